Context: an optimization exercise on an open-source flow, tuned for small area, a short achievable clock period and few clock cycles per item. The choices shown serve that exercise and are no tape-out recipe.
RTL that was checked went through simulation tests only; none was proved equivalent to the original.
The runs stand in the order in which they began. Some may have run side by side, so a run need not build on the results above it, and the first need not be the original design.
Some runs may be left out. An edit can pass the tests and still lose a function that they never use.
For runs 5 to 8, 11 to 13, 16 to 20 and 23, only the layout was checked, not whether the RTL still works.
Power figures rest on the tool's default switching activity, not on a simulated workload.

==> design/flow/design.v <==
package pdec_pkg;
  localparam int num_path   = 8;
  localparam int path_idx_w = 3;
  localparam int pm_idx_w   = 5;
  localparam int num_cand   = 32;    
  localparam int num_k      = 164;
  localparam int info_cnt_w = 8;
  localparam int num_dcrc   = 3;
  typedef logic [path_idx_w-1:0] path_idx_t;
  typedef logic [pm_idx_w-1:0]   pm_idx_t;
  typedef logic [info_cnt_w-1:0] info_cnt_t;
  typedef logic [num_dcrc-1:0]   dcrc_vec_t;
  typedef logic [num_path-1:0]   path_bmp_t;
  typedef logic [3:0]            leaf_bits_t;   
  typedef logic [1:0]            step_idx_t;    
  typedef enum logic [2:0] {
    jt_frozen  = 3'd0,
    jt_rep     = 3'd1,
    jt_bit2_t0 = 3'd2,
    jt_bit2_t1 = 3'd3,
    jt_bit3    = 3'd4,
    jt_bit4    = 3'd5,
    jt_normal  = 3'd7
  } jump_type_e;
  typedef enum logic [1:0] {
    stat_ck      = 2'd0,
    stat_valid   = 2'd1,
    stat_invalid = 2'd3
  } path_stat_e;
  typedef enum logic {
    mode_cd = 1'b0,    
    mode_ck = 1'b1     
  } dcrc_mode_e;
  typedef enum logic [1:0] {
    st_idle,
    st_step,
    st_done
  } seq_state_e;
  typedef struct packed {
    logic                      leaf_mode;
    jump_type_e                jump_type;
    logic [1:0]                dcrc_num;    
    dcrc_mode_e                dcrc_mode;
    dcrc_vec_t                 dcrc_ini;
    info_cnt_t [num_dcrc-1:0]  dcrc_idx;    
  } node_cfg_t;
  typedef struct packed {
    logic      first;      
    logic      fire;       
    step_idx_t idx;
    info_cnt_t info_cnt;
  } step_t;
  typedef struct packed {
    logic      dec;
    path_idx_t idx;
  } list_ent_t;
  typedef struct packed {
    path_bmp_t                 wen;
    info_cnt_t                 waddr;
    list_ent_t [num_path-1:0]  wdata;
  } list_wr_t;
endpackage
`timescale 1ns/1ps
module pdec_bit_seq (
  input  logic                clk,
  input  logic                rst_n,
  input  pdec_pkg::node_cfg_t node_cfg,
  input  logic                dec_start,
  input  logic                upd_valid,
  output logic                upd_ready,
  output pdec_pkg::step_t     step,
  output logic                upd_done
);
  pdec_pkg::seq_state_e state_q;
  pdec_pkg::seq_state_e state_d;
  pdec_pkg::step_idx_t  step_cnt_q;
  pdec_pkg::step_idx_t  last_idx;
  pdec_pkg::info_cnt_t  info_cnt_q;
  logic                 accept;
  logic                 in_step;
  assign accept  = upd_valid & upd_ready;
  assign in_step = (state_q == pdec_pkg::st_step);
  always_comb begin
    last_idx = 2'd0;
    if (node_cfg.leaf_mode) begin
      case (node_cfg.jump_type)
        pdec_pkg::jt_bit2_t0,
        pdec_pkg::jt_bit2_t1: last_idx = 2'd1;
        pdec_pkg::jt_bit3:    last_idx = 2'd2;
        pdec_pkg::jt_bit4:    last_idx = 2'd3;
        default:              last_idx = 2'd0;   
      endcase
    end
  end
  always_comb begin
    state_d = state_q;
    case (state_q)
      pdec_pkg::st_idle: begin
        if (accept) begin
          state_d = node_cfg.leaf_mode ? pdec_pkg::st_step : pdec_pkg::st_done;
        end
      end
      pdec_pkg::st_step: begin
        if (step_cnt_q == last_idx) state_d = pdec_pkg::st_done;
      end
      pdec_pkg::st_done: state_d = pdec_pkg::st_idle;
      default:           state_d = pdec_pkg::st_idle;
    endcase
  end
  always_ff @(posedge clk or negedge rst_n) begin
    if (!rst_n) begin
      state_q <= pdec_pkg::st_idle;
    end else begin
      state_q <= state_d;
    end
  end
  always_ff @(posedge clk or negedge rst_n) begin
    if (!rst_n) begin
      step_cnt_q <= '0;
    end else if (accept) begin
      step_cnt_q <= '0;
    end else if (in_step) begin
      step_cnt_q <= step_cnt_q + 2'd1;
    end
  end
  always_ff @(posedge clk or negedge rst_n) begin
    if (!rst_n) begin
      info_cnt_q <= '0;
    end else if (dec_start) begin
      info_cnt_q <= '0;
    end else if (step.fire) begin
      info_cnt_q <= info_cnt_q + 1'b1;
    end
  end
  assign step.first    = accept;
  assign step.fire     = (accept & ~node_cfg.leaf_mode) | in_step;
  assign step.idx      = in_step ? step_cnt_q : 2'd0;
  assign step.info_cnt = info_cnt_q;
  assign upd_ready = (state_q == pdec_pkg::st_idle);
  assign upd_done  = (state_q == pdec_pkg::st_done);   
endmodule
`timescale 1ns/1ps
module pdec_dec_bit (
  input  logic                                            clk,
  input  logic                                            rst_n,
  input  pdec_pkg::node_cfg_t                             node_cfg,
  input  pdec_pkg::step_t                                 step,
  input  pdec_pkg::path_bmp_t                             srvl_bmp,
  input  pdec_pkg::pm_idx_t    [pdec_pkg::num_path-1:0]   pm_idx,
  input  pdec_pkg::leaf_bits_t [pdec_pkg::num_cand-1:0]   bit_val,
  output pdec_pkg::path_bmp_t                             dec_bit,
  output pdec_pkg::path_idx_t  [pdec_pkg::num_path-1:0]   parent,
  output pdec_pkg::path_bmp_t                             list_wen,
  output pdec_pkg::info_cnt_t                             list_waddr,
  output logic                [4*pdec_pkg::num_path-1:0]  list_wdata
);
  function automatic logic leaf_bit(input pdec_pkg::jump_type_e jt,
                                    input pdec_pkg::step_idx_t  idx,
                                    input pdec_pkg::leaf_bits_t b);
    logic r;
    r = 1'b0;
    case (jt)
      pdec_pkg::jt_bit2_t0: r = (idx == 2'd0) ? (b[3] ^ b[1]) : b[3];
      pdec_pkg::jt_bit2_t1: r = (idx == 2'd0) ? (b[3] ^ b[2]) : b[3];
      pdec_pkg::jt_bit3: begin
        case (idx)
          2'd0:    r = b[3] ^ b[1];
          2'd1:    r = b[3] ^ b[2];
          default: r = b[3];
        endcase
      end
      pdec_pkg::jt_bit4: begin
        case (idx)
          2'd0:    r = ^b;             
          2'd1:    r = b[3] ^ b[1];
          2'd2:    r = b[3] ^ b[2];
          default: r = b[3];
        endcase
      end
      default: r = 1'b0;    
    endcase
    leaf_bit = r;
  endfunction
  pdec_pkg::leaf_bits_t [pdec_pkg::num_path-1:0] nib_q;
  pdec_pkg::path_bmp_t                           wen_q;
  pdec_pkg::info_cnt_t                           waddr_q;
  pdec_pkg::path_bmp_t                           wdec_q;
  pdec_pkg::path_idx_t  [pdec_pkg::num_path-1:0] widx_q;
  logic                 [4*pdec_pkg::num_path-1:0] wdata_flat;
  logic                                          is_rep;
  logic                                          use_parent;
  assign is_rep     = (node_cfg.jump_type == pdec_pkg::jt_rep);
  assign use_parent = (step.idx == 2'd0) | is_rep;   
  for (genvar i = 0; i < pdec_pkg::num_path; i++) begin : g_path
    assign parent[i] = is_rep ? pm_idx[i][3:1] : pm_idx[i][4:2];
    always_ff @(posedge clk) begin
      if (step.first && node_cfg.leaf_mode) begin
        nib_q[i] <= bit_val[pm_idx[i]];
      end
    end
    always_comb begin
      if (!node_cfg.leaf_mode || is_rep) begin
        dec_bit[i] = pm_idx[i][0];
      end else begin
        dec_bit[i] = leaf_bit(node_cfg.jump_type, step.idx, nib_q[i]);
      end
    end
    always_ff @(posedge clk) begin
      if (step.fire) begin
        wdec_q[i] <= dec_bit[i];
        widx_q[i] <= use_parent ? parent[i] : pdec_pkg::path_idx_t'(i);
      end
    end
  end
  always_ff @(posedge clk or negedge rst_n) begin
    if (!rst_n) begin
      wen_q <= '0;
    end else begin
      wen_q <= step.fire ? srvl_bmp : '0;   
    end
  end
  always_ff @(posedge clk) begin
    if (step.fire) begin
      waddr_q <= step.info_cnt;
    end
  end
  always_comb begin
    for (int i = 0; i < pdec_pkg::num_path; i++) begin
      wdata_flat[4*i +: 4] = {wdec_q[i], widx_q[i]};
    end
  end
  assign list_wen   = wen_q;
  assign list_waddr = waddr_q;
  assign list_wdata = wdata_flat;
endmodule
`timescale 1ns/1ps
module pdec_dcrc_path (
  input  logic                                           clk,
  input  logic                                           rst_n,
  input  pdec_pkg::node_cfg_t                            node_cfg,
  input  logic                                           dec_start,
  input  pdec_pkg::step_t                                step,
  input  pdec_pkg::path_bmp_t                            srvl_bmp,
  input  pdec_pkg::path_bmp_t                            dec_bit,
  input  pdec_pkg::path_idx_t  [pdec_pkg::num_path-1:0]  parent,
  input  pdec_pkg::dcrc_vec_t  [pdec_pkg::num_k-1:0]     dcrc_info,
  output pdec_pkg::path_stat_e [pdec_pkg::num_path-1:0]  path_stat,
  output logic                                           early_term
);
  pdec_pkg::dcrc_vec_t  [pdec_pkg::num_path-1:0] dcrc_q;
  pdec_pkg::dcrc_vec_t  [pdec_pkg::num_path-1:0] dcrc_base;
  pdec_pkg::path_stat_e [pdec_pkg::num_path-1:0] stat_q;
  pdec_pkg::dcrc_vec_t                           num_mask;
  pdec_pkg::dcrc_vec_t                           info_mask;
  pdec_pkg::dcrc_vec_t                           chk_d;
  pdec_pkg::dcrc_vec_t                           chk_q;
  pdec_pkg::path_bmp_t                           chk_bmp_q;
  pdec_pkg::path_bmp_t                           fail;
  logic                                          all_invalid;
  logic                                          any_valid;
  always_comb begin
    for (int j = 0; j < pdec_pkg::num_dcrc; j++) begin
      num_mask[j] = (j < node_cfg.dcrc_num);
      chk_d[j]    = step.fire & (j < node_cfg.dcrc_num) &
                    (step.info_cnt == node_cfg.dcrc_idx[j]);
    end
  end
  assign info_mask = (step.fire && (step.info_cnt < pdec_pkg::num_k)) ?
                     (dcrc_info[step.info_cnt] & num_mask) : '0;
  always_ff @(posedge clk or negedge rst_n) begin
    if (!rst_n) begin
      chk_q     <= '0;
      chk_bmp_q <= '0;
    end else begin
      chk_q     <= chk_d;
      chk_bmp_q <= step.fire ? srvl_bmp : '0;   
    end
  end
  for (genvar i = 0; i < pdec_pkg::num_path; i++) begin : g_path
    assign dcrc_base[i] = step.first ? dcrc_q[parent[i]] : dcrc_q[i];
    always_ff @(posedge clk or negedge rst_n) begin
      if (!rst_n) begin
        dcrc_q[i] <= '0;
      end else if (dec_start) begin
        dcrc_q[i] <= node_cfg.dcrc_ini;
      end else if (srvl_bmp[i] && (step.first || step.fire)) begin
        dcrc_q[i] <= dcrc_base[i] ^ (info_mask & {pdec_pkg::num_dcrc{dec_bit[i]}});
      end
    end
    assign fail[i] = chk_bmp_q[i] & (|(chk_q & dcrc_q[i]));
    always_ff @(posedge clk or negedge rst_n) begin
      if (!rst_n) begin
        stat_q[i] <= pdec_pkg::stat_invalid;
      end else if (dec_start) begin
        stat_q[i] <= (i == 0) ? pdec_pkg::stat_valid : pdec_pkg::stat_invalid;
      end else if (step.first) begin
        if (!srvl_bmp[i]) begin
          stat_q[i] <= pdec_pkg::stat_invalid;
        end else if (stat_q[parent[i]] == pdec_pkg::stat_ck) begin
          stat_q[i] <= pdec_pkg::stat_ck;     
        end else begin
          stat_q[i] <= pdec_pkg::stat_valid;
        end
      end else if (fail[i]) begin
        stat_q[i] <= (node_cfg.dcrc_mode == pdec_pkg::mode_cd) ?
                     pdec_pkg::stat_invalid : pdec_pkg::stat_ck;
      end
    end
  end
  assign path_stat = stat_q;
  always_comb begin
    all_invalid = 1'b1;
    any_valid   = 1'b0;
    for (int p = 0; p < pdec_pkg::num_path; p++) begin
      all_invalid = all_invalid & (stat_q[p] == pdec_pkg::stat_invalid);
      any_valid   = any_valid | (stat_q[p] == pdec_pkg::stat_valid);
    end
  end
  assign early_term = (node_cfg.dcrc_mode == pdec_pkg::mode_cd) ? all_invalid : ~any_valid;
endmodule
`timescale 1ns/1ps
module pdec_updt_path (
  input  logic                                           clk,
  input  logic                                           rst_n,
  input  pdec_pkg::node_cfg_t                            node_cfg,
  input  logic                                           dec_start,
  input  logic                                           upd_valid,
  input  pdec_pkg::path_bmp_t                            srvl_bmp,
  input  pdec_pkg::pm_idx_t    [pdec_pkg::num_path-1:0]  pm_idx,
  input  pdec_pkg::leaf_bits_t [pdec_pkg::num_cand-1:0]  bit_val,
  input  pdec_pkg::dcrc_vec_t  [pdec_pkg::num_k-1:0]     dcrc_info,
  output logic                                           upd_ready,
  output logic                                           upd_done,
  output pdec_pkg::path_bmp_t                            list_wen,
  output pdec_pkg::info_cnt_t                            list_waddr,
  output logic                 [4*pdec_pkg::num_path-1:0] list_wdata,
  output pdec_pkg::path_stat_e [pdec_pkg::num_path-1:0]  path_stat,
  output logic                                           early_term
);
  pdec_pkg::step_t                              step;
  pdec_pkg::path_bmp_t                          dec_bit;
  pdec_pkg::path_idx_t [pdec_pkg::num_path-1:0] parent;
  pdec_bit_seq u_bit_seq (
    .clk       (clk),
    .rst_n     (rst_n),
    .node_cfg  (node_cfg),
    .dec_start (dec_start),
    .upd_valid (upd_valid),
    .upd_ready (upd_ready),
    .step      (step),
    .upd_done  (upd_done)
  );
  pdec_dec_bit u_dec_bit (
    .clk      (clk),
    .rst_n    (rst_n),
    .node_cfg (node_cfg),
    .step     (step),
    .srvl_bmp (srvl_bmp),
    .pm_idx   (pm_idx),
    .bit_val  (bit_val),
    .dec_bit  (dec_bit),
    .parent   (parent),
    .list_wen   (list_wen),
    .list_waddr (list_waddr),
    .list_wdata (list_wdata)
  );
  pdec_dcrc_path u_dcrc_path (
    .clk        (clk),
    .rst_n      (rst_n),
    .node_cfg   (node_cfg),
    .dec_start  (dec_start),
    .step       (step),
    .srvl_bmp   (srvl_bmp),
    .dec_bit    (dec_bit),
    .parent     (parent),
    .dcrc_info  (dcrc_info),
    .path_stat  (path_stat),
    .early_term (early_term)
  );
endmodule
`timescale 1ns/1ps
module pdec_updt_top (
  input  logic         clk,
  input  logic         rst_n,
  input  logic         cfg_leaf_mode,
  input  logic [2:0]   cfg_jump_type,
  input  logic [1:0]   cfg_dcrc_num,
  input  logic         cfg_dcrc_mode,
  input  logic [2:0]   cfg_dcrc_ini,
  input  logic [23:0]  cfg_dcrc_idx,
  input  logic         dec_start,
  input  logic         upd_valid,
  input  logic [7:0]   srvl_bmp,
  input  logic [39:0]  pm_idx,
  input  logic [127:0] bit_val,
  input  logic [491:0] dcrc_info,
  output logic         upd_ready,
  output logic         upd_done,
  output logic [7:0]   list_wen,
  output logic [7:0]   list_waddr,
  output logic [31:0]  list_wdata,
  output logic [15:0]  path_stat,
  output logic         early_term
);
  pdec_pkg::node_cfg_t                           node_cfg;
  pdec_pkg::path_stat_e [pdec_pkg::num_path-1:0] stat;
  assign node_cfg = {cfg_leaf_mode, cfg_jump_type, cfg_dcrc_num, cfg_dcrc_mode,
                     cfg_dcrc_ini, cfg_dcrc_idx};
  pdec_updt_path u_updt_path (
    .clk        (clk),
    .rst_n      (rst_n),
    .node_cfg   (node_cfg),
    .dec_start  (dec_start),
    .upd_valid  (upd_valid),
    .srvl_bmp   (srvl_bmp),
    .pm_idx     (pm_idx),
    .bit_val    (bit_val),
    .dcrc_info  (dcrc_info),
    .upd_ready  (upd_ready),
    .upd_done   (upd_done),
    .list_wen   (list_wen),
    .list_waddr (list_waddr),
    .list_wdata (list_wdata),
    .path_stat  (stat),
    .early_term (early_term)
  );
  assign path_stat  = stat;
endmodule
==> design/flow/run.sh <==
#!/bin/bash
# synth_recipe.tcl (not shown) runs the flow's synth.tcl, then flattens the netlist and writes it again
# the make line also repeats each setting of config.mk as NAME=value (left out here)
make -C /OpenROAD-flow-scripts/flow DESIGN_CONFIG=/design/flow/config.mk WORK_HOME=/design/flow/orfs CLKGATE_MAP_FILE= SYNTH_SCRIPT=/design/flow/synth_recipe.tcl finish
==> design/flow/config.mk <==
export PLATFORM = sky130hd
export DESIGN_NAME = pdec_updt_top
export DESIGN_NICKNAME = pdec_updt_top
export VERILOG_FILES = /design/flow/design.v
export SDC_FILE = /design/flow/constraint.sdc
export NUM_CORES = 4
export LEC_CHECK = 0
export CAP_MARGIN = 20
export CORE_MARGIN = 2
export CORE_UTILIZATION = 40
export SLEW_MARGIN = 20
==> design/flow/constraint.sdc <==
create_clock -name core_clock -period 5.0 [get_ports {clk}]
set_input_delay 1.0000 -clock core_clock [delete_from_list [all_inputs] [get_ports {clk}]]
set_output_delay 1.0000 -clock core_clock [all_outputs]
set_load 0.01 [all_outputs]
==> results.yml, run 1 <==
outcome:
  outcome: "no timing/DRC/antenna violations"
worst_setup_path:
  critPathSlowestCell: "nor4_4"
  worstPathMaxFanout: 34
  critPathMaxStageDelay_ns: 0.89
  arrival_ns: 4.32
  cp-end-kind: "flip-flop"
  path_class: "reg -> reg"
  cp-start-kind: "flip-flop"
  required_ns: 5.32
  worstPathCellList: "buf_12 -> buf_4 -> mux4_2 -> a22oi_1 -> a21oi_1 -> o21ai_0 -> and4b_1 -> nor4_4 -> mux2i_1 -> nor2_1"
routing:
  first_pass_iters: 6
  vias_per_cell: 7.03
  ant_nets: 0
  post_drt_wl_per_cell_um: 37.4
  drtIter0Drc: 3881
  vias: 24200
  wl_mm: 129
  drc: 0
worst_hold_path:
  hold_path.class: "reg -> reg"
sta:
  hold_viol: 0
  period_share_pct: 80.0
  tns_ns: 0
  period_needed_ns: 4.00
  rsz0062_at_grt: "no"
  maxSlewViolCount: 0
  slew_headroom_pct: 22.6
  skew_ns: 0.0100
  worstMarginPinSlew_ns: 1.16
  setup_violations: 0
  fmax_mhz: 250
  setup_slack_ns: 1.00
global_routing:
  globalRouteOverflowTotal: 0
  grt_pass1_wl_mm: 177
  grt_use_total_pct: 43.6
  grt_pass1_vias: 23400
  antenna_found_initial: 44
  grt_start_max_net_pins: 67
final_layout:
  nNetsFinal: 3364
  syn2layout_area_growth_pct: 40.8
  final_util_pct: 57.2
  fillers: 4683
  drive_gt1_share_pct: 25.9
floorplanning:
  io_pins: 773
  start_util_pct: 40.6
  rows: 86
  die_width_um: 241
  fp.dieH_um: 241
  dieArea_um2: 58100
  fp.coreArea_um2: 55300
yosys:
  synth_area_per_cell_um2: 11.3
  synth.area.top_cells: "mux4_2 43%, edfxtp_1 9.6%, dfrtp_1 5.2%"
  async_flop_share_pct: 46.7
  synth_ff_type: "edfxtp_1"
  yosysSeqAreaShare_pct: 16.7
  synthDistinctLibCells: 82
  yosys.area.top_type_share_pct: 42.6
  synth_cells: 1981
  synth_common_cells: "425 x mux4_2, 170 x nand2_1, 139 x clkbuf_1, 99 x nor2_1, 85 x a211oi_1"
  ys_ff_latch: 135
  synth_edf_count: 72
  yosys_warnings: 3
  yosysTopAreaCell: "mux4_2"
  syn-cell-area_um2: 22500
  yosysMostFrequentCell: "mux4_2"
clocking:
  ctsHoldBuffers: 0
  cts_tree: "done"
  insertion_delay_ns: 0.44
  cts_setup_buffers: 0
  htree_levels: 4
  cts_sinks: 135
  path_clk_slew_ns: 0.07
  cts_made_buffers: 17
  cts_buffer_depth: 2
  cts_resized: 0
  cts-root-buf: "clkbuf_16"
flow_run:
  cap_violations: 0
placed_design:
  post-place-ws_ns: 0.599
  place.gp.congestion: 1.06
  portBuffers: 772
  hpwlAfterDp_mm: 102
pwr:
  p_leak_nw: 10.8
  powerDensity_nw_per_um2: 288
  peakVddDrop_uv: 288
-- per-stage QoR --
step	area [um^2]	hold slack (ns)	power, W	std cells
final	31600	0.532	0.00910	3441
after global routing	31600	0.549	0.00941	3433
after CTS	31600	0.533	0.00894	3414
after detailed placement	31000	0.524	0.00767	3382
after global placement	31000	0.522	0.00765	3382
after floorplan	22500	0.423	0.00522	1981
-- path summary, 6_finish.rpt --
check	startpoint	end	slack [ns]	depth (start not counted)
worst min register to register	u_updt_path.u_dcrc_path.stat_q[8]	u_updt_path.u_dcrc_path.stat_q[8]	0.53	2
min in group asynchronous	rst_n	u_updt_path.u_dcrc_path.chk_bmp_q[1]	0.58	1
worst max register to register	u_updt_path.u_bit_seq.info_cnt_q[0]	u_updt_path.u_dcrc_path.dcrc_q[14]	1.00	10
max in group asynchronous	rst_n	u_updt_path.u_dcrc_path.stat_q[12]	3.56	2
worst min-delay path	u_updt_path.u_dcrc_path.stat_q[8]	u_updt_path.u_dcrc_path.stat_q[8]	0.53	2
worst max-delay path	u_updt_path.u_bit_seq.info_cnt_q[0]	u_updt_path.u_dcrc_path.dcrc_q[14]	1.00	10
-- layout make-up --
| class | count | area [um^2] | share of cell area, % |
|---|---|---|---|
| multi-input cells | 1572 | 17500 | 55.4 |
| repair buffers | 886 | 8600 | 27.2 |
| flip-flops and latches | 135 | 3770 | 11.9 |
| well taps | 748 | 936 | 2.96 |
| clock buffers | 20 | 479 | 1.51 |
| inverters | 43 | 161 | 0.510 |
| clock inverters | 12 | 88.8 | 0.281 |
| diodes | 25 | 62.6 | 0.198 |
-- logic make-up after synthesis --
kind of cell	share of synthesized area, %
adders and majority gates	0.167
AOI/OAI and AO/OA	15.2
DFF	16.7
buffers and inverters	5.38
xor gates and xnor gates	2.77
muxes	50.2
and+or+nand+nor	9.64
-- flip-flops by register name, summed over array words and instances, names as in the netlist --
name and flops:
u_updt_path.u_dec_bit.nib_q 32, u_updt_path.u_dcrc_path.chk_bmp_q 8, u_updt_path.u_bit_seq.step_cnt_q 2, u_updt_path.u_dcrc_path.chk_q 3, u_updt_path.u_dec_bit.waddr_q 8, u_updt_path.u_bit_seq.info_cnt_q 8
u_updt_path.u_dec_bit.wdec_q 8, u_updt_path.u_bit_seq.state_q 2, u_updt_path.u_dec_bit.widx_q 24, u_updt_path.u_dcrc_path.stat_q 16, u_updt_path.u_dcrc_path.dcrc_q 24
-- power breakdown --
group          total [W]  internal [W]  leakage [nW]  switching [W]
clock            0.00126      0.000700         0.288       0.000560
combinational    0.00565       0.00278          9.03        0.00287
sequential       0.00219       0.00154          1.44       0.000648
total            0.00910       0.00502          10.8        0.00408
-- critical path: cells and delay by family (launching register included) --
kind,cells,cell delay (ns)
AND/OR/NAND/NOR,3,1.26
multiplexers,2,0.60
flip-flops,1,0.81
AO/OA/AOI/OAI,3,0.51
buffers and inverters,2,0.65
-- cells in the final DEF (no fill, tap or decap), types with 14 or more instances in the layout --
master	Yosys	final
nand2_1	170	170
a22oi_1	25	25
nand4_1	16	16
mux4_2	425	425
xnor2_1	57	57
a211oi_1	85	85
o21a_1	14	14
a31oi_1	19	19
mux2i_1	76	73
or2_2	19	19
o31ai_1	16	16
and2_1	30	30
dfstp_2	16	16
nand3_1	34	34
o21ai_0	71	71
xor2_1	14	14
o211ai_1	40	40
nand2b_1	17	17
dfrtp_1	47	44
a21oi_1	71	71
clkbuf_16	0	19
buf_4	7	110
nor2_1	99	96
mux2_2	53	53
o22ai_1	14	14
a311oi_1	19	19
clkdlybuf4s50_1	0	763
edfxtp_1	72	72
diode_2	0	25
a211o_1	17	17
inv_1	41	41
-- routing by layer --
metal | share of wire, % | global-route usage [%]
met2 | 43 | 62.8
met5 | 0.14 | 0.421
met1 | 36 | 55.4
met3 | 14 | 16.8
met4 | 7.0 | 26.2
Testbench counts, summed over its fixed seeds: cycles 10,369, updates 3,072.
==> inputs of run 2 (changes only) <==
==> design/flow/design.v (replaced) <==
package pdec_pkg;
  localparam int num_path = 8;
  localparam int num_k    = 164;
  localparam int num_dcrc = 3;
endpackage
`timescale 1ns/1ps
module pdec_updt_top (
  input  logic         clk,
  input  logic         rst_n,
  input  logic         cfg_leaf_mode,
  input  logic [2:0]   cfg_jump_type,
  input  logic [1:0]   cfg_dcrc_num,
  input  logic         cfg_dcrc_mode,
  input  logic [2:0]   cfg_dcrc_ini,
  input  logic [23:0]  cfg_dcrc_idx,
  input  logic         dec_start,
  input  logic         upd_valid,
  input  logic [7:0]   srvl_bmp,
  input  logic [39:0]  pm_idx,
  input  logic [127:0] bit_val,
  input  logic [491:0] dcrc_info,
  output logic         upd_ready,
  output logic         upd_done,
  output logic [7:0]   list_wen,
  output logic [7:0]   list_waddr,
  output logic [31:0]  list_wdata,
  output logic [15:0]  path_stat,
  output logic         early_term
);
  localparam int NP = pdec_pkg::num_path;
  localparam int NK = pdec_pkg::num_k;
  localparam logic [1:0] ST_CK  = 2'd0;
  localparam logic [1:0] ST_VAL = 2'd1;
  localparam logic [1:0] ST_INV = 2'd3;
  logic [1:0] step_q;            
  logic [7:0] cnt_q;             
  logic [2:0] par_q  [NP];
  logic [1:0] stat_q [NP];
  logic       busy, accept, wr, last, is_rep, leaf_sel;
  logic [1:0] last_idx;
  assign busy   = (step_q != 2'd0);
  assign accept = upd_valid & ~busy;
  assign wr     = accept | busy;
  assign is_rep = (cfg_jump_type == 3'd1);
  always_comb begin
    last_idx = 2'd0;
    if (cfg_leaf_mode) begin
      case (cfg_jump_type)
        3'd2, 3'd3: last_idx = 2'd1;
        3'd4:       last_idx = 2'd2;
        3'd5:       last_idx = 2'd3;
        default:    last_idx = 2'd0;
      endcase
    end
  end
  assign last = (step_q == last_idx);
  always_ff @(posedge clk or negedge rst_n) begin
    if (!rst_n)            step_q <= 2'd0;
    else if (wr && !last)  step_q <= step_q + 2'd1;
    else                   step_q <= 2'd0;
  end
  always_ff @(posedge clk or negedge rst_n) begin
    if (!rst_n)         cnt_q <= 8'd0;
    else if (dec_start) cnt_q <= 8'd0;
    else if (wr)        cnt_q <= cnt_q + 8'd1;
  end
  assign upd_ready = ~busy;
  assign upd_done  = wr & last;
  logic [3:0]  mask;
  logic [31:0] cand_bit;
  logic [NP-1:0] dec_bit;
  logic [2:0]  parent [NP];
  always_comb begin
    mask = 4'b1000;
    case (cfg_jump_type)
      3'd2: if (step_q == 2'd0) mask = 4'b1010;
      3'd3: if (step_q == 2'd0) mask = 4'b1100;
      3'd4: if (step_q == 2'd0) mask = 4'b1010;
            else if (step_q == 2'd1) mask = 4'b1100;
      3'd5: if (step_q == 2'd0) mask = 4'b1111;
            else if (step_q == 2'd1) mask = 4'b1010;
            else if (step_q == 2'd2) mask = 4'b1100;
      default: mask = 4'b0000;
    endcase
  end
  always_comb begin
    for (int c = 0; c < 32; c++) cand_bit[c] = ^(bit_val[4*c +: 4] & mask);
  end
  assign leaf_sel = cfg_leaf_mode & ~is_rep;
  always_comb begin
    for (int i = 0; i < NP; i++) begin
      parent[i]  = is_rep ? pm_idx[5*i+1 +: 3] : pm_idx[5*i+2 +: 3];
      dec_bit[i] = leaf_sel ? cand_bit[pm_idx[5*i +: 5]] : pm_idx[5*i];
      list_wdata[4*i +: 4] = {dec_bit[i], ((step_q == 2'd0) || is_rep) ? parent[i] : 3'(i)};
    end
  end
  assign list_wen   = wr ? srvl_bmp : 8'd0;
  assign list_waddr = cnt_q;
  logic [2:0] num_mask, info, chk;
  always_comb begin
    for (int j = 0; j < 3; j++) begin
      num_mask[j] = (j < cfg_dcrc_num);
      chk[j]      = num_mask[j] & (cnt_q == cfg_dcrc_idx[8*j +: 8]);
    end
    info = (cnt_q < NK) ? (dcrc_info[3*cnt_q +: 3] & num_mask) : 3'd0;
  end
  logic [2:0] par_src [NP];
  logic [2:0] par_nxt [NP];
  logic [1:0] stat_src [NP];
  logic [NP-1:0] fail;
  always_comb begin
    for (int i = 0; i < NP; i++) begin
      if (step_q == 2'd0) begin
        par_src[i]  = par_q[parent[i]];
        stat_src[i] = (stat_q[parent[i]] == ST_CK) ? ST_CK : ST_VAL;
      end else begin
        par_src[i]  = par_q[i];
        stat_src[i] = stat_q[i];
      end
      par_nxt[i] = par_src[i] ^ (info & {3{dec_bit[i]}});
      fail[i]    = |(chk & par_nxt[i]);
    end
  end
  for (genvar i = 0; i < NP; i++) begin : g_path
    always_ff @(posedge clk or negedge rst_n) begin
      if (!rst_n) begin
        par_q[i] <= 3'd0;
      end else if (dec_start) begin
        par_q[i] <= cfg_dcrc_ini;
      end else if (wr && srvl_bmp[i]) begin
        par_q[i] <= par_nxt[i];
      end
    end
    always_ff @(posedge clk or negedge rst_n) begin
      if (!rst_n) begin
        stat_q[i] <= ST_INV;
      end else if (dec_start) begin
        stat_q[i] <= (i == 0) ? ST_VAL : ST_INV;
      end else if (wr) begin
        if (!srvl_bmp[i])   stat_q[i] <= ST_INV;
        else if (fail[i])   stat_q[i] <= cfg_dcrc_mode ? ST_CK : ST_INV;
        else                stat_q[i] <= stat_src[i];
      end
    end
    assign path_stat[2*i +: 2] = stat_q[i];
  end
  logic all_inv, any_val;
  always_comb begin
    all_inv = 1'b1;
    any_val = 1'b0;
    for (int p = 0; p < NP; p++) begin
      all_inv = all_inv & (stat_q[p] == ST_INV);
      any_val = any_val | (stat_q[p] == ST_VAL);
    end
  end
  assign early_term = cfg_dcrc_mode ? ~any_val : all_inv;
endmodule
==> run 2 against run 1 <==
Compared with the run above: the flow now stops in 3_2_place_iop; synthesized area fell by 24%; synthesized cell count rose by 13%.
==> results.yml, run 2 <==
floorplanning:
  start_util_pct: 40.7
  fp.dieH_um: 211
  rows: 75
  die_width_um: 211
yosys:
  async_flop_share_pct: 100
  yosys_warnings: 7
  yosysMostFrequentCell: "nand2_1"
  synth_edf_count: 0
  synth_ff_type: "dfrtp_1"
  yosysSeqAreaShare_pct: 7.41
  synth_area_per_cell_um2: 7.69
  ys_ff_latch: 50
  synth_cells: 2230
  yosys.area.top_type_share_pct: 20.6
  syn-cell-area_um2: 17200
  synthDistinctLibCells: 101
  yosysTopAreaCell: "mux4_2"
  synth_common_cells: "301 x nand2_1, 184 x nor2_1, 157 x mux4_2, 145 x clkbuf_1, 110 x o21ai_0"
  synth.area.top_cells: "mux4_2 21%, nand2_1 6.6%, mux2i_1 6.1%"
outcome:
  stop_stage: "3_2_place_iop"
  toolErrorMsg: "[ERROR PPL-0024] Number of IO pins (773) exceeds maximum number of available positions (758). Increase the die perimeter from 844.32um to 1051.28um."
  outcome: "did not finish"
-- run 2: logic make-up after synthesis --
family / synth area share, %
AO/OA/AOI/OAI: 26.2
XOR/XNOR: 6.11
adder cells (fa/ha/maj): 0.292
buffers and inverters: 7.22
flip-flops: 7.41
multiplexers: 28.4
AND/OR/NAND/NOR: 24.4
Testbench counts for the RTL of run 2, summed over its fixed seeds: cycles 5,388, updates 3,072.
==> inputs of run 3 (changes only) <==
--- a/design/flow/config.mk
+++ b/design/flow/config.mk
@@ -8,4 +8,4 @@
 export CAP_MARGIN = 20
-export CORE_MARGIN = 2
-export CORE_UTILIZATION = 40
+export CORE_AREA = 5 5 265 265
+export DIE_AREA = 0 0 270 270
 export SLEW_MARGIN = 20
==> run 3 against run 2 <==
Compared with the run above: now fails the layout checks on negative setup slack; synthesized cell count stayed put; synthesized area stayed put.
==> results.yml, run 3 <==
clocking:
  htree_levels: 2
  cts_tree: "done"
  cts_sinks: 50
  cts_made_buffers: 5
  cts_buffer_depth: 2
  insertion_delay_ns: 0.31
  path_clk_slew_ns: 0.08
  cts-root-buf: "clkbuf_16"
global_routing:
  globalRouteOverflowTotal: 0
  antenna_found_initial: 24
  grt_use_total_pct: 33.1
  grt_pass1_wl_mm: 179
  grt_start_max_net_pins: 45
  grt_pass1_vias: 24800
sta:
  period_share_pct: 105
  slew_headroom_pct: 47.7
  period_needed_ns: 5.23
  rsz0062_at_grt: "yes"
  skew_ns: 0.00547
  fmax_mhz: 191
  hold_viol: 0
  holdWs_ns: 0.552
  setup_slack_ns: -0.228
  tns_ns: -1.11
  setup_violations: 8
  maxSlewViolCount: 0
  worstMarginPinSlew_ns: 0.777
final_layout:
  largest_reg_flops: 24
  fillers: 6508
  top_register: "par_q"
  stdcell_count: 4247
  syn2layout_area_growth_pct: 81.3
  largestRegisters: "par_q x24, stat_q x16, cnt_q x8"
  nNetsFinal: 4076
  final_common_cell: "clkdlybuf4s50_1"
  layout_common_cells: "759 x clkdlybuf4s50_1, 517 x buf_4, 287 x nand2_1"
  drive_gt1_share_pct: 29.4
floorplanning:
  dieArea_um2: 72900
  rows: 95
  die_width_um: 270
  io_pins: 773
  fp.coreArea_um2: 67200
  fp.dieH_um: 270
  start_util_pct: 25.5
worst_setup_path:
  arrival_ns: 4.23
  cp-end-kind: "output port"
  path_class: "in -> out"
  cp_common_cell: "buf_4"
  critPathMaxStageDelay_ns: 0.49
  required_ns: 4.00
  cp-start-kind: "primary input"
  worstPathMaxFanout: 6
  worstPathCellList: "buf_8 -> buf_6 -> clkinvlp_4 -> buf_4 -> a41o_2 -> o21ai_1 -> mux2i_1 -> xnor2_1 -> buf_4 -> mux4_2 -> a211oi_2 -> a311oi_2 -> buf_4 -> a21o_1 -> inv_1 -> buf_6"
  critPathSlowestCell: "mux4_2"
placed_design:
  portBuffers: 772
  dp_cells: 4151
  post-place-ws_ns: -1.08
  place.gp.congestion: 1.09
  hpwlAfterDp_mm: 106
pwr:
  powerDensity_nw_per_um2: 312
  p_leak_nw: 12.2
  p_total_w: 0.00969
  peakVddDrop_uv: 172
yosys:
  synth.area.top_cells: "mux4_2 21%, nand2_1 6.6%, mux2i_1 6.1%"
  ys_ff_latch: 50
  synth_cells: 2230
  yosysSeqAreaShare_pct: 7.41
  synth_area_per_cell_um2: 7.69
  yosys_warnings: 7
  synth_common_cells: "301 x nand2_1, 184 x nor2_1, 157 x mux4_2, 145 x clkbuf_1, 110 x o21ai_0"
  yosysMostFrequentCell: "nand2_1"
  yosysTopAreaCell: "mux4_2"
  synth_edf_count: 0
  yosys.area.top_type_share_pct: 20.6
  syn-cell-area_um2: 17200
  synthDistinctLibCells: 101
  async_flop_share_pct: 100
  synth_ff_type: "dfrtp_1"
routing:
  ant_nets: 0
  drc: 0
  vias: 25000
  first_pass_iters: 9
  drtIter0Drc: 3031
  wl_mm: 130
  post_drt_wl_per_cell_um: 30.6
  vias_per_cell: 5.89
outcome:
  failed_checks: "negative setup slack"
  outcome: "complete, but fails checks"
flow_run:
  cap_violations: 0
worst_hold_path:
  hold_path.class: "reg -> reg"
-- run 3: stage by stage --
stage | area [um^2] | utilization, %
after floorplan | 17200 | -
after global placement | 29000 | 43.1
after detailed placement | 29000 | 43.1
after CTS | 30500 | 45.4
after global routing | 31100 | 46.3
final | 31100 | 46.3
-- run 3: report_power, final --
| part | internal [W] | switching (W) | total [W] |
|---|---|---|---|
| sequential | 0.000508 | 0.000390 | 0.000898 |
| combinational | 0.00416 | 0.00421 | 0.00837 |
| clock | 0.000240 | 0.000181 | 0.000421 |
| total | 0.00491 | 0.00478 | 0.00969 |
-- run 3: critical path, delay by kind of cell --
kind            cells  cell delay (ns)
buf+inv             8             1.11
xor+xnor            1             0.23
compound gates      5             1.09
mux                 2             0.77
-- run 3: timing repair --
action / in CTS / in global routing
hold buffers: 0 / 0
setup buffers: 61 / 22
gates cloned: 6 / 1
setup endpoints to repair: 21 / 23
gates resized for setup: 198 / 105
pin swaps: 59 / 44
-- run 3: worst paths after layout --
path                                   from             end  slack [ns]  cells past startpoint
setup / recovery           cfg_jump_type[2]  list_wdata[19]       -0.23                     16
hold / removal                 stat_q[3][0]    stat_q[3][0]        0.55                      2
setup reg to reg                  step_q[0]    stat_q[7][1]        0.26                     19
hold reg to reg                stat_q[3][0]    stat_q[3][0]        0.55                      2
max in group asynchronous             rst_n    stat_q[5][1]        3.37                      2
min in group asynchronous             rst_n     par_q[6][1]        0.76                      1
-- run 3: kinds of logic (layout without fill, tap and decap cells) --
kind of cell	Yosys count	after routing	share of synthesized area [%]
flip-flops	50	50	7.41
buffers and inverters	279	1413	7.22
XOR/XNOR	117	117	6.11
adder cells (fa/ha/maj)	4	4	0.292
AO/OA/AOI/OAI	633	636	26.2
multiplexers	287	287	28.4
other	0	7	0
AND/OR/NAND/NOR	860	860	24.4
-- run 3: final cells by class --
cell class | instances | area (um^2) | area share, %
diodes | 7 | 17.5 | 0.0563
well taps | 873 | 1090 | 3.51
flip-flops and latches | 50 | 1280 | 4.13
inverters | 62 | 236 | 0.761
clock inverters | 3 | 47.5 | 0.153
clock buffers | 5 | 125 | 0.402
repair buffers | 1343 | 12400 | 40.0
multi-input cells | 1904 | 15800 | 50.9
-- run 3: layer usage --
layer	vias to the layer above	share of wire (%)	GRT usage, %
li1	10900	-	-
met1	12000	36	38.8
met2	1751	47	56.3
met3	376	12	10.3
met4	18	5.1	13.0
met5	-	0.13	1.58
==> inputs of run 4 (changes only) <==
==> design/flow/flow/run.sh (new file) <==
#!/bin/bash
# Standard ORFS layout; the port buffers are the small sky130 buf_1
# instead of the delay buffer buffer_ports picks by default.
set -euo pipefail
bash standard.sh BUFFER_PORTS_ARGS="-buffer_cell sky130_fd_sc_hd__buf_1" finish > standard_flow.log 2>&1
==> design/flow/standard.sh (new file) <==
#!/bin/bash
# synth_recipe.tcl (not shown) runs the flow's synth.tcl, then flattens the netlist and writes it again
# the make line also repeats each setting of config.mk as NAME=value (left out here)
make -C /OpenROAD-flow-scripts/flow DESIGN_CONFIG=/design/flow/config.mk WORK_HOME=/design/flow/orfs CLKGATE_MAP_FILE= SYNTH_SCRIPT=/design/flow/synth_recipe.tcl "${@:-finish}"
removed: design/flow/run.sh
==> run 4 against run 3 <==
Compared with the run above: still fails the layout checks on negative setup slack; clock-buffer cell count up 2; flip-flop and latch count unchanged; synthesized area unchanged; sequential share of layout area up 0.98 points; utilization down 8.8 points; synthesized cell count unchanged; die area unchanged; register-to-register slack worse by 0.21 ns; wire length down 2.2%; non-clock buffer count down 75; critical endpoint is now list_wdata[15]; largest cell class unchanged.
==> results.yml, run 4 <==
outcome:
  outcome: "complete, but fails checks"
  failed_checks: "negative setup slack"
worst_setup_path:
  cp-start-kind: "primary input"
  arrival_ns: 4.13
  path_buf_inv: 5
  cp_common_cell: "buf_8"
  path_delay_family: "compound AO/OA/AOI/OAI gates"
  cp-end-kind: "output port"
  path_class: "in -> out"
  critPathMaxStageDelay_ns: 0.45
  required_ns: 4.00
  worstPathMaxFanout: 8
  critPathSlowestCell: "mux4_2"
  worstPathCellList: "buf_8 -> and4bb_1 -> a41o_4 -> buf_8 -> o21ai_4 -> mux2i_2 -> xnor2_2 -> buf_4 -> mux4_2 -> a2bb2o_1 -> a31oi_2 -> a41oi_2 -> inv_2 -> buf_1"
routing:
  vias_per_cell: 5.97
  wl_mm: 127
  post_drt_wl_per_cell_um: 30.5
  first_pass_iters: 8
  drtIter0Drc: 3190
  vias: 24900
  drc: 0
  ant_nets: 0
yosys:
  yosys_warnings: 7
  yosysSeqAreaShare_pct: 7.41
  synth_common_cells: "301 x nand2_1, 184 x nor2_1, 157 x mux4_2, 145 x clkbuf_1, 110 x o21ai_0"
  synth_cells: 2230
  synth_area_per_cell_um2: 7.69
  synthDistinctLibCells: 101
  synth_edf_count: 0
  syn-cell-area_um2: 17200
  async_flop_share_pct: 100
  yosys.area.top_type_share_pct: 20.6
  ys_ff_latch: 50
  synth_ff_type: "dfrtp_1"
  yosysMostFrequentCell: "nand2_1"
  synth.area.top_cells: "mux4_2 21%, nand2_1 6.6%, mux2i_1 6.1%"
  yosysTopAreaCell: "mux4_2"
final_layout:
  nNetsFinal: 3998
  regArea_um2: 1290
  drive_gt1_share_pct: 26.3
  multi_input_area_um2: 15400
  syn2layout_area_growth_pct: 46.7
  largest_reg_flops: 24
  layout_common_cells: "760 x buf_1, 467 x buf_4, 296 x nand2_1"
  largestRegisters: "par_q x24, stat_q x16, cnt_q x8"
  stdcell_count: 4168
  fillers: 7105
  final_common_cell: "buf_1"
  top_register: "par_q"
  design_area_um2: 25200
sta:
  maxSlewViolCount: 0
  fmax_mhz: 195
  setup_violations: 8
  worstMarginPinSlew_ns: 1.00
  hold_viol: 0
  skew_ns: 0.0188
  slew_headroom_pct: 32.4
  rsz0062_at_grt: "yes"
  period_needed_ns: 5.13
  tns_ns: -0.524
  setup_slack_ns: -0.135
  period_share_pct: 103
worst_hold_path:
  hold_path.class: "reg -> reg"
placed_design:
  portBuffers: 772
  dp_cells: 4113
  place_area_um2: 23800
  post-place-ws_ns: -0.397
  hpwlAfterDp_mm: 106
  place.gp.congestion: 1.04
clocking:
  cts_made_buffers: 5
  insertion_delay_ns: 0.32
  path_clk_slew_ns: 0.08
  cts_tree: "done"
  htree_levels: 2
  ctsHoldBuffers: 0
  cts-root-buf: "clkbuf_16"
  cts_buffer_depth: 2
  cts_sinks: 50
floorplanning:
  die_width_um: 270
  dieArea_um2: 72900
  rows: 95
  fp.coreArea_um2: 67200
  fp.dieH_um: 270
  start_util_pct: 25.5
  io_pins: 773
global_routing:
  grt_pass1_vias: 23900
  grt_use_total_pct: 32.5
  antenna_found_initial: 23
  grt_pass1_wl_mm: 175
  grt_start_max_net_pins: 44
  globalRouteOverflowTotal: 0
flow_run:
  cap_violations: 0
pwr:
  p_leak_nw: 9.57
  peakVddDrop_uv: 189
  p_total_w: 0.00867
  powerDensity_nw_per_um2: 344
==> run 4: cell counts after synthesis <==
No cell type changed its count.
==> run 4: tightest hold or removal path, delay by kind of cell, from the launching register on <==
family,cells,cell delay (ns)
AO/OA/AOI/OAI,1,0.07
buffers and inverters,1,0.10
flip-flops,1,0.39
==> run 4: worst paths after layout <==
kind	startpoint	end	slack, ns	depth (start not counted)
max	cfg_jump_type[2]	list_wdata[15]	-0.13	14
min	stat_q[7][0]	stat_q[7][0]	0.55	2
max reg2reg	step_q[1]	stat_q[1][1]	0.05	24
min reg2reg	stat_q[7][0]	stat_q[7][0]	0.55	2
max in group asynchronous	rst_n	cnt_q[1]	3.26	2
min in group asynchronous	rst_n	par_q[5][2]	0.79	1
==> run 4: area by class of cell <==
cell class,instances,share of cell area (%)
clock inverters,1,0.0348
inverters,62,0.925
flip-flops and latches,50,5.11
repair buffers,1268,27.7
multi-input cells,1901,61.2
diodes,6,0.0597
well taps,873,4.34
clock buffers,7,0.651
==> run 4: where the power goes <==
| part | internal (W) | total, W | switching [W] |
|---|---|---|---|
| registers | 0.000510 | 0.000833 | 0.000323 |
| clock network | 0.000233 | 0.000420 | 0.000187 |
| logic | 0.00332 | 0.00742 | 0.00409 |
==> run 4: cell families after synthesis <==
group                    synth area share (%)
AND/OR/NAND/NOR                          24.4
AO/OA/AOI/OAI                            26.2
multiplexers                             28.4
buffers and inverters                    7.22
XOR/XNOR                                 6.11
flip-flops                               7.41
adder cells (fa/ha/maj)                 0.292
==> run 4: metrics by stage <==
| stage | hold WS (ns) | utilization, % |
|---|---|---|
| after floorplan | 0.514 | - |
| after global placement | 0.536 | 35.4 |
| after detailed placement | 0.533 | 35.4 |
| after CTS | 0.546 | 36.8 |
| after global routing | 0.571 | 37.5 |
| final | 0.554 | 37.5 |
==> run 4: metal layers <==
layer  global-route usage, %  vias to the layer above  routed length, um  share of wire [%]
met5                       0                        -                 71              0.056
met4                    11.5                       12               5870                4.6
met3                    8.62                      305              14400                 11
met2                    54.9                     1726              59400                 47
met1                    40.0                    12100              47300                 37
li1                        -                    10700                  -                  -
==> run 4: timing repair <==
item | in CTS | in global routing
setup endpoints to repair | 8 | 14
pin swaps | 37 | 21
cloned | 1 | 0
resized for setup | 120 | 53
setup buffers | 24 | 19
==> inputs of run 5 (changes only) <==
==> design/flow/design.v (replaced) <==
package pdec_pkg;
  localparam int num_path = 8;
  localparam int num_k    = 164;
  localparam int num_dcrc = 3;
endpackage
`timescale 1ns/1ps
module pdec_mux32 (
  input  logic [31:0] d,
  input  logic [4:0]  s,
  output logic        y
);
  assign y = d[s];
endmodule
module pdec_cand_bits (
  input  logic [127:0] bit_val,
  input  logic [3:0]   mask,
  output logic [31:0]  cand_bit
);
  always_comb begin
    for (int c = 0; c < 32; c++) cand_bit[c] = ^(bit_val[4*c +: 4] & mask);
  end
endmodule
`timescale 1ns/1ps
module pdec_sel8x4 (
  input  logic [31:0] d,
  input  logic [2:0]  s,
  output logic [3:0]  y
);
  assign y = d[4*s +: 4];
endmodule
module pdec_info_mux (
  input  logic [491:0] d,
  input  logic [7:0]   c,
  output logic [2:0]   y
);
  logic [163:0] oh;
  always_comb begin
    for (int k = 0; k < 164; k++) oh[k] = (c == 8'(k));
    y = '0;
    for (int k = 0; k < 164; k++) y = y | (d[3*k +: 3] & {3{oh[k]}});
  end
endmodule
`timescale 1ns/1ps
module pdec_updt_top (
  input  logic         clk,
  input  logic         rst_n,
  input  logic         cfg_leaf_mode,
  input  logic [2:0]   cfg_jump_type,
  input  logic [1:0]   cfg_dcrc_num,
  input  logic         cfg_dcrc_mode,
  input  logic [2:0]   cfg_dcrc_ini,
  input  logic [23:0]  cfg_dcrc_idx,
  input  logic         dec_start,
  input  logic         upd_valid,
  input  logic [7:0]   srvl_bmp,
  input  logic [39:0]  pm_idx,
  input  logic [127:0] bit_val,
  input  logic [491:0] dcrc_info,
  output logic         upd_ready,
  output logic         upd_done,
  output logic [7:0]   list_wen,
  output logic [7:0]   list_waddr,
  output logic [31:0]  list_wdata,
  output logic [15:0]  path_stat,
  output logic         early_term
);
  localparam int NP = pdec_pkg::num_path;
  localparam logic [1:0] ST_CK  = 2'd0;
  localparam logic [1:0] ST_VAL = 2'd1;
  localparam logic [1:0] ST_INV = 2'd3;
  logic          busy_q;         
  logic [1:0]    wstep_q;        
  logic [7:0]    cnt_q;          
  logic [NP-1:0] bit_q;          
  logic [2:0]    par_q  [NP];
  logic [1:0]    stat_q [NP];
  logic       accept, multi, is_rep, fork_en, step_en, last;
  logic [1:0] last_idx;
  logic [1:0] cstep;             
  assign accept = upd_valid & ~busy_q;
  assign is_rep = (cfg_jump_type == 3'd1);
  assign multi  = cfg_leaf_mode & (cfg_jump_type[2] ? ~cfg_jump_type[1] : cfg_jump_type[1]);
  always_comb begin
    case (cfg_jump_type)
      3'd2, 3'd3: last_idx = 2'd1;
      3'd4:       last_idx = 2'd2;
      default:    last_idx = 2'd3;
    endcase
  end
  assign last    = (wstep_q == last_idx);
  assign fork_en = accept;
  assign step_en = (accept & ~multi) | busy_q;
  assign cstep   = busy_q ? wstep_q + 2'd1 : 2'd0;
  always_ff @(posedge clk or negedge rst_n) begin
    if (!rst_n)                 busy_q <= 1'b0;
    else if (accept && multi)   busy_q <= 1'b1;
    else if (busy_q && last)    busy_q <= 1'b0;
  end
  always_ff @(posedge clk or negedge rst_n) begin
    if (!rst_n)      wstep_q <= 2'd0;
    else if (busy_q) wstep_q <= wstep_q + 2'd1;
    else             wstep_q <= 2'd0;
  end
  always_ff @(posedge clk or negedge rst_n) begin
    if (!rst_n)         cnt_q <= 8'd0;
    else if (dec_start) cnt_q <= 8'd0;
    else if (step_en)   cnt_q <= cnt_q + 8'd1;
  end
  assign upd_ready = ~busy_q;
  assign upd_done  = (accept & ~multi) | (busy_q & last);
  logic [3:0]    mask;
  logic [31:0]   cand_bit;
  logic [NP-1:0] cand_sel;
  always_comb begin
    mask = 4'b1000;
    case (cfg_jump_type)
      3'd2: if (cstep == 2'd0) mask = 4'b1010;
      3'd3: if (cstep == 2'd0) mask = 4'b1100;
      3'd4: if (cstep == 2'd0) mask = 4'b1010;
            else if (cstep == 2'd1) mask = 4'b1100;
      3'd5: if (cstep == 2'd0) mask = 4'b1111;
            else if (cstep == 2'd1) mask = 4'b1010;
            else if (cstep == 2'd2) mask = 4'b1100;
      default: mask = 4'b1000;
    endcase
  end
  pdec_cand_bits u_cand (.bit_val(bit_val), .mask(mask), .cand_bit(cand_bit));
  for (genvar i = 0; i < NP; i++) begin : g_bmux
    pdec_mux32 u_mux (.d(cand_bit), .s(pm_idx[5*i +: 5]), .y(cand_sel[i]));
  end
  always_ff @(posedge clk) bit_q <= cand_sel;
  logic [NP-1:0] dec_bit;
  logic [2:0]    parent [NP];
  logic          use_parent;
  assign use_parent = ~busy_q | (wstep_q == 2'd0);
  always_comb begin
    for (int i = 0; i < NP; i++) begin
      parent[i]  = is_rep ? pm_idx[5*i+1 +: 3] : pm_idx[5*i+2 +: 3];
      dec_bit[i] = busy_q ? bit_q[i] : (pm_idx[5*i] & (~cfg_leaf_mode | is_rep));
      list_wdata[4*i +: 4] = {dec_bit[i], use_parent ? parent[i] : 3'(i)};
    end
  end
  assign list_wen   = step_en ? srvl_bmp : 8'd0;
  assign list_waddr = cnt_q;
  logic [2:0] num_mask, info, chk, info_raw;
  always_comb begin
    for (int j = 0; j < 3; j++) begin
      num_mask[j] = (j < cfg_dcrc_num);
      chk[j]      = step_en & num_mask[j] & (cnt_q == cfg_dcrc_idx[8*j +: 8]);
    end
  end
  pdec_info_mux u_info (.d(dcrc_info), .c(cnt_q), .y(info_raw));
  assign info = info_raw & num_mask & {3{step_en}};
  logic [31:0]   fork_d;
  logic [3:0]    fork_q [NP];
  logic [2:0]    par_src  [NP];
  logic [2:0]    par_nxt  [NP];
  logic [1:0]    stat_src [NP];
  logic [NP-1:0] fail;
  always_comb begin
    for (int k = 0; k < NP; k++) fork_d[4*k +: 4] = {stat_q[k][0], par_q[k]};
  end
  for (genvar i = 0; i < NP; i++) begin : g_fork
    pdec_sel8x4 u_sel (.d(fork_d), .s(parent[i]), .y(fork_q[i]));
  end
  always_comb begin
    for (int i = 0; i < NP; i++) begin
      if (fork_en) begin
        par_src[i]  = fork_q[i][2:0];
        stat_src[i] = fork_q[i][3] ? ST_VAL : ST_CK;
      end else begin
        par_src[i]  = par_q[i];
        stat_src[i] = stat_q[i];
      end
      par_nxt[i] = par_src[i] ^ (info & {3{dec_bit[i]}});
      fail[i]    = |(chk & par_nxt[i]);
    end
  end
  for (genvar i = 0; i < NP; i++) begin : g_path
    always_ff @(posedge clk or negedge rst_n) begin
      if (!rst_n) begin
        par_q[i] <= 3'd0;
      end else if (dec_start) begin
        par_q[i] <= cfg_dcrc_ini;
      end else if ((fork_en || step_en) && srvl_bmp[i]) begin
        par_q[i] <= par_nxt[i];
      end
    end
    always_ff @(posedge clk or negedge rst_n) begin
      if (!rst_n) begin
        stat_q[i] <= ST_INV;
      end else if (dec_start) begin
        stat_q[i] <= (i == 0) ? ST_VAL : ST_INV;
      end else if (fork_en || step_en) begin
        if (!srvl_bmp[i])   stat_q[i] <= ST_INV;
        else if (fail[i])   stat_q[i] <= cfg_dcrc_mode ? ST_CK : ST_INV;
        else                stat_q[i] <= stat_src[i];
      end
    end
    assign path_stat[2*i +: 2] = stat_q[i];
  end
  logic all_inv, any_val;
  always_comb begin
    all_inv = 1'b1;
    any_val = 1'b0;
    for (int p = 0; p < NP; p++) begin
      all_inv = all_inv & (stat_q[p] == ST_INV);
      any_val = any_val | (stat_q[p] == ST_VAL);
    end
  end
  assign early_term = cfg_dcrc_mode ? ~any_val : all_inv;
endmodule
==> run 5 against run 4 <==
Compared with the run above: now clean on timing, DRC and antenna; combinational power down 35%; wire length rose by 6.8%; critical path type is now reg -> reg; clock skew decreased by 0.0082 ns.
==> results.yml, run 5 <==
outcome:
  outcome: "no timing/DRC/antenna violations"
clocking:
  cts_made_buffers: 9
  cts_setup_buffers: 0
  cts_sinks: 59
  ctsHoldBuffers: 0
  path_clk_slew_ns: 0.06
  cts_tree: "done"
  cts_resized: 0
  htree_levels: 3
  cts_buffer_depth: 2
  cts-root-buf: "clkbuf_16"
  insertion_delay_ns: 0.37
yosys:
  synth_area_per_cell_um2: 7.42
  syn-cell-area_um2: 17200
  async_flop_share_pct: 86.4
  ys_ff_latch: 59
  synth_edf_count: 0
  yosysSeqAreaShare_pct: 8.49
  synthDistinctLibCells: 100
  synth_common_cells: "252 x nand2_1, 176 x nand3_1, 141 x clkbuf_1, 124 x nor2_1, 108 x a21oi_1"
  synth.area.top_cells: "mux4_2 10%, mux2i_1 6.2%, nand2_1 5.5%"
  synth_cells: 2311
  yosys.area.top_type_share_pct: 10.4
  synth_ff_type: "dfrtp_1"
  yosys_warnings: 16
  yosysTopAreaCell: "mux4_2"
  yosysMostFrequentCell: "nand2_1"
floorplanning:
  die_width_um: 270
  io_pins: 773
  dieArea_um2: 72900
  start_util_pct: 25.5
  rows: 95
  fp.coreArea_um2: 67200
  fp.dieH_um: 270
worst_hold_path:
  hold_path.class: "in -> async"
routing:
  post_drt_wl_per_cell_um: 34.4
  ant_nets: 0
  vias_per_cell: 6.41
  first_pass_iters: 10
  wl_mm: 136
  vias: 25300
  drtIter0Drc: 4332
  drc: 0
worst_setup_path:
  cp-start-kind: "flip-flop"
  r2r_setup_slack_ns: 0.21
  r2r_end: "stat_q[6][1]"
  r2r-start: "cnt_q[6]"
  arrival_ns: 5.08
  worstPathMaxFanout: 28
  cp-end-kind: "flip-flop"
  required_ns: 5.29
  worst-r2r-cell-count: 13
  path_class: "reg -> reg"
sta:
  rsz0062_at_grt: "no"
  maxSlewViolCount: 0
  setup_violations: 0
  period_needed_ns: 4.79
  period_share_pct: 95.7
  worstMarginPinSlew_ns: 1.20
  fmax_mhz: 209
  slew_headroom_pct: 20.1
  hold_viol: 0
  tns_ns: 0
  skew_ns: 0.0106
pwr:
  powerDensity_nw_per_um2: 288
  peakVddDrop_uv: 175
  p_leak_nw: 7.67
  p_clk_share_pct: 10.6
  cellInternalPower_w: 0.00272
  power_frac_seq_pct: 13.3
  combPwrFrac_pct: 76.0
  power.switching_w: 0.00360
  p_total_w: 0.00632
  switching_share_pct: 57.0
global_routing:
  grt_start_max_net_pins: 71
  grt_pass1_wl_mm: 184
  grt_use_total_pct: 34.7
  globalRouteOverflowTotal: 0
  antenna_found_initial: 77
  grt_pass1_vias: 23100
placed_design:
  place.gp.congestion: 1.11
  dp_cells: 3884
  portBuffers: 772
  hpwlAfterDp_mm: 113
final_layout:
  drive_gt1_share_pct: 12.8
  nNetsFinal: 3734
  stdcell_count: 3943
  layout_common_cells: "770 x buf_1, 252 x nand2_1, 176 x nand3_1"
  final_util_pct: 32.7
  syn2layout_area_growth_pct: 28.1
  final_common_cell: "buf_1"
  largestRegisters: "par_q x24, stat_q x16"
  largest_reg_flops: 24
  top_register: "par_q"
flow_run:
  cap_violations: 0
run 5: cell types whose count changed after synthesis, moves of 23 or more:
cell	delta
nor2_1	-60
nand3_1	+94
o21ai_0	-45
mux4_2	-78
o211ai_1	+38
a22o_1	+28
buf_2	+23
xor2_1	+28
nand4_1	+42
nand2_1	-49
run 5: how the worst max path moves through the flow:
stage	startpoint	endpoint	slack, ns	cells past startpoint
2_1_floorplan	cfg_jump_type[2]	bit_q[4]	0.94	11
3_3_place_gp	cfg_jump_type[2]	stat_q[3][0]	0.45	13
3_5_place_dp	cfg_jump_type[2]	stat_q[3][0]	0.38	13
4_1_cts	cnt_q[6]	stat_q[6][1]	0.42	13
5_1_grt	cnt_q[6]	stat_q[1][1]	0.17	13
6_report	cnt_q[6]	stat_q[6][1]	0.21	13
run 5: power groups by stage:
stage | Clock [W] | Combinational [W] | Sequential (W)
2_1_floorplan | 0 | 0.00271 | 0.000658
3_3_place_gp | 0 | 0.00457 | 0.000836
3_5_place_dp | 0 | 0.00458 | 0.000834
4_1_cts | 0.000672 | 0.00460 | 0.000826
5_1_grt | 0.000687 | 0.00496 | 0.000845
6_report | 0.000672 | 0.00480 | 0.000843
run 5: cells by family (layout without fill, tap and decap cells):
family                   count (synthesis)  after routing  share of synthesized area [%]
AND/OR/NAND/NOR                        954            954                           30.5
multiplexers                           222            222                           19.0
buffers and inverters                  309           1025                           7.78
other                                    0             43                              0
XOR/XNOR                               147            147                           7.51
flip-flops                              59             59                           8.49
AO/OA/AOI/OAI                          614            614                           26.2
adder cells (fa/ha/maj)                  6              6                          0.438
run 5: area by class of cell:
type                            instances  area [um^2]
Fill cell                            7501        45200
Multi-Input combinational cell       1943        14500
Timing Repair Buffer                  950         4290
Sequential cell                        59         1470
Tap cell                              873         1090
Clock buffer                            9          225
Inverter                               59          221
Antenna cell                           43          108
Clock inverter                          7         68.8
run 5: stage by stage:
step | instance area (um^2) | setup WS, ns | hold slack, ns
after floorplan | 17200 | 0.940 | 0.565
after global placement | 21600 | 0.450 | 0.621
after detailed placement | 21600 | 0.382 | 0.636
after CTS | 21900 | 0.416 | 0.541
after global routing | 21900 | 0.170 | 0.575
final | 22000 | 0.214 | 0.542
run 5: critical path, stage by stage (launching register included):
cell and delay [ns]:
dfrtp_2 0.74, buf_4 0.41, nor4bb_4 0.08, buf_4 0.23
a222oi_1 0.61, nor2b_1 0.11, nor4_1 0.59, buf_4 0.27
and2_1 0.37, nand4_1 0.14, o311a_1 0.18, a2111o_1 0.55
and2_0 0.18, a211o_1 0.23
run 5: layer usage:
layer | share of wire [%] | track usage, %
met2 | 40 | 49.0
met3 | 15 | 15.6
met1 | 38 | 44.9
met4 | 6.2 | 16.3
met5 | 0.15 | 0
==> inputs of run 6 (changes only) <==
--- a/design/flow/config.mk
+++ b/design/flow/config.mk
@@ -11 +11,2 @@
 export SLEW_MARGIN = 20
+export SYNTH_HIERARCHICAL = 1
==> run 6 against run 5 <==
Compared with the run above: largest power group unchanged; clock power grew 6.8%; combinational power shrank about 20%; total power shrank 17%; sequential power shrank 15%; sequential share of layout area grew 0.72 points; maximum frequency shrank 1.5%; register-to-register slack lost 0.07 ns; largest cell class unchanged; via count shrank 20%; synthesized area shrank 13%.
==> results.yml, run 6 <==
outcome:
  outcome: "no timing/DRC/antenna violations"
yosys:
  yosys_warnings: 22
  yosys.area.top_type_share_pct: 11.6
  syn-cell-area_um2: 15000
  synth.area.top_cells: "mux2i_1 12%, mux4_1 11%, a22oi_1 8.8%"
  synth_ff_type: "dfrtp_1"
  synth_area_per_cell_um2: 8.26
  yosysSeqAreaShare_pct: 9.73
  async_flop_share_pct: 86.4
  ys_ff_latch: 59
  synthDistinctLibCells: 75
  synth_edf_count: 0
  synth_common_cells: "234 x nand2_1, 175 x a22oi_1, 174 x mux2i_1, 124 x nand3_1, 81 x clkbuf_1"
  yosysTopAreaCell: "mux2i_1"
  synth_cells: 1813
  yosysMostFrequentCell: "nand2_1"
final_layout:
  drive_gt1_share_pct: 11.5
  stdcell_count: 3488
  design_area_um2: 19700
  largest_reg_flops: 24
  top_register: "par_q"
  syn2layout_area_growth_pct: 31.6
  largestRegisters: "par_q x24, stat_q x16"
  final_common_cell: "buf_1"
  nNetsFinal: 3281
  layout_common_cells: "771 x buf_1, 234 x nand2_1, 174 x mux2i_1, 174 x a22oi_1, 126 x buf_4"
routing:
  first_pass_iters: 12
  top_layer: "met5"
  wl_mm: 115
  post_drt_wl_per_cell_um: 32.9
  met2_wirelength_mm: 53.5
  drc: 0
  wl_met3_mm: 10.9
  drtIter0Drc: 2392
  ant_nets: 0
  vias: 20300
  wl_met1_mm: 41.7
  vias_per_cell: 5.82
clocking:
  cts_made_buffers: 9
  cts_buffer_depth: 2
  cts_tree: "done"
  insertion_delay_ns: 0.34
  cts-root-buf: "clkbuf_16"
  path_clk_slew_ns: 0.06
  cts_sinks: 59
  ctsHoldBuffers: 0
  htree_levels: 3
sta:
  maxSlewViolCount: 0
  setup_violations: 0
  holdWs_ns: 0.545
  slew_headroom_pct: 27.5
  fmax_mhz: 206
  skew_ns: 0.0118
  period_needed_ns: 4.86
  period_share_pct: 97.2
  hold_viol: 0
  rsz0062_at_grt: "no"
  worstMarginPinSlew_ns: 1.08
global_routing:
  grt_pass1_vias: 19500
  globalRouteOverflowTotal: 0
  antenna_found_initial: 58
  grt_use_total_pct: 29.2
  grt_pass1_wl_mm: 155
  grt_start_max_net_pins: 40
worst_setup_path:
  worstPathMaxFanout: 15
  cp-end-kind: "flip-flop"
  required_ns: 5.25
  arrival_ns: 5.11
  cp-start-kind: "flip-flop"
  path_class: "reg -> reg"
placed_design:
  portBuffers: 772
  place.gp.congestion: 1.04
  place_area_um2: 19200
  dp_cells: 3433
  hpwlAfterDp_mm: 95.4
floorplanning:
  dieArea_um2: 72900
  start_util_pct: 22.3
  die_width_um: 270
  fp.dieH_um: 270
  io_pins: 773
  rows: 95
  fp.coreArea_um2: 67200
worst_hold_path:
  hold_path.class: "reg -> reg"
pwr:
  powerDensity_nw_per_um2: 267
  peakVddDrop_uv: 282
  p_leak_nw: 6.72
flow_run:
  cap_violations: 0
[run 6: cell count changes after synthesis, moves of 33 or more]
cell	delta
a22oi_1	+127
clkbuf_1	-60
inv_1	-35
mux2_2	+33
mux2i_1	+68
mux4_1	+64
mux4_2	-79
nand3_1	-52
nand4_1	-41
nor2_1	-61
o211ai_1	-40
o21ai_0	-47
[run 6: logic make-up after synthesis]
kind of cell | share of synthesized area (%)
and+or+nand+nor | 22.7
AOI/OAI and AO/OA | 22.4
muxes | 27.8
buffers and inverters | 7.56
xor gates and xnor gates | 9.60
DFF | 9.73
adders and majority gates | 0.167
other | 0.0251
[run 6: final timing paths]
check | from | end | slack, ns | cells after the start
setup / recovery | cnt_q[3] | stat_q[1][1] | 0.14 | 14
hold / removal | stat_q[1][1] | stat_q[1][1] | 0.54 | 2
setup reg to reg | cnt_q[3] | stat_q[1][1] | 0.14 | 14
hold reg to reg | stat_q[1][1] | stat_q[1][1] | 0.54 | 2
max in group asynchronous | rst_n | stat_q[6][0] | 3.39 | 2
min in group asynchronous | rst_n | par_q[4][0] | 0.75 | 1
[run 6: metrics by stage]
step	TNS (ns)	worst slack (ns)	power [W]	util, %
CTS	0	0.0715	0.00518	29.2
detailed placement	-0.150	-0.111	0.00444	28.7
global placement	-0.123	-0.113	0.00443	28.7
finish	0	0.140	0.00526	29.3
global route	0	0.0186	0.00549	29.3
floorplan	0	0.493	0.00291	-
[run 6: area by class of cell]
| type | instances | area, um^2 |
|---|---|---|
| diodes | 37 | 92.6 |
| clock buffers | 12 | 256 |
| clock inverters | 4 | 73.8 |
| fillers | 7569 | 47500 |
| inverters | 21 | 78.8 |
| multi-input cells | 1576 | 12600 |
| flip-flops and latches | 59 | 1460 |
| well taps | 873 | 1090 |
| repair buffers | 906 | 4010 |
[run 6: Yosys stat by module (local to each module, per instance)]
module	flops+latches	cells
pdec_info_mux	0	575
pdec_sel8x4	0	14
pdec_cand_bits	0	236
pdec_updt_top	59	562
pdec_mux32	0	41
[run 6: layer usage]
layer / GRT usage [%] / vias up
met2: 48.7 / 1458
met5: 0 / -
met4: 17.4 / 14
met1: 33.8 / 9814
met3: 7.58 / 367
li1: - / 8642
[run 6: power by group]
group / internal, W / switching, W / leakage [nW]
combinational: 0.00149 / 0.00233 / 5.91
clock: 0.000464 / 0.000254 / 0.163
sequential: 0.000569 / 0.000151 / 0.649
[run 6: timing repair]
item / CTS / global route
pin swaps: 0 / 1
hold endpoints to repair: 0 / 0
setup buffers: 0 / 2
endpoints found under the setup margin: 3 / 7
gates resized for setup: 3 / 2
[run 6: worst max-delay path, stage by stage, from the launching register on]
cell and delay [ns]:
dfrtp_1 0.57, and4bb_1 0.59, a22oi_1 0.30, a21oi_1 0.11
nor4_1 0.70, buf_4 0.22, o2111ai_1 0.10, or4_1 0.59
and3_1 0.39, o311ai_0 0.22, xor2_1 0.17, a22oi_1 0.27
nand2_1 0.15, o21ai_0 0.24, a22oi_1 0.13
==> inputs of run 7 (changes only) <==
--- a/design/flow/design.v
+++ b/design/flow/design.v
@@ -6,2 +6,16 @@
 `timescale 1ns/1ps
+module pdec_mux4 (
+  input  logic [3:0] d,
+  input  logic [1:0] s,
+  output logic       y
+);
+  assign y = d[s];
+endmodule
+module pdec_mux2 (
+  input  logic [1:0] d,
+  input  logic       s,
+  output logic       y
+);
+  assign y = s ? d[1] : d[0];
+endmodule
 module pdec_mux32 (
@@ -11,3 +25,11 @@
 );
-  assign y = d[s];
+  logic [7:0] l1;
+  logic [1:0] l2;
+  for (genvar k = 0; k < 8; k++) begin : g_l1
+    pdec_mux4 u (.d(d[4*k +: 4]), .s(s[1:0]), .y(l1[k]));
+  end
+  for (genvar k = 0; k < 2; k++) begin : g_l2
+    pdec_mux4 u (.d(l1[4*k +: 4]), .s(s[3:2]), .y(l2[k]));
+  end
+  pdec_mux2 u_l3 (.d(l2), .s(s[4]), .y(y));
 endmodule
@@ -28,3 +50,17 @@
 );
-  assign y = d[4*s +: 4];
+  for (genvar b = 0; b < 4; b++) begin : g_bit
+    logic [1:0] l1;
+    for (genvar k = 0; k < 2; k++) begin : g_l1
+      pdec_mux4 u (.d({d[4*(4*k+3)+b], d[4*(4*k+2)+b], d[4*(4*k+1)+b], d[4*(4*k)+b]}),
+                   .s(s[1:0]), .y(l1[k]));
+    end
+    pdec_mux2 u_l2 (.d(l1), .s(s[2]), .y(y[b]));
+  end
+endmodule
+module pdec_aoi222 (
+  input  logic [2:0] d,
+  input  logic [2:0] s,
+  output logic       yn
+);
+  assign yn = ~|(d & s);
 endmodule
@@ -35,7 +71,18 @@
 );
-  logic [163:0] oh;
-  always_comb begin
-    for (int k = 0; k < 164; k++) oh[k] = (c == 8'(k));
-    y = '0;
-    for (int k = 0; k < 164; k++) y = y | (d[3*k +: 3] & {3{oh[k]}});
+  localparam int NG = 55;    
+  logic [3*NG-1:0] oh;
+  always_comb begin
+    for (int k = 0; k < 3*NG; k++) oh[k] = (k < 164) && (c == 8'(k));
+  end
+  for (genvar j = 0; j < 3; j++) begin : g_bit
+    logic [NG-1:0] yn;
+    for (genvar g = 0; g < NG; g++) begin : g_grp
+      if (3*g + 2 < 164) begin : g_full
+        pdec_aoi222 u (.d({d[3*(3*g+2)+j], d[3*(3*g+1)+j], d[3*(3*g)+j]}),
+                       .s(oh[3*g +: 3]), .yn(yn[g]));
+      end else begin : g_part
+        assign yn[g] = ~((d[3*(3*g+1)+j] & oh[3*g+1]) | (d[3*(3*g)+j] & oh[3*g]));
+      end
+    end
+    assign y[j] = ~&yn;
   end
@@ -103,5 +150,4 @@
   end
-  always_ff @(posedge clk or negedge rst_n) begin
-    if (!rst_n)         cnt_q <= 8'd0;
-    else if (dec_start) cnt_q <= 8'd0;
+  always_ff @(posedge clk) begin
+    if (dec_start)      cnt_q <= 8'd0;
     else if (step_en)   cnt_q <= cnt_q + 8'd1;
@@ -144,3 +190,5 @@
   assign list_waddr = cnt_q;
-  logic [2:0] num_mask, info, chk, info_raw;
+  logic [2:0] num_mask, info_q, chk_q, info_nxt, chk_nxt;
+  logic [7:0] pos_nxt;
+  assign pos_nxt = cnt_q + 8'd1;
   always_comb begin
@@ -148,7 +196,15 @@
       num_mask[j] = (j < cfg_dcrc_num);
-      chk[j]      = step_en & num_mask[j] & (cnt_q == cfg_dcrc_idx[8*j +: 8]);
-    end
-  end
-  pdec_info_mux u_info (.d(dcrc_info), .c(cnt_q), .y(info_raw));
-  assign info = info_raw & num_mask & {3{step_en}};
+      chk_nxt[j]  = num_mask[j] & ((dec_start ? 8'd0 : pos_nxt) == cfg_dcrc_idx[8*j +: 8]);
+    end
+  end
+  pdec_info_mux u_info (.d(dcrc_info), .c(dec_start ? 8'd0 : pos_nxt), .y(info_nxt));
+  always_ff @(posedge clk) begin
+    if (dec_start || step_en) begin
+      info_q <= info_nxt & num_mask;
+      chk_q  <= chk_nxt;
+    end
+  end
+  logic [2:0] info, chk;
+  assign info = info_q & {3{step_en}};
+  assign chk  = chk_q & {3{step_en}};
   logic [31:0]   fork_d;
@@ -179,6 +235,4 @@
   for (genvar i = 0; i < NP; i++) begin : g_path
-    always_ff @(posedge clk or negedge rst_n) begin
-      if (!rst_n) begin
-        par_q[i] <= 3'd0;
-      end else if (dec_start) begin
+    always_ff @(posedge clk) begin
+      if (dec_start) begin
         par_q[i] <= cfg_dcrc_ini;
--- a/design/flow/config.mk
+++ b/design/flow/config.mk
@@ -10,2 +10,3 @@
 export DIE_AREA = 0 0 270 270
+export SETUP_SLACK_MARGIN = 1.5
 export SLEW_MARGIN = 20
==> run 7 against run 6 <==
Compared with the run above: total power is 29% higher; synthesized cell count is 19% lower; utilization rose by 3.9 points; critical path depth shrank 1; highest routed layer unchanged; critical endpoint is now info_q[1]; combinational power grew 29%; die area did not move.
==> results.yml, run 7 <==
worst_setup_path:
  critPathSlowestCell: "a222oi_1"
  required_ns: 5.11
  cp-end-kind: "flip-flop"
  cp_common_cell: "buf_4"
  worstPathMaxFanout: 5
  path_class: "reg -> reg"
  worstPathCellList: "buf_4 -> nand2_1 -> or3_4 -> a21oi_4 -> nor2b_2 -> nand2_4 -> buf_4 -> nor2_1 -> a222oi_1 -> nand4_1 -> nor4_2 -> o2111ai_2 -> and2_1"
  critPathMaxStageDelay_ns: 0.77
  arrival_ns: 3.86
  cp-start-kind: "flip-flop"
  worst-r2r-cell-count: 13
floorplanning:
  io_pins: 773
  dieArea_um2: 72900
  start_util_pct: 20.4
  fp.coreArea_um2: 67200
  die_width_um: 270
  fp.dieH_um: 270
  rows: 95
yosys:
  synth_comb_area_leader: "multiplexers"
  synth_ff_type: "edfxtp_1"
  yosys.area_share.simple_pct: 19.9
  synth.area.top_cells: "mux4_2 24%, a222oi_1 12%, edfxtp_1 6.6%"
  synth_cells: 1466
  syn-cell-area_um2: 13700
  yosysSeqAreaShare_pct: 12.5
  synth-adder-area-share_pct: 0.273
  synth_common_cells: "208 x nor2_1, 189 x nand2_1, 163 x a222oi_1, 144 x mux4_2, 73 x xnor2_1"
  synth_edf_count: 30
  yosys_warnings: 22
  yosysTopAreaCell: "mux4_2"
  yosysMostFrequentCell: "nor2_1"
  yosys.area.top_type_share_pct: 23.6
  async_flop_share_pct: 29.2
  synthDistinctLibCells: 72
  synth-compound-area-share_pct: 18.9
  ys_ff_latch: 65
  synth_area_per_cell_um2: 9.37
  muxShareOfSynthArea_pct: 32.9
  synth_xor_area_share_pct: 11.3
routing:
  wl_mm: 109
  drc: 0
  drtIter0Drc: 3281
  vias_per_cell: 5.85
  first_pass_iters: 10
  vias: 19100
  post_drt_wl_per_cell_um: 33.4
  ant_nets: 0
clocking:
  cts_tree: "done"
  path_clk_slew_ns: 0.06
  ctsHoldBuffers: 0
  cts_sinks: 65
  cts-root-buf: "clkbuf_16"
  cts_made_buffers: 9
  cts_buffer_depth: 2
  htree_levels: 3
  insertion_delay_ns: 0.36
global_routing:
  antenna_found_initial: 15
  grt_pass1_wl_mm: 144
  globalRouteOverflowTotal: 0
  grt_use_total_pct: 27.2
  grt_pass1_vias: 18700
  grt_start_max_net_pins: 52
final_layout:
  largest_reg_flops: 24
  final_common_cell: "buf_1"
  drive_gt1_share_pct: 31.9
  largestRegisters: "par_q x24, stat_q x16"
  nNetsFinal: 3079
  syn2layout_area_growth_pct: 62.5
  layout_common_cells: "766 x buf_1, 193 x nor2_1, 163 x a222oi_1"
  top_register: "par_q"
outcome:
  outcome: "no timing/DRC/antenna violations"
placed_design:
  portBuffers: 772
  hpwlAfterDp_mm: 86.3
  place.gp.congestion: 0.958
sta:
  tns_ns: 0
  fmax_mhz: 266
  worstMarginPinSlew_ns: 0.861
  hold_viol: 0
  slew_headroom_pct: 42.6
  rsz0062_at_grt: "yes"
  maxSlewViolCount: 0
  skew_ns: 0.0101
  period_share_pct: 75.1
  period_needed_ns: 3.75
  setup_violations: 0
  holdWs_ns: 0.522
pwr:
  peakVddDrop_uv: 192
  p_leak_nw: 7.46
  powerDensity_nw_per_um2: 303
worst_hold_path:
  hold_path.class: "reg -> reg"
  holdPathStages: 2
flow_run:
  cap_violations: 0
run 7: changes by cell type in the layout (fill, tap and decap cells not counted), moves of 64 or more:
cell	change
nand3_1	-113
a222oi_1	+149
mux2i_1	-166
mux4_2	+144
mux4_1	-64
a21oi_1	-66
nand2_1	-117
a22oi_1	-171
nor2_1	+131
run 7: worst paths after layout:
check,start,end,slack [ns]
worst max-delay path,cnt_q[3],info_q[1],1.25
worst min-delay path,cnt_q[1],cnt_q[1],0.52
worst max register to register,cnt_q[3],info_q[1],1.25
worst min register to register,cnt_q[1],cnt_q[1],0.52
max in group asynchronous,rst_n,stat_q[4][0],4.06
min in group asynchronous,rst_n,wstep_q[0],0.65
run 7: power breakdown:
group / internal (W) / leakage [nW] / switching [W] / total, W
clock network: 0.000438 / 0.154 / 0.000295 / 0.000732
logic: 0.00229 / 6.65 / 0.00263 / 0.00491
registers: 0.000772 / 0.655 / 0.000345 / 0.00112
total: 0.00350 / 7.46 / 0.00327 / 0.00676
run 7: cell families after synthesis:
kind of cell | Yosys count
other | 1
multiplexers | 246
flip-flops | 65
buffers and inverters | 99
XOR/XNOR | 160
AO/OA/AOI/OAI | 305
adder cells (fa/ha/maj) | 3
AND/OR/NAND/NOR | 587
run 7: stage by stage:
stage	cell area (um^2)	instances	util, %	total power, W	setup slack [ns]
after floorplan	14100	1470	-	0.00346	1.35
after global placement	18000	3093	26.8	0.00482	0.225
after detailed placement	18000	3093	26.8	0.00485	0.207
after CTS	21100	3204	31.4	0.00631	1.37
after global routing	22300	3253	33.2	0.00701	1.19
final	22300	3257	33.2	0.00676	1.25
run 7: modules after synthesis (local to each module, per instance), a selection:
module	cell area, um^2	flip-flops and latches	cells	times used
pdec_mux4	22.5	0	1	144
pdec_info_mux	1330	0	282	1
pdec_cand_bits	1580	0	236	1
pdec_mux2	15.0	0	1	40
pdec_aoi222	10.0	0	1	162
pdec_updt_top	5360	65	602	1
run 7: worst max-delay path: cells and delay by family (launching register included):
kind            cells  cell delay, ns
compound gates      3            1.16
buf+inv             2            0.29
simple gates        8            1.65
flops               1            0.39
run 7: timing repair:
action,CTS,global route
setup endpoints to repair,69,41
pin swaps,118,103
gates resized for setup,314,146
cloned,9,6
setup buffers,86,38
run 7: layout make-up:
| class | count | area [um^2] |
|---|---|---|
| clock buffer | 9 | 225 |
| sequential | 65 | 1740 |
| fill | 6906 | 44800 |
| multi-input combinational | 1309 | 14100 |
| timing repair buffer | 964 | 4960 |
| antenna | 9 | 22.5 |
| inverter | 21 | 83.8 |
| tap | 873 | 1090 |
| clock inverter | 7 | 93.8 |
run 7: routing by layer:
metal  GRT usage, %  vias up  wire length [um]
met5              0        -                34
met4           8.70        6              5420
met1           34.1     9478             40200
met2           45.8     1542             51000
met3           7.24      259             12100
li1               -     7766                 -
==> inputs of run 8 (changes only) <==
--- a/design/flow/config.mk
+++ b/design/flow/config.mk
@@ -10,3 +10,3 @@
 export DIE_AREA = 0 0 270 270
-export SETUP_SLACK_MARGIN = 1.5
+export SETUP_SLACK_MARGIN = 2.5
 export SLEW_MARGIN = 20
==> run 8 against run 7 <==
Compared with the run above: still clean on timing, DRC and antenna; sequential power about the same; clock skew hardly changed; sequential share of layout area decreased by 0.16 points; final cell count is 0.98% higher; utilization increased by 0.59 points; flip-flop and latch count unchanged; first-iteration DRC count is 1.5% higher; via count increased by 0.60%; hold slack got worse by 0.014 ns; synthesized cell count stayed put; die area stayed put; global-route usage decreased by 0.20 points; critical path type unchanged; highest routed layer unchanged.
==> results.yml, run 8 <==
outcome:
  outcome: "no timing/DRC/antenna violations"
final_layout:
  nNetsFinal: 3106
  drive_gt1_share_pct: 35.6
  layout_common_cells: "725 x buf_1, 186 x nor2_1, 163 x a222oi_1"
  syn2layout_area_growth_pct: 65.4
  largestRegisters: "par_q x24, stat_q x16"
  largest_reg_flops: 24
  stdcell_count: 3289
  top_register: "par_q"
  final_common_cell: "buf_1"
placed_design:
  dp_cells: 3094
  post-place-ws_ns: 0.242
  place.gp.congestion: 1.02
  hpwlAfterDp_mm: 83.7
  portBuffers: 772
global_routing:
  globalRouteOverflowTotal: 0
  grt_start_max_net_pins: 57
  grt_pass1_wl_mm: 142
  grt_use_total_pct: 27.0
  grt_pass1_vias: 18700
  antenna_found_initial: 22
pwr:
  powerDensity_nw_per_um2: 309
  p_leak_nw: 7.76
  peakVddDrop_uv: 195
  p_total_w: 0.00703
sta:
  rsz0062_at_grt: "yes"
  setup_violations: 0
  slew_headroom_pct: 43.5
  fmax_mhz: 262
  maxSlewViolCount: 0
  period_share_pct: 76.4
  period_needed_ns: 3.82
  worstMarginPinSlew_ns: 0.847
  skew_ns: 0.0100
  tns_ns: 0
  setup_slack_ns: 1.18
  hold_viol: 0
yosys:
  synthDistinctLibCells: 72
  yosys.area.top_type_share_pct: 23.6
  yosysSeqAreaShare_pct: 12.5
  synth_ff_type: "edfxtp_1"
  synth_cells: 1466
  yosys_warnings: 22
  synth.area.top_cells: "mux4_2 24%, a222oi_1 12%, edfxtp_1 6.6%"
  synth_common_cells: "208 x nor2_1, 189 x nand2_1, 163 x a222oi_1, 144 x mux4_2, 73 x xnor2_1"
  synth_area_per_cell_um2: 9.37
  async_flop_share_pct: 29.2
  yosysTopAreaCell: "mux4_2"
  synth_edf_count: 30
  yosysMostFrequentCell: "nor2_1"
  ys_ff_latch: 65
  syn-cell-area_um2: 13700
floorplanning:
  die_width_um: 270
  dieArea_um2: 72900
  start_util_pct: 20.4
  rows: 95
  fp.coreArea_um2: 67200
  fp.dieH_um: 270
  io_pins: 773
clocking:
  insertion_delay_ns: 0.38
  cts_buffer_depth: 2
  cts_made_buffers: 9
  htree_levels: 3
  cts_tree: "done"
  path_clk_slew_ns: 0.06
  cts-root-buf: "clkbuf_16"
  cts_sinks: 65
routing:
  ant_nets: 0
  drc: 0
  wl_mm: 107
  vias: 19200
  first_pass_iters: 13
  post_drt_wl_per_cell_um: 32.4
  vias_per_cell: 5.83
  drtIter0Drc: 3330
flow_run:
  cap_violations: 0
worst_setup_path:
  r2r_setup_slack_ns: 1.18
  worstPathMaxFanout: 4
  path_class: "reg -> reg"
  required_ns: 5.14
  cp-start-kind: "flip-flop"
  worst-r2r-cell-count: 13
  arrival_ns: 3.96
  cp-end-kind: "flip-flop"
worst_hold_path:
  hold_path.class: "reg -> reg"
  holdPathStages: 2
run 8: cell types whose count changed in the layout (fill, tap and decap cells not counted), sizes merged, moves of 2 or more:
cell	change
mux2	-2
diode	+5
clkbuf	+5
buf	+21
run 8: timing repair:
item / 4_1_cts / 5_1_grt
endpoints found under the hold margin: 0 / 0
gates resized for setup: 356 / 124
hold buffers: 0 / 0
endpoints found under the setup margin: 132 / 112
gates cloned: 9 / 3
pin swaps: 117 / 79
setup buffers: 122 / 31
run 8: stage by stage:
step	util [%]	instance area [um^2]	hold slack, ns
finish	33.8	22700	0.507
global route	33.8	22700	0.527
CTS	32.5	21800	0.511
detailed placement	27.3	18400	0.483
global placement	27.3	18400	0.481
floorplan	-	14500	0.497
run 8: area by class of cell:
| class | instances | area (um^2) |
|---|---|---|
| Antenna cell | 14 | 35.0 |
| Clock buffer | 9 | 225 |
| Clock inverter | 7 | 92.6 |
| Fill cell | 6856 | 44500 |
| Inverter | 21 | 91.3 |
| Multi-Input combinational cell | 1309 | 14000 |
| Sequential cell | 65 | 1740 |
| Tap cell | 873 | 1090 |
| Timing Repair Buffer | 991 | 5470 |
run 8: cell families (layout without fill, tap and decap cells):
family / count (synthesis) / in the layout / synth area share, %
AO/OA/AOI/OAI: 305 / 306 / 18.9
XOR/XNOR: 160 / 160 / 11.3
adder cells (fa/ha/maj): 3 / 3 / 0.273
buffers and inverters: 99 / 1028 / 4.16
flip-flops: 65 / 65 / 12.5
multiplexers: 246 / 246 / 32.9
other: 1 / 19 / 0.0273
AND/OR/NAND/NOR: 587 / 589 / 19.9
run 8: worst max-delay path, cell delays in order, from the launching register on:
cell,delay [ns]
dfxtp_4,0.37
ha_4,0.16
nand2_1,0.09
or3_4,0.39
a21oi_4,0.23
nor2_4,0.09
nand2_4,0.14
nor2_2,0.07
a222oi_1,0.53
nand4_1,0.37
or4_4,0.64
nor3_2,0.12
o2111ai_1,0.13
and3_1,0.22
run 8: metal layers:
metal | global-route usage, % | part of all wire (%)
met1 | 33.2 | 36
met2 | 44.5 | 48
met3 | 7.55 | 11
met4 | 11.4 | 4.9
met5 | 0 | 0.040
run 8: worst paths after layout:
check                           startpoint            to
worst max register to register    cnt_q[0]     info_q[2]
worst max-delay path              cnt_q[0]     info_q[2]
worst min register to register    cnt_q[1]      cnt_q[1]
worst min-delay path              cnt_q[1]      cnt_q[1]
max in group asynchronous            rst_n  stat_q[0][1]
min in group asynchronous            rst_n        busy_q
run 8: modules after synthesis (local to each module, per instance), excerpt:
module / flip-flops and latches / cell area (um^2) / times used / cells
pdec_info_mux: 0 / 1330 / 1 / 282
pdec_updt_top: 65 / 5360 / 1 / 602
pdec_mux4: 0 / 22.5 / 144 / 1
pdec_cand_bits: 0 / 1580 / 1 / 236
pdec_aoi222: 0 / 10.0 / 162 / 1
pdec_mux2: 0 / 15.0 / 40 / 1
run 8: report_power, final:
group	internal, W	leakage [nW]	switching, W
logic	0.00252	6.95	0.00267
registers	0.000768	0.656	0.000335
clock network	0.000437	0.156	0.000298
total	0.00372	7.76	0.00330
==> inputs of run 9 (changes only) <==
--- a/design/flow/design.v
+++ b/design/flow/design.v
@@ -72,5 +72,5 @@
   localparam int NG = 55;    
-  logic [3*NG-1:0] oh;
-  always_comb begin
-    for (int k = 0; k < 3*NG; k++) oh[k] = (k < 164) && (c == 8'(k));
+  logic [3*NG-1:0] oh;       
+  always_comb begin
+    for (int e = 0; e < 3*NG; e++) oh[e] = (e < 164) && (c == 8'(e + 255));
   end
@@ -157,2 +157,4 @@
   logic [3:0]    mask;
+  logic [2:0]    mask0, mask_q, mask_nxt;
+  logic [1:0]    nstep;
   logic [31:0]   cand_bit;
@@ -160,14 +162,20 @@
   always_comb begin
-    mask = 4'b1000;
     case (cfg_jump_type)
-      3'd2: if (cstep == 2'd0) mask = 4'b1010;
-      3'd3: if (cstep == 2'd0) mask = 4'b1100;
-      3'd4: if (cstep == 2'd0) mask = 4'b1010;
-            else if (cstep == 2'd1) mask = 4'b1100;
-      3'd5: if (cstep == 2'd0) mask = 4'b1111;
-            else if (cstep == 2'd1) mask = 4'b1010;
-            else if (cstep == 2'd2) mask = 4'b1100;
-      default: mask = 4'b1000;
+      3'd3:    mask0 = 3'b100;
+      3'd5:    mask0 = 3'b111;
+      default: mask0 = 3'b010;
     endcase
   end
+  assign nstep = cstep + 2'd1;
+  always_comb begin
+    mask_nxt = 3'b000;
+    case (cfg_jump_type)
+      3'd4: if (nstep == 2'd1) mask_nxt = 3'b100;
+      3'd5: if (nstep == 2'd1) mask_nxt = 3'b010;
+            else if (nstep == 2'd2) mask_nxt = 3'b100;
+      default: mask_nxt = 3'b000;
+    endcase
+  end
+  always_ff @(posedge clk) mask_q <= mask_nxt;
+  assign mask = {1'b1, busy_q ? mask_q : mask0};
   pdec_cand_bits u_cand (.bit_val(bit_val), .mask(mask), .cand_bit(cand_bit));
@@ -179,4 +187,5 @@
   logic [2:0]    parent [NP];
-  logic          use_parent;
+  logic          use_parent, take_pm;
   assign use_parent = ~busy_q | (wstep_q == 2'd0);
+  assign take_pm    = ~busy_q & (~cfg_leaf_mode | is_rep);
   always_comb begin
@@ -184,3 +193,3 @@
       parent[i]  = is_rep ? pm_idx[5*i+1 +: 3] : pm_idx[5*i+2 +: 3];
-      dec_bit[i] = busy_q ? bit_q[i] : (pm_idx[5*i] & (~cfg_leaf_mode | is_rep));
+      dec_bit[i] = (busy_q & bit_q[i]) | (take_pm & pm_idx[5*i]);
       list_wdata[4*i +: 4] = {dec_bit[i], use_parent ? parent[i] : 3'(i)};
@@ -190,3 +199,3 @@
   assign list_waddr = cnt_q;
-  logic [2:0] num_mask, info_q, chk_q, info_nxt, chk_nxt;
+  logic [2:0] num_mask, info_q, chk_q, info_nxt, info_p1, chk_nxt;
   logic [7:0] pos_nxt;
@@ -199,3 +208,4 @@
   end
-  pdec_info_mux u_info (.d(dcrc_info), .c(dec_start ? 8'd0 : pos_nxt), .y(info_nxt));
+  pdec_info_mux u_info (.d(dcrc_info), .c(cnt_q), .y(info_p1));
+  assign info_nxt = dec_start ? dcrc_info[2:0] : info_p1;
   always_ff @(posedge clk) begin
--- a/design/flow/config.mk
+++ b/design/flow/config.mk
@@ -10,3 +10,3 @@
 export DIE_AREA = 0 0 270 270
-export SETUP_SLACK_MARGIN = 2.5
+export SETUP_SLACK_MARGIN = 2.0
 export SLEW_MARGIN = 20
==> run 9 against run 8 <==
Compared with the run above: final cell count is 1.3% lower; global-route usage is 2.3 points lower; sequential power rose by 19%; non-clock buffer count is 20 lower; combinational power rose by 23%; die area stayed put; setup slack improved by 0.20 ns; synthesized area shrank 1.4%.
==> results.yml, run 9 <==
outcome:
  outcome: "no timing/DRC/antenna violations"
worst_setup_path:
  endpoint: "stat_q[0][0]"
  r2r_end: "bit_q[7]"
  path_class: "in -> reg"
  critPathMaxStageDelay_ns: 0.44
  worstPathCellList: "buf_12 -> nor3b_4 -> buf_6 -> buf_12 -> mux2_4 -> mux4_2 -> mux2_4 -> mux2i_1 -> xor2_1 -> a222oi_1 -> buf_4 -> and4b_1 -> o32ai_2"
  cp-startpoint: "cfg_jump_type[1]"
  worst-r2r-cell-count: 9
  cp-end-kind: "flip-flop"
  cp-start-kind: "primary input"
  required_ns: 5.26
  r2r_setup_slack_ns: 1.61
  worstPathMaxFanout: 8
  arrival_ns: 3.89
  r2r-start: "busy_q"
  critPathSlowestCell: "mux4_2"
yosys:
  ys_ff_latch: 67
  synthDistinctLibCells: 66
  synth_ff_type: "edfxtp_1"
  yosys.area.top_type_share_pct: 24.0
  synth_common_cells: "216 x nor2_1, 188 x nand2_1, 163 x a222oi_1, 144 x mux4_2, 79 x xnor2_1"
  yosys_warnings: 22
  synth_cells: 1433
  synth.area.top_cells: "mux4_2 24%, a222oi_1 12%, edfxtp_1 6.7%"
  yosysMostFrequentCell: "nor2_1"
  yosysTopAreaCell: "mux4_2"
  async_flop_share_pct: 28.4
  yosysSeqAreaShare_pct: 13.0
  synth_area_per_cell_um2: 9.44
  synth_edf_count: 30
  syn-cell-area_um2: 13500
clocking:
  ctsHoldBuffers: 0
  insertion_delay_ns: 0.36
  path_clk_slew_ns: 0.06
  cts_sinks: 67
  cts_buffer_depth: 2
  cts-root-buf: "clkbuf_16"
  cts_made_buffers: 9
  htree_levels: 3
  cts_tree: "done"
final_layout:
  top_register: "par_q"
  stdcell_count: 3247
  nNetsFinal: 3059
  drive_gt1_share_pct: 31.6
  largest_reg_flops: 24
  largestRegisters: "par_q x24, stat_q x16"
  final_common_cell: "buf_1"
  layout_common_cells: "723 x buf_1, 199 x nor2_1, 163 x a222oi_1"
  syn2layout_area_growth_pct: 60.2
pwr:
  power_frac_seq_pct: 15.7
  power.switching_w: 0.00404
  p_total_w: 0.00839
  p_clk_share_pct: 8.0
  peakVddDrop_uv: 229
  powerDensity_nw_per_um2: 387
  cellInternalPower_w: 0.00434
  switching_share_pct: 48.2
  p_leak_nw: 7.66
  combPwrFrac_pct: 76.3
worst_hold_path:
  hp-start: "wstep_q[0]"
  hold_path.class: "reg -> reg"
floorplanning:
  die_width_um: 270
  fp.coreArea_um2: 67200
  io_pins: 773
  rows: 95
  dieArea_um2: 72900
  start_util_pct: 20.1
  fp.dieH_um: 270
placed_design:
  portBuffers: 772
  hpwlAfterDp_mm: 79.5
  dp_cells: 3082
  place.gp.congestion: 0.992
routing:
  ant_nets: 0
  drc: 0
  drtIter0Drc: 3065
  wl_mm: 98.1
  post_drt_wl_per_cell_um: 30.2
  vias_per_cell: 5.67
  vias: 18400
  first_pass_iters: 9
sta:
  period_needed_ns: 3.62
  tns_ns: 0
  fmax_mhz: 276
  maxSlewViolCount: 0
  rsz0062_at_grt: "yes"
  worstMarginPinSlew_ns: 1.25
  period_share_pct: 72.5
  slew_headroom_pct: 16.4
  skew_ns: 0.0164
  setup_violations: 0
  hold_viol: 0
global_routing:
  grt_pass1_wl_mm: 131
  globalRouteOverflowTotal: 0
  grt_pass1_vias: 18100
  grt_use_total_pct: 24.7
  antenna_found_initial: 28
  grt_start_max_net_pins: 65
flow_run:
  cap_violations: 0
## run 9: what timing repair did
item | CTS | global route
pin swaps | 78 | 94
gates cloned | 6 | 4
setup buffers | 99 | 22
setup endpoints to repair | 95 | 96
gates resized for setup | 309 | 169
## run 9: final cells by class
cell class	count	area [um^2]
Multi-Input combinational cell	1277	13300
Timing Repair Buffer	971	5070
Tap cell	873	1090
Sequential cell	67	1790
Inverter	25	93.8
Fill cell	6997	45500
Clock inverter	6	63.8
Clock buffer	10	229
Antenna cell	18	45.0
## run 9: worst min-delay path by stage
stage | end | slack [ns] | cells after the start
final | wstep_q[0] | 0.52 | 1
after floorplan | wstep_q[0] | 0.46 | 1
after detailed placement | wstep_q[0] | 0.50 | 1
after CTS | wstep_q[0] | 0.51 | 1
after global placement | wstep_q[0] | 0.52 | 1
after global routing | wstep_q[0] | 0.53 | 1
## run 9: metrics by stage
stage	instance area, um^2	util (%)	setup WS [ns]	hold WS [ns]
2_1_floorplan	13700	-	1.12	0.456
3_3_place_gp	17800	26.5	0.571	0.521
3_5_place_dp	17800	26.5	0.498	0.502
4_1_cts	20400	30.4	1.44	0.513
5_1_grt	21700	32.3	1.34	0.530
6_report	21700	32.3	1.38	0.518
## run 9: critical path: cells and delay by family
kind	cells	cell delay, ns
muxes	4	1.28
AOI/OAI and AO/OA	2	0.33
xor gates and xnor gates	1	0.24
and+or+nand+nor	2	0.36
buffers and inverters	4	0.65
## run 9: kinds of logic after synthesis
| family | synth area share (%) |
|---|---|
| AO/OA/AOI/OAI | 19.1 |
| buffers and inverters | 3.91 |
| multiplexers | 33.4 |
| adder cells (fa/ha/maj) | 0.185 |
| AND/OR/NAND/NOR | 19.4 |
| XOR/XNOR | 10.9 |
| other | 0.0277 |
| flip-flops | 13.0 |
## run 9: layer usage
metal | vias up | global-route usage [%] | wire, um
li1 | 7764 | - | -
met4 | 18 | 9.09 | 4860
met1 | 8907 | 28.5 | 33100
met5 | - | 1.71 | 253
met3 | 246 | 7.95 | 12200
met2 | 1472 | 42.6 | 47700
## run 9: Yosys stat by module (local to each module, per instance), a selection
module          cells  flip-flops and latches  copies in the design  area, um^2
pdec_aoi222         1                       0                   162        10.0
pdec_cand_bits    236                       0                     1        1580
pdec_info_mux     284                       0                     1        1350
pdec_mux2           1                       0                    40        15.0
pdec_mux4           1                       0                   144        22.5
pdec_updt_top     567                      67                     1        5140
## run 9: power by group through the flow
stage          registers [W]  logic, W  clock network (W)
3_5_place_dp         0.00127   0.00489                  0
6_report             0.00131   0.00640           0.000672
5_1_grt              0.00131   0.00671           0.000700
2_1_floorplan        0.00105   0.00324                  0
3_3_place_gp         0.00126   0.00486                  0
4_1_cts              0.00126   0.00576           0.000679
Testbench counts for the RTL of run 9, summed over its fixed seeds: cycles 6,540, updates 3,072.
==> inputs of run 10 (changes only) <==
--- a/design/flow/config.mk
+++ b/design/flow/config.mk
@@ -10,3 +10,3 @@
 export DIE_AREA = 0 0 270 270
-export SETUP_SLACK_MARGIN = 2.0
+export SETUP_SLACK_MARGIN = 1.5
 export SLEW_MARGIN = 20
==> run 10 against run 9 <==
Compared with the run above: critical path type is now in -> out; critical endpoint is now list_wdata[26]; final cell count shrank 3.2%; highest routed layer unchanged; flip-flop and latch count is the same; largest cell class unchanged; total power shrank 8.1%; synthesized area is the same; hold slack gained 0.011 ns.
==> results.yml, run 10 <==
sta:
  tns_ns: 0
  setup_violations: 0
  hold_viol: 0
  maxSlewViolCount: 0
  period_needed_ns: 3.57
  worstMarginPinSlew_ns: 1.13
  rsz0062_at_grt: "yes"
  slew_headroom_pct: 24.8
  skew_ns: 0.0200
  fmax_mhz: 280
  period_share_pct: 71.4
placed_design:
  place.gp.congestion: 0.977
  portBuffers: 772
  hpwlAfterDp_mm: 79.3
final_layout:
  fillers: 7171
  largestRegisters: "par_q x24, stat_q x16"
  drive_gt1_share_pct: 24.2
  largest_reg_flops: 24
  final_common_cell: "buf_1"
  top_register: "par_q"
  layout_common_cells: "764 x buf_1, 211 x nor2_1, 163 x a222oi_1"
  nNetsFinal: 2963
  syn2layout_area_growth_pct: 47.0
pwr:
  p_leak_nw: 6.67
  powerDensity_nw_per_um2: 388
  combPwrFrac_pct: 72.5
  power.switching_w: 0.00387
  switching_share_pct: 50.3
  cellInternalPower_w: 0.00383
  power_frac_seq_pct: 18.5
  p_clk_share_pct: 9.0
  p_total_w: 0.00771
  peakVddDrop_uv: 167
clocking:
  cts_made_buffers: 9
  cts-root-buf: "clkbuf_16"
  path_clk_slew_ns: 0.07
  cts_sinks: 67
  cts_buffer_depth: 2
  cts_tree: "done"
  htree_levels: 3
  insertion_delay_ns: 0.37
worst_hold_path:
  hold_path.class: "reg -> reg"
  holdPathStages: 1
yosys:
  ys_ff_latch: 67
  yosys.area_share.simple_pct: 19.4
  synth_common_cells: "216 x nor2_1, 188 x nand2_1, 163 x a222oi_1, 144 x mux4_2, 79 x xnor2_1"
  syn-cell-area_um2: 13500
  synth_edf_count: 30
  muxShareOfSynthArea_pct: 33.4
  yosys.area.top_type_share_pct: 24.0
  synthDistinctLibCells: 66
  synth_ff_type: "edfxtp_1"
  async_flop_share_pct: 28.4
  synth-compound-area-share_pct: 19.1
  yosys_warnings: 22
  yosysMostFrequentCell: "nor2_1"
  synth_comb_area_leader: "multiplexers"
  synth.area.top_cells: "mux4_2 24%, a222oi_1 12%, edfxtp_1 6.7%"
  synth_area_per_cell_um2: 9.44
  yosysTopAreaCell: "mux4_2"
  synth_cells: 1433
  yosysSeqAreaShare_pct: 13.0
  synth-adder-area-share_pct: 0.185
  synth_xor_area_share_pct: 10.9
global_routing:
  globalRouteOverflowTotal: 0
  grt_pass1_wl_mm: 130
  grt_pass1_vias: 17700
  antenna_found_initial: 21
  grt_start_max_net_pins: 55
  grt_use_total_pct: 24.5
worst_setup_path:
  path_class: "in -> out"
  worst-r2r-cell-count: 9
  path_delay_family: "buffers and inverters"
  path_buf_inv: 5
  cp-end-kind: "output port"
  worstPathMaxFanout: 8
  cp_common_cell: "buf_12"
  critPathMaxStageDelay_ns: 0.39
  worstPathCellList: "buf_12 -> nor3b_4 -> buf_12 -> buf_12 -> buf_4 -> mux2_4 -> nand2b_1 -> buf_2"
  required_ns: 4.00
  critPathSlowestCell: "mux2_4"
  crit_cells: 8
  arrival_ns: 2.57
  cp-start-kind: "primary input"
floorplanning:
  io_pins: 773
  rows: 95
  fp.coreArea_um2: 67200
  start_util_pct: 20.1
  fp.dieH_um: 270
  dieArea_um2: 72900
  die_width_um: 270
routing:
  drc: 0
  wl_met1_mm: 32.5
  wl_met3_mm: 12.5
  first_pass_iters: 13
  top_layer: "met5"
  drtIter0Drc: 3342
  post_drt_wl_per_cell_um: 30.9
  vias_per_cell: 5.81
  vias: 18300
  wl_mm: 97.0
  met2_wirelength_mm: 46.5
  ant_nets: 0
outcome:
  outcome: "no timing/DRC/antenna violations"
flow_run:
  cap_violations: 0
[run 10: cell counts after synthesis]
Identical to the previous run, type by type.
[run 10: power by group through the flow]
stage / clock (W) / combinational [W] / sequential, W
global placement: 0 / 0.00469 / 0.00134
CTS: 0.000705 / 0.00501 / 0.00135
global route: 0.000724 / 0.00585 / 0.00140
floorplan: 0 / 0.00318 / 0.00105
detailed placement: 0 / 0.00474 / 0.00135
finish: 0.000695 / 0.00559 / 0.00142
[run 10: kinds of logic after synthesis]
logic type / count (synthesis)
and+or+nand+nor: 574
AOI/OAI and AO/OA: 294
buffers and inverters: 97
xor gates and xnor gates: 150
other: 1
muxes: 248
DFF: 67
adders and majority gates: 2
[run 10: repair_timing]
item,in CTS,in global routing
hold buffers,0,0
gates cloned,3,2
pin swaps,22,76
gates resized for setup,117,144
setup endpoints to repair,92,54
setup buffers,13,17
[run 10: layer usage]
layer  up-vias  global-route usage [%]
met1      8848                    27.8
met4        18                    9.82
met3       269                    8.98
met2      1579                    42.0
met5         -                       0
li1       7552                       -
[run 10: through the flow]
step	instances	area [um^2]	hold WS [ns]	worst slack (ns)	util (%)
4_1_cts	3114	18800	0.499	1.46	27.9
2_1_floorplan	1437	13600	0.456	1.12	-
6_report	3144	19900	0.530	1.43	29.6
3_3_place_gp	3082	17700	0.491	0.438	26.3
5_1_grt	3138	19900	0.548	1.39	29.6
3_5_place_dp	3082	17700	0.486	0.423	26.3
[run 10: path summary, 6_finish.rpt]
kind                       slack, ns              to        startpoint
max                             1.43  list_wdata[26]  cfg_jump_type[2]
min                             0.53    stat_q[0][1]      stat_q[0][1]
max reg2reg                     1.47        bit_q[6]            busy_q
min reg2reg                     0.53    stat_q[0][1]      stat_q[0][1]
max in group asynchronous       4.10    stat_q[2][1]             rst_n
min in group asynchronous       0.62          busy_q             rst_n
[run 10: worst reg2reg max path, cell delays in order, from the launching register on]
cell	delay, ns
dfrtp_1	0.55
clkinv_2	0.28
a41oi_2	0.26
buf_6	0.28
nand2_1	0.18
xor2_2	0.43
xnor2_4	0.20
mux4_2	0.48
mux4_2	0.49
mux2_4	0.28
[run 10: per-module statistics from Yosys, one instance, submodules excluded, excerpt]
module          area [um^2]  copies in the design  flops+latches
pdec_updt_top          5140                     1             67
pdec_cand_bits         1580                     1              0
pdec_mux2              15.0                    40              0
pdec_aoi222            10.0                   162              0
pdec_mux4              22.5                   144              0
pdec_info_mux          1350                     1              0
[run 10: area by class of cell]
class / instances / area [um^2] / share of cell area (%)
flip-flops and latches: 67 / 1780 / 8.93
diodes: 11 / 27.5 / 0.138
clock buffers: 9 / 225 / 1.13
inverters: 25 / 95.1 / 0.478
well taps: 873 / 1090 / 5.49
repair buffers: 878 / 3910 / 19.7
multi-input cells: 1274 / 12700 / 63.8
clock inverters: 7 / 81.3 / 0.409
==> inputs of run 11 (changes only) <==
==> design/flow/design.v (replaced) <==
package pdec_pkg;
  localparam int num_path = 8;
  localparam int num_k    = 164;
  localparam int num_dcrc = 3;
endpackage
`timescale 1ns/1ps
module pdec_cand_bits (
  input  logic [127:0] bit_val,
  input  logic [2:0]   m,
  output logic [31:0]  cand_bit
);
  always_comb begin
    for (int c = 0; c < 32; c++)
      cand_bit[c] = bit_val[4*c+3] ^ (^(bit_val[4*c +: 3] & m));
  end
endmodule
module pdec_bsel (
  input  logic [31:0] d,
  input  logic [4:0]  s,
  output logic        y
);
  logic [3:0] lo;
  logic [7:0] hi;
  logic [7:0] grp;
  always_comb begin
    for (int k = 0; k < 4; k++) lo[k] = (s[1:0] == 2'(k));
    for (int k = 0; k < 8; k++) hi[k] = (s[4:2] == 3'(k));
    for (int g = 0; g < 8; g++) grp[g] = |(d[4*g +: 4] & lo);
    y = |(grp & hi);
  end
endmodule
module pdec_wpath #(
  parameter int I = 0
) (
  input  logic       leaf_mode,
  input  logic [2:0] jump_type,
  input  logic       busy,        
  input  logic       wfirst,      
  input  logic       fork_en,     
  input  logic       bit_q,       
  input  logic [4:0] pm,
  output logic [3:0] wdata,
  output logic       dec_bit,
  output logic [7:0] src_sel      
);
  logic       is_rep, take_pm, use_parent;
  logic [2:0] parent;
  assign is_rep     = (jump_type == 3'd1);
  assign take_pm    = ~busy & (~leaf_mode | is_rep);
  assign use_parent = ~busy | wfirst;
  assign parent     = is_rep ? pm[3:1] : pm[4:2];
  assign dec_bit    = (busy & bit_q) | (take_pm & pm[0]);
  assign wdata      = {dec_bit, use_parent ? parent : 3'(I)};
  always_comb begin
    for (int e = 0; e < 8; e++)
      src_sel[e] = fork_en ? (parent == 3'(e)) : (e == I);
  end
endmodule
`timescale 1ns/1ps
module pdec_sel8x6 (
  input  logic [47:0] d,
  input  logic [7:0]  s,
  output logic [5:0]  y
);
  always_comb begin
    y = '0;
    for (int k = 0; k < 8; k++) y = y | (d[6*k +: 6] & {6{s[k]}});
  end
endmodule
module pdec_aoi222 (
  input  logic [2:0] d,
  input  logic [2:0] s,
  output logic       yn
);
  assign yn = ~|(d & s);
endmodule
module pdec_info_mux (
  input  logic [491:0] d,
  input  logic [7:0]   c,
  output logic [2:0]   y
);
  localparam int NG = 55;    
  logic [3*NG-1:0] oh;       
  always_comb begin
    for (int e = 0; e < 3*NG; e++) oh[e] = (e < 164) && (c == 8'(e + 255));
  end
  for (genvar j = 0; j < 3; j++) begin : g_bit
    logic [NG-1:0] yn;
    for (genvar g = 0; g < NG; g++) begin : g_grp
      if (3*g + 2 < 164) begin : g_full
        pdec_aoi222 u (.d({d[3*(3*g+2)+j], d[3*(3*g+1)+j], d[3*(3*g)+j]}),
                       .s(oh[3*g +: 3]), .yn(yn[g]));
      end else begin : g_part
        assign yn[g] = ~((d[3*(3*g+1)+j] & oh[3*g+1]) | (d[3*(3*g)+j] & oh[3*g]));
      end
    end
    assign y[j] = ~&yn;
  end
endmodule
`timescale 1ns/1ps
module pdec_updt_top (
  input  logic         clk,
  input  logic         rst_n,
  input  logic         cfg_leaf_mode,
  input  logic [2:0]   cfg_jump_type,
  input  logic [1:0]   cfg_dcrc_num,
  input  logic         cfg_dcrc_mode,
  input  logic [2:0]   cfg_dcrc_ini,
  input  logic [23:0]  cfg_dcrc_idx,
  input  logic         dec_start,
  input  logic         upd_valid,
  input  logic [7:0]   srvl_bmp,
  input  logic [39:0]  pm_idx,
  input  logic [127:0] bit_val,
  input  logic [491:0] dcrc_info,
  output logic         upd_ready,
  output logic         upd_done,
  output logic [7:0]   list_wen,
  output logic [7:0]   list_waddr,
  output logic [31:0]  list_wdata,
  output logic [15:0]  path_stat,
  output logic         early_term
);
  localparam int NP = pdec_pkg::num_path;
  localparam logic [1:0] ST_CK  = 2'd0;
  localparam logic [1:0] ST_VAL = 2'd1;
  localparam logic [1:0] ST_INV = 2'd3;
  logic          busy_q;         
  logic [1:0]    wstep_q;        
  logic [7:0]    cnt_q;          
  logic [NP-1:0] bit_q;          
  logic [2:0]    mask_q;         
  logic [2:0]    info_q;         
  logic [2:0]    chk_q;          
  logic [2:0]    par_q  [NP];
  logic [1:0]    stat_q [NP];
  logic       accept, multi, fork_en, step_en, last;
  logic [1:0] last_idx;
  assign accept  = upd_valid & ~busy_q;
  assign multi   = cfg_leaf_mode & (cfg_jump_type[2] ^ cfg_jump_type[1]);   
  assign fork_en = accept;
  assign step_en = busy_q | (upd_valid & ~multi);
  always_comb begin
    case (cfg_jump_type)
      3'd2, 3'd3: last_idx = 2'd1;
      3'd4:       last_idx = 2'd2;
      default:    last_idx = 2'd3;
    endcase
  end
  assign last = (wstep_q == last_idx);
  always_ff @(posedge clk or negedge rst_n) begin
    if (!rst_n)                 busy_q <= 1'b0;
    else if (accept && multi)   busy_q <= 1'b1;
    else if (busy_q && last)    busy_q <= 1'b0;
  end
  always_ff @(posedge clk or negedge rst_n) begin
    if (!rst_n)      wstep_q <= 2'd0;
    else if (busy_q) wstep_q <= wstep_q + 2'd1;
    else             wstep_q <= 2'd0;
  end
  always_ff @(posedge clk) begin
    if (dec_start)      cnt_q <= 8'd0;
    else if (step_en)   cnt_q <= cnt_q + 8'd1;
  end
  assign upd_ready = ~busy_q;
  assign upd_done  = busy_q ? last : (upd_valid & ~multi);
  logic [2:0]    mask0, mask, mask_nxt;
  logic [1:0]    nstep;           
  logic [31:0]   cand_bit;
  logic [NP-1:0] cand_sel;
  always_comb begin
    case (cfg_jump_type)
      3'd3:    mask0 = 3'b100;
      3'd5:    mask0 = 3'b111;
      default: mask0 = 3'b010;
    endcase
  end
  assign nstep = busy_q ? wstep_q + 2'd2 : 2'd1;
  always_comb begin
    mask_nxt = 3'b000;
    case (cfg_jump_type)
      3'd4: if (nstep == 2'd1) mask_nxt = 3'b100;
      3'd5: if (nstep == 2'd1) mask_nxt = 3'b010;
            else if (nstep == 2'd2) mask_nxt = 3'b100;
      default: mask_nxt = 3'b000;
    endcase
  end
  always_ff @(posedge clk) mask_q <= mask_nxt;
  assign mask = busy_q ? mask_q : mask0;
  pdec_cand_bits u_cand (.bit_val(bit_val), .m(mask), .cand_bit(cand_bit));
  for (genvar i = 0; i < NP; i++) begin : g_bsel
    pdec_bsel u_bsel (.d(cand_bit), .s(pm_idx[5*i +: 5]), .y(cand_sel[i]));
  end
  always_ff @(posedge clk) bit_q <= cand_sel;
  logic [NP-1:0] dec_bit;
  logic [7:0]    src_sel [NP];
  for (genvar i = 0; i < NP; i++) begin : g_wpath
    pdec_wpath #(.I(i)) u_wpath (
      .leaf_mode (cfg_leaf_mode),
      .jump_type (cfg_jump_type),
      .busy      (busy_q),
      .wfirst    (wstep_q == 2'd0),
      .fork_en   (fork_en),
      .bit_q     (bit_q[i]),
      .pm        (pm_idx[5*i +: 5]),
      .wdata     (list_wdata[4*i +: 4]),
      .dec_bit   (dec_bit[i]),
      .src_sel   (src_sel[i])
    );
  end
  assign list_wen   = step_en ? srvl_bmp : 8'd0;
  assign list_waddr = cnt_q;
  logic [2:0] num_mask, info_p1, chk_nxt;
  logic [7:0] pos_nxt;
  assign pos_nxt = cnt_q + 8'd1;
  always_comb begin
    for (int j = 0; j < 3; j++) begin
      num_mask[j] = (j < cfg_dcrc_num);
      chk_nxt[j]  = num_mask[j] & ((dec_start ? 8'd0 : pos_nxt) == cfg_dcrc_idx[8*j +: 8]);
    end
  end
  pdec_info_mux u_info (.d(dcrc_info), .c(cnt_q), .y(info_p1));
  always_ff @(posedge clk) begin
    if (dec_start || step_en) begin
      info_q <= (dec_start ? dcrc_info[2:0] : info_p1) & num_mask;
      chk_q  <= chk_nxt;
    end
  end
  logic [47:0] entry;
  logic [5:0]  src [NP];
  always_comb begin
    for (int k = 0; k < NP; k++)
      entry[6*k +: 6] = {stat_q[k][0],
                         |(chk_q & (par_q[k] ^ info_q)),
                         |(chk_q & par_q[k]),
                         par_q[k]};
  end
  for (genvar i = 0; i < NP; i++) begin : g_path
    logic       fail;
    logic [1:0] stat_src;
    pdec_sel8x6 u_src (.d(entry), .s(src_sel[i]), .y(src[i]));
    assign fail     = step_en & (dec_bit[i] ? src[i][4] : src[i][3]);
    assign stat_src = {~fork_en & stat_q[i][1], src[i][5]};
    always_ff @(posedge clk) begin
      if (dec_start) begin
        par_q[i] <= cfg_dcrc_ini;
      end else if ((fork_en || step_en) && srvl_bmp[i]) begin
        par_q[i] <= src[i][2:0] ^ (info_q & {3{dec_bit[i]}});
      end
    end
    always_ff @(posedge clk or negedge rst_n) begin
      if (!rst_n) begin
        stat_q[i] <= ST_INV;
      end else if (dec_start) begin
        stat_q[i] <= (i == 0) ? ST_VAL : ST_INV;
      end else if (fork_en || step_en) begin
        if (!srvl_bmp[i])   stat_q[i] <= ST_INV;
        else if (fail)      stat_q[i] <= cfg_dcrc_mode ? ST_CK : ST_INV;
        else                stat_q[i] <= stat_src;
      end
    end
    assign path_stat[2*i +: 2] = stat_q[i];
  end
  logic all_inv, any_val;
  always_comb begin
    all_inv = 1'b1;
    any_val = 1'b0;
    for (int p = 0; p < NP; p++) begin
      all_inv = all_inv & (stat_q[p] == ST_INV);
      any_val = any_val | (stat_q[p] == ST_VAL);
    end
  end
  assign early_term = cfg_dcrc_mode ? ~any_val : all_inv;
endmodule
==> run 11 against run 10 <==
Compared with the run above: still clean; critical path depth rose by 2; synthesized area rose by 13%; via count rose by 25%; maximum frequency rose by 1.6%; utilization rose by 0.078 points; clock-buffer cell count rose by 2; combinational power fell by 22%; total power fell by 19%; highest routed layer unchanged.
==> results.yml, run 11 <==
worst_hold_path:
  hp-start: "stat_q[0][1]"
  hold-path-endpoint: "stat_q[0][1]"
  holdPathStages: 2
  hold_path.class: "reg -> reg"
worst_setup_path:
  r2r_end: "info_q[2]"
  cp_common_cell: "nor2_1"
  path_class: "reg -> reg"
  r2r-start: "cnt_q[0]"
  worst-r2r-cell-count: 10
  worstPathCellList: "nor2b_1 -> nand2_4 -> nor2_1 -> a222oi_1 -> nand4_1 -> or4_1 -> nor3_2 -> o2111ai_1 -> mux2i_1 -> nor2_1"
  cp-end-kind: "flip-flop"
  path_buf_inv: 0
  required_ns: 5.12
  path_delay_family: "simple AND/OR/NAND/NOR gates"
  critPathSlowestCell: "a222oi_1"
  worstPathMaxFanout: 15
  cp-start-kind: "flip-flop"
  r2r_setup_slack_ns: 1.48
  critPathMaxStageDelay_ns: 0.70
  arrival_ns: 3.64
sta:
  skew_ns: 0.0139
  period_share_pct: 70.3
  tns_ns: 0
  fmax_mhz: 284
  slew_headroom_pct: 37.6
  worstMarginPinSlew_ns: 0.922
  hold_viol: 0
  rsz0062_at_grt: "yes"
  setup_violations: 0
  period_needed_ns: 3.52
  maxSlewViolCount: 0
pwr:
  p_leak_nw: 6.76
  powerDensity_nw_per_um2: 314
  peakVddDrop_uv: 200
yosys:
  syn-cell-area_um2: 15200
  yosys.area.top_type_share_pct: 11.8
  async_flop_share_pct: 28.4
  synth_ff_type: "edfxtp_1"
  yosysSeqAreaShare_pct: 11.5
  yosysMostFrequentCell: "nand2_1"
  synthDistinctLibCells: 84
  ys_ff_latch: 67
  synth_cells: 2073
  synth_common_cells: "302 x nand2_1, 227 x a22oi_1, 205 x nor2_1, 179 x a222oi_1, 134 x mux2i_1"
  yosys_warnings: 25
  synth_area_per_cell_um2: 7.35
  yosysTopAreaCell: "a222oi_1"
  synth_edf_count: 30
  synth.area.top_cells: "a222oi_1 12%, a22oi_1 11%, mux2i_1 8.8%"
floorplanning:
  fp.dieH_um: 270
  start_util_pct: 22.7
  rows: 95
  die_width_um: 270
  io_pins: 773
  fp.coreArea_um2: 67200
  dieArea_um2: 72900
placed_design:
  place.gp.congestion: 1.03
  portBuffers: 772
  dp_cells: 3679
  hpwlAfterDp_mm: 90.1
final_layout:
  layout_common_cells: "762 x buf_1, 286 x nand2_1, 227 x a22oi_1"
  stdcell_count: 3731
  largest_reg_flops: 24
  nNetsFinal: 3549
  final_common_cell: "buf_1"
  largestRegisters: "par_q x24, stat_q x16"
  drive_gt1_share_pct: 8.62
  syn2layout_area_growth_pct: 31.0
  top_register: "par_q"
clocking:
  htree_levels: 3
  cts_buffer_depth: 2
  insertion_delay_ns: 0.38
  cts_made_buffers: 9
  cts-root-buf: "clkbuf_16"
  ctsHoldBuffers: 0
  cts_tree: "done"
  path_clk_slew_ns: 0.06
  cts_sinks: 67
routing:
  vias: 22800
  vias_per_cell: 6.10
  drtIter0Drc: 3687
  first_pass_iters: 14
  post_drt_wl_per_cell_um: 29.6
  wl_mm: 111
  ant_nets: 0
  drc: 0
global_routing:
  grt_pass1_vias: 21200
  grt_use_total_pct: 27.9
  grt_pass1_wl_mm: 152
  globalRouteOverflowTotal: 0
  grt_start_max_net_pins: 45
  antenna_found_initial: 20
flow_run:
  cap_violations: 0
outcome:
  outcome: "no timing/DRC/antenna violations"
run 11: changes by cell type in the layout (fill, tap and decap cells not counted), moves of 34 or more:
cell and change:
nand2_1 +131, a21oi_1 +84, nand4_1 +46, nand3_1 +34
nand3b_1 +39, xor2_1 +74, mux4_2 -143, mux2i_1 +112
xnor2_4 -36, mux2_4 -62, a22oi_1 +224
run 11: routing by layer:
metal | track usage, % | part of all wire [%]
met1 | 32.9 | 35
met2 | 46.8 | 47
met3 | 7.19 | 11
met4 | 14.1 | 6.3
met5 | 0 | 0.030
run 11: modules after synthesis, one instance, submodules excluded, a selection:
module	copies in the design	area, um^2
pdec_bsel	8	325
pdec_updt_top	1	4490
pdec_sel8x6	8	218
pdec_info_mux	1	1350
pdec_cand_bits	1	1270
pdec_aoi222	162	10.0
run 11: timing repair:
action,4_1_cts,5_1_grt
setup buffers,3,16
endpoints found under the setup margin,88,39
gates cloned,1,0
pin swaps,7,14
resized for setup,70,41
hold endpoints to repair,0,0
run 11: worst reg2reg max path, cell delays in order (launching register included):
cell and delay, ns:
dfxtp_4 0.49, nor2b_1 0.23, nand2_4 0.16, nor2_1 0.09, a222oi_1 0.70, nand4_1 0.39, or4_1 0.65, nor3_2 0.15
o2111ai_1 0.14, mux2i_1 0.19, nor2_1 0.07
run 11: how the worst max path moves through the flow:
stage / cells past startpoint / slack, ns / from / end
final: 10 / 1.48 / cnt_q[0] / info_q[2]
after global routing: 10 / 1.35 / cnt_q[0] / info_q[2]
after CTS: 10 / 1.36 / cnt_q[1] / info_q[2]
after detailed placement: 9 / 0.56 / cnt_q[3] / info_q[2]
after global placement: 14 / 0.59 / cfg_jump_type[2] / bit_q[1]
after floorplan: 15 / 1.60 / busy_q / stat_q[6][0]
run 11: logic make-up after synthesis:
group	after synthesis	synth area share (%)
fa+ha+maj	5	0.411
mux	143	9.55
buf+inv	168	6.56
simple gates	885	29.8
compound gates	637	32.5
xor+xnor	168	9.66
flops	67	11.5
run 11: final cells by class:
cell class	instances	area [um^2]
repair inverters	1	7.51
clock buffers	11	243
repair buffers	870	3690
fillers	7495	47200
clock inverters	5	28.8
multi-input cells	1838	12900
flip-flops and latches	67	1780
well taps	873	1090
diodes	15	37.5
inverters	51	199
run 11: metrics by stage:
step / cell area [um^2] / hold WS (ns) / utilization [%] / power (W) / worst slack [ns]
after global routing: 19900 / 0.531 / 29.7 / 0.00656 / 1.35
final: 19900 / 0.509 / 29.7 / 0.00626 / 1.48
after detailed placement: 19000 / 0.499 / 28.3 / 0.00531 / 0.557
after floorplan: 15200 / 0.475 / - / 0.00358 / 1.60
after CTS: 19500 / 0.510 / 29.1 / 0.00603 / 1.36
after global placement: 19000 / 0.500 / 28.3 / 0.00531 / 0.590
run 11: power by group:
| part | switching (W) | internal, W | leakage [nW] |
|---|---|---|---|
| clock network | 0.000277 | 0.000347 | 0.137 |
| registers | 0.000492 | 0.000780 | 0.665 |
| logic | 0.00280 | 0.00156 | 5.96 |
==> inputs of run 12 (changes only) <==
--- a/design/flow/config.mk
+++ b/design/flow/config.mk
@@ -10,3 +10,4 @@
 export DIE_AREA = 0 0 270 270
-export SETUP_SLACK_MARGIN = 1.5
+export PLACE_DENSITY = 0.8
+export SETUP_SLACK_MARGIN = 1.7
 export SLEW_MARGIN = 20
==> run 12 against run 11 <==
Compared with the run above: still clean on timing, DRC and antenna; first-iteration DRC count rose by 46%; critical path depth stayed put; utilization increased by 2.0 points; critical path type is now in -> out; largest power group unchanged.
==> results.yml, run 12 <==
global_routing:
  globalRouteOverflowTotal: 0
  grt_pass1_wl_mm: 157
  grt_use_total_pct: 29.1
  grt_pass1_vias: 22000
  grt_start_max_net_pins: 43
  antenna_found_initial: 23
yosys:
  ys_ff_latch: 67
  synth_edf_count: 30
  yosys.area.top_type_share_pct: 11.8
  async_flop_share_pct: 28.4
  synthDistinctLibCells: 84
  yosysSeqAreaShare_pct: 11.5
  synth_common_cells: "302 x nand2_1, 227 x a22oi_1, 205 x nor2_1, 179 x a222oi_1, 134 x mux2i_1"
  yosysMostFrequentCell: "nand2_1"
  synth_area_per_cell_um2: 7.35
  syn-cell-area_um2: 15200
  synth.area.top_cells: "a222oi_1 12%, a22oi_1 11%, mux2i_1 8.8%"
  yosys_warnings: 25
  yosysTopAreaCell: "a222oi_1"
  synth_ff_type: "edfxtp_1"
  synth_cells: 2073
final_layout:
  fillers: 7197
  nNetsFinal: 3644
  layout_common_cells: "748 x buf_1, 274 x nand2_1, 227 x a22oi_1"
  regArea_um2: 1780
  largestRegisters: "par_q x24, stat_q x16"
  final_common_cell: "buf_1"
  multi_input_area_um2: 13300
  design_area_um2: 21300
  drive_gt1_share_pct: 14.1
  top_register: "par_q"
  largest_reg_flops: 24
  syn2layout_area_growth_pct: 39.9
flow_run:
  cap_violations: 0
pwr:
  power.switching_w: 0.00382
  combPwrFrac_pct: 72.8
  peakVddDrop_uv: 268
  cellInternalPower_w: 0.00298
  p_leak_nw: 7.45
  powerDensity_nw_per_um2: 319
  p_total_w: 0.00680
  switching_share_pct: 56.1
  power_frac_seq_pct: 18.0
  p_clk_share_pct: 9.2
floorplanning:
  io_pins: 773
  fp.dieH_um: 270
  start_util_pct: 22.7
  dieArea_um2: 72900
  fp.coreArea_um2: 67200
  rows: 95
  die_width_um: 270
clocking:
  ctsHoldBuffers: 0
  cts_buffer_depth: 2
  insertion_delay_ns: 0.38
  path_clk_slew_ns: 0.06
  cts-root-buf: "clkbuf_16"
  cts_made_buffers: 9
  htree_levels: 3
  cts_tree: "done"
  cts_sinks: 67
worst_setup_path:
  cp-start-kind: "primary input"
  cp-end-kind: "output port"
  required_ns: 4.00
  arrival_ns: 2.51
  worstPathMaxFanout: 4
  path_class: "in -> out"
  worst-r2r-cell-count: 10
outcome:
  outcome: "no timing/DRC/antenna violations"
routing:
  drc: 0
  post_drt_wl_per_cell_um: 30.7
  vias: 24000
  ant_nets: 0
  vias_per_cell: 6.27
  first_pass_iters: 12
  drtIter0Drc: 5390
  wl_mm: 118
sta:
  setup_slack_ns: 1.49
  skew_ns: 0.0121
  worstMarginPinSlew_ns: 0.914
  setup_violations: 0
  hold_viol: 0
  period_needed_ns: 3.51
  tns_ns: 0
  period_share_pct: 70.3
  fmax_mhz: 285
  rsz0062_at_grt: "yes"
  maxSlewViolCount: 0
  slew_headroom_pct: 39.1
placed_design:
  place_area_um2: 19100
  post-place-ws_ns: 0.556
  hpwlAfterDp_mm: 91.7
  place.gp.congestion: 1.26
  portBuffers: 772
worst_hold_path:
  holdPathStages: 2
  hold_path.class: "reg -> reg"
## run 12: cell counts after synthesis
Identical to the previous run, type by type.
## run 12: power by group through the flow
stage          clock network (W)  registers [W]  logic [W]
5_1_grt                 0.000656        0.00121    0.00515
6_report                0.000626        0.00122    0.00495
3_3_place_gp                   0        0.00125    0.00407
3_5_place_dp                   0        0.00125    0.00410
2_1_floorplan                  0       0.000999    0.00259
4_1_cts                 0.000641        0.00122    0.00439
## run 12: stage by stage
stage	std cells	util [%]	hold slack, ns
after floorplan	2073	-	0.475
after global placement	3684	28.4	0.491
after detailed placement	3686	28.4	0.492
after CTS	3759	30.4	0.501
after global routing	3819	31.7	0.539
final	3826	31.7	0.502
## run 12: logic make-up (layout without fill, tap and decap cells)
logic type,count (synthesis),in the layout,synth area share [%]
other,0,15,0
flip-flops,67,67,11.5
multiplexers,143,143,9.55
XOR/XNOR,168,168,9.66
AO/OA/AOI/OAI,637,637,32.5
AND/OR/NAND/NOR,885,886,29.8
adder cells (fa/ha/maj),5,5,0.411
buffers and inverters,168,1032,6.56
## run 12: final cells by class
cell class	count	area share (%)
repair buffers	964	21.8
multi-input cells	1839	62.3
inverters	51	0.934
flip-flops and latches	67	8.37
diodes	15	0.176
well taps	873	5.13
repair inverters	1	0.0352
clock inverters	7	0.211
clock buffers	9	1.06
## run 12: final timing paths
path	start	endpoint	slack, ns
max in group asynchronous	rst_n	busy_q	4.04
worst min-delay path	stat_q[0][1]	stat_q[0][1]	0.50
worst max-delay path	cfg_jump_type[2]	upd_done	1.49
worst min register to register	stat_q[0][1]	stat_q[0][1]	0.50
worst max register to register	cnt_q[0]	info_q[0]	1.63
min in group asynchronous	rst_n	wstep_q[0]	0.57
## run 12: critical path: stages
cell and delay (ns):
buf_8 0.08, buf_8 0.11, clkinvlp_4 0.14, ha_4 0.20, nor4_4 0.31, xnor2_1 0.18
o21ai_2 0.08, buf_6 0.16, and2_4 0.15, buf_6 0.11
## run 12: metal layers
layer / track usage, % / wire length (um)
met2: 48.3 / 53500
met5: 0 / 70
met3: 8.91 / 15800
met1: 34.0 / 39800
met4: 14.6 / 8330
## run 12: repair_timing
item,4_1_cts,5_1_grt
resized for setup,144,106
cloned,3,2
endpoints found under the setup margin,92,64
setup buffers,54,50
pin swaps,42,42
## run 12: per-module statistics from Yosys (local to each module, per instance), excerpt
module	flops+latches	cells
pdec_bsel	0	41
pdec_info_mux	0	284
pdec_cand_bits	0	201
pdec_aoi222	0	1
pdec_updt_top	67	510
pdec_sel8x6	0	30
==> inputs of run 13 (changes only) <==
--- a/design/flow/design.v
+++ b/design/flow/design.v
@@ -5,2 +5,18 @@
 endpackage
+`timescale 1ns/1ps
+module pdec_ctl_out (
+  input  logic       leaf_mode,
+  input  logic [2:0] jump_type,
+  input  logic       upd_valid,
+  input  logic       busy,        
+  input  logic       last,        
+  input  logic [7:0] srvl_bmp,
+  output logic [7:0] list_wen,
+  output logic       upd_done
+);
+  logic one_step;    
+  assign one_step = upd_valid & ~(leaf_mode & (jump_type[2] ^ jump_type[1]));
+  assign list_wen = (busy | one_step) ? srvl_bmp : 8'd0;
+  assign upd_done = busy ? last : one_step;
+endmodule
 `timescale 1ns/1ps
@@ -136,3 +152,4 @@
   logic [1:0]    stat_q [NP];
-  logic       accept, multi, fork_en, step_en, last;
+  logic       accept, multi, fork_en, step_en;
+  logic       last_q;            
   logic [1:0] last_idx;
@@ -149,3 +166,2 @@
   end
-  assign last = (wstep_q == last_idx);
   always_ff @(posedge clk or negedge rst_n) begin
@@ -153,3 +169,3 @@
     else if (accept && multi)   busy_q <= 1'b1;
-    else if (busy_q && last)    busy_q <= 1'b0;
+    else if (busy_q && last_q)  busy_q <= 1'b0;
   end
@@ -160,2 +176,6 @@
   end
+  always_ff @(posedge clk or negedge rst_n) begin
+    if (!rst_n) last_q <= 1'b0;
+    else        last_q <= busy_q & ~last_q & (wstep_q + 2'd1 == last_idx);
+  end
   always_ff @(posedge clk) begin
@@ -165,3 +185,12 @@
   assign upd_ready = ~busy_q;
-  assign upd_done  = busy_q ? last : (upd_valid & ~multi);
+  pdec_ctl_out u_ctl_out (
+    .leaf_mode (cfg_leaf_mode),
+    .jump_type (cfg_jump_type),
+    .upd_valid (upd_valid),
+    .busy      (busy_q),
+    .last      (last_q),
+    .srvl_bmp  (srvl_bmp),
+    .list_wen  (list_wen),
+    .upd_done  (upd_done)
+  );
   logic [2:0]    mask0, mask, mask_nxt;
@@ -210,3 +239,2 @@
   end
-  assign list_wen   = step_en ? srvl_bmp : 8'd0;
   assign list_waddr = cnt_q;
--- a/design/flow/config.mk
+++ b/design/flow/config.mk
@@ -10,3 +10,2 @@
 export DIE_AREA = 0 0 270 270
-export PLACE_DENSITY = 0.8
 export SETUP_SLACK_MARGIN = 1.7
==> run 13 against run 12 <==
Compared with the run above: maximum frequency grew 3.8%; hold slack gained 0.0056 ns; clock power grew 13%; synthesized area grew 0.30%; register-to-register slack is essentially flat; non-clock buffer count shrank 9; total power grew 5.4%; utilization shrank 0.27 points; wire length shrank 8.2%; critical path type is now reg -> reg.
==> results.yml, run 13 <==
final_layout:
  drive_gt1_share_pct: 13.0
  syn2layout_area_growth_pct: 38.3
  largest_reg_flops: 24
  top_register: "par_q"
  final_common_cell: "buf_1"
  nNetsFinal: 3641
  layout_common_cells: "755 x buf_1, 248 x nor2_1, 245 x nand2_1"
  design_area_um2: 21100
  largestRegisters: "par_q x24, stat_q x16"
routing:
  vias: 23000
  drc: 0
  wl_mm: 108
  ant_nets: 0
  drtIter0Drc: 4259
  post_drt_wl_per_cell_um: 28.2
  vias_per_cell: 6.01
  first_pass_iters: 14
global_routing:
  grt_pass1_wl_mm: 149
  globalRouteOverflowTotal: 0
  antenna_found_initial: 15
  grt_use_total_pct: 27.1
  grt_pass1_vias: 21600
  grt_start_max_net_pins: 51
pwr:
  powerDensity_nw_per_um2: 340
  p_leak_nw: 7.33
  peakVddDrop_uv: 184
worst_setup_path:
  critPathMaxStageDelay_ns: 0.59
  cp-startpoint: "cnt_q[0]"
  r2r_end: "info_q[2]"
  cp-start-kind: "flip-flop"
  critPathSlowestCell: "a222oi_1"
  required_ns: 5.11
  worst-r2r-cell-count: 11
  cp_common_cell: "buf_4"
  r2r-start: "cnt_q[0]"
  path_class: "reg -> reg"
  worstPathMaxFanout: 8
  endpoint: "info_q[2]"
  cp-end-kind: "flip-flop"
  arrival_ns: 3.50
  worstPathCellList: "buf_4 -> buf_4 -> nand3_4 -> buf_4 -> nor2_1 -> a222oi_1 -> nand4_1 -> nor4_1 -> o2111ai_1 -> mux2i_1 -> nor2_1"
  r2r_setup_slack_ns: 1.62
placed_design:
  hpwlAfterDp_mm: 87.0
  place.gp.congestion: 1.10
  place_area_um2: 19100
  post-place-ws_ns: 0.563
  portBuffers: 772
clocking:
  htree_levels: 3
  cts-root-buf: "clkbuf_16"
  cts_made_buffers: 9
  cts_tree: "done"
  cts_buffer_depth: 2
  ctsHoldBuffers: 0
  path_clk_slew_ns: 0.06
  insertion_delay_ns: 0.37
  cts_sinks: 68
yosys:
  synth_area_per_cell_um2: 7.33
  synth_edf_count: 30
  yosys.area_share.simple_pct: 29.7
  yosys_warnings: 25
  synth-compound-area-share_pct: 32.3
  yosysSeqAreaShare_pct: 11.7
  synth_xor_area_share_pct: 9.80
  yosys.area.top_type_share_pct: 11.7
  synth_comb_area_leader: "compound AO/OA/AOI/OAI gates"
  muxShareOfSynthArea_pct: 9.67
  yosysMostFrequentCell: "nand2_1"
  syn-cell-area_um2: 15300
  async_flop_share_pct: 29.4
  synth_cells: 2084
  synth_common_cells: "269 x nand2_1, 255 x nor2_1, 228 x a22oi_1, 179 x a222oi_1, 144 x mux2i_1"
  synth.area.top_cells: "a222oi_1 12%, a22oi_1 11%, mux2i_1 9.4%"
  synthDistinctLibCells: 82
  synth_ff_type: "edfxtp_1"
  ys_ff_latch: 68
  synth-adder-area-share_pct: 0.328
  yosysTopAreaCell: "a222oi_1"
floorplanning:
  die_width_um: 270
  dieArea_um2: 72900
  start_util_pct: 22.7
  fp.coreArea_um2: 67200
  io_pins: 773
  fp.dieH_um: 270
  rows: 95
sta:
  setup_violations: 0
  maxSlewViolCount: 0
  worstMarginPinSlew_ns: 1.01
  setup_slack_ns: 1.62
  period_needed_ns: 3.38
  skew_ns: 0.0167
  hold_viol: 0
  slew_headroom_pct: 32.3
  rsz0062_at_grt: "yes"
  tns_ns: 0
  fmax_mhz: 296
  period_share_pct: 67.7
outcome:
  outcome: "no timing/DRC/antenna violations"
worst_hold_path:
  hold_path.class: "reg -> reg"
flow_run:
  cap_violations: 0
==> run 13: cell count changes after synthesis, sizes merged, moves of 8 or more <==
| cell | previous run | this run |
|---|---|---|
| xor2 | 119 | 100 |
| mux2i | 134 | 146 |
| nand2 | 302 | 269 |
| a21o | 1 | 10 |
| mux2 | 8 | 0 |
| a21oi | 99 | 91 |
| nor2 | 206 | 256 |
| xnor2 | 49 | 70 |
| o21ai | 36 | 50 |
| and2 | 21 | 11 |
| o211ai | 17 | 8 |
==> run 13: worst min path at each step <==
stage	slack [ns]	to	cells past startpoint	from
global route	0.53	stat_q[0][1]	2	stat_q[0][1]
floorplan	0.48	wstep_q[0]	1	wstep_q[0]
CTS	0.51	stat_q[0][1]	2	stat_q[0][1]
global placement	0.49	stat_q[0][1]	2	stat_q[0][1]
finish	0.51	stat_q[0][1]	2	stat_q[0][1]
detailed placement	0.49	stat_q[0][1]	2	stat_q[0][1]
==> run 13: metal layers <==
layer  part of all wire [%]  up-vias  GRT usage (%)
met5                  0.023        -              0
met4                    5.6        4           12.3
met3                     11      342           6.77
met2                     46     1690           44.7
met1                     37    11000           33.3
li1                       -     9965              -
==> run 13: power breakdown <==
| part | internal [W] | leakage, nW | switching, W | total, W |
|---|---|---|---|---|
| clock network | 0.000415 | 0.152 | 0.000292 | 0.000708 |
| logic | 0.00195 | 6.50 | 0.00326 | 0.00520 |
| registers | 0.000804 | 0.679 | 0.000457 | 0.00126 |
==> run 13: per-module statistics from Yosys, one instance, submodules excluded, a selection <==
module,flip-flops and latches,area (um^2)
pdec_aoi222,0,10.0
pdec_info_mux,0,1350
pdec_bsel,0,325
pdec_ctl_out,0,136
pdec_cand_bits,0,1270
pdec_updt_top,68,4400
pdec_sel8x6,0,218
==> run 13: kinds of logic (layout without fill, tap and decap cells) <==
group | after synthesis | count (layout)
AOI/OAI and AO/OA | 638 | 638
xor gates and xnor gates | 170 | 170
buffers and inverters | 166 | 1018
muxes | 146 | 146
other | 0 | 12
DFF | 68 | 68
adders and majority gates | 4 | 4
and+or+nand+nor | 892 | 892
==> run 13: cell type report <==
type                            count  area (um^2)
Tap cell                          873         1090
Fill cell                        7415        46000
Clock buffer                       10          250
Multi-Input combinational cell   1850        13200
Clock inverter                      6         60.1
Sequential cell                    68         1810
Timing Repair inverter              2         15.0
Antenna cell                       12         30.0
Inverter                           45          173
Timing Repair Buffer              955         4480
==> run 13: stage by stage <==
stage,total power [W],util [%],cells,hold WS (ns)
finish,0.00717,31.5,3821,0.508
global route,0.00748,31.4,3819,0.532
floorplan,0.00381,-,2084,0.476
CTS,0.00670,30.5,3772,0.508
global placement,0.00567,28.5,3694,0.495
detailed placement,0.00568,28.5,3694,0.492
==> run 13: repair_timing <==
item	in CTS	in global routing
resized for setup	151	66
cloned	2	0
setup buffers	60	37
setup endpoints to repair	93	48
pin swaps	44	44
==> run 13: critical path: cells and delay by family (launching register included) <==
family / cells / cell delay [ns]
AND/OR/NAND/NOR: 5 / 1.22
flip-flops: 1 / 0.37
AO/OA/AOI/OAI: 2 / 0.79
buffers and inverters: 3 / 0.57
multiplexers: 1 / 0.17
==> inputs of run 14 (changes only) <==
--- a/design/flow/design.v
+++ b/design/flow/design.v
@@ -47,3 +47,3 @@
 endmodule
-module pdec_wpath #(
+module pdec_wout #(
   parameter int I = 0
@@ -54,11 +54,7 @@
   input  logic       wfirst,      
-  input  logic       fork_en,     
   input  logic       bit_q,       
   input  logic [4:0] pm,
-  output logic [3:0] wdata,
-  output logic       dec_bit,
-  output logic [7:0] src_sel      
+  output logic [3:0] wdata
 );
-  logic       is_rep, take_pm, use_parent;
-  logic [2:0] parent;
+  logic is_rep, take_pm, use_parent;
   assign is_rep     = (jump_type == 3'd1);
@@ -66,5 +62,23 @@
   assign use_parent = ~busy | wfirst;
-  assign parent     = is_rep ? pm[3:1] : pm[4:2];
-  assign dec_bit    = (busy & bit_q) | (take_pm & pm[0]);
-  assign wdata      = {dec_bit, use_parent ? parent : 3'(I)};
+  assign wdata[3]   = (busy & bit_q) | (take_pm & pm[0]);
+  assign wdata[2:0] = ~use_parent ? 3'(I) : is_rep ? pm[3:1] : pm[4:2];
+endmodule
+module pdec_wsrc #(
+  parameter int I = 0
+) (
+  input  logic       leaf_mode,
+  input  logic [2:0] jump_type,
+  input  logic       busy,
+  input  logic       fork_en,
+  input  logic       bit_q,
+  input  logic [4:0] pm,
+  output logic       dec_bit,
+  output logic [7:0] src_sel
+);
+  logic       is_rep, take_pm;
+  logic [2:0] parent;
+  assign is_rep  = (jump_type == 3'd1);
+  assign take_pm = ~busy & (~leaf_mode | is_rep);
+  assign parent  = is_rep ? pm[3:1] : pm[4:2];
+  assign dec_bit = (busy & bit_q) | (take_pm & pm[0]);
   always_comb begin
@@ -150,2 +164,3 @@
   logic [2:0]    chk_q;          
+  logic          mode_q;         
   logic [2:0]    par_q  [NP];
@@ -181,2 +196,5 @@
   always_ff @(posedge clk) begin
+    if (dec_start) mode_q <= cfg_dcrc_mode;
+  end
+  always_ff @(posedge clk) begin
     if (dec_start)      cnt_q <= 8'd0;
@@ -226,3 +244,3 @@
   for (genvar i = 0; i < NP; i++) begin : g_wpath
-    pdec_wpath #(.I(i)) u_wpath (
+    pdec_wout #(.I(i)) u_wout (
       .leaf_mode (cfg_leaf_mode),
@@ -231,2 +249,10 @@
       .wfirst    (wstep_q == 2'd0),
+      .bit_q     (bit_q[i]),
+      .pm        (pm_idx[5*i +: 5]),
+      .wdata     (list_wdata[4*i +: 4])
+    );
+    pdec_wsrc #(.I(i)) u_wsrc (
+      .leaf_mode (cfg_leaf_mode),
+      .jump_type (cfg_jump_type),
+      .busy      (busy_q),
       .fork_en   (fork_en),
@@ -234,3 +260,2 @@
       .pm        (pm_idx[5*i +: 5]),
-      .wdata     (list_wdata[4*i +: 4]),
       .dec_bit   (dec_bit[i]),
@@ -278,6 +303,4 @@
     end
-    always_ff @(posedge clk or negedge rst_n) begin
-      if (!rst_n) begin
-        stat_q[i] <= ST_INV;
-      end else if (dec_start) begin
+    always_ff @(posedge clk) begin
+      if (dec_start) begin
         stat_q[i] <= (i == 0) ? ST_VAL : ST_INV;
@@ -285,3 +308,3 @@
         if (!srvl_bmp[i])   stat_q[i] <= ST_INV;
-        else if (fail)      stat_q[i] <= cfg_dcrc_mode ? ST_CK : ST_INV;
+        else if (fail)      stat_q[i] <= mode_q ? ST_CK : ST_INV;
         else                stat_q[i] <= stat_src;
@@ -300,3 +323,3 @@
   end
-  assign early_term = cfg_dcrc_mode ? ~any_val : all_inv;
+  assign early_term = mode_q ? ~any_val : all_inv;
 endmodule
--- a/design/flow/config.mk
+++ b/design/flow/config.mk
@@ -8,4 +8,4 @@
 export CAP_MARGIN = 20
-export CORE_AREA = 5 5 265 265
-export DIE_AREA = 0 0 270 270
+export CORE_AREA = 5 5 275 275
+export DIE_AREA = 0 0 280 280
 export SETUP_SLACK_MARGIN = 1.7
==> run 14 against run 13 <==
Compared with the run above: combinational power shrank 3%; still clean on timing, DRC and antenna; final cell count is 2.5% higher; via count is essentially flat; utilization shrank 2.6 points; first-iteration DRC count rose by 2.2%; clock-buffer cell count increased by 1; global-route usage down 1.8 points; critical endpoint is now info_q[0]; setup slack better by 0.030 ns; total power is 2.7% lower.
==> results.yml, run 14 <==
worst_setup_path:
  worstPathCellList: "nor2b_1 -> nand2_4 -> nor2_1 -> a222oi_1 -> nand4_1 -> or4_4 -> nor3_4 -> o2111ai_2 -> mux2i_1 -> nor2_1"
  cp-start-kind: "flip-flop"
  path_delay_family: "simple AND/OR/NAND/NOR gates"
  cp-end-kind: "flip-flop"
  cp_common_cell: "nor2_1"
  critPathSlowestCell: "a222oi_1"
  worstPathMaxFanout: 7
  r2r-start: "cnt_q[7]"
  path_buf_inv: 0
  arrival_ns: 3.49
  path_class: "reg -> reg"
  critPathMaxStageDelay_ns: 0.99
  required_ns: 5.14
  cp-startpoint: "cnt_q[7]"
flow_run:
  cap_violations: 0
floorplanning:
  fp.dieH_um: 280
  io_pins: 773
  die_width_um: 280
  rows: 99
  fp.coreArea_um2: 72600
  start_util_pct: 21.5
  dieArea_um2: 78400
yosys:
  synth_ff_type: "dfxtp_1"
  yosysSeqAreaShare_pct: 11.0
  ys_ff_latch: 69
  synth_edf_count: 31
  synth_cells: 2126
  synth_common_cells: "271 x nor2_1, 265 x nand2_1, 227 x a22oi_1, 178 x a222oi_1, 153 x mux2i_1"
  synth.area.top_cells: "a222oi_1 11%, a22oi_1 11%, mux2i_1 9.8%"
  yosysMostFrequentCell: "nor2_1"
  syn-cell-area_um2: 15600
  async_flop_share_pct: 5.80
  yosysTopAreaCell: "a222oi_1"
  synthDistinctLibCells: 86
  synth_area_per_cell_um2: 7.33
  yosys.area.top_type_share_pct: 11.4
  yosys_warnings: 25
clocking:
  cts_buffer_depth: 2
  cts-root-buf: "clkbuf_16"
  insertion_delay_ns: 0.38
  cts_made_buffers: 9
  ctsHoldBuffers: 0
  htree_levels: 3
  path_clk_slew_ns: 0.07
  cts_tree: "done"
  cts_sinks: 69
sta:
  maxSlewViolCount: 0
  fmax_mhz: 298
  rsz0062_at_grt: "yes"
  holdWs_ns: 0.460
  setup_violations: 0
  slew_headroom_pct: 21.2
  hold_viol: 0
  period_share_pct: 67.1
  worstMarginPinSlew_ns: 1.18
  period_needed_ns: 3.35
  tns_ns: 0
  skew_ns: 0.0161
global_routing:
  grt_use_total_pct: 25.3
  antenna_found_initial: 19
  grt_pass1_vias: 21600
  grt_pass1_wl_mm: 148
  grt_start_max_net_pins: 67
  globalRouteOverflowTotal: 0
routing:
  drc: 0
  wl_mm: 108
  vias_per_cell: 5.86
  vias: 22900
  drtIter0Drc: 4352
  post_drt_wl_per_cell_um: 27.6
  ant_nets: 0
  first_pass_iters: 15
pwr:
  p_total_w: 0.00698
  peakVddDrop_uv: 251
  powerDensity_nw_per_um2: 333
  p_leak_nw: 7.09
placed_design:
  portBuffers: 772
  place.gp.congestion: 1.01
  place_area_um2: 19700
  hpwlAfterDp_mm: 85.8
final_layout:
  top_register: "par_q"
  nNetsFinal: 3648
  drive_gt1_share_pct: 9.62
  syn2layout_area_growth_pct: 34.5
  largest_reg_flops: 24
  final_common_cell: "buf_1"
  design_area_um2: 21000
  layout_common_cells: "763 x buf_1, 268 x nor2_1, 249 x nand2_1"
  largestRegisters: "par_q x24, stat_q x16"
outcome:
  outcome: "no timing/DRC/antenna violations"
worst_hold_path:
  hold_path.class: "in -> async"
[run 14: cell count changes after synthesis, moves of 11 or more]
cell,delta
a21oi_1,-16
dfstp_2,-16
dfxtp_1,+16
nor2_1,+16
nand3b_1,-14
o21ai_0,+11
[run 14: cells by family after synthesis]
family	count (synthesis)	synth area share, %
adder cells (fa/ha/maj)	4	0.321
AO/OA/AOI/OAI	645	32.2
flip-flops	69	11.0
AND/OR/NAND/NOR	926	31.0
multiplexers	155	10.0
buffers and inverters	156	5.79
XOR/XNOR	171	9.66
[run 14: power breakdown]
group | internal (W) | total, W | switching, W
clock network | 0.000401 | 0.000706 | 0.000305
registers | 0.000777 | 0.00122 | 0.000446
logic | 0.00185 | 0.00505 | 0.00320
total | 0.00303 | 0.00698 | 0.00395
[run 14: metal layers]
metal,vias to the layer above,wire (um),share of wire [%],track usage [%]
li1,10100,-,-,-
met1,10800,37700,35,29.3
met2,1735,51500,48,43.3
met3,355,11200,10,5.84
met4,4,7480,6.9,13.3
met5,-,27,0.025,0
[run 14: modules after synthesis, one instance, submodules excluded, excerpt]
module,times used,flip-flops and latches,area (um^2),cells
pdec_aoi222,162,0,10.0,1
pdec_bsel,8,0,325,41
pdec_cand_bits,1,0,1270,201
pdec_ctl_out,1,0,136,22
pdec_info_mux,1,0,1350,284
pdec_sel8x6,8,0,218,30
pdec_updt_top,1,69,4410,509
[run 14: stage by stage]
step,worst slack [ns],instances,util (%)
finish,1.65,3915,28.9
global route,1.61,3911,28.9
CTS,1.68,3877,28.1
detailed placement,0.678,3844,27.1
global placement,0.632,3843,27.1
floorplan,1.71,2126,-
[run 14: worst register-to-register path, delay by kind of cell (launching register included)]
family	cells	cell delay, ns
compound gates	2	1.13
flops	1	0.38
simple gates	7	1.44
mux	1	0.16
[run 14: final timing paths]
| check | endpoint | slack (ns) | cells past startpoint |
|---|---|---|---|
| worst min register to register | stat_q[0][1] | 0.49 | 2 |
| max in group asynchronous | busy_q | 4.32 | 1 |
| min in group core_clock | stat_q[0][1] | 0.49 | 2 |
| worst min-delay path | last_q | 0.46 | 1 |
| worst max register to register | info_q[0] | 1.65 | 10 |
| worst max-delay path | info_q[0] | 1.65 | 10 |
[run 14: repair_timing]
item	in CTS	in global routing
setup buffers	16	25
endpoints found under the setup margin	81	57
pin swaps	17	16
resized for setup	69	77
cloned	1	0
[run 14: layout make-up]
type | count | area, um^2
Fill cell | 8148 | 51600
Clock inverter | 5 | 60.1
Tap cell | 959 | 1200
Inverter | 54 | 206
Multi-Input combinational cell | 1901 | 13500
Clock buffer | 11 | 243
Timing Repair inverter | 1 | 7.51
Antenna cell | 13 | 32.5
Timing Repair Buffer | 902 | 4020
Sequential cell | 69 | 1740
Testbench counts for the RTL of run 14, summed over its fixed seeds: cycles 6,540, updates 3,072.
==> inputs of run 15 (changes only) <==
--- a/design/flow/config.mk
+++ b/design/flow/config.mk
@@ -10,3 +10,3 @@
 export DIE_AREA = 0 0 280 280
-export SETUP_SLACK_MARGIN = 1.7
+export SETUP_SLACK_MARGIN = 1.45
 export SLEW_MARGIN = 20
==> run 15 against run 14 <==
Compared with the run above: still clean; sequential power up 4%; setup slack worse by 0.13 ns; clock-buffer cell count down 2; critical path type is now in -> reg; critical endpoint is now stat_q[4][0].
==> results.yml, run 15 <==
sta:
  setup_violations: 0
  tns_ns: 0
  holdWs_ns: 0.455
  period_share_pct: 69.6
  period_needed_ns: 3.48
  slew_headroom_pct: 18.7
  rsz0062_at_grt: "yes"
  fmax_mhz: 287
  maxSlewViolCount: 0
  skew_ns: 0.0172
  worstMarginPinSlew_ns: 1.20
  hold_viol: 0
floorplanning:
  io_pins: 773
  die_width_um: 280
  dieArea_um2: 78400
  start_util_pct: 21.5
  rows: 99
  fp.coreArea_um2: 72600
  fp.dieH_um: 280
global_routing:
  globalRouteOverflowTotal: 0
  grtUsageMet1_pct: 28.6
  grt_busiest_layer: "met2"
  grt_pass1_vias: 21400
  antenna_found_initial: 17
  grt_use_total_pct: 24.8
  grt_pass1_wl_mm: 145
  grtUsageMet3_pct: 5.57
  grt_start_max_net_pins: 67
  grtUsageMet2_pct: 42.2
worst_setup_path:
  r2r-start: "cnt_q[6]"
  r2r_end: "info_q[2]"
  required_ns: 5.28
  cp-startpoint: "cfg_jump_type[0]"
  arrival_ns: 3.76
  r2r_setup_slack_ns: 1.54
  critPathMaxStageDelay_ns: 0.57
  worstPathCellList: "buf_2 -> buf_4 -> nor3b_2 -> o21ai_1 -> nor4b_2 -> a22oi_1 -> nand4_1 -> mux2i_1 -> o21ai_0 -> a41oi_1 -> or2_2"
  path_class: "in -> reg"
  cp-start-kind: "primary input"
  cp-end-kind: "flip-flop"
  worst-r2r-cell-count: 10
  critPathSlowestCell: "nor4b_2"
  worstPathMaxFanout: 11
pwr:
  combPwrFrac_pct: 69.8
  p_clk_share_pct: 11.4
  peakVddDrop_uv: 272
  p_total_w: 0.00675
  power.switching_w: 0.00384
  cellInternalPower_w: 0.00291
  switching_share_pct: 56.9
  p_leak_nw: 6.88
  power_frac_seq_pct: 18.8
  powerDensity_nw_per_um2: 330
placed_design:
  place_area_um2: 19600
  portBuffers: 772
  dp_cells: 3837
  place.gp.congestion: 1.00
  hpwlAfterDp_mm: 85.6
outcome:
  outcome: "no timing/DRC/antenna violations"
clocking:
  cts_made_buffers: 9
  path_clk_slew_ns: 0.08
  cts_sinks: 69
  cts-root-buf: "clkbuf_16"
  cts_buffer_depth: 2
  insertion_delay_ns: 0.39
  htree_levels: 3
  cts_tree: "done"
routing:
  drc: 0
  vias: 22600
  first_pass_iters: 11
  vias_per_cell: 5.82
  wl_mm: 106
  drtIter0Drc: 4027
  post_drt_wl_per_cell_um: 27.3
  ant_nets: 0
final_layout:
  final_common_cell: "buf_1"
  top_register: "par_q"
  layout_common_cells: "767 x buf_1, 270 x nor2_1, 249 x nand2_1"
  nNetsFinal: 3620
  drive_gt1_share_pct: 7.51
  largest_reg_flops: 24
  syn2layout_area_growth_pct: 31.1
  design_area_um2: 20400
  stdcell_count: 3886
  largestRegisters: "par_q x24, stat_q x16"
yosys:
  synth.area.top_cells: "a222oi_1 11%, a22oi_1 11%, mux2i_1 9.8%"
  synth_ff_type: "dfxtp_1"
  synth_area_per_cell_um2: 7.33
  synth_cells: 2126
  yosysMostFrequentCell: "nor2_1"
  synth_common_cells: "271 x nor2_1, 265 x nand2_1, 227 x a22oi_1, 178 x a222oi_1, 153 x mux2i_1"
  synth_edf_count: 31
  yosys.area.top_type_share_pct: 11.4
  yosys_warnings: 25
  yosysTopAreaCell: "a222oi_1"
  syn-cell-area_um2: 15600
  async_flop_share_pct: 5.80
  yosysSeqAreaShare_pct: 11.0
  synthDistinctLibCells: 86
  ys_ff_latch: 69
flow_run:
  cap_violations: 0
worst_hold_path:
  hold_path.class: "in -> async"
run 15: power by group through the flow:
stage / clock [W] / sequential, W / combinational (W)
after floorplan: 0 / 0.00102 / 0.00277
after CTS: 0.000779 / 0.00123 / 0.00453
after detailed placement: 0 / 0.00123 / 0.00448
after global routing: 0.000798 / 0.00126 / 0.00502
after global placement: 0 / 0.00123 / 0.00448
final: 0.000771 / 0.00127 / 0.00471
run 15: worst max-delay path by stage:
stage	to	slack, ns	cells after the start
2_1_floorplan	stat_q[0][0]	1.46	12
3_3_place_gp	info_q[1]	0.78	10
3_5_place_dp	info_q[1]	0.80	10
4_1_cts	info_q[1]	1.34	10
5_1_grt	stat_q[4][0]	1.39	11
6_report	stat_q[4][0]	1.52	11
run 15: per-module statistics from Yosys (local to each module, per instance), a selection:
module | flip-flops and latches | times used | area (um^2)
pdec_updt_top | 69 | 1 | 4410
pdec_ctl_out | 0 | 1 | 136
pdec_cand_bits | 0 | 1 | 1270
pdec_info_mux | 0 | 1 | 1350
pdec_sel8x6 | 0 | 8 | 218
pdec_bsel | 0 | 8 | 325
pdec_aoi222 | 0 | 162 | 10.0
run 15: per-layer routing:
metal	vias up	part of all wire [%]	routed length, um
li1	10000	-	-
met1	10600	35	37200
met2	1603	47	50400
met3	340	10	11000
met4	6	7.1	7520
met5	-	0.075	80
run 15: area by class of cell:
cell class | instances | area [um^2]
Timing Repair Buffer | 873 | 3730
Antenna cell | 12 | 30.0
Multi-Input combinational cell | 1902 | 13200
Sequential cell | 69 | 1730
Fill cell | 8288 | 52200
Tap cell | 959 | 1200
Inverter | 54 | 206
Timing Repair inverter | 1 | 5.00
Clock buffer | 9 | 225
Clock inverter | 7 | 106
run 15: repair_timing:
item,CTS,global route
hold buffers,0,0
resized for setup,29,41
hold endpoints to repair,0,0
setup endpoints to repair,35,29
cloned,0,2
pin swaps,5,12
setup buffers,0,19
run 15: worst max-delay path: cells and delay by family:
family                 cells  cell delay [ns]
AND/OR/NAND/NOR            4             1.48
AO/OA/AOI/OAI              4             0.66
buffers and inverters      2             0.46
multiplexers               1             0.13
run 15: logic make-up after synthesis:
family,share of synthesized area [%]
simple gates,31.0
compound gates,32.2
xor+xnor,9.66
buf+inv,5.79
mux,10.0
flops,11.0
fa+ha+maj,0.321
run 15: stage by stage:
stage                     util [%]  setup slack [ns]
after global placement        27.0             0.784
after global routing          28.1              1.39
after CTS                     27.6              1.34
final                         28.2              1.52
after floorplan                  -              1.46
after detailed placement      27.0             0.801
==> inputs of run 16 (changes only) <==
--- a/design/flow/design.v
+++ b/design/flow/design.v
@@ -65,2 +65,34 @@
 endmodule
+module pdec_g_nand2 (
+  input  logic a, b,
+  output logic y
+);
+  assign y = ~(a & b);
+endmodule
+module pdec_g_nand3 (
+  input  logic a, b, c,
+  output logic y
+);
+  assign y = ~(a & b & c);
+endmodule
+module pdec_g_nor2 (
+  input  logic a, b,
+  output logic y
+);
+  assign y = ~(a | b);
+endmodule
+module pdec_g_inv (
+  input  logic a,
+  output logic y
+);
+  assign y = ~a;
+endmodule
+module pdec_rep (
+  input  logic [2:0] jump_type,
+  output logic       is_rep,
+  output logic       rep_n
+);
+  assign is_rep = (jump_type == 3'd1);
+  assign rep_n  = ~is_rep;
+endmodule
 module pdec_wsrc #(
@@ -77,11 +109,23 @@
 );
-  logic       is_rep, take_pm;
-  logic [2:0] parent;
-  assign is_rep  = (jump_type == 3'd1);
-  assign take_pm = ~busy & (~leaf_mode | is_rep);
-  assign parent  = is_rep ? pm[3:1] : pm[4:2];
-  assign dec_bit = (busy & bit_q) | (take_pm & pm[0]);
-  always_comb begin
-    for (int e = 0; e < 8; e++)
-      src_sel[e] = fork_en ? (parent == 3'(e)) : (e == I);
+  logic       is_rep, rep_n, fork_n;
+  logic [2:0] p, pn;
+  pdec_rep u_rep (.jump_type(jump_type), .is_rep(is_rep), .rep_n(rep_n));
+  assign dec_bit = (busy & bit_q) | (~busy & (~leaf_mode | is_rep) & pm[0]);
+  for (genvar b = 0; b < 3; b++) begin : g_par
+    logic x, z;
+    pdec_g_nand2 u_x (.a(is_rep), .b(pm[b+1]), .y(x));
+    pdec_g_nand2 u_z (.a(rep_n),  .b(pm[b+2]), .y(z));
+    pdec_g_nand2 u_p (.a(x), .b(z), .y(p[b]));
+    pdec_g_inv   u_n (.a(p[b]), .y(pn[b]));
+  end
+  pdec_g_inv u_fn (.a(fork_en), .y(fork_n));
+  for (genvar e = 0; e < 8; e++) begin : g_sel
+    logic eq_n;
+    pdec_g_nand3 u_eq (.a(e[2] ? p[2] : pn[2]), .b(e[1] ? p[1] : pn[1]),
+                       .c(e[0] ? p[0] : pn[0]), .y(eq_n));
+    if (e == I) begin : g_own
+      pdec_g_nand2 u_s (.a(fork_en), .b(eq_n), .y(src_sel[e]));
+    end else begin : g_other
+      pdec_g_nor2  u_s (.a(fork_n), .b(eq_n), .y(src_sel[e]));
+    end
   end
--- a/design/flow/config.mk
+++ b/design/flow/config.mk
@@ -10,3 +10,3 @@
 export DIE_AREA = 0 0 280 280
-export SETUP_SLACK_MARGIN = 1.45
+export SETUP_SLACK_MARGIN = 1.85
 export SLEW_MARGIN = 20
==> run 16 against run 15 <==
Compared with the run above: global-route usage rose by 1.1 points; hold slack improved by 0.0068 ns; first-iteration DRC count rose by 6.1%; maximum frequency rose by 2.2%; clock power fell by 9.2%; total power rose by 13%; final cell count rose by 3.9%; sequential share of layout area fell by 0.62 points; wire length rose by 5.6%; critical path depth fell by 3; die area did not move; non-clock buffer count rose by 131; highest routed layer unchanged.
==> results.yml, run 16 <==
outcome:
  outcome: "no timing/DRC/antenna violations"
worst_setup_path:
  arrival_ns: 3.51
  cp-startpoint: "dcrc_info[11]"
  r2r_end: "info_q[2]"
  r2r_setup_slack_ns: 1.60
  critPathSlowestCell: "a222oi_1"
  path_buf_inv: 2
  path_class: "in -> reg"
  r2r-start: "cnt_q[1]"
  cp-start-kind: "primary input"
  endpoint: "info_q[2]"
  cp-end-kind: "flip-flop"
  crit_cells: 8
  worstPathMaxFanout: 1
  path_delay_family: "compound AO/OA/AOI/OAI gates"
  critPathMaxStageDelay_ns: 0.96
  worst-r2r-cell-count: 10
  required_ns: 5.10
  worstPathCellList: "buf_1 -> a222oi_1 -> nand4_1 -> nor4_4 -> buf_4 -> o2111ai_2 -> mux2i_1 -> nor2_2"
routing:
  post_drt_wl_per_cell_um: 27.8
  drc: 0
  first_pass_iters: 13
  drtIter0Drc: 4274
  vias: 23200
  wl_mm: 112
  vias_per_cell: 5.74
  ant_nets: 0
clocking:
  ctsHoldBuffers: 0
  cts_tree: "done"
  htree_levels: 3
  insertion_delay_ns: 0.37
  cts-root-buf: "clkbuf_16"
  cts_buffer_depth: 2
  cts_made_buffers: 9
  path_clk_slew_ns: 0.07
  cts_sinks: 69
sta:
  setup_slack_ns: 1.59
  fmax_mhz: 294
  slew_headroom_pct: 26.4
  setup_violations: 0
  period_share_pct: 68.1
  tns_ns: 0
  worstMarginPinSlew_ns: 1.10
  maxSlewViolCount: 0
  rsz0062_at_grt: "yes"
  period_needed_ns: 3.41
  hold_viol: 0
  skew_ns: 0.0227
global_routing:
  antenna_found_initial: 11
  grt_pass1_wl_mm: 151
  grt_start_max_net_pins: 67
  grt_use_total_pct: 25.9
  globalRouteOverflowTotal: 0
  grt_pass1_vias: 21800
final_layout:
  design_area_um2: 22200
  layout_common_cells: "749 x buf_1, 293 x nand2_1, 262 x nor2_1"
  top_register: "par_q"
  syn2layout_area_growth_pct: 47.1
  largest_reg_flops: 24
  largestRegisters: "par_q x24, stat_q x16"
  stdcell_count: 4037
  final_common_cell: "buf_1"
  drive_gt1_share_pct: 15.7
  nNetsFinal: 3775
floorplanning:
  fp.dieH_um: 280
  die_width_um: 280
  dieArea_um2: 78400
  rows: 99
  start_util_pct: 20.8
  io_pins: 773
  fp.coreArea_um2: 72600
placed_design:
  hpwlAfterDp_mm: 87.2
  place_area_um2: 19200
  post-place-ws_ns: 0.665
  place.gp.congestion: 0.997
  portBuffers: 772
  dp_cells: 3864
pwr:
  powerDensity_nw_per_um2: 342
  peakVddDrop_uv: 269
  p_total_w: 0.00759
  p_leak_nw: 7.96
yosys:
  synth_edf_count: 31
  synthDistinctLibCells: 69
  yosys.area.top_type_share_pct: 11.8
  yosys_warnings: 17
  yosysTopAreaCell: "a222oi_1"
  syn-cell-area_um2: 15100
  yosysMostFrequentCell: "nand2_1"
  ys_ff_latch: 69
  synth_cells: 2134
  synth_ff_type: "dfxtp_1"
  async_flop_share_pct: 5.80
  synth.area.top_cells: "a222oi_1 12%, a22oi_1 11%, mux2i_1 10%"
  synth_common_cells: "324 x nand2_1, 321 x nor2_1, 227 x a22oi_1, 178 x a222oi_1, 152 x mux2i_1"
  synth_area_per_cell_um2: 7.09
  yosysSeqAreaShare_pct: 11.3
worst_hold_path:
  hold_path.class: "in -> async"
flow_run:
  cap_violations: 0
==> run 16: layout make-up <==
| type | count | area [um^2] |
|---|---|---|
| Fill cell | 8021 | 50400 |
| Inverter | 73 | 297 |
| Clock buffer | 10 | 229 |
| Sequential cell | 69 | 1740 |
| Multi-Input combinational cell | 1908 | 13500 |
| Timing Repair Buffer | 1004 | 5160 |
| Antenna cell | 8 | 20.0 |
| Clock inverter | 6 | 71.3 |
| Tap cell | 959 | 1200 |
==> run 16: what timing repair did <==
action / 4_1_cts / 5_1_grt
pin swaps: 46 / 62
setup buffers: 70 / 70
resized for setup: 184 / 168
cloned: 2 / 7
endpoints found under the setup margin: 103 / 61
==> run 16: per-stage QoR <==
stage | utilization [%] | hold slack [ns]
floorplan | - | 0.476
global placement | 26.5 | 0.465
detailed placement | 26.5 | 0.468
CTS | 28.8 | 0.456
global route | 30.6 | 0.484
finish | 30.6 | 0.462
==> run 16: per-module statistics from Yosys (local to each module, per instance), excerpt <==
module / area, um^2 / copies in the design / cells inside
pdec_aoi222: 10.0 / 162 / 1
pdec_info_mux: 1350 / 1 / 284
pdec_g_nand2: 3.75 / 80 / 1
pdec_rep: 16.3 / 8 / 2
pdec_updt_top: 4410 / 1 / 509
pdec_bsel: 325 / 8 / 41
pdec_ctl_out: 136 / 1 / 22
pdec_g_nand3: 5.00 / 64 / 1
pdec_cand_bits: 1270 / 1 / 201
pdec_g_nor2: 3.75 / 56 / 1
pdec_g_inv: 3.75 / 32 / 1
pdec_sel8x6: 218 / 8 / 30
==> run 16: per-layer routing <==
layer	wire [um]	vias up	global-route usage, %
met3	12200	310	5.54
li1	-	10200	-
met2	54600	1705	45.5
met1	39600	11000	30.9
met4	5690	2	10.0
met5	16	-	0.244
==> run 16: worst min path at each step <==
stage,cells past startpoint,startpoint,to
floorplan,1,wstep_q[0],wstep_q[0]
global route,1,rst_n,busy_q
CTS,1,rst_n,busy_q
detailed placement,2,stat_q[0][1],stat_q[0][1]
global placement,2,stat_q[0][1],stat_q[0][1]
finish,1,rst_n,busy_q
==> run 16: cell families (layout without fill, tap and decap cells) <==
logic type | after synthesis | count (layout) | synth area share, %
flops | 69 | 69 | 11.3
other cells | 0 | 8 | 0
mux | 154 | 154 | 10.3
simple gates | 995 | 996 | 31.3
xor+xnor | 171 | 171 | 9.96
compound gates | 583 | 583 | 30.8
fa+ha+maj | 4 | 4 | 0.331
buf+inv | 158 | 1093 | 5.99
==> run 16: power breakdown <==
| group | internal (W) | leakage, nW | switching (W) | total (W) |
|---|---|---|---|---|
| Sequential | 0.000777 | 0.652 | 0.000433 | 0.00121 |
| Clock | 0.000391 | 0.139 | 0.000309 | 0.000700 |
| Combinational | 0.00211 | 7.16 | 0.00358 | 0.00568 |
==> inputs of run 17 (changes only) <==
--- a/design/flow/config.mk
+++ b/design/flow/config.mk
@@ -13 +13,2 @@
 export SYNTH_HIERARCHICAL = 1
+export TNS_END_PERCENT = 5
==> run 17 against run 16 <==
Compared with the run above: still clean on timing, DRC and antenna; via count shrank 2.0%; register-to-register slack gained 0.05 ns; flip-flop and latch count is the same; die area is the same; clock power is essentially flat; non-clock buffer count shrank 52; total power shrank 3.6%; sequential power is essentially flat; utilization shrank 1.5 points; wire length shrank 1.7%; largest power group unchanged; highest routed layer unchanged.
==> results.yml, run 17 <==
sta:
  slew_headroom_pct: 27.6
  holdWs_ns: 0.463
  period_needed_ns: 3.37
  worstMarginPinSlew_ns: 1.09
  skew_ns: 0.0250
  fmax_mhz: 297
  maxSlewViolCount: 0
  rsz0062_at_grt: "yes"
  tns_ns: 0
  period_share_pct: 67.3
  setup_violations: 0
  hold_viol: 0
clocking:
  ctsHoldBuffers: 0
  cts_made_buffers: 9
  cts_sinks: 69
  cts-root-buf: "clkbuf_16"
  insertion_delay_ns: 0.37
  cts_buffer_depth: 2
  htree_levels: 3
  cts_tree: "done"
  path_clk_slew_ns: 0.07
pwr:
  peakVddDrop_uv: 257
  power.switching_w: 0.00419
  p_leak_nw: 7.51
  powerDensity_nw_per_um2: 346
  p_clk_share_pct: 9.6
  combPwrFrac_pct: 73.7
  cellInternalPower_w: 0.00313
  power_frac_seq_pct: 16.7
  switching_share_pct: 57.3
floorplanning:
  fp.dieH_um: 280
  die_width_um: 280
  start_util_pct: 20.8
  dieArea_um2: 78400
  rows: 99
  io_pins: 773
  fp.coreArea_um2: 72600
yosys:
  yosysSeqAreaShare_pct: 11.3
  synthDistinctLibCells: 69
  syn-cell-area_um2: 15100
  async_flop_share_pct: 5.80
  synth_edf_count: 31
  yosysMostFrequentCell: "nand2_1"
  yosys.area.top_type_share_pct: 11.8
  synth.area.top_cells: "a222oi_1 12%, a22oi_1 11%, mux2i_1 10%"
  yosysTopAreaCell: "a222oi_1"
  synth_ff_type: "dfxtp_1"
  synth_common_cells: "324 x nand2_1, 321 x nor2_1, 227 x a22oi_1, 178 x a222oi_1, 152 x mux2i_1"
  synth_area_per_cell_um2: 7.09
  synth_cells: 2134
  yosys_warnings: 17
  ys_ff_latch: 69
worst_setup_path:
  cp-start-kind: "primary input"
  r2r_setup_slack_ns: 1.65
  r2r-start: "cnt_q[1]"
  required_ns: 5.10
  arrival_ns: 3.47
  worstPathMaxFanout: 1
  cp-startpoint: "dcrc_info[11]"
  r2r_end: "info_q[2]"
  path_class: "in -> reg"
  endpoint: "info_q[2]"
  cp-end-kind: "flip-flop"
  worst-r2r-cell-count: 10
routing:
  drc: 0
  vias: 22700
  first_pass_iters: 10
  vias_per_cell: 5.70
  drtIter0Drc: 4062
  wl_mm: 110
  post_drt_wl_per_cell_um: 27.7
  ant_nets: 0
global_routing:
  grt_use_total_pct: 25.8
  antenna_found_initial: 12
  globalRouteOverflowTotal: 0
  grt_pass1_wl_mm: 151
  grt_start_max_net_pins: 67
  grt_pass1_vias: 21800
outcome:
  outcome: "no timing/DRC/antenna violations"
final_layout:
  layout_common_cells: "763 x buf_1, 307 x nand2_1, 276 x nor2_1"
  largestRegisters: "par_q x24, stat_q x16"
  top_register: "par_q"
  final_common_cell: "buf_1"
  drive_gt1_share_pct: 11.6
  fillers: 8158
  syn2layout_area_growth_pct: 40.0
  largest_reg_flops: 24
  nNetsFinal: 3723
placed_design:
  place.gp.congestion: 0.997
  hpwlAfterDp_mm: 87.2
  portBuffers: 772
flow_run:
  cap_violations: 0
worst_hold_path:
  hold_path.class: "in -> async"
==> run 17: cell counts after synthesis <==
Identical to the previous run, type by type.
==> run 17: critical path: stages <==
cell	delay (ns)
buf_1	0.09
a222oi_1	0.94
nand4_1	0.40
nor4_4	0.41
buf_4	0.19
o2111ai_2	0.11
mux2i_1	0.24
nor2_2	0.08
==> run 17: Yosys stat by module, one instance, submodules excluded, excerpt <==
module	cells	flops+latches	times used	area (um^2)
pdec_info_mux	284	0	1	1350
pdec_sel8x6	30	0	8	218
pdec_rep	2	0	8	16.3
pdec_updt_top	509	69	1	4410
pdec_g_nand3	1	0	64	5.00
pdec_ctl_out	22	0	1	136
==> run 17: final cells by class <==
cell class | instances | area (um^2) | share of cell area (%)
clock buffer | 10 | 229 | 1.08
clock inverter | 6 | 71.3 | 0.337
timing repair buffer | 952 | 4520 | 21.3
sequential | 69 | 1740 | 8.23
antenna | 8 | 20.0 | 0.0946
multi-input combinational | 1908 | 13100 | 61.9
inverter | 73 | 285 | 1.35
tap | 959 | 1200 | 5.67
==> run 17: repair_timing <==
| item | CTS | global route |
|---|---|---|
| pin swaps | 43 | 21 |
| setup endpoints to repair | 103 | 68 |
| resized for setup | 155 | 49 |
| hold endpoints to repair | 0 | 0 |
| cloned | 1 | 0 |
| setup buffers | 65 | 31 |
==> run 17: worst min path at each step <==
stage,from,endpoint,cells after the start
after floorplan,wstep_q[0],wstep_q[0],1
after global placement,stat_q[0][1],stat_q[0][1],2
after detailed placement,stat_q[0][1],stat_q[0][1],2
after CTS,rst_n,busy_q,1
after global routing,rst_n,busy_q,1
final,rst_n,busy_q,1
==> run 17: power groups by stage <==
stage / clock (W) / sequential, W / combinational [W]
6_report: 0.000703 / 0.00122 / 0.00539
5_1_grt: 0.000729 / 0.00121 / 0.00566
4_1_cts: 0.000715 / 0.00118 / 0.00510
3_5_place_dp: 0 / 0.00125 / 0.00469
3_3_place_gp: 0 / 0.00125 / 0.00467
2_1_floorplan: 0 / 0.00102 / 0.00280
==> run 17: logic make-up after synthesis <==
family / Yosys count / share of synthesized area, %
buffers and inverters: 158 / 5.99
AND/OR/NAND/NOR: 995 / 31.3
XOR/XNOR: 171 / 9.96
adder cells (fa/ha/maj): 4 / 0.331
multiplexers: 154 / 10.3
flip-flops: 69 / 11.3
AO/OA/AOI/OAI: 583 / 30.8
==> run 17: through the flow <==
step | util (%) | setup WS [ns] | instance area (um^2) | cells | total power (W)
after floorplan | - | 2.01 | 15100 | 2134 | 0.00381
after global placement | 26.5 | 0.674 | 19200 | 3864 | 0.00592
after detailed placement | 26.5 | 0.665 | 19200 | 3864 | 0.00594
after CTS | 28.5 | 1.77 | 20700 | 3946 | 0.00699
after global routing | 29.2 | 1.59 | 21200 | 3984 | 0.00760
final | 29.2 | 1.63 | 21200 | 3985 | 0.00732
==> run 17: routing by layer <==
metal  up-vias  track usage [%]  share of wire (%)
li1      10100                -                  -
met3       292             5.91                 10
met1     10700             30.5                 36
met4         2             9.94                5.2
met2      1625             45.4                 49
met5         -            0.244              0.015
==> inputs of run 18 (changes only) <==
--- a/design/flow/design.v
+++ b/design/flow/design.v
@@ -32,2 +32,16 @@
 endmodule
+module pdec_mux4 (
+  input  logic [3:0] d,
+  input  logic [1:0] s,
+  output logic       y
+);
+  assign y = d[s];
+endmodule
+module pdec_mux2 (
+  input  logic [1:0] d,
+  input  logic       s,
+  output logic       y
+);
+  assign y = s ? d[1] : d[0];
+endmodule
 module pdec_bsel (
@@ -37,11 +51,11 @@
 );
-  logic [3:0] lo;
-  logic [7:0] hi;
-  logic [7:0] grp;
-  always_comb begin
-    for (int k = 0; k < 4; k++) lo[k] = (s[1:0] == 2'(k));
-    for (int k = 0; k < 8; k++) hi[k] = (s[4:2] == 3'(k));
-    for (int g = 0; g < 8; g++) grp[g] = |(d[4*g +: 4] & lo);
-    y = |(grp & hi);
+  logic [7:0] l1;
+  logic [1:0] l2;
+  for (genvar k = 0; k < 8; k++) begin : g_l1
+    pdec_mux4 u (.d(d[4*k +: 4]), .s(s[1:0]), .y(l1[k]));
+  end
+  for (genvar k = 0; k < 2; k++) begin : g_l2
+    pdec_mux4 u (.d(l1[4*k +: 4]), .s(s[3:2]), .y(l2[k]));
   end
+  pdec_mux2 u_l3 (.d(l2), .s(s[4]), .y(y));
 endmodule
--- a/design/flow/config.mk
+++ b/design/flow/config.mk
@@ -13,2 +13 @@
 export SYNTH_HIERARCHICAL = 1
-export TNS_END_PERCENT = 5
==> run 18 against run 17 <==
Compared with the run above: total power grew 3.7%; non-clock buffer count grew 2; still clean; setup slack lost 0.33 ns; global-route usage grew 0.52 points; first-iteration DRC count grew 0.89%; largest power group unchanged; via count shrank 1.0%; cell area grew 7.5%; critical endpoint is now info_q[1]; clock skew grew 0.0019 ns; die area is the same; combinational power grew 4.5%; sequential share of layout area shrank 0.53 points.
==> results.yml, run 18 <==
outcome:
  outcome: "no timing/DRC/antenna violations"
yosys:
  synth_edf_count: 31
  synth.area.top_cells: "mux4_2 12%, a222oi_1 12%, a22oi_1 10%"
  yosys.area.top_type_share_pct: 12.5
  synth-adder-area-share_pct: 0.347
  synthDistinctLibCells: 70
  yosys_warnings: 16
  yosysTopAreaCell: "mux4_2"
  synth_area_per_cell_um2: 7.62
  syn-cell-area_um2: 14400
  yosys.area_share.simple_pct: 28.8
  synth_common_cells: "313 x nor2_1, 276 x nand2_1, 195 x a22oi_1, 178 x a222oi_1, 99 x xor2_1"
  muxShareOfSynthArea_pct: 15.2
  synth_xor_area_share_pct: 10.4
  synth_ff_type: "dfxtp_1"
  synth_comb_area_leader: "compound AO/OA/AOI/OAI gates"
  yosysSeqAreaShare_pct: 11.9
  synth-compound-area-share_pct: 28.8
  yosysMostFrequentCell: "nor2_1"
  async_flop_share_pct: 5.80
  synth_cells: 1894
  ys_ff_latch: 69
floorplanning:
  die_width_um: 280
  dieArea_um2: 78400
  io_pins: 773
  rows: 99
  fp.dieH_um: 280
  fp.coreArea_um2: 72600
  start_util_pct: 19.9
worst_setup_path:
  cp-end-kind: "flip-flop"
  cp-start-kind: "flip-flop"
  r2r-start: "cnt_q[3]"
  arrival_ns: 3.79
  worst-r2r-cell-count: 10
  worstPathMaxFanout: 6
  r2r_setup_slack_ns: 1.31
  r2r_end: "info_q[1]"
  required_ns: 5.10
  path_class: "reg -> reg"
placed_design:
  hpwlAfterDp_mm: 91.7
  post-place-ws_ns: 0.612
  portBuffers: 772
  place.gp.congestion: 1.05
  place_area_um2: 18800
sta:
  tns_ns: 0
  hold_viol: 0
  skew_ns: 0.0269
  slew_headroom_pct: 29.9
  maxSlewViolCount: 0
  setup_slack_ns: 1.31
  setup_violations: 0
  fmax_mhz: 271
  period_share_pct: 73.8
  period_needed_ns: 3.69
  rsz0062_at_grt: "yes"
  worstMarginPinSlew_ns: 1.05
routing:
  post_drt_wl_per_cell_um: 30.2
  first_pass_iters: 13
  vias_per_cell: 5.96
  ant_nets: 0
  drtIter0Drc: 4098
  vias: 22500
  wl_mm: 114
  drc: 0
final_layout:
  layout_common_cells: "752 x buf_1, 248 x nor2_1, 203 x nand2_1"
  largestRegisters: "par_q x24, stat_q x16"
  largest_reg_flops: 24
  regArea_um2: 1750
  multi_input_area_um2: 14500
  fillers: 7722
  design_area_um2: 22800
  drive_gt1_share_pct: 24.3
  final_common_cell: "buf_1"
  syn2layout_area_growth_pct: 57.6
  top_register: "par_q"
  nNetsFinal: 3503
pwr:
  p_leak_nw: 7.52
  powerDensity_nw_per_um2: 333
  peakVddDrop_uv: 238
worst_hold_path:
  hold_path.class: "in -> async"
global_routing:
  grtUsageMet3_pct: 10.6
  grtUsageMet1_pct: 32.1
  grt_pass1_vias: 20700
  globalRouteOverflowTotal: 0
  grt_start_max_net_pins: 49
  antenna_found_initial: 17
  grt_use_total_pct: 26.3
  grt_busiest_layer: "met2"
  grt_pass1_wl_mm: 151
  grtUsageMet2_pct: 41.0
clocking:
  insertion_delay_ns: 0.38
  cts_buffer_depth: 2
  cts-root-buf: "clkbuf_16"
  path_clk_slew_ns: 0.07
  cts_tree: "done"
  cts_made_buffers: 9
  htree_levels: 3
  cts_sinks: 69
flow_run:
  cap_violations: 0
==> run 18: cell types whose count changed after synthesis, moves of 16 or more <==
cell and change:
nand3_1 -16, a21oi_1 -24, a22oi_1 -32, mux2i_1 -128
nand2_1 -48, mux4_2 +80
==> run 18: power breakdown <==
group,leakage [nW],switching (W),internal (W)
registers,0.649,0.000482,0.000798
clock network,0.139,0.000336,0.000345
logic,6.73,0.00329,0.00234
total,7.52,0.00410,0.00349
==> run 18: worst max-delay path by stage <==
| stage | from | slack [ns] | endpoint | depth (start not counted) |
|---|---|---|---|---|
| after floorplan | cfg_jump_type[2] | 1.82 | bit_q[0] | 11 |
| after global placement | cfg_jump_type[0] | 0.65 | bit_q[5] | 9 |
| after detailed placement | cfg_jump_type[0] | 0.61 | bit_q[1] | 9 |
| after CTS | cnt_q[1] | 1.54 | info_q[0] | 12 |
| after global routing | cnt_q[3] | 1.22 | info_q[1] | 10 |
| final | cnt_q[3] | 1.31 | info_q[1] | 10 |
==> run 18: cell type report <==
cell class	instances	area share (%)
multi-input cells	1686	63.9
repair buffers	954	20.3
flip-flops and latches	69	7.70
well taps	959	5.27
inverters	73	1.41
clock buffers	9	0.989
clock inverters	7	0.242
diodes	13	0.143
==> run 18: timing repair <==
item	4_1_cts	5_1_grt
gates cloned	6	1
hold buffers	0	0
setup buffers	47	76
setup endpoints to repair	92	60
pin swaps	63	97
gates resized for setup	277	253
==> run 18: cell families after synthesis <==
| group | after synthesis |
|---|---|
| buf+inv | 142 |
| mux | 114 |
| simple gates | 883 |
| compound gates | 511 |
| xor+xnor | 171 |
| flops | 69 |
| fa+ha+maj | 4 |
==> run 18: per-layer routing <==
layer  part of all wire (%)  vias up
met5                  0.059        -
met4                    5.7        8
met3                     14      377
met2                     45     1950
met1                     35    10800
li1                       -     9324
==> run 18: critical path, stage by stage, from the launching register on <==
cell and delay (ns):
dfxtp_4 0.38, nor2b_4 0.18, nand3_4 0.13, nor2_2 0.11, a222oi_1 0.85, nand4_1 0.42, or4_4 0.64, nor3_4 0.25
o2111ai_2 0.15, mux2i_1 0.21, nor2b_2 0.10
==> run 18: stage by stage <==
step	std cells	total power [W]	hold slack, ns	util [%]
after floorplan	1894	0.00405	0.476	-
after global placement	3610	0.00565	0.496	25.9
after detailed placement	3610	0.00567	0.494	25.9
after CTS	3679	0.00692	0.454	28.8
after global routing	3763	0.00787	0.470	31.3
final	3770	0.00759	0.463	31.4
==> run 18: Yosys stat by module, one instance, submodules excluded, a selection <==
module	area, um^2	times used	cells	flops+latches
pdec_ctl_out	136	1	22	0
pdec_sel8x6	218	8	30	0
pdec_mux2	15.0	8	1	0
pdec_g_inv	3.75	32	1	0
pdec_g_nor2	3.75	56	1	0
pdec_rep	16.3	8	2	0
pdec_updt_top	4410	1	509	69
pdec_info_mux	1350	1	284	0
pdec_aoi222	10.0	162	1	0
pdec_cand_bits	1270	1	201	0
pdec_g_nand2	3.75	80	1	0
pdec_g_nand3	5.00	64	1	0
==> inputs of run 19 (changes only) <==
--- a/design/flow/design.v
+++ b/design/flow/design.v
@@ -21,2 +21,9 @@
 endmodule
+module pdec_reg8 (
+  input  logic       clk,
+  input  logic [7:0] d,
+  output logic [7:0] q
+);
+  always_ff @(posedge clk) q <= d;
+endmodule
 `timescale 1ns/1ps
@@ -256,6 +263,6 @@
   end
-  always_ff @(posedge clk) begin
-    if (dec_start)      cnt_q <= 8'd0;
-    else if (step_en)   cnt_q <= cnt_q + 8'd1;
-  end
+  logic [7:0] cnt_d, icnt_q;
+  assign cnt_d = dec_start ? 8'd0 : step_en ? cnt_q + 8'd1 : cnt_q;
+  always_ff @(posedge clk) cnt_q <= cnt_d;
+  pdec_reg8 u_icnt (.clk(clk), .d(cnt_d), .q(icnt_q));
   assign upd_ready = ~busy_q;
@@ -332,3 +339,3 @@
   end
-  pdec_info_mux u_info (.d(dcrc_info), .c(cnt_q), .y(info_p1));
+  pdec_info_mux u_info (.d(dcrc_info), .c(icnt_q), .y(info_p1));
   always_ff @(posedge clk) begin
--- a/design/flow/config.mk
+++ b/design/flow/config.mk
@@ -13 +13,2 @@
 export SYNTH_HIERARCHICAL = 1
+export TNS_END_PERCENT = 5
==> run 19 against run 18 <==
Compared with the run above: still clean on timing, DRC and antenna; clock power barely moved; sequential power rose by 11%; die area did not move; synthesized area rose by 2.0%; flip-flop and latch count rose by 8; utilization fell by 3.1 points; largest power group unchanged; highest routed layer unchanged.
==> results.yml, run 19 <==
worst_setup_path:
  critPathSlowestCell: "a222oi_1"
  r2r_setup_slack_ns: 1.36
  cp-start-kind: "flip-flop"
  critPathMaxStageDelay_ns: 0.95
  r2r-start: "u_icnt.q[1]"
  cp-end-kind: "flip-flop"
  path_class: "reg -> reg"
  required_ns: 5.12
  path_buf_inv: 2
  worstPathCellList: "nor2b_4 -> nand2_4 -> buf_4 -> buf_4 -> nor2_1 -> a222oi_1 -> nand4_1 -> nor4_1 -> o2111ai_1 -> mux2i_1 -> nor2_1"
  r2r_end: "info_q[2]"
  path_delay_family: "simple AND/OR/NAND/NOR gates"
  worst-r2r-cell-count: 11
  arrival_ns: 3.76
  worstPathMaxFanout: 7
routing:
  wl_mm: 112
  vias: 21800
  drtIter0Drc: 4089
  vias_per_cell: 5.86
  drc: 0
  first_pass_iters: 14
  ant_nets: 0
  post_drt_wl_per_cell_um: 30.2
final_layout:
  largest_reg_flops: 24
  design_area_um2: 20500
  final_util_pct: 28.3
  nNetsFinal: 3453
  largestRegisters: "par_q x24, stat_q x16"
  drive_gt1_share_pct: 14.6
  layout_common_cells: "765 x buf_1, 278 x nor2_1, 261 x nand2_1"
  fillers: 8154
  top_register: "par_q"
  syn2layout_area_growth_pct: 39.5
  final_common_cell: "buf_1"
clocking:
  ctsHoldBuffers: 0
  cts_made_buffers: 9
  htree_levels: 3
  cts-root-buf: "clkbuf_16"
  path_clk_slew_ns: 0.07
  cts_buffer_depth: 2
  cts_tree: "done"
  cts_sinks: 77
  insertion_delay_ns: 0.37
outcome:
  outcome: "no timing/DRC/antenna violations"
yosys:
  yosysSeqAreaShare_pct: 12.7
  ys_ff_latch: 77
  synth_comb_area_leader: "simple AND/OR/NAND/NOR gates"
  synth_area_per_cell_um2: 7.67
  synth_common_cells: "317 x nor2_1, 284 x nand2_1, 196 x a22oi_1, 179 x a222oi_1, 101 x xor2_1"
  synth-compound-area-share_pct: 27.8
  yosysTopAreaCell: "mux4_2"
  synth_cells: 1921
  synth-adder-area-share_pct: 0.340
  muxShareOfSynthArea_pct: 14.8
  synth_ff_type: "dfxtp_1"
  yosys_warnings: 17
  yosys.area_share.simple_pct: 29.0
  async_flop_share_pct: 5.19
  yosys.area.top_type_share_pct: 12.2
  synthDistinctLibCells: 68
  synth_edf_count: 31
  synth.area.top_cells: "mux4_2 12%, a222oi_1 12%, a22oi_1 10%"
  synth_xor_area_share_pct: 10.6
  yosysMostFrequentCell: "nor2_1"
  syn-cell-area_um2: 14700
pwr:
  cellInternalPower_w: 0.00323
  power.switching_w: 0.00377
  switching_share_pct: 53.8
  combPwrFrac_pct: 70.1
  powerDensity_nw_per_um2: 341
  p_clk_share_pct: 9.7
  p_leak_nw: 6.78
  peakVddDrop_uv: 202
  power_frac_seq_pct: 20.2
floorplanning:
  die_width_um: 280
  start_util_pct: 20.3
  io_pins: 773
  fp.coreArea_um2: 72600
  rows: 99
  dieArea_um2: 78400
  fp.dieH_um: 280
sta:
  slew_headroom_pct: 22.6
  maxSlewViolCount: 0
  period_share_pct: 72.8
  hold_viol: 0
  tns_ns: 0
  period_needed_ns: 3.64
  fmax_mhz: 275
  skew_ns: 0.0132
  worstMarginPinSlew_ns: 1.16
  setup_violations: 0
  rsz0062_at_grt: "yes"
global_routing:
  globalRouteOverflowTotal: 0
  grt_pass1_wl_mm: 150
  grt_pass1_vias: 20400
  grt_start_max_net_pins: 45
  grt_use_total_pct: 26.4
  antenna_found_initial: 17
flow_run:
  cap_violations: 0
placed_design:
  portBuffers: 772
  hpwlAfterDp_mm: 91.4
  place.gp.congestion: 1.10
  place_area_um2: 18900
worst_hold_path:
  hold_path.class: "in -> async"
-- run 19: worst max path at each step --
stage	depth (start not counted)	start	end	slack, ns
floorplan	11	cfg_jump_type[2]	bit_q[0]	1.75
global placement	9	u_icnt.q[0]	info_q[1]	0.53
detailed placement	9	u_icnt.q[0]	info_q[1]	0.56
CTS	11	u_icnt.q[1]	info_q[2]	1.53
global route	12	cfg_jump_type[2]	bit_q[2]	1.39
finish	11	u_icnt.q[1]	info_q[2]	1.36
-- run 19: power groups by stage --
stage	logic, W	clock network, W	registers [W]
3_5_place_dp	0.00425	0	0.00142
3_3_place_gp	0.00423	0	0.00142
4_1_cts	0.00454	0.000697	0.00140
6_report	0.00490	0.000678	0.00142
5_1_grt	0.00515	0.000713	0.00140
2_1_floorplan	0.00284	0	0.00110
-- run 19: per-module statistics from Yosys, one instance, submodules excluded, a selection --
module         copies in the design  flops+latches  cells  cell area, um^2
pdec_info_mux                     1              0    284             1350
pdec_mux2                         8              0      1             15.0
pdec_g_nand2                     80              0      1             3.75
pdec_sel8x6                       8              0     30              218
pdec_rep                          8              0      2             16.3
pdec_ctl_out                      1              0     22              136
pdec_updt_top                     1             69    528             4530
pdec_g_nand3                     64              0      1             5.00
pdec_aoi222                     162              0      1             10.0
-- run 19: stage by stage --
step	setup WS (ns)	power (W)	instances	hold WS, ns
after floorplan	1.75	0.00395	1921	0.456
after global placement	0.533	0.00565	3634	0.486
after detailed placement	0.560	0.00567	3634	0.487
after CTS	1.53	0.00664	3676	0.453
after global routing	1.39	0.00726	3711	0.482
final	1.36	0.00700	3715	0.469
-- run 19: cells by family after synthesis --
logic type	after synthesis
mux	114
flops	77
buf+inv	151
xor+xnor	174
simple gates	907
compound gates	494
fa+ha+maj	4
-- run 19: metal layers --
metal	global-route usage [%]	routed length, um
met1	33.7	42100
met2	41.7	50800
met3	7.75	13400
met4	10.8	5790
met5	0	80
-- run 19: repair_timing --
action | CTS | global route
setup buffers | 26 | 30
gates cloned | 0 | 0
endpoints found under the setup margin | 98 | 83
pin swaps | 28 | 23
resized for setup | 132 | 85
-- run 19: final cells by class --
cell class / instances / area (um^2) / area share, %
flip-flops and latches: 77 / 1900 / 9.24
diodes: 8 / 20.0 / 0.0975
inverters: 78 / 312 / 1.52
well taps: 959 / 1200 / 5.84
clock inverters: 4 / 48.8 / 0.238
repair buffers: 884 / 3910 / 19.0
multi-input cells: 1693 / 12900 / 62.9
clock buffers: 12 / 236 / 1.15
==> inputs of run 20 (changes only) <==
--- a/design/flow/design.v
+++ b/design/flow/design.v
@@ -39,16 +39,2 @@
 endmodule
-module pdec_mux4 (
-  input  logic [3:0] d,
-  input  logic [1:0] s,
-  output logic       y
-);
-  assign y = d[s];
-endmodule
-module pdec_mux2 (
-  input  logic [1:0] d,
-  input  logic       s,
-  output logic       y
-);
-  assign y = s ? d[1] : d[0];
-endmodule
 module pdec_bsel (
@@ -58,11 +44,11 @@
 );
-  logic [7:0] l1;
-  logic [1:0] l2;
-  for (genvar k = 0; k < 8; k++) begin : g_l1
-    pdec_mux4 u (.d(d[4*k +: 4]), .s(s[1:0]), .y(l1[k]));
-  end
-  for (genvar k = 0; k < 2; k++) begin : g_l2
-    pdec_mux4 u (.d(l1[4*k +: 4]), .s(s[3:2]), .y(l2[k]));
+  logic [3:0] lo;
+  logic [7:0] hi;
+  logic [7:0] grp;
+  always_comb begin
+    for (int k = 0; k < 4; k++) lo[k] = (s[1:0] == 2'(k));
+    for (int k = 0; k < 8; k++) hi[k] = (s[4:2] == 3'(k));
+    for (int g = 0; g < 8; g++) grp[g] = |(d[4*g +: 4] & lo);
+    y = |(grp & hi);
   end
-  pdec_mux2 u_l3 (.d(l2), .s(s[4]), .y(y));
 endmodule
@@ -171,2 +157,8 @@
 endmodule
+module pdec_inv (
+  input  logic a,
+  output logic y
+);
+  assign y = ~a;
+endmodule
 module pdec_info_mux (
@@ -182,12 +174,14 @@
   for (genvar j = 0; j < 3; j++) begin : g_bit
-    logic [NG-1:0] yn;
+    logic [NG-1:0] t;
     for (genvar g = 0; g < NG; g++) begin : g_grp
+      logic tn;
       if (3*g + 2 < 164) begin : g_full
         pdec_aoi222 u (.d({d[3*(3*g+2)+j], d[3*(3*g+1)+j], d[3*(3*g)+j]}),
-                       .s(oh[3*g +: 3]), .yn(yn[g]));
+                       .s(oh[3*g +: 3]), .yn(tn));
       end else begin : g_part
-        assign yn[g] = ~((d[3*(3*g+1)+j] & oh[3*g+1]) | (d[3*(3*g)+j] & oh[3*g]));
+        assign tn = ~((d[3*(3*g+1)+j] & oh[3*g+1]) | (d[3*(3*g)+j] & oh[3*g]));
       end
+      pdec_inv u_i (.a(tn), .y(t[g]));
     end
-    assign y[j] = ~&yn;
+    assign y[j] = |t;
   end
==> run 20 against run 19 <==
Compared with the run above: still clean on timing, DRC and antenna; clock skew rose by 0.0040 ns; hold slack worse by 0.034 ns; maximum frequency grew 11%; global-route usage rose by 0.52 points; total power is 4.4% higher; via count increased by 11%; register-to-register slack gained 0.36 ns; synthesized area increased by 8.7%; critical path depth is 1 higher; clock power is essentially flat; largest cell class unchanged.
==> results.yml, run 20 <==
pwr:
  powerDensity_nw_per_um2: 312
  peakVddDrop_uv: 210
  p_leak_nw: 9.59
routing:
  vias_per_cell: 5.72
  first_pass_iters: 12
  drtIter0Drc: 4186
  drc: 0
  vias: 24200
  ant_nets: 0
  wl_mm: 115
  post_drt_wl_per_cell_um: 27.3
sta:
  period_needed_ns: 3.28
  setup_slack_ns: 1.72
  rsz0062_at_grt: "yes"
  worstMarginPinSlew_ns: 0.943
  skew_ns: 0.0172
  period_share_pct: 65.6
  maxSlewViolCount: 0
  setup_violations: 0
  slew_headroom_pct: 37.1
  hold_viol: 0
  fmax_mhz: 305
  tns_ns: 0
final_layout:
  largestRegisters: "par_q x24, stat_q x16"
  syn2layout_area_growth_pct: 46.4
  nNetsFinal: 3961
  largest_reg_flops: 24
  fillers: 8069
  final_common_cell: "buf_1"
  layout_common_cells: "766 x buf_1, 288 x nand2_1, 255 x nor2_1"
  top_register: "par_q"
  drive_gt1_share_pct: 16.4
floorplanning:
  start_util_pct: 22.0
  dieArea_um2: 78400
  fp.dieH_um: 280
  rows: 99
  fp.coreArea_um2: 72600
  die_width_um: 280
  io_pins: 773
clocking:
  cts_made_buffers: 9
  cts_sinks: 77
  insertion_delay_ns: 0.39
  path_clk_slew_ns: 0.07
  htree_levels: 3
  ctsHoldBuffers: 0
  cts_buffer_depth: 2
  cts_tree: "done"
  cts-root-buf: "clkbuf_16"
flow_run:
  cap_violations: 0
global_routing:
  grt_pass1_vias: 22900
  grt_pass1_wl_mm: 157
  antenna_found_initial: 11
  globalRouteOverflowTotal: 0
  grt_start_max_net_pins: 50
  grt_use_total_pct: 26.9
yosys:
  ys_ff_latch: 77
  synth_common_cells: "334 x nand2_1, 325 x nor2_1, 243 x inv_1, 225 x a22oi_1, 179 x a222oi_1"
  synth_edf_count: 31
  syn-cell-area_um2: 16000
  yosysTopAreaCell: "a222oi_1"
  yosys.area.top_type_share_pct: 11.2
  synth.area.top_cells: "a222oi_1 11%, a22oi_1 11%, mux2i_1 9.6%"
  synth_area_per_cell_um2: 6.87
  yosysSeqAreaShare_pct: 11.7
  synth_cells: 2329
  synth_ff_type: "dfxtp_1"
  yosys_warnings: 18
  async_flop_share_pct: 5.19
  yosysMostFrequentCell: "nand2_1"
  synthDistinctLibCells: 67
worst_setup_path:
  path_delay_family: "simple AND/OR/NAND/NOR gates"
  cp-startpoint: "u_icnt.q[4]"
  path_class: "reg -> reg"
  cp-end-kind: "flip-flop"
  critPathMaxStageDelay_ns: 0.74
  cp-start-kind: "flip-flop"
  worstPathCellList: "nor2b_4 -> nand2_4 -> buf_12 -> buf_4 -> nor2_1 -> a222oi_1 -> inv_1 -> nor4_2 -> nand4_1 -> or4_4 -> mux2i_1 -> nor2_1"
  path_buf_inv: 3
  required_ns: 5.13
  cp_common_cell: "nor2_1"
  worstPathMaxFanout: 5
  critPathSlowestCell: "a222oi_1"
  arrival_ns: 3.41
  r2r-start: "u_icnt.q[4]"
placed_design:
  hpwlAfterDp_mm: 91.8
  place.gp.congestion: 1.19
  portBuffers: 772
  post-place-ws_ns: 0.759
outcome:
  outcome: "no timing/DRC/antenna violations"
worst_hold_path:
  hold_path.class: "in -> async"
-- run 20: cell count changes after synthesis, sizes merged, moves of 9 or more --
cell and delta:
nand4 -30, nor4 +33, nand2 +50, clkbuf +10, mux4 -80, a22oi +29, nor2b +9, mux2i +128
inv +165, nand3 +16, a21oi +24
-- run 20: power breakdown --
part	switching [W]	internal [W]
combinational	0.00335	0.00200
sequential	0.000443	0.000841
clock	0.000334	0.000342
-- run 20: logic make-up after synthesis --
family	count (synthesis)	synth area share (%)
and+or+nand+nor	1025	30.4
muxes	154	9.64
adders and majority gates	4	0.313
buffers and inverters	332	9.64
AOI/OAI and AO/OA	563	28.5
DFF	77	11.7
xor gates and xnor gates	174	9.74
-- run 20: final timing paths --
| path | endpoint | slack [ns] | cells past startpoint |
|---|---|---|---|
| max in group asynchronous | busy_q | 4.36 | 1 |
| min reg2reg | wstep_q[0] | 0.48 | 1 |
| min | wstep_q[0] | 0.43 | 1 |
| max | info_q[0] | 1.72 | 12 |
| max reg2reg | info_q[0] | 1.72 | 12 |
| min in group core_clock | wstep_q[0] | 0.48 | 1 |
-- run 20: worst reg2reg max path, delay by kind of cell, from the launching register on --
kind | cells | cell delay, ns
flip-flops | 1 | 0.36
multiplexers | 1 | 0.15
AND/OR/NAND/NOR | 7 | 1.38
AO/OA/AOI/OAI | 1 | 0.74
buffers and inverters | 3 | 0.40
-- run 20: per-stage QoR --
step	hold WS (ns)	instance area (um^2)	power, W	cells	util, %
3_5_place_dp	0.477	20100	0.00575	4053	27.7
4_1_cts	0.425	21900	0.00681	4132	30.2
3_3_place_gp	0.485	20100	0.00573	4053	27.7
5_1_grt	0.450	23400	0.00765	4220	32.3
2_1_floorplan	0.456	16000	0.00377	2329	-
6_report	0.435	23400	0.00731	4226	32.3
-- run 20: timing repair --
item | CTS | global route
cloned | 1 | 3
endpoints found under the setup margin | 83 | 83
setup buffers | 62 | 80
resized for setup | 231 | 190
pin swaps | 51 | 85
-- run 20: layer usage --
metal,vias up,routed length [um],global-route usage (%)
met5,-,31,0
met3,353,12200,7.61
met4,4,7050,13.1
met1,11400,41400,31.5
li1,10600,-,-
met2,1779,54400,45.2
-- run 20: Yosys stat by module, one instance, submodules excluded, a selection --
module	flops+latches	cells	copies in the design
pdec_inv	0	1	165
pdec_g_nand2	0	1	80
pdec_reg8	8	8	1
pdec_cand_bits	0	201	1
pdec_info_mux	0	287	1
pdec_g_inv	0	1	32
pdec_sel8x6	0	30	8
pdec_g_nand3	0	1	64
pdec_ctl_out	0	22	1
pdec_rep	0	2	8
-- run 20: cell type report --
cell class                 instances  area, um^2  share of cell area [%]
antenna                           11        27.5                   0.118
clock buffer                      10         229                   0.977
clock inverter                     6        48.8                   0.208
inverter                         243         951                    4.06
multi-input combinational       1921       14000                    59.7
sequential                        77        1900                    8.10
tap                              959        1200                    5.12
timing repair buffer             999        5080                    21.7
==> inputs of run 21 (changes only) <==
==> design/flow/design.v: back to that of run 14 <==
--- a/design/flow/config.mk
+++ b/design/flow/config.mk
@@ -13,2 +13 @@
 export SYNTH_HIERARCHICAL = 1
-export TNS_END_PERCENT = 5
==> run 21 against run 20 <==
Compared with the run above: still clean; register-to-register slack barely moved; synthesized cell count shrank 8.7%; first-iteration DRC count decreased by 6.1%; sequential power is 6% lower; total power fell by 4.0%; flip-flop and latch count fell by 8; setup slack worse by 0.0020 ns; synthesized area is 2.6% lower; clock-buffer cell count unchanged; critical endpoint unchanged; largest power group unchanged.
==> results.yml, run 21 <==
outcome:
  outcome: "no timing/DRC/antenna violations"
yosys:
  synth_comb_area_leader: "compound AO/OA/AOI/OAI gates"
  yosys_warnings: 25
  synth.area.top_cells: "a222oi_1 11%, a22oi_1 11%, mux2i_1 9.8%"
  synthDistinctLibCells: 86
  yosys.area.top_type_share_pct: 11.4
  syn-cell-area_um2: 15600
  ys_ff_latch: 69
  synth_edf_count: 31
  muxShareOfSynthArea_pct: 10.0
  synth-adder-area-share_pct: 0.321
  synth-compound-area-share_pct: 32.2
  yosys.area_share.simple_pct: 31.0
  async_flop_share_pct: 5.80
  yosysTopAreaCell: "a222oi_1"
  synth_ff_type: "dfxtp_1"
  synth_cells: 2126
  yosysSeqAreaShare_pct: 11.0
  synth_area_per_cell_um2: 7.33
  synth_xor_area_share_pct: 9.66
  yosysMostFrequentCell: "nor2_1"
  synth_common_cells: "271 x nor2_1, 265 x nand2_1, 227 x a22oi_1, 178 x a222oi_1, 153 x mux2i_1"
worst_setup_path:
  path_buf_inv: 0
  path_class: "reg -> reg"
  worstPathCellList: "and2b_2 -> nand3_4 -> nor2_2 -> a222oi_1 -> nand4_1 -> or4_4 -> nor3_4 -> o2111ai_2 -> mux2i_1 -> nor2_1"
  critPathMaxStageDelay_ns: 0.77
  cp-end-kind: "flip-flop"
  path_delay_family: "simple AND/OR/NAND/NOR gates"
  r2r-start: "cnt_q[6]"
  r2r_setup_slack_ns: 1.72
  worst-r2r-cell-count: 10
  worstPathMaxFanout: 8
  critPathSlowestCell: "a222oi_1"
  cp-start-kind: "flip-flop"
  required_ns: 5.12
  arrival_ns: 3.40
  cp-startpoint: "cnt_q[6]"
  crit_cells: 10
  r2r_end: "info_q[0]"
worst_hold_path:
  hold_path.class: "in -> async"
placed_design:
  place.gp.congestion: 0.993
  portBuffers: 772
  post-place-ws_ns: 0.467
  dp_cells: 3840
  place_area_um2: 19700
  hpwlAfterDp_mm: 86.2
floorplanning:
  io_pins: 773
  fp.dieH_um: 280
  dieArea_um2: 78400
  rows: 99
  die_width_um: 280
  fp.coreArea_um2: 72600
  start_util_pct: 21.5
clocking:
  cts_made_buffers: 9
  ctsHoldBuffers: 0
  cts_tree: "done"
  htree_levels: 3
  cts-root-buf: "clkbuf_16"
  cts_sinks: 69
  path_clk_slew_ns: 0.06
  insertion_delay_ns: 0.38
  cts_buffer_depth: 2
sta:
  maxSlewViolCount: 0
  worstMarginPinSlew_ns: 0.918
  setup_violations: 0
  fmax_mhz: 305
  skew_ns: 0.0145
  period_needed_ns: 3.28
  period_share_pct: 65.6
  setup_slack_ns: 1.72
  rsz0062_at_grt: "yes"
  tns_ns: 0
  hold_viol: 0
  slew_headroom_pct: 38.8
routing:
  ant_nets: 0
  drtIter0Drc: 3930
  post_drt_wl_per_cell_um: 27.9
  first_pass_iters: 14
  vias: 23200
  drc: 0
  wl_mm: 110
  vias_per_cell: 5.88
final_layout:
  syn2layout_area_growth_pct: 39.4
  largestRegisters: "par_q x24, stat_q x16"
  multi_input_area_um2: 13700
  stdcell_count: 3947
  fillers: 8075
  drive_gt1_share_pct: 12.8
  regArea_um2: 1750
  final_common_cell: "buf_1"
  nNetsFinal: 3684
  top_register: "par_q"
  design_area_um2: 21700
  layout_common_cells: "733 x buf_1, 265 x nor2_1, 247 x nand2_1"
  largest_reg_flops: 24
pwr:
  powerDensity_nw_per_um2: 323
  peakVddDrop_uv: 538
  p_leak_nw: 7.53
global_routing:
  grt_start_max_net_pins: 67
  grt_use_total_pct: 25.5
  globalRouteOverflowTotal: 0
  antenna_found_initial: 11
  grt_pass1_wl_mm: 149
  grt_pass1_vias: 21900
flow_run:
  cap_violations: 0
==> run 21: changes by cell type after synthesis, moves of 10 or more <==
cell	change
a21oi_1	+25
nand3b_1	+29
o21ai_0	+27
nor4_1	-25
nand2_1	-69
o22ai_1	+10
nand3_1	-52
nand4_1	+32
inv_1	-189
nor2_1	-54
==> run 21: power by group <==
part	switching (W)	leakage (nW)	internal (W)	total, W
Combinational	0.00324	6.74	0.00192	0.00516
Sequential	0.000417	0.651	0.000780	0.00120
Clock	0.000303	0.136	0.000353	0.000656
==> run 21: how the worst max path moves through the flow <==
stage | to | slack [ns]
global placement | info_q[0] | 0.50
detailed placement | info_q[0] | 0.47
floorplan | stat_q[3][1] | 1.85
CTS | info_q[0] | 1.74
global route | list_wdata[13] | 1.75
finish | info_q[0] | 1.72
==> run 21: Yosys stat by module (local to each module, per instance), excerpt <==
module / copies in the design / flip-flops and latches / area (um^2)
pdec_ctl_out: 1 / 0 / 136
pdec_updt_top: 1 / 69 / 4410
pdec_cand_bits: 1 / 0 / 1270
pdec_info_mux: 1 / 0 / 1350
pdec_bsel: 8 / 0 / 325
pdec_aoi222: 162 / 0 / 10.0
==> run 21: cell families (layout without fill, tap and decap cells) <==
kind of cell,count (synthesis),after routing
adders and majority gates,4,4
and+or+nand+nor,926,926
other,0,9
AOI/OAI and AO/OA,645,645
muxes,155,155
DFF,69,69
xor gates and xnor gates,171,171
buffers and inverters,156,1009
==> run 21: cell type report <==
class / instances / share of cell area (%)
repair inverters: 1 / 0.0345
clock inverters: 6 / 0.213
clock buffers: 10 / 1.10
multi-input cells: 1901 / 62.9
diodes: 9 / 0.104
repair buffers: 938 / 21.1
flip-flops and latches: 69 / 8.05
inverters: 54 / 0.967
well taps: 959 / 5.52
==> run 21: metrics by stage <==
stage | utilization, % | hold WS, ns | power, W
floorplan | - | 0.476 | 0.00379
global placement | 27.1 | 0.482 | 0.00573
detailed placement | 27.1 | 0.481 | 0.00573
CTS | 28.8 | 0.439 | 0.00665
global route | 29.9 | 0.457 | 0.00734
finish | 29.9 | 0.447 | 0.00701
==> run 21: timing repair <==
item | in CTS | in global routing
resized for setup | 125 | 150
setup buffers | 47 | 29
pin swaps | 23 | 33
gates cloned | 3 | 3
endpoints found under the setup margin | 100 | 67
==> run 21: per-layer routing <==
layer	share of wire [%]	routed length, um	vias up	GRT usage, %
li1	-	-	10200	-
met1	35	38700	11000	29.7
met2	47	52300	1731	43.4
met3	10	11400	350	5.58
met4	7.0	7750	10	14.4
met5	0.052	57	-	0
Testbench counts for the RTL of run 21, summed over its fixed seeds: cycles 6,540, updates 3,072.
==> inputs of run 22 (changes only) <==
--- a/design/flow/config.mk
+++ b/design/flow/config.mk
@@ -10,4 +10,5 @@
 export DIE_AREA = 0 0 280 280
-export SETUP_SLACK_MARGIN = 1.85
+export SETUP_SLACK_MARGIN = 2.2
 export SLEW_MARGIN = 20
 export SYNTH_HIERARCHICAL = 1
+export TNS_END_PERCENT = 0
==> run 22 against run 21 <==
Compared with the run above: still clean on timing, DRC and antenna; final cell count is 0.23% lower; total power down 1.3%; synthesized area did not move; flip-flop and latch count is the same; wire length down 3.0%; sequential power is essentially flat; register-to-register slack barely moved; cell area decreased by 2.4%; hold slack better by 0.012 ns; critical path depth unchanged; setup slack improved by 0.0024 ns; sequential share of layout area increased by 0.18 points; critical path type unchanged; largest power group unchanged.
==> results.yml, run 22 <==
global_routing:
  grt_pass1_vias: 21500
  grt_pass1_wl_mm: 147
  antenna_found_initial: 10
  grt_use_total_pct: 25.1
  globalRouteOverflowTotal: 0
  grt_start_max_net_pins: 67
sta:
  maxSlewViolCount: 0
  period_needed_ns: 3.28
  holdWs_ns: 0.458
  period_share_pct: 65.6
  rsz0062_at_grt: "yes"
  setup_violations: 0
  hold_viol: 0
  slew_headroom_pct: 34.8
  skew_ns: 0.0118
  tns_ns: 0
  fmax_mhz: 305
  worstMarginPinSlew_ns: 0.978
worst_setup_path:
  path_class: "reg -> reg"
  critPathSlowestCell: "a222oi_1"
  arrival_ns: 3.38
  cp-end-kind: "flip-flop"
  worstPathCellList: "nor2b_2 -> nand2_4 -> nor2_1 -> a222oi_1 -> nand4_1 -> or4_4 -> nor3_4 -> o2111ai_1 -> mux2i_1 -> nor2b_1"
  cp-start-kind: "flip-flop"
  critPathMaxStageDelay_ns: 0.81
  required_ns: 5.10
  worstPathMaxFanout: 7
yosys:
  synth_area_per_cell_um2: 7.33
  async_flop_share_pct: 5.80
  yosys_warnings: 25
  synthDistinctLibCells: 86
  yosysMostFrequentCell: "nor2_1"
  ys_ff_latch: 69
  yosys.area.top_type_share_pct: 11.4
  yosysSeqAreaShare_pct: 11.0
  yosysTopAreaCell: "a222oi_1"
  syn-cell-area_um2: 15600
  synth_edf_count: 31
  synth_ff_type: "dfxtp_1"
  synth_common_cells: "271 x nor2_1, 265 x nand2_1, 227 x a22oi_1, 178 x a222oi_1, 153 x mux2i_1"
  synth.area.top_cells: "a222oi_1 11%, a22oi_1 11%, mux2i_1 9.8%"
  synth_cells: 2126
clocking:
  cts_sinks: 69
  cts-root-buf: "clkbuf_16"
  path_clk_slew_ns: 0.06
  insertion_delay_ns: 0.37
  cts_buffer_depth: 2
  htree_levels: 3
  ctsHoldBuffers: 0
  cts_made_buffers: 9
  cts_tree: "done"
worst_hold_path:
  hold_path.class: "in -> async"
routing:
  vias: 22900
  ant_nets: 0
  post_drt_wl_per_cell_um: 27.2
  first_pass_iters: 11
  drc: 0
  drtIter0Drc: 4259
  wl_mm: 107
  vias_per_cell: 5.81
placed_design:
  place.gp.congestion: 1.01
  portBuffers: 772
  hpwlAfterDp_mm: 84.2
final_layout:
  final_common_cell: "buf_1"
  layout_common_cells: "765 x buf_1, 267 x nor2_1, 247 x nand2_1"
  largestRegisters: "par_q x24, stat_q x16"
  nNetsFinal: 3670
  syn2layout_area_growth_pct: 36.1
  top_register: "par_q"
  largest_reg_flops: 24
  drive_gt1_share_pct: 10.1
  fillers: 8190
pwr:
  peakVddDrop_uv: 385
  powerDensity_nw_per_um2: 326
  p_leak_nw: 7.24
floorplanning:
  start_util_pct: 21.5
  die_width_um: 280
  fp.dieH_um: 280
  io_pins: 773
  rows: 99
  dieArea_um2: 78400
  fp.coreArea_um2: 72600
outcome:
  outcome: "no timing/DRC/antenna violations"
flow_run:
  cap_violations: 0
run 22: cell counts after synthesis:
No cell type changed its count.
run 22: stage by stage:
step | cells | worst slack [ns] | total power (W) | util [%] | cell area (um^2)
final | 3938 | 1.72 | 0.00692 | 29.2 | 21200
after global routing | 3928 | 1.68 | 0.00724 | 29.2 | 21200
after CTS | 3907 | 1.76 | 0.00662 | 28.7 | 20800
after detailed placement | 3844 | 0.704 | 0.00572 | 27.2 | 19700
after global placement | 3844 | 0.723 | 0.00571 | 27.2 | 19700
after floorplan | 2126 | 1.92 | 0.00381 | - | 15600
run 22: modules after synthesis (local to each module, per instance), excerpt:
module / times used / flops+latches
pdec_aoi222: 162 / 0
pdec_bsel: 8 / 0
pdec_cand_bits: 1 / 0
pdec_sel8x6: 8 / 0
pdec_ctl_out: 1 / 0
pdec_info_mux: 1 / 0
pdec_updt_top: 1 / 69
run 22: final timing paths:
kind	startpoint	endpoint	slack, ns	cells after the start
max	cnt_q[1]	info_q[1]	1.72	10
min	rst_n	wstep_q[1]	0.46	1
max reg2reg	cnt_q[1]	info_q[1]	1.72	10
min reg2reg	stat_q[0][1]	stat_q[0][1]	0.48	2
max in group asynchronous	rst_n	busy_q	4.33	1
min in group core_clock	stat_q[0][1]	stat_q[0][1]	0.48	2
run 22: metal layers:
metal,routed length (um),GRT usage (%),vias to the layer above
met2,52300,43.5,1612
met4,6090,11.9,2
met3,10600,4.98,288
met5,8,0,-
li1,-,-,10100
met1,38000,29.7,10800
run 22: final cells by class:
cell class,count,area [um^2],area share (%)
clock buffer,12,246,1.16
timing repair inverter,1,7.51,0.0354
clock inverter,4,47.5,0.224
inverter,54,206,0.973
antenna,14,35.0,0.165
tap,959,1200,5.65
multi-input combinational,1902,13500,63.4
sequential,69,1750,8.22
timing repair buffer,923,4270,20.1
run 22: worst max-delay path, delay by kind of cell (launching register included):
| family | cells | cell delay, ns |
|---|---|---|
| AND/OR/NAND/NOR | 7 | 1.49 |
| AO/OA/AOI/OAI | 2 | 0.97 |
| flip-flops | 1 | 0.38 |
| multiplexers | 1 | 0.17 |
run 22: timing repair:
| item | 4_1_cts | 5_1_grt |
|---|---|---|
| cloned | 3 | 0 |
| gates resized for setup | 97 | 48 |
| pin swaps | 34 | 8 |
| endpoints found under the hold margin | 0 | 0 |
| setup buffers | 44 | 17 |
| endpoints found under the setup margin | 108 | 107 |
run 22: kinds of logic (layout without fill, tap and decap cells):
family	Yosys count	count (layout)	synth area share (%)
buf+inv	156	994	5.79
flops	69	69	11.0
mux	155	155	10.0
compound gates	645	645	32.2
xor+xnor	171	171	9.66
other cells	0	14	0
simple gates	926	927	31.0
fa+ha+maj	4	4	0.321
run 22: power by group:
part           total, W  switching [W]  internal [W]  leakage [nW]
combinational   0.00505        0.00319       0.00185          6.44
sequential      0.00118       0.000406      0.000779         0.652
clock          0.000689       0.000289      0.000400         0.145
total           0.00692        0.00389       0.00303          7.24
==> inputs of run 23 (changes only) <==
--- a/design/flow/design.v
+++ b/design/flow/design.v
@@ -21,2 +21,9 @@
 endmodule
+module pdec_reg8 (
+  input  logic       clk,
+  input  logic [7:0] d,
+  output logic [7:0] q
+);
+  always_ff @(posedge clk) q <= d;
+endmodule
 `timescale 1ns/1ps
@@ -65,2 +72,34 @@
 endmodule
+module pdec_g_nand2 (
+  input  logic a, b,
+  output logic y
+);
+  assign y = ~(a & b);
+endmodule
+module pdec_g_nand3 (
+  input  logic a, b, c,
+  output logic y
+);
+  assign y = ~(a & b & c);
+endmodule
+module pdec_g_nor2 (
+  input  logic a, b,
+  output logic y
+);
+  assign y = ~(a | b);
+endmodule
+module pdec_g_inv (
+  input  logic a,
+  output logic y
+);
+  assign y = ~a;
+endmodule
+module pdec_rep (
+  input  logic [2:0] jump_type,
+  output logic       is_rep,
+  output logic       rep_n
+);
+  assign is_rep = (jump_type == 3'd1);
+  assign rep_n  = ~is_rep;
+endmodule
 module pdec_wsrc #(
@@ -77,11 +116,23 @@
 );
-  logic       is_rep, take_pm;
-  logic [2:0] parent;
-  assign is_rep  = (jump_type == 3'd1);
-  assign take_pm = ~busy & (~leaf_mode | is_rep);
-  assign parent  = is_rep ? pm[3:1] : pm[4:2];
-  assign dec_bit = (busy & bit_q) | (take_pm & pm[0]);
-  always_comb begin
-    for (int e = 0; e < 8; e++)
-      src_sel[e] = fork_en ? (parent == 3'(e)) : (e == I);
+  logic       is_rep, rep_n, fork_n;
+  logic [2:0] p, pn;
+  pdec_rep u_rep (.jump_type(jump_type), .is_rep(is_rep), .rep_n(rep_n));
+  assign dec_bit = (busy & bit_q) | (~busy & (~leaf_mode | is_rep) & pm[0]);
+  for (genvar b = 0; b < 3; b++) begin : g_par
+    logic x, z;
+    pdec_g_nand2 u_x (.a(is_rep), .b(pm[b+1]), .y(x));
+    pdec_g_nand2 u_z (.a(rep_n),  .b(pm[b+2]), .y(z));
+    pdec_g_nand2 u_p (.a(x), .b(z), .y(p[b]));
+    pdec_g_inv   u_n (.a(p[b]), .y(pn[b]));
+  end
+  pdec_g_inv u_fn (.a(fork_en), .y(fork_n));
+  for (genvar e = 0; e < 8; e++) begin : g_sel
+    logic eq_n;
+    pdec_g_nand3 u_eq (.a(e[2] ? p[2] : pn[2]), .b(e[1] ? p[1] : pn[1]),
+                       .c(e[0] ? p[0] : pn[0]), .y(eq_n));
+    if (e == I) begin : g_own
+      pdec_g_nand2 u_s (.a(fork_en), .b(eq_n), .y(src_sel[e]));
+    end else begin : g_other
+      pdec_g_nor2  u_s (.a(fork_n), .b(eq_n), .y(src_sel[e]));
+    end
   end
@@ -106,2 +157,14 @@
 endmodule
+module pdec_nand3 (
+  input  logic [2:0] a,
+  output logic       y
+);
+  assign y = ~&a;
+endmodule
+module pdec_nor3 (
+  input  logic [2:0] a,
+  output logic       y
+);
+  assign y = ~|a;
+endmodule
 module pdec_info_mux (
@@ -111,18 +174,28 @@
 );
-  localparam int NG = 55;    
-  logic [3*NG-1:0] oh;       
+  localparam int NG = 54;    
+  logic [163:0] oh;          
   always_comb begin
-    for (int e = 0; e < 3*NG; e++) oh[e] = (e < 164) && (c == 8'(e + 255));
+    for (int e = 0; e < 164; e++) oh[e] = (c == 8'(e + 255));
   end
   for (genvar j = 0; j < 3; j++) begin : g_bit
-    logic [NG-1:0] yn;
+    logic [NG-1:0] tn;       
+    logic [17:0]   l1;       
+    logic [5:0]    l2n;
+    logic [1:0]    l3;
+    logic          last_n;   
     for (genvar g = 0; g < NG; g++) begin : g_grp
-      if (3*g + 2 < 164) begin : g_full
-        pdec_aoi222 u (.d({d[3*(3*g+2)+j], d[3*(3*g+1)+j], d[3*(3*g)+j]}),
-                       .s(oh[3*g +: 3]), .yn(yn[g]));
-      end else begin : g_part
-        assign yn[g] = ~((d[3*(3*g+1)+j] & oh[3*g+1]) | (d[3*(3*g)+j] & oh[3*g]));
-      end
+      pdec_aoi222 u (.d({d[3*(3*g+2)+j], d[3*(3*g+1)+j], d[3*(3*g)+j]}),
+                     .s(oh[3*g +: 3]), .yn(tn[g]));
+    end
+    assign last_n = ~((d[3*163+j] & oh[163]) | (d[3*162+j] & oh[162]));
+    for (genvar k = 0; k < 18; k++) begin : g_l1
+      pdec_nand3 u (.a(tn[3*k +: 3]), .y(l1[k]));
+    end
+    for (genvar k = 0; k < 6; k++) begin : g_l2
+      pdec_nor3 u (.a(l1[3*k +: 3]), .y(l2n[k]));
     end
-    assign y[j] = ~&yn;
+    for (genvar k = 0; k < 2; k++) begin : g_l3
+      pdec_nand3 u (.a(l2n[3*k +: 3]), .y(l3[k]));
+    end
+    assign y[j] = l3[0] | l3[1] | ~last_n;
   end
@@ -198,6 +271,6 @@
   end
-  always_ff @(posedge clk) begin
-    if (dec_start)      cnt_q <= 8'd0;
-    else if (step_en)   cnt_q <= cnt_q + 8'd1;
-  end
+  logic [7:0] cnt_d, icnt_q;
+  assign cnt_d = dec_start ? 8'd0 : step_en ? cnt_q + 8'd1 : cnt_q;
+  always_ff @(posedge clk) cnt_q <= cnt_d;
+  pdec_reg8 u_icnt (.clk(clk), .d(cnt_d), .q(icnt_q));
   assign upd_ready = ~busy_q;
@@ -274,3 +347,3 @@
   end
-  pdec_info_mux u_info (.d(dcrc_info), .c(cnt_q), .y(info_p1));
+  pdec_info_mux u_info (.d(dcrc_info), .c(icnt_q), .y(info_p1));
   always_ff @(posedge clk) begin
--- a/design/flow/config.mk
+++ b/design/flow/config.mk
@@ -10,3 +10,3 @@
 export DIE_AREA = 0 0 280 280
-export SETUP_SLACK_MARGIN = 2.2
+export SETUP_SLACK_MARGIN = 1.85
 export SLEW_MARGIN = 20
==> run 23 against run 22 <==
Compared with the run above: still clean on timing, DRC and antenna; die area unchanged; final cell count increased by 2.6%; utilization increased by 1.3 points; setup slack improved by 0.013 ns; synthesized cell count increased by 2.9%; cell area rose by 4.4%; register-to-register slack is essentially flat; hold slack worse by 0.0026 ns; largest cell class unchanged; largest power group unchanged; highest routed layer unchanged.
==> results.yml, run 23 <==
worst_setup_path:
  cp-start-kind: "flip-flop"
  r2r-start: "u_icnt.q[0]"
  cp-end-kind: "flip-flop"
  path_buf_inv: 1
  critPathMaxStageDelay_ns: 0.64
  r2r_setup_slack_ns: 1.73
  worstPathCellList: "nor2b_2 -> nand2_4 -> buf_4 -> nor2_1 -> a222oi_1 -> nand3_1 -> nor3_2 -> nand3_1 -> nor2_1 -> o21ai_0 -> mux2i_1 -> nor2_1"
  path_class: "reg -> reg"
  path_delay_family: "simple AND/OR/NAND/NOR gates"
  worst-r2r-cell-count: 12
  required_ns: 5.14
  worstPathMaxFanout: 9
  r2r_end: "info_q[2]"
  cp_common_cell: "nor2_1"
  critPathSlowestCell: "a222oi_1"
  arrival_ns: 3.40
global_routing:
  grt_pass1_wl_mm: 147
  grt_pass1_vias: 21700
  grt_use_total_pct: 25.1
  grt_start_max_net_pins: 50
  globalRouteOverflowTotal: 0
  antenna_found_initial: 18
clocking:
  cts_sinks: 77
  ctsHoldBuffers: 0
  insertion_delay_ns: 0.38
  htree_levels: 3
  cts-root-buf: "clkbuf_16"
  cts_tree: "done"
  cts_made_buffers: 9
  path_clk_slew_ns: 0.08
  cts_buffer_depth: 2
yosys:
  synth_area_per_cell_um2: 7.17
  synthDistinctLibCells: 71
  yosys_warnings: 18
  synth_edf_count: 31
  synth_common_cells: "327 x nor2_1, 321 x nand2_1, 228 x a22oi_1, 179 x a222oi_1"
  async_flop_share_pct: 5.19
  syn-cell-area_um2: 15700
  yosysSeqAreaShare_pct: 11.9
  yosys.area.top_type_share_pct: 11.4
  ys_ff_latch: 77
  yosysMostFrequentCell: "nor2_1"
  synth_cells: 2188
  synth.area.top_cells: "a222oi_1 11%, a22oi_1 11%, mux2i_1 9.8%"
  yosysTopAreaCell: "a222oi_1"
  synth_ff_type: "dfxtp_1"
routing:
  ant_nets: 0
  drtIter0Drc: 4078
  vias: 23600
  first_pass_iters: 13
  wl_mm: 110
  vias_per_cell: 5.83
  post_drt_wl_per_cell_um: 27.2
  drc: 0
pwr:
  peakVddDrop_uv: 332
  p_total_w: 0.00727
  p_leak_nw: 7.96
  powerDensity_nw_per_um2: 328
floorplanning:
  io_pins: 773
  start_util_pct: 21.6
  rows: 99
  die_width_um: 280
  fp.dieH_um: 280
  dieArea_um2: 78400
  fp.coreArea_um2: 72600
flow_run:
  cap_violations: 0
sta:
  period_share_pct: 65.3
  fmax_mhz: 306
  worstMarginPinSlew_ns: 1.02
  setup_violations: 0
  skew_ns: 0.0162
  tns_ns: 0
  holdWs_ns: 0.456
  slew_headroom_pct: 32.1
  period_needed_ns: 3.27
  rsz0062_at_grt: "yes"
  hold_viol: 0
  maxSlewViolCount: 0
final_layout:
  syn2layout_area_growth_pct: 41.3
  top_register: "par_q"
  largest_reg_flops: 24
  layout_common_cells: "758 x buf_1, 283 x nand2_1, 270 x nor2_1"
  final_common_cell: "buf_1"
  largestRegisters: "par_q x24, stat_q x16"
  drive_gt1_share_pct: 14.8
  nNetsFinal: 3774
outcome:
  outcome: "no timing/DRC/antenna violations"
worst_hold_path:
  hold_path.class: "in -> async"
placed_design:
  hpwlAfterDp_mm: 85.4
  portBuffers: 772
  place.gp.congestion: 1.04
-- run 23: cell types whose count changed in the layout (fill, tap and decap cells not counted), moves of 12 or more --
cell	before	now
a21oi_1	60	44
buf_4	132	155
inv_2	0	15
nand2_1	247	283
nand2_2	5	27
nand3_1	40	138
nand3_2	3	15
nand3b_1	29	0
nand4_1	97	56
nor2_4	1	53
nor3_2	2	15
o21ai_0	55	29
-- run 23: metrics by stage --
| stage | instances | setup slack (ns) | area (um^2) | util, % |
|---|---|---|---|---|
| 2_1_floorplan | 2188 | 1.98 | 15700 | - |
| 3_3_place_gp | 3898 | 0.924 | 19600 | 27.0 |
| 3_5_place_dp | 3898 | 0.908 | 19600 | 27.0 |
| 4_1_cts | 3942 | 1.75 | 20700 | 28.6 |
| 5_1_grt | 4034 | 1.66 | 22200 | 30.5 |
| 6_report | 4039 | 1.73 | 22200 | 30.5 |
-- run 23: area by class of cell --
cell class	instances	area, um^2
timing repair buffer	954	4600
multi-input combinational	1944	13800
clock buffer	10	250
clock inverter	6	92.6
tap	959	1200
inverter	78	329
fill	8046	50400
sequential	77	1890
antenna	11	27.5
-- run 23: timing repair --
item | CTS | global route
hold endpoints to repair | 0 | 0
setup buffers | 28 | 80
gates cloned | 0 | 6
pin swaps | 13 | 70
endpoints found under the setup margin | 104 | 97
resized for setup | 152 | 154
-- run 23: where the power goes --
part / switching, W / total, W / leakage, nW / internal (W)
Clock: 0.000341 / 0.000812 / 0.161 / 0.000471
Combinational: 0.00323 / 0.00510 / 7.09 / 0.00187
Sequential: 0.000510 / 0.00135 / 0.714 / 0.000844
-- run 23: cells by family after synthesis --
family	count (synthesis)	synth area share, %
and+or+nand+nor	1046	32.5
AOI/OAI and AO/OA	566	29.2
xor gates and xnor gates	174	9.94
buffers and inverters	167	6.26
muxes	154	9.84
DFF	77	11.9
adders and majority gates	4	0.319
-- run 23: worst max-delay path by stage --
stage	from	endpoint	slack, ns	cells past startpoint
global route	cfg_jump_type[2]	bit_q[4]	1.66	14
detailed placement	u_icnt.q[3]	info_q[2]	0.91	11
CTS	cfg_jump_type[1]	stat_q[3][0]	1.75	14
finish	u_icnt.q[0]	info_q[2]	1.73	12
floorplan	busy_q	bit_q[0]	1.98	12
global placement	u_icnt.q[3]	info_q[2]	0.92	11
-- run 23: routing by layer --
layer  GRT usage (%)  up-vias  routed length [um]
li1                -    10200                   -
met1            30.7    11100               39700
met2            41.4     1774               50300
met3            7.27      421               13400
met4            10.6       10                6410
met5               0        -                 115
-- run 23: modules after synthesis, one instance, submodules excluded, a selection --
| module | cells inside | times used | area (um^2) | flip-flops and latches |
|---|---|---|---|---|
| pdec_g_nand2 | 1 | 80 | 3.75 | 0 |
| pdec_g_inv | 1 | 32 | 3.75 | 0 |
| pdec_cand_bits | 201 | 1 | 1270 | 0 |
| pdec_updt_top | 528 | 1 | 4530 | 69 |
| pdec_rep | 2 | 8 | 16.3 | 0 |
| pdec_g_nor2 | 1 | 56 | 3.75 | 0 |
| pdec_sel8x6 | 30 | 8 | 218 | 0 |
| pdec_aoi222 | 1 | 162 | 10.0 | 0 |
==> inputs of run 24 (changes only) <==
==> design/flow/design.v: back to that of run 14 <==
==> run 24 against run 23 <==
Compared with the run above: setup slack got worse by 0.056 ns; clock power shrank 19%; via count is 2.1% lower; synthesized area shrank 0.58%; wire length down 0.80%; final cell count down 3.1%; sequential power shrank 12%; register-to-register slack worse by 0.06 ns; combinational power fell by 2%; cell area down 5.0%; critical endpoint is now info_q[0].
==> results.yml, run 24 <==
yosys:
  synth_area_per_cell_um2: 7.33
  yosys.area.top_type_share_pct: 11.4
  ys_ff_latch: 69
  yosysMostFrequentCell: "nor2_1"
  synthDistinctLibCells: 86
  async_flop_share_pct: 5.80
  synth_cells: 2126
  yosysSeqAreaShare_pct: 11.0
  yosysTopAreaCell: "a222oi_1"
  muxShareOfSynthArea_pct: 10.0
  synth_ff_type: "dfxtp_1"
  synth-compound-area-share_pct: 32.2
  synth_common_cells: "271 x nor2_1, 265 x nand2_1, 227 x a22oi_1, 178 x a222oi_1, 153 x mux2i_1"
  synth_xor_area_share_pct: 9.66
  synth-adder-area-share_pct: 0.321
  synth_comb_area_leader: "compound AO/OA/AOI/OAI gates"
  synth.area.top_cells: "a222oi_1 11%, a22oi_1 11%, mux2i_1 9.8%"
  yosys.area_share.simple_pct: 31.0
  syn-cell-area_um2: 15600
  yosys_warnings: 25
  synth_edf_count: 31
worst_setup_path:
  worstPathCellList: "and2b_2 -> nand3_4 -> nor2_1 -> a222oi_1 -> nand4_1 -> or4_4 -> nor3_4 -> o2111ai_2 -> mux2i_1 -> nor2_1"
  path_class: "reg -> reg"
  cp-start-kind: "flip-flop"
  cp_common_cell: "nor2_1"
  worstPathMaxFanout: 9
  cp-end-kind: "flip-flop"
  critPathMaxStageDelay_ns: 0.79
  arrival_ns: 3.45
  required_ns: 5.12
  worst-r2r-cell-count: 10
  r2r_setup_slack_ns: 1.68
  r2r-start: "cnt_q[6]"
  critPathSlowestCell: "a222oi_1"
  r2r_end: "info_q[0]"
pwr:
  power_frac_seq_pct: 17.3
  combPwrFrac_pct: 73.1
  p_leak_nw: 7.18
  p_clk_share_pct: 9.6
  peakVddDrop_uv: 542
  power.switching_w: 0.00391
  powerDensity_nw_per_um2: 326
  switching_share_pct: 57.0
  cellInternalPower_w: 0.00295
global_routing:
  grt_pass1_vias: 21700
  grt_use_total_pct: 25.4
  antenna_found_initial: 10
  grt_pass1_wl_mm: 148
  globalRouteOverflowTotal: 0
  grt_start_max_net_pins: 67
routing:
  post_drt_wl_per_cell_um: 27.9
  vias: 23100
  wl_mm: 109
  first_pass_iters: 11
  drtIter0Drc: 4076
  ant_nets: 0
  vias_per_cell: 5.89
  drc: 0
sta:
  slew_headroom_pct: 39.6
  skew_ns: 0.0164
  hold_viol: 0
  fmax_mhz: 301
  period_share_pct: 66.4
  rsz0062_at_grt: "yes"
  tns_ns: 0
  worstMarginPinSlew_ns: 0.906
  period_needed_ns: 3.32
  setup_violations: 0
  maxSlewViolCount: 0
  holdWs_ns: 0.445
final_layout:
  largest_reg_flops: 24
  drive_gt1_share_pct: 9.98
  largestRegisters: "par_q x24, stat_q x16"
  nNetsFinal: 3652
  top_register: "par_q"
  syn2layout_area_growth_pct: 35.0
  multi_input_area_um2: 13500
  layout_common_cells: "759 x buf_1, 269 x nor2_1, 248 x nand2_1"
  final_common_cell: "buf_1"
  fillers: 8155
  regArea_um2: 1750
floorplanning:
  start_util_pct: 21.5
  io_pins: 773
  fp.dieH_um: 280
  die_width_um: 280
  fp.coreArea_um2: 72600
  rows: 99
  dieArea_um2: 78400
worst_hold_path:
  hold_path.class: "in -> async"
clocking:
  cts_made_buffers: 9
  cts_sinks: 69
  insertion_delay_ns: 0.38
  path_clk_slew_ns: 0.07
  ctsHoldBuffers: 0
  cts-root-buf: "clkbuf_16"
  htree_levels: 3
  cts_buffer_depth: 2
  cts_tree: "done"
placed_design:
  hpwlAfterDp_mm: 86.2
  place.gp.congestion: 0.993
  portBuffers: 772
outcome:
  outcome: "no timing/DRC/antenna violations"
flow_run:
  cap_violations: 0
==> run 24: cell types whose count changed after synthesis, moves of 11 or more <==
cell | before | now
a21oi_1 | 46 | 71
buf_2 | 9 | 22
buf_4 | 25 | 14
inv_1 | 78 | 54
nand2_1 | 321 | 265
nand3_1 | 153 | 43
nand3b_1 | 0 | 29
nand4_1 | 56 | 97
nor2_1 | 327 | 271
nor3_2 | 18 | 4
nor4_1 | 2 | 13
o21ai_0 | 36 | 60
==> run 24: what timing repair did <==
item	in CTS	in global routing
gates cloned	1	2
pin swaps	17	16
setup buffers	37	10
endpoints found under the setup margin	100	73
endpoints found under the hold margin	0	0
resized for setup	100	60
==> run 24: metal layers <==
layer / track usage, % / share of wire [%] / vias up / wire length [um]
met5: 0 / 0.13 / - / 138
li1: - / - / 10100 / -
met1: 29.7 / 35 / 10900 / 38000
met2: 43.5 / 47 / 1730 / 51700
met4: 14.0 / 6.9 / 8 / 7500
met3: 5.30 / 11 / 362 / 11700
==> run 24: kinds of logic (layout without fill, tap and decap cells) <==
group	count (synthesis)	count (layout)
xor gates and xnor gates	171	171
other	0	7
DFF	69	69
buffers and inverters	156	977
and+or+nand+nor	926	926
adders and majority gates	4	4
AOI/OAI and AO/OA	645	645
muxes	155	155
==> run 24: worst max path at each step <==
stage,startpoint,endpoint,slack [ns],cells after the start
2_1_floorplan,cfg_jump_type[2],stat_q[3][1],1.85,9
3_3_place_gp,cnt_q[3],info_q[0],0.50,11
3_5_place_dp,cnt_q[3],info_q[0],0.47,11
4_1_cts,cnt_q[2],info_q[0],1.74,11
5_1_grt,cfg_jump_type[0],list_wdata[18],1.73,7
6_report,cnt_q[6],info_q[0],1.68,10
==> run 24: per-module statistics from Yosys, one instance, submodules excluded, excerpt <==
module / flops+latches / area, um^2 / copies in the design / cells
pdec_aoi222: 0 / 10.0 / 162 / 1
pdec_sel8x6: 0 / 218 / 8 / 30
pdec_cand_bits: 0 / 1270 / 1 / 201
pdec_bsel: 0 / 325 / 8 / 41
pdec_ctl_out: 0 / 136 / 1 / 22
pdec_info_mux: 0 / 1350 / 1 / 284
pdec_updt_top: 69 / 4410 / 1 / 509
==> run 24: layout make-up <==
type / instances / share of cell area, %
sequential: 69 / 8.30
antenna: 7 / 0.0832
timing repair inverter: 1 / 0.0357
timing repair buffer: 906 / 19.6
clock buffer: 10 / 1.14
inverter: 54 / 0.981
clock inverter: 6 / 0.220
tap: 959 / 5.70
multi-input combinational: 1901 / 64.0
==> run 24: metrics by stage <==
stage                     total power (W)  cells  instance area (um^2)  util, %  setup WS (ns)
after floorplan                   0.00379   2126                 15600        -           1.85
after global placement            0.00573   3840                 19700     27.1          0.502
after detailed placement          0.00573   3840                 19700     27.1          0.467
after CTS                         0.00660   3894                 20600     28.4           1.74
after global routing              0.00717   3911                 21000     29.0           1.73
final                             0.00687   3913                 21000     29.0           1.68
==> run 24: power by group through the flow <==
stage / combinational, W / clock [W] / sequential (W)
6_report: 0.00502 / 0.000659 / 0.00119
5_1_grt: 0.00530 / 0.000686 / 0.00119
4_1_cts: 0.00477 / 0.000665 / 0.00117
3_5_place_dp: 0.00448 / 0 / 0.00124
3_3_place_gp: 0.00448 / 0 / 0.00125
2_1_floorplan: 0.00277 / 0 / 0.00102
==> run 24: critical path: cells and delay by family, from the launching register on <==
family | cells | cell delay (ns)
simple gates | 7 | 1.60
compound gates | 2 | 0.92
mux | 1 | 0.16
flops | 1 | 0.39
Testbench counts for the RTL of run 24, summed over its fixed seeds: cycles 6,540, updates 3,072.
==> inputs of run 25 (changes only) <==
--- a/design/flow/config.mk
+++ b/design/flow/config.mk
@@ -8,4 +8,4 @@
 export CAP_MARGIN = 20
-export CORE_AREA = 5 5 275 275
-export DIE_AREA = 0 0 280 280
+export CORE_AREA = 5 5 265 265
+export DIE_AREA = 0 0 270 270
 export SETUP_SLACK_MARGIN = 1.85
==> run 25 against run 24 <==
Compared with the run above: clock skew fell by 0.00082 ns; combinational power is 3% higher; flip-flop and latch count unchanged; first-iteration DRC count is 8.7% higher; non-clock buffer count grew 25; final cell count shrank 1.3%; cell area up 0.36%; sequential power about the same; global-route usage up 1.7 points; synthesized cell count is the same; synthesized area unchanged; critical endpoint is now info_q[2]; largest cell class unchanged; largest power group unchanged; highest routed layer unchanged.
==> results.yml, run 25 <==
worst_setup_path:
  cp-start-kind: "flip-flop"
  path_class: "reg -> reg"
  r2r_setup_slack_ns: 1.58
  worstPathMaxFanout: 7
  arrival_ns: 3.55
  cp-end-kind: "flip-flop"
  required_ns: 5.13
sta:
  period_needed_ns: 3.42
  fmax_mhz: 292
  skew_ns: 0.0156
  worstMarginPinSlew_ns: 1.30
  period_share_pct: 68.5
  hold_viol: 0
  slew_headroom_pct: 13.1
  maxSlewViolCount: 0
  tns_ns: 0
  holdWs_ns: 0.460
  setup_violations: 0
  rsz0062_at_grt: "yes"
yosys:
  yosysMostFrequentCell: "nor2_1"
  async_flop_share_pct: 5.80
  synth_area_per_cell_um2: 7.33
  yosys.area.top_type_share_pct: 11.4
  synth_cells: 2126
  synth_common_cells: "271 x nor2_1, 265 x nand2_1, 227 x a22oi_1, 178 x a222oi_1, 153 x mux2i_1"
  yosys_warnings: 25
  yosysSeqAreaShare_pct: 11.0
  synth.area.top_cells: "a222oi_1 11%, a22oi_1 11%, mux2i_1 9.8%"
  syn-cell-area_um2: 15600
  synth_edf_count: 31
  yosysTopAreaCell: "a222oi_1"
  ys_ff_latch: 69
  synthDistinctLibCells: 86
  synth_ff_type: "dfxtp_1"
worst_hold_path:
  hold_path.class: "in -> async"
outcome:
  outcome: "no timing/DRC/antenna violations"
final_layout:
  layout_common_cells: "765 x buf_1, 266 x nor2_1, 251 x nand2_1"
  largest_reg_flops: 24
  drive_gt1_share_pct: 10.2
  top_register: "par_q"
  largestRegisters: "par_q x24, stat_q x16"
  nNetsFinal: 3678
  syn2layout_area_growth_pct: 35.5
  final_common_cell: "buf_1"
global_routing:
  grt_use_total_pct: 27.1
  grt_pass1_wl_mm: 149
  grt_start_max_net_pins: 67
  grt_pass1_vias: 21900
  antenna_found_initial: 21
  globalRouteOverflowTotal: 0
routing:
  vias: 23200
  first_pass_iters: 15
  top_layer: "met5"
  drtIter0Drc: 4429
  vias_per_cell: 6.01
  wl_met1_mm: 38.6
  drc: 0
  post_drt_wl_per_cell_um: 28.1
  wl_met3_mm: 11.9
  met2_wirelength_mm: 51.2
  wl_mm: 109
  ant_nets: 0
clocking:
  cts_buffer_depth: 2
  cts_tree: "done"
  ctsHoldBuffers: 0
  cts_made_buffers: 9
  htree_levels: 3
  path_clk_slew_ns: 0.06
  cts-root-buf: "clkbuf_16"
  insertion_delay_ns: 0.38
  cts_sinks: 69
placed_design:
  portBuffers: 772
  place.gp.congestion: 1.03
  hpwlAfterDp_mm: 85.8
floorplanning:
  start_util_pct: 23.2
  fp.coreArea_um2: 67200
  die_width_um: 270
  fp.dieH_um: 270
  dieArea_um2: 72900
  io_pins: 773
  rows: 95
pwr:
  peakVddDrop_uv: 191
  powerDensity_nw_per_um2: 336
  p_leak_nw: 7.28
flow_run:
  cap_violations: 0
run 25: cell counts after synthesis:
Identical to the previous run, type by type.
run 25: cells by family after synthesis:
family,share of synthesized area [%]
AO/OA/AOI/OAI,32.2
XOR/XNOR,9.66
adder cells (fa/ha/maj),0.321
buffers and inverters,5.79
flip-flops,11.0
multiplexers,10.0
AND/OR/NAND/NOR,31.0
run 25: what timing repair did:
| item | 4_1_cts | 5_1_grt |
|---|---|---|
| setup buffers | 15 | 48 |
| cloned | 0 | 2 |
| pin swaps | 17 | 17 |
| gates resized for setup | 104 | 31 |
| endpoints found under the setup margin | 82 | 83 |
run 25: Yosys stat by module, one instance, submodules excluded, excerpt:
module	copies in the design	cells	cell area [um^2]
pdec_ctl_out	1	22	136
pdec_updt_top	1	509	4410
pdec_sel8x6	8	30	218
pdec_info_mux	1	284	1350
pdec_aoi222	162	1	10.0
pdec_bsel	8	41	325
pdec_cand_bits	1	201	1270
run 25: critical path, stage by stage, from the launching register on:
cell	delay [ns]
dfxtp_4	0.42
nor2_4	0.09
nand2_4	0.10
buf_6	0.14
nor2_2	0.06
a222oi_1	1.10
nand4_1	0.22
or4_1	0.53
nor3_2	0.19
o2111ai_1	0.12
mux2i_1	0.15
nor2_1	0.07
run 25: final timing paths:
kind                       startpoint         end  cells past startpoint
setup reg to reg             cnt_q[3]   info_q[2]                     11
hold / removal                  rst_n      last_q                      1
setup / recovery             cnt_q[3]   info_q[2]                     11
hold reg to reg            wstep_q[0]  wstep_q[0]                      1
max in group asynchronous       rst_n      busy_q                      1
min in group core_clock    wstep_q[0]  wstep_q[0]                      1
run 25: metal layers:
metal | track usage, % | up-vias
met2 | 46.0 | 1739
li1 | - | 10200
met3 | 7.04 | 427
met4 | 13.2 | 4
met5 | 0.329 | -
met1 | 31.8 | 10900
run 25: area by class of cell:
class / count / area, um^2
antenna: 17 / 42.5
clock inverter: 4 / 47.5
inverter: 54 / 206
sequential: 69 / 1750
timing repair inverter: 1 / 5.00
timing repair buffer: 931 / 4280
tap: 873 / 1090
multi-input combinational: 1902 / 13400
clock buffer: 12 / 256
fill: 7417 / 46000
run 25: through the flow:
stage,setup WS (ns),power [W],utilization (%),area [um^2],cells
global route,1.56,0.00739,31.4,21100,3860
floorplan,1.85,0.00379,-,15600,2126
CTS,1.74,0.00662,30.5,20500,3796
finish,1.58,0.00710,31.5,21100,3863
global placement,0.484,0.00569,29.2,19600,3765
detailed placement,0.853,0.00571,29.2,19600,3765
run 25: power breakdown:
part / internal, W / total (W) / switching (W) / leakage (nW)
combinational: 0.00191 / 0.00516 / 0.00325 / 6.48
clock: 0.000413 / 0.000718 / 0.000306 / 0.149
sequential: 0.000778 / 0.00122 / 0.000440 / 0.652
==> inputs of run 26 (changes only) <==
--- a/design/flow/config.mk
+++ b/design/flow/config.mk
@@ -8,5 +8,5 @@
 export CAP_MARGIN = 20
-export CORE_AREA = 5 5 265 265
-export DIE_AREA = 0 0 270 270
-export SETUP_SLACK_MARGIN = 1.85
+export CORE_AREA = 5 5 275 275
+export DIE_AREA = 0 0 280 280
+export SETUP_SLACK_MARGIN = 1.7
 export SLEW_MARGIN = 20
==> run 26 against run 25 <==
Compared with the run above: still clean; synthesized cell count unchanged; sequential share of layout area is 0.12 points higher; register-to-register slack improved by 0.07 ns; flip-flop and latch count is the same; clock power fell by 2%; sequential power grew 4%; global-route usage down 1.9 points; utilization shrank 2.8 points; total power decreased by 2.9%; hold slack gained 0.0037 ns; critical path depth grew 1; clock-buffer cell count decreased by 1; critical path type is now in -> reg; critical endpoint is now stat_q[0][0]; largest power group unchanged; highest routed layer unchanged.
==> results.yml, run 26 <==
flow_run:
  cap_violations: 0
global_routing:
  grt_use_total_pct: 25.2
  grt_pass1_vias: 21600
  grt_start_max_net_pins: 67
  globalRouteOverflowTotal: 0
  grt_pass1_wl_mm: 148
  antenna_found_initial: 18
yosys:
  yosys_warnings: 25
  yosysMostFrequentCell: "nor2_1"
  synth-adder-area-share_pct: 0.321
  syn-cell-area_um2: 15600
  async_flop_share_pct: 5.80
  muxShareOfSynthArea_pct: 10.0
  synth_common_cells: "271 x nor2_1, 265 x nand2_1, 227 x a22oi_1, 178 x a222oi_1, 153 x mux2i_1"
  ys_ff_latch: 69
  yosys.area_share.simple_pct: 31.0
  synth_ff_type: "dfxtp_1"
  yosysTopAreaCell: "a222oi_1"
  synth_area_per_cell_um2: 7.33
  synth.area.top_cells: "a222oi_1 11%, a22oi_1 11%, mux2i_1 9.8%"
  synth_xor_area_share_pct: 9.66
  synthDistinctLibCells: 86
  synth-compound-area-share_pct: 32.2
  yosys.area.top_type_share_pct: 11.4
  synth_edf_count: 31
  synth_cells: 2126
  yosysSeqAreaShare_pct: 11.0
  synth_comb_area_leader: "compound AO/OA/AOI/OAI gates"
sta:
  maxSlewViolCount: 0
  tns_ns: 0
  holdWs_ns: 0.464
  slew_headroom_pct: 25.1
  hold_viol: 0
  skew_ns: 0.0170
  rsz0062_at_grt: "yes"
  fmax_mhz: 298
  period_needed_ns: 3.36
  period_share_pct: 67.1
  setup_violations: 0
  worstMarginPinSlew_ns: 1.12
final_layout:
  drive_gt1_share_pct: 8.95
  nNetsFinal: 3643
  final_common_cell: "buf_1"
  largest_reg_flops: 24
  largestRegisters: "par_q x24, stat_q x16"
  layout_common_cells: "767 x buf_1, 268 x nor2_1, 253 x nand2_1"
  multi_input_area_um2: 13400
  top_register: "par_q"
  fillers: 8160
  regArea_um2: 1740
  syn2layout_area_growth_pct: 33.4
routing:
  drc: 0
  post_drt_wl_per_cell_um: 27.5
  vias_per_cell: 5.88
  first_pass_iters: 14
  vias: 23000
  ant_nets: 0
  drtIter0Drc: 4615
  wl_mm: 108
clocking:
  cts_sinks: 69
  cts_tree: "done"
  cts-root-buf: "clkbuf_16"
  htree_levels: 3
  ctsHoldBuffers: 0
  cts_buffer_depth: 2
  path_clk_slew_ns: 0.06
  cts_made_buffers: 9
  insertion_delay_ns: 0.38
floorplanning:
  io_pins: 773
  die_width_um: 280
  start_util_pct: 21.5
  fp.coreArea_um2: 72600
  fp.dieH_um: 280
  rows: 99
  dieArea_um2: 78400
worst_setup_path:
  cp-start-kind: "primary input"
  r2r_end: "info_q[2]"
  worst-r2r-cell-count: 10
  arrival_ns: 3.68
  r2r-start: "cnt_q[2]"
  cp-end-kind: "flip-flop"
  required_ns: 5.32
  path_class: "in -> reg"
  worstPathMaxFanout: 18
  r2r_setup_slack_ns: 1.65
placed_design:
  portBuffers: 772
  place.gp.congestion: 1.01
  hpwlAfterDp_mm: 85.8
worst_hold_path:
  hold_path.class: "in -> async"
outcome:
  outcome: "no timing/DRC/antenna violations"
pwr:
  powerDensity_nw_per_um2: 332
  peakVddDrop_uv: 256
  p_leak_nw: 7.01
## run 26: cell counts after synthesis
No cell type changed its count.
## run 26: worst max path at each step
stage                   start      endpoint  slack, ns  depth (start not counted)
floorplan              busy_q  stat_q[7][1]       1.71                         13
global placement     cnt_q[0]     info_q[2]       0.63                         10
detailed placement   cnt_q[0]     info_q[2]       0.68                         10
CTS                  cnt_q[2]     info_q[2]       1.63                         11
global route         cnt_q[7]     info_q[2]       1.57                         10
finish              upd_valid  stat_q[0][0]       1.64                         12
## run 26: repair_timing
action                                  4_1_cts  5_1_grt
endpoints found under the hold margin         0        0
resized for setup                            52       63
setup buffers                                 9       27
gates cloned                                  1        0
endpoints found under the setup margin       81       74
pin swaps                                    11       12
## run 26: report_power, final
part	internal, W	switching, W	total (W)
logic	0.00181	0.00311	0.00492
clock network	0.000401	0.000305	0.000706
registers	0.000777	0.000495	0.00127
total	0.00298	0.00391	0.00690
## run 26: per-stage QoR
stage | std cells | util [%] | area (um^2) | total power (W) | setup WS [ns]
2_1_floorplan | 2126 | - | 15600 | 0.00379 | 1.71
3_3_place_gp | 3843 | 27.1 | 19700 | 0.00575 | 0.632
3_5_place_dp | 3844 | 27.1 | 19700 | 0.00573 | 0.678
4_1_cts | 3870 | 27.9 | 20300 | 0.00657 | 1.63
5_1_grt | 3906 | 28.6 | 20800 | 0.00721 | 1.57
6_report | 3911 | 28.6 | 20800 | 0.00690 | 1.64
## run 26: routing by layer
metal / wire length (um) / vias up / global-route usage, %
met5: 9 / - / 0
met4: 7190 / 2 / 13.2
met3: 11200 / 342 / 5.38
met2: 51400 / 1762 / 43.2
met1: 37700 / 10800 / 29.6
li1: - / 10100 / -
## run 26: cell type report
cell class | count | area share [%]
Multi-Input combinational cell | 1901 | 64.4
Timing Repair Buffer | 897 | 18.8
Tap cell | 959 | 5.77
Antenna cell | 14 | 0.168
Clock buffer | 11 | 1.17
Clock inverter | 5 | 0.289
Sequential cell | 69 | 8.38
Inverter | 54 | 0.993
Timing Repair inverter | 1 | 0.0361
## run 26: modules after synthesis, one instance, submodules excluded, excerpt
| module | copies in the design | cell area [um^2] | flops+latches | cells inside |
|---|---|---|---|---|
| pdec_aoi222 | 162 | 10.0 | 0 | 1 |
| pdec_ctl_out | 1 | 136 | 0 | 22 |
| pdec_bsel | 8 | 325 | 0 | 41 |
| pdec_info_mux | 1 | 1350 | 0 | 284 |
| pdec_cand_bits | 1 | 1270 | 0 | 201 |
| pdec_updt_top | 1 | 4410 | 69 | 509 |
| pdec_sel8x6 | 8 | 218 | 0 | 30 |
## run 26: kinds of logic after synthesis
family          Yosys count
flops                    69
buf+inv                 156
mux                     155
compound gates          645
xor+xnor                171
simple gates            926
fa+ha+maj                 4
## run 26: critical path: stages
cell,delay (ns)
buf_1,0.12
nand2_1,0.28
clkinvlp_4,0.20
buf_12,0.16
nand4b_1,0.12
o22ai_1,0.56
a22oi_1,0.19
nand4_1,0.16
mux2i_2,0.15
or3_1,0.38
a41oi_1,0.21
or2_2,0.13

re-timing with driven ports:
Ports are ideal in the flow. The routed layouts listed here were re-timed in OpenROAD. Step 1, drivers: a clkbuf_16 drives clk and a buf_2 each remaining input, both assumed. Step 2, shift: input delay + t, output delay - t, t = (earliest + latest rising clock arrival at the registers) / 2. This alone moves slack from input paths to output paths. a / b / c = no drivers / after step 1 / after step 2; a / b = the first two.
run | shift t [ns] | slack for setup (ns) | worst register clock-pin slew, ns
run 1 | 0.498 | 1.001 / 1.001 / 0.578 | 0.07 / 0.07
run 3 | 0.358 | -0.228 / -0.282 / -0.282 | 0.08 / 0.08
run 4 | 0.357 | -0.135 / -0.176 / -0.393 | 0.09 / 0.09
run 5 | 0.422 | 0.214 / 0.214 / 0.214 | 0.07 / 0.07
run 6 | 0.386 | 0.140 / 0.140 / 0.140 | 0.06 / 0.06
run 7 | 0.404 | 1.246 / 1.132 / 0.728 | 0.07 / 0.07
run 8 | 0.429 | 1.180 / 1.180 / 0.782 | 0.07 / 0.07
run 9 | 0.405 | 1.375 / 1.372 / 0.967 | 0.07 / 0.07
run 10 | 0.421 | 1.430 / 1.362 / 0.990 | 0.08 / 0.08
run 11 | 0.424 | 1.485 / 1.458 / 1.220 | 0.07 / 0.07
run 12 | 0.430 | 1.487 / 1.429 / 1.147 | 0.07 / 0.07
run 13 | 0.415 | 1.617 / 1.617 / 1.282 | 0.08 / 0.08
run 14 | 0.433 | 1.647 / 1.647 / 1.342 | 0.07 / 0.07
run 15 | 0.438 | 1.519 / 1.523 / 1.098 | 0.08 / 0.08
run 16 | 0.408 | 1.594 / 1.604 / 1.207 | 0.08 / 0.08
run 17 | 0.407 | 1.634 / 1.646 / 1.247 | 0.08 / 0.08
run 18 | 0.420 | 1.308 / 1.308 / 0.998 | 0.09 / 0.09
run 19 | 0.427 | 1.360 / 1.360 / 1.043 | 0.07 / 0.07
run 20 | 0.436 | 1.721 / 1.721 / 1.301 | 0.08 / 0.08
run 21 | 0.430 | 1.719 / 1.681 / 1.395 | 0.07 / 0.07
run 22 | 0.419 | 1.721 / 1.721 / 1.351 | 0.07 / 0.07
run 23 | 0.428 | 1.734 / 1.711 / 1.420 | 0.08 / 0.08
run 24 | 0.432 | 1.678 / 1.638 / 1.330 | 0.08 / 0.08
run 25 | 0.429 | 1.576 / 1.576 / 1.177 | 0.08 / 0.08
run 26 | 0.427 | 1.643 / 1.631 / 1.242 | 0.07 / 0.07
The setup slack of run 7, which loses most, moves by -0.114 ns with the drivers and by -0.518 ns with both steps.
